This design comes from an exercise in tuning for small area, a short achievable clock period and few clock cycles per item on the open sky130 flow, not from production work. Function was checked by simulation only, so behaviour that the tests miss may differ from the original. Runs are listed by start time; runs that overlapped did not see each other's results, and the first one shown may already differ from the original design. Some runs may be left out. An edit can pass the tests and still lose a function that they never use. Power is estimated from default activity; no workload was simulated.

--- design/flow/run.sh ---
#!/bin/bash
# synth_recipe.tcl (not shown) runs the flow's synth.tcl, then flattens the netlist and writes it again
# the make line also repeats each setting of config.mk as NAME=value (left out here)
make -C /OpenROAD-flow-scripts/flow DESIGN_CONFIG=/design/flow/config.mk WORK_HOME=/design/flow/orfs CLKGATE_MAP_FILE= SYNTH_SCRIPT=/design/flow/synth_recipe.tcl finish
--- design/flow/constraint.sdc ---
create_clock -name core_clock -period 5.0 [get_ports {clk}]
set_input_delay 1.0000 -clock core_clock [delete_from_list [all_inputs] [get_ports {clk}]]
set_output_delay 1.0000 -clock core_clock [all_outputs]
set_load 0.01 [all_outputs]
--- design/flow/design.v ---
`timescale 1ns/1ps
`default_nettype none
package fetch_pkg;
	localparam int DATA_WIDTH      = 16;
	localparam int N_CHANNELS      = 16;
	localparam int COMMIT_ID_WIDTH = 6;
	typedef logic signed [DATA_WIDTH - 1 : 0] data_t;
	typedef logic [3 : 0] chan_addr_t;
	typedef logic [COMMIT_ID_WIDTH - 1 : 0] commit_id_t;
	typedef logic [7 : 0] tag_t;
	localparam chan_addr_t SRC_REG0    = 4'd0;
	localparam chan_addr_t SRC_REG1    = 4'd1;
	localparam chan_addr_t SRC_QUARTER = 4'd3;
	localparam chan_addr_t SRC_HALF    = 4'd4;
	localparam data_t SCALE_QUARTER = data_t'({2'b01, {(DATA_WIDTH - 2){1'b0}}});
	localparam data_t SCALE_HALF    = data_t'({1'b1, {(DATA_WIDTH - 1){1'b0}}});
	typedef struct packed {
		logic       needed;
		logic       is_reg;
		chan_addr_t src;
	} operand_sel_t;
	typedef struct packed {
		tag_t         tag;
		chan_addr_t   dest;
		logic         writes_channel;
		data_t        register_0;
		data_t        register_1;
		operand_sel_t op_a;
		operand_sel_t op_b;
		operand_sel_t op_c;
	} instr_t;
	typedef struct packed {
		instr_t     instr;
		commit_id_t commit_id;
		data_t      arg_a;
		data_t      arg_b;
		data_t      arg_c;
	} stage_word_t;
	typedef struct packed {
		tag_t       tag;
		chan_addr_t dest;
		logic       writes_channel;
		commit_id_t commit_id;
		data_t      arg_a;
		data_t      arg_b;
		data_t      arg_c;
	} fetched_t;
	typedef struct packed {
		logic       valid;
		chan_addr_t addr;
		data_t      value;
	} chan_write_t;
	typedef enum logic {
		FETCH_IDLE,
		FETCH_BUSY
	} fetch_state_t;
endpackage
`default_nettype wire
`timescale 1ns/1ps
`default_nettype none
module channel_file
(
	input  wire         clk,
	input  wire         reset,
	input  fetch_pkg::chan_write_t chan_write,
	input  fetch_pkg::chan_addr_t  read_addr_a,
	input  fetch_pkg::chan_addr_t  read_addr_b,
	input  fetch_pkg::chan_addr_t  read_addr_c,
	output fetch_pkg::data_t       read_a,
	output fetch_pkg::data_t       read_b,
	output fetch_pkg::data_t       read_c
);
	fetch_pkg::data_t channels [fetch_pkg::N_CHANNELS];
	always_ff @(posedge clk) begin
		if (reset) begin
			for (int i = 0; i < fetch_pkg::N_CHANNELS; i++)
				channels[i] <= '0;
		end else if (chan_write.valid) begin
			channels[chan_write.addr] <= chan_write.value;
		end
	end
	assign read_a = channels[read_addr_a];
	assign read_b = channels[read_addr_b];
	assign read_c = channels[read_addr_c];
endmodule
`default_nettype wire
`timescale 1ns/1ps
`default_nettype none
module pending_write_counter
#(
	parameter int pending_width = 4
) (
	input  wire              clk,
	input  wire              reset,
	input  wire              issue,
	input  fetch_pkg::chan_addr_t  issue_addr,
	input  fetch_pkg::chan_write_t chan_write,
	input  fetch_pkg::chan_addr_t  query_addr,
	output logic             pending_zero,
	output logic             pending_one
);
	logic [pending_width - 1 : 0] count [fetch_pkg::N_CHANNELS];
	logic [fetch_pkg::N_CHANNELS - 1 : 0] busy;    
	logic [fetch_pkg::N_CHANNELS - 1 : 0] inc;
	logic [fetch_pkg::N_CHANNELS - 1 : 0] dec;
	always_comb begin
		for (int i = 0; i < fetch_pkg::N_CHANNELS; i++) begin
			inc[i] = issue && (issue_addr == fetch_pkg::chan_addr_t'(i));
			dec[i] = chan_write.valid && (chan_write.addr == fetch_pkg::chan_addr_t'(i));
		end
	end
	always_ff @(posedge clk) begin
		if (reset) begin
			for (int i = 0; i < fetch_pkg::N_CHANNELS; i++) begin
				count[i] <= '0;
				busy[i]  <= 1'b0;
			end
		end else begin
			for (int i = 0; i < fetch_pkg::N_CHANNELS; i++) begin
				case ({inc[i], dec[i]})
					2'b10: begin
						count[i] <= count[i] + 1'b1;
						busy[i]  <= 1'b1;
					end
					2'b01: begin
						if (busy[i]) begin    
							count[i] <= count[i] - 1'b1;
							busy[i]  <= (count[i] != 1);
						end
					end
					default: ;    
				endcase
			end
		end
	end
	assign pending_zero = ~busy[query_addr];
	assign pending_one  = (count[query_addr] == 1);
endmodule
`default_nettype wire
`timescale 1ns/1ps
`default_nettype none
module fetch_control
(
	input  wire   clk,
	input  wire   reset,
	input  wire   in_valid,
	output logic  in_ready,
	input  wire   out_ready,
	input  wire   needs_stall,
	input  wire   resolved,
	output fetch_pkg::fetch_state_t state,
	output logic  capture_direct,
	output logic  capture_latched,
	output logic  out_valid
);
	logic out_free;
	logic take_in;
	assign out_free = ~out_valid | out_ready;    
	assign in_ready = (state == fetch_pkg::FETCH_IDLE) & out_free;
	assign take_in  = in_valid & in_ready;
	assign capture_direct  = take_in & ~needs_stall;
	assign capture_latched = (state == fetch_pkg::FETCH_BUSY) & resolved & out_free;
	always_ff @(posedge clk) begin
		if (reset) begin
			state <= fetch_pkg::FETCH_IDLE;
		end else begin
			case (state)
				fetch_pkg::FETCH_IDLE: begin
					if (take_in && needs_stall)
						state <= fetch_pkg::FETCH_BUSY;    
				end
				fetch_pkg::FETCH_BUSY: begin
					if (capture_latched)
						state <= fetch_pkg::FETCH_IDLE;
				end
				default: state <= fetch_pkg::FETCH_IDLE;
			endcase
		end
	end
	always_ff @(posedge clk) begin
		if (reset)
			out_valid <= 1'b0;
		else if (capture_direct || capture_latched)
			out_valid <= 1'b1;
		else if (out_ready)
			out_valid <= 1'b0;
	end
endmodule
`default_nettype wire
`timescale 1ns/1ps
`default_nettype none
module fetch_substage
#(
	parameter int operand_index = 0,
	parameter int pending_width = 4
) (
	input  wire              clk,
	input  wire              reset,
	input  wire              in_valid,
	output logic             in_ready,
	input  fetch_pkg::stage_word_t in_word,
	output logic             out_valid,
	input  wire              out_ready,
	output fetch_pkg::stage_word_t      out_word,
	input  fetch_pkg::chan_write_t chan_write,
	output fetch_pkg::chan_addr_t       chan_read_addr,
	input  fetch_pkg::data_t       chan_read
);
	fetch_pkg::fetch_state_t state;
	fetch_pkg::stage_word_t  busy_word;
	fetch_pkg::stage_word_t  live_word;
	fetch_pkg::stage_word_t  next_word;
	fetch_pkg::operand_sel_t sel;
	fetch_pkg::data_t        reg_value;
	fetch_pkg::data_t        operand;
	fetch_pkg::commit_id_t   commit_count;
	logic pending_zero;
	logic pending_one;
	logic bypass_hit;
	logic resolved;
	logic needs_stall;
	logic capture_direct;
	logic capture_latched;
	logic send;
	assign live_word = (state == fetch_pkg::FETCH_BUSY) ? busy_word : in_word;
	always_comb begin
		case (operand_index)
			0:       sel = live_word.instr.op_a;
			1:       sel = live_word.instr.op_b;
			default: sel = live_word.instr.op_c;
		endcase
	end
	assign chan_read_addr = sel.src;
	always_comb begin
		case (sel.src)
			fetch_pkg::SRC_REG0:    reg_value = live_word.instr.register_0;
			fetch_pkg::SRC_REG1:    reg_value = live_word.instr.register_1;
			fetch_pkg::SRC_QUARTER: reg_value = fetch_pkg::SCALE_QUARTER;
			fetch_pkg::SRC_HALF:    reg_value = fetch_pkg::SCALE_HALF;
			default:     reg_value = '0;
		endcase
	end
	assign bypass_hit  = chan_write.valid & (chan_write.addr == sel.src) & pending_one;
	assign resolved    = ~sel.needed | sel.is_reg | pending_zero | bypass_hit;
	assign needs_stall = ~resolved;
	always_comb begin
		if (!sel.needed)
			operand = '0;
		else if (sel.is_reg)
			operand = reg_value;
		else if (pending_zero)
			operand = chan_read;
		else
			operand = chan_write.value;
	end
	always_comb begin
		next_word = live_word;
		case (operand_index)
			0: next_word.arg_a = operand;
			1: next_word.arg_b = operand;
			default: begin
				next_word.arg_c     = operand;
				next_word.commit_id = commit_count;
			end
		endcase
	end
	assign send = capture_direct | capture_latched;
	always_ff @(posedge clk) begin
		if (in_valid && in_ready && needs_stall)
			busy_word <= in_word;
		if (send)
			out_word <= next_word;
	end
	always_ff @(posedge clk) begin
		if (reset)
			commit_count <= '0;
		else if (operand_index == 2 && send && live_word.instr.writes_channel)
			commit_count <= commit_count + 1'b1;
	end
	fetch_control control (
		.clk(clk),
		.reset(reset),
		.in_valid(in_valid),
		.in_ready(in_ready),
		.out_ready(out_ready),
		.needs_stall(needs_stall),
		.resolved(resolved),
		.state(state),
		.capture_direct(capture_direct),
		.capture_latched(capture_latched),
		.out_valid(out_valid)
	);
	pending_write_counter #(.pending_width(pending_width)) pending (
		.clk(clk),
		.reset(reset),
		.issue(send & live_word.instr.writes_channel),
		.issue_addr(live_word.instr.dest),
		.chan_write(chan_write),
		.query_addr(sel.src),
		.pending_zero(pending_zero),
		.pending_one(pending_one)
	);
endmodule
`default_nettype wire
`timescale 1ns/1ps
`default_nettype none
module skid_buffer
(
	input  wire           clk,
	input  wire           reset,
	input  wire           in_valid,
	output logic          in_ready,
	input  fetch_pkg::fetched_t in_data,
	output logic          out_valid,
	input  wire           out_ready,
	output fetch_pkg::fetched_t      out_data
);
	fetch_pkg::fetched_t skid_data;
	logic     skid_valid;
	logic     main_free;
	logic     take_in;
	assign in_ready  = ~skid_valid;    
	assign take_in   = in_valid & in_ready;
	assign main_free = ~out_valid | out_ready;
	always_ff @(posedge clk) begin
		if (reset) begin
			out_valid  <= 1'b0;
			skid_valid <= 1'b0;
		end else if (main_free) begin
			out_valid  <= skid_valid | take_in;
			skid_valid <= 1'b0;
		end else if (take_in) begin
			skid_valid <= 1'b1;    
		end
	end
	always_ff @(posedge clk) begin
		if (main_free)
			out_data <= skid_valid ? skid_data : in_data;
		else if (take_in)
			skid_data <= in_data;
	end
endmodule
`default_nettype wire
`timescale 1ns/1ps
`default_nettype none
module operand_fetch
#(
	parameter int pending_width = 4
) (
	input  wire              clk,
	input  wire              reset,
	input  wire              in_valid,
	output logic             in_ready,
	input  fetch_pkg::instr_t      in_instr,
	output logic             out_valid,
	input  wire              out_ready,
	output fetch_pkg::fetched_t         out_fetched,
	input  fetch_pkg::chan_write_t chan_write
);
	fetch_pkg::stage_word_t first_word;
	fetch_pkg::stage_word_t word_a;
	fetch_pkg::stage_word_t word_b;
	fetch_pkg::stage_word_t word_c;
	fetch_pkg::fetched_t    last_fetched;
	logic valid_a;
	logic valid_b;
	logic valid_c;
	logic ready_b;
	logic ready_c;
	logic ready_skid;
	fetch_pkg::chan_addr_t addr_a;
	fetch_pkg::chan_addr_t addr_b;
	fetch_pkg::chan_addr_t addr_c;
	fetch_pkg::data_t      read_a;
	fetch_pkg::data_t      read_b;
	fetch_pkg::data_t      read_c;
	always_comb begin
		first_word       = '0;
		first_word.instr = in_instr;
	end
	fetch_substage #(.operand_index(0), .pending_width(pending_width)) fetch_a (
		.clk(clk), .reset(reset),
		.in_valid(in_valid), .in_ready(in_ready), .in_word(first_word),
		.out_valid(valid_a), .out_ready(ready_b), .out_word(word_a),
		.chan_write(chan_write), .chan_read_addr(addr_a), .chan_read(read_a)
	);
	fetch_substage #(.operand_index(1), .pending_width(pending_width)) fetch_b (
		.clk(clk), .reset(reset),
		.in_valid(valid_a), .in_ready(ready_b), .in_word(word_a),
		.out_valid(valid_b), .out_ready(ready_c), .out_word(word_b),
		.chan_write(chan_write), .chan_read_addr(addr_b), .chan_read(read_b)
	);
	fetch_substage #(.operand_index(2), .pending_width(pending_width)) fetch_c (
		.clk(clk), .reset(reset),
		.in_valid(valid_b), .in_ready(ready_c), .in_word(word_b),
		.out_valid(valid_c), .out_ready(ready_skid), .out_word(word_c),
		.chan_write(chan_write), .chan_read_addr(addr_c), .chan_read(read_c)
	);
	channel_file channels (
		.clk(clk), .reset(reset),
		.chan_write(chan_write),
		.read_addr_a(addr_a), .read_addr_b(addr_b), .read_addr_c(addr_c),
		.read_a(read_a), .read_b(read_b), .read_c(read_c)
	);
	always_comb begin
		last_fetched.tag            = word_c.instr.tag;
		last_fetched.dest           = word_c.instr.dest;
		last_fetched.writes_channel = word_c.instr.writes_channel;
		last_fetched.commit_id      = word_c.commit_id;
		last_fetched.arg_a          = word_c.arg_a;
		last_fetched.arg_b          = word_c.arg_b;
		last_fetched.arg_c          = word_c.arg_c;
	end
	skid_buffer skid (
		.clk(clk), .reset(reset),
		.in_valid(valid_c), .in_ready(ready_skid), .in_data(last_fetched),
		.out_valid(out_valid), .out_ready(out_ready), .out_data(out_fetched)
	);
endmodule
`default_nettype wire
`timescale 1ns/1ps
`default_nettype none
module operand_fetch_top
(
	input  wire          clk,
	input  wire          reset,
	input  wire          in_valid,
	output logic         in_ready,
	input  wire  [7:0]   in_tag,
	input  wire  [3:0]   in_dest,
	input  wire          in_writes_channel,
	input  wire  [15:0]  in_register_0,
	input  wire  [15:0]  in_register_1,
	input  wire  [5:0]   in_op_a,
	input  wire  [5:0]   in_op_b,
	input  wire  [5:0]   in_op_c,
	output logic         out_valid,
	input  wire          out_ready,
	output logic [7:0]   out_tag,
	output logic [3:0]   out_dest,
	output logic         out_writes_channel,
	output logic [5:0]   out_commit_id,
	output logic [15:0]  out_arg_a,
	output logic [15:0]  out_arg_b,
	output logic [15:0]  out_arg_c,
	input  wire          chan_write_valid,
	input  wire  [3:0]   chan_write_addr,
	input  wire  [15:0]  chan_write_value
);
	fetch_pkg::instr_t      instr;
	fetch_pkg::fetched_t    fetched;
	fetch_pkg::chan_write_t chan_write;
	always_comb begin
		instr.tag            = in_tag;
		instr.dest           = in_dest;
		instr.writes_channel = in_writes_channel;
		instr.register_0     = in_register_0;
		instr.register_1     = in_register_1;
		instr.op_a           = in_op_a;
		instr.op_b           = in_op_b;
		instr.op_c           = in_op_c;
	end
	always_comb begin
		chan_write.valid = chan_write_valid;
		chan_write.addr  = chan_write_addr;
		chan_write.value = chan_write_value;
	end
	operand_fetch #(.pending_width(4)) core (
		.clk(clk),
		.reset(reset),
		.in_valid(in_valid),
		.in_ready(in_ready),
		.in_instr(instr),
		.out_valid(out_valid),
		.out_ready(out_ready),
		.out_fetched(fetched),
		.chan_write(chan_write)
	);
	assign out_tag            = fetched.tag;
	assign out_dest           = fetched.dest;
	assign out_writes_channel = fetched.writes_channel;
	assign out_commit_id      = fetched.commit_id;
	assign out_arg_a          = fetched.arg_a;
	assign out_arg_b          = fetched.arg_b;
	assign out_arg_c          = fetched.arg_c;
endmodule
`default_nettype wire
--- design/flow/config.mk ---
export PLATFORM = sky130hd
export DESIGN_NAME = operand_fetch_top
export DESIGN_NICKNAME = operand_fetch_top
export VERILOG_FILES = /design/flow/design.v
export SDC_FILE = /design/flow/constraint.sdc
export NUM_CORES = 4
export LEC_CHECK = 0
export CAP_MARGIN = 20
export CORE_MARGIN = 2
export CORE_UTILIZATION = 40
export SLEW_MARGIN = 20
==> results of run 1 <==
-- cells in the final DEF, fill, tap and decap left out, types with 69 or more instances in the layout --
master	netlist	layout
buf_4	1	224
nand3_1	93	93
mux2_2	238	234
clkdlybuf4s50_1	0	155
clkbuf_16	0	119
inv_1	162	162
dfxtp_1	254	250
mux4_2	202	202
nand2_1	235	235
edfxtp_1	832	832
a21oi_1	216	216
xnor2_1	146	146
a22oi_1	126	126
nor2_1	486	473
nor2b_1	69	69
o21ai_0	102	101
and2_1	282	282
ha_1	241	241
-- cells in the mapped netlist (all sizes together) (8+ instances only) --
library cell,count,area share
nor3,42,0.0038
a41o,14,0.0025
clkbuf,174,0.012
a22oi,126,0.017
buf,60,0.0055
edfxtp,832,0.45
and3,8,0.00090
nand2b,19,0.0021
nor4,13,0.0015
nor2,486,0.033
xor2,11,0.0017
nand4,36,0.0041
o22ai,54,0.0061
a31oi,8,0.00090
or4b,37,0.0067
dfxtp,254,0.092
ha,241,0.054
or2,22,0.0025
mux4,202,0.082
mux2,238,0.048
a21oi,216,0.019
nand3,93,0.0084
mux2i,65,0.012
inv,162,0.011
xnor2,146,0.023
a221oi,59,0.0093
nand2,235,0.016
nor2b,69,0.0078
a41oi,13,0.0021
o41ai,39,0.0065
o21ai,102,0.0092
and2,282,0.032
nand3b,9,0.0012
-- worst min path at each step --
stage | from | endpoint | depth (start not counted)
floorplan | core.fetch_a.out_word[100] | core.fetch_b.busy_word[100] | 0
global placement | core.fetch_b.out_word[25] | core.fetch_c.busy_word[25] | 0
detailed placement | core.fetch_c.out_word[21] | core.skid.skid_data[21] | 0
CTS | core.fetch_b.out_word[58] | core.fetch_c.busy_word[58] | 0
global route | core.fetch_a.out_word[74] | core.fetch_b.busy_word[74] | 0
finish | core.fetch_c.out_word[51] | core.skid.skid_data[51] | 0
-- where the power goes --
| group | switching (mW) | internal (mW) | total, mW |
|---|---|---|---|
| clock | 3.81 | 4.95 | 8.76 |
| sequential | 0.190 | 9.98 | 10.2 |
| combinational | 1.02 | 0.738 | 1.75 |
-- stage by stage --
stage	setup slack, ps	power (mW)	utilization	hold slack, ps
6_report	402	20.7	0.469	418
5_1_grt	75.0	21.3	0.469	415
4_1_cts	405	20.8	0.469	419
3_5_place_dp	-255	12.1	0.441	431
3_3_place_gp	-257	12.1	0.441	427
2_1_floorplan	99.6	11.3	-	422
-- metal layers --
layer	vias to the layer above	global-route usage	wire length, um
li1	17281	-	-
met1	19113	0.317	69500
met2	1648	0.357	74500
met3	324	0.0457	14500
met4	6	0.0810	5520
met5	-	0	34
-- sequential cells by signal (all words and copies together), names as in the netlist, 6 cells and up --
register and count:
core.channels.channels 256, core.fetch_b.out_word 83, core.fetch_c.busy_word 83, core.fetch_a.out_word 73
core.fetch_b.busy_word 73, core.fetch_c.out_word 67, core.skid.out_data 67, core.skid.skid_data 67
core.fetch_a.pending.count 64, core.fetch_b.pending.count 64, core.fetch_c.pending.count 64, core.fetch_a.busy_word 63
core.fetch_a.pending.busy 16, core.fetch_b.pending.busy 16, core.fetch_c.pending.busy 16, core.fetch_c.commit_count 6
-- worst register-to-register path, cell delays in order (launching register included) --
cell      delay [ps]
dfxtp_4          580
buf_4            530
nor3b_1          140
or2_2            430
a21oi_1          190
a311oi_1         140
a31oi_1          330
nand4b_1         230
a21boi_2         180
buf_4            170
nand2_1          150
nor2_1           190
ha_1             280
or4b_2           670
a21oi_1          160
nor2_1            50
-- final cells by class --
class,count,area (um^2),area share
diodes,3,7.51,0.000116
clock buffers,145,3150,0.0487
clock inverters,70,744,0.0115
inverters,162,608,0.00941
multi-input cells,2985,24100,0.373
flip-flops and latches,1086,30100,0.466
well taps,1794,2240,0.0347
repair buffers,401,3670,0.0568
-- cell families after synthesis --
logic type               count (synthesis)  share of synthesized area
AO/OA/AOI/OAI                          704                     0.0852
flip-flops                            1086                      0.542
XOR/XNOR                               157                     0.0248
multiplexers                           505                      0.143
adder cells (fa/ha/maj)                241                     0.0543
AND/OR/NAND/NOR                       1378                      0.123
buffers and inverters                  396                     0.0282
==> impl_results.md, run 1 <==
* Status: timing/DRC/antenna clean
* Least-Margin Pin Slew at 1020 ps
* Die X at 377 um
* Share of cells above drive strength 1 at 0.199
* Worst Skew at 76.1 ps
* Placer Congestion at 0.911
* Hpwl dp at 112000 um
* CP cell instances: buf_4 > nor3b_1 > or2_2 > a21oi_1 > a311oi_1 > a31oi_1 > nand4b_1 > a21boi_2 > buf_4 > nand2_1 > nor2_1 > ha_1 > or4b_2 > a21oi_1 > nor2_1
* CTS H-tree depth at 3
* Unique masters post-synth at 77
* Worst EP required at 5570 ps
* Crit path max-delay family: simple AND/OR/NAND/NOR gates
* Pins Over Slew Limit at 0
* Starting DRT DRC Count at 4197
* Post-CTS setup repair buffer count at 0
* CTS tree: done
* CTS root buffer: clkbuf_16
* Crit Path Category: flip-flop to flip-flop
* Gr usage total at 0.229
* Initial antenna violation count at 8
* Final setup viols at 0
* Post-CTS Resized at 0
* Crit path max fanout at 37
* Worst setup path endpoint: core.fetch_c.pending.busy[2]
* Die ar. at 142000 um^2
* Placed inst area at 60700 um^2
* Port bufs at 156
* CP Capture Type: flip-flop
* FF-to-FF Start: core.fetch_c.control.state
* # fillers at 12198
* Startpoint Class: flip-flop
* GR Overflow Total at 0
* Die H at 377 um
* Synth Register Bits at 1086
* Worst Path Buf+Inv at 2
* Power Density at 320 nW/um^2
* Vias at 38372
* Clock transition at the registers of the reported paths at 60 ps
* Clock Latency Late Sink at 780 ps
* Max Fclk at 217 MHz
* FFs w/ async S/R, synth at 0
* Fin crit share at 0.920
* Largest stage delay, worst path at 670 ps
* Worst R2R End: core.fetch_c.pending.busy[2]
* IR drop worst, VDD at 271 uV
* Final min period at 4600 ps
* Max-cap viol count at 0
* Area delta synth->final at 16.3%
* Setup total negative slack at 0 ps
* CTS Buf Count at 118
* Syn Area/Cell at 12.4 um^2
* R2R Setup Slk at 400 ps
* Netlist Area Pre-Place at 55500 um^2
* Starting Density at 0.403
* Syn Inst Count at 4467
* Max-slew headroom at 0.322
* Post-synthesis sequential area ratio at 0.542
* Drt first pass iters at 6
* Global-route wire length before repair at 243000 um
* Final instance area at 64600 um^2
* Dpl cells at 6428
* Crit. Startpoint: core.fetch_c.control.state
* Clock Tree Buf Depth at 3
* Critical path's slowest cell: or4b_2
* RSZ-0062 raised after global routing: false
* Leakage power at 22.5 nW
* Row count at 136
* Hold buffer count at CTS at 0
* DRC violations left at 0
* Worst r2r path cells at 15
* DRT antenna net count at 0
* Warnings, synthesis at 10
* Placeable Area at 138000 um^2
* I/O pins at 157
* Largest net degree at the start of global routing at 170
* Arrival time at the worst endpoint at 5170 ps
* Stages on worst setup path at 15
* Nets at 5083
* Via density at 5.77
* Clock Sinks at 1086
* Vias in the first global route at 36874
* Worst Hold Class: flip-flop to flip-flop
* Synthesized Nets at 4796
* WL per Instance at 24.7 um
* Primary FF master, synth: edfxtp_1
* Routed wire length at 164000 um
* Hold violation total from the final report at 0
* Post-synth EDFFs at 832
* Final Non-Filler Cells at 6646
Testbench counts, summed over its fixed seeds: cycles 34,013, items 16,000.
==> run 2: changes to the inputs <==
==> design/flow/design.v (replaced) <==
`timescale 1ns/1ps
`default_nettype none
package fetch_pkg;
	localparam int DATA_WIDTH      = 16;
	localparam int N_CHANNELS      = 16;
	localparam int COMMIT_ID_WIDTH = 6;
	typedef logic signed [DATA_WIDTH - 1 : 0] data_t;
	typedef logic [3 : 0] chan_addr_t;
	typedef logic [COMMIT_ID_WIDTH - 1 : 0] commit_id_t;
	typedef logic [7 : 0] tag_t;
	localparam chan_addr_t SRC_REG0    = 4'd0;
	localparam chan_addr_t SRC_REG1    = 4'd1;
	localparam chan_addr_t SRC_QUARTER = 4'd3;
	localparam chan_addr_t SRC_HALF    = 4'd4;
	localparam data_t SCALE_QUARTER = data_t'({2'b01, {(DATA_WIDTH - 2){1'b0}}});
	localparam data_t SCALE_HALF    = data_t'({1'b1, {(DATA_WIDTH - 1){1'b0}}});
	typedef struct packed {
		logic       needed;
		logic       is_reg;
		chan_addr_t src;
	} operand_sel_t;
	typedef struct packed {
		tag_t         tag;
		chan_addr_t   dest;
		logic         writes_channel;
		data_t        register_0;
		data_t        register_1;
		operand_sel_t op_a;
		operand_sel_t op_b;
		operand_sel_t op_c;
	} instr_t;
	typedef struct packed {
		instr_t     instr;
		commit_id_t commit_id;
		data_t      arg_a;
		data_t      arg_b;
		data_t      arg_c;
	} stage_word_t;
	typedef struct packed {
		tag_t       tag;
		chan_addr_t dest;
		logic       writes_channel;
		commit_id_t commit_id;
		data_t      arg_a;
		data_t      arg_b;
		data_t      arg_c;
	} fetched_t;
	typedef struct packed {
		logic       valid;
		chan_addr_t addr;
		data_t      value;
	} chan_write_t;
	typedef enum logic {
		FETCH_IDLE,
		FETCH_BUSY
	} fetch_state_t;
endpackage
`default_nettype wire
`timescale 1ns/1ps
`default_nettype none
module operand_fetch_top
(
	input  wire          clk,
	input  wire          reset,
	input  wire          in_valid,
	output logic         in_ready,
	input  wire  [7:0]   in_tag,
	input  wire  [3:0]   in_dest,
	input  wire          in_writes_channel,
	input  wire  [15:0]  in_register_0,
	input  wire  [15:0]  in_register_1,
	input  wire  [5:0]   in_op_a,
	input  wire  [5:0]   in_op_b,
	input  wire  [5:0]   in_op_c,
	output logic         out_valid,
	input  wire          out_ready,
	output logic [7:0]   out_tag,
	output logic [3:0]   out_dest,
	output logic         out_writes_channel,
	output logic [5:0]   out_commit_id,
	output logic [15:0]  out_arg_a,
	output logic [15:0]  out_arg_b,
	output logic [15:0]  out_arg_c,
	input  wire          chan_write_valid,
	input  wire  [3:0]   chan_write_addr,
	input  wire  [15:0]  chan_write_value
);
	localparam int MAX_OUT = 3;    
	logic [15:0] chan [16];    
	logic [1:0]  pos  [16];    
	logic [1:0]  outs;         
	logic [5:0]  commit;       
	logic        occ;          
	logic [15:0] val  [3];
	logic [1:0]  wait_n [3];   
	logic        cwv;
	logic [5:0]  sel [3];
	logic [15:0] in_val [3];
	logic [1:0]  in_wait [3];
	logic [2:0]  res;
	logic        take;
	logic        issue;
	logic        out_fire;
	assign cwv = chan_write_valid;
	assign sel[0] = in_op_a;
	assign sel[1] = in_op_b;
	assign sel[2] = in_op_c;
	always_comb begin
		for (int k = 0; k < 3; k++)
			res[k] = (wait_n[k] == 2'd0) | ((wait_n[k] == 2'd1) & cwv);
	end
	assign out_valid = occ & (&res);
	assign out_fire  = out_valid & out_ready;
	assign out_arg_a = (cwv & (wait_n[0] != 2'd0)) ? chan_write_value : val[0];
	assign out_arg_b = (cwv & (wait_n[1] != 2'd0)) ? chan_write_value : val[1];
	assign out_arg_c = (cwv & (wait_n[2] != 2'd0)) ? chan_write_value : val[2];
	assign in_ready = (~occ | out_fire) & ~(in_writes_channel & (outs == 2'(MAX_OUT)) & ~cwv);
	assign take     = in_valid & in_ready;
	assign issue    = take & in_writes_channel;
	always_comb begin
		for (int k = 0; k < 3; k++) begin
			logic [3:0] src;
			logic [1:0] p;
			src = sel[k][3:0];
			p   = pos[src];
			in_val[k]  = '0;
			in_wait[k] = '0;
			if (sel[k][5]) begin
				if (sel[k][4]) begin
					case (src)
						4'd0:    in_val[k] = in_register_0;
						4'd1:    in_val[k] = in_register_1;
						4'd3:    in_val[k] = 16'h4000;
						4'd4:    in_val[k] = 16'h8000;
						default: in_val[k] = '0;
					endcase
				end else begin
					in_val[k] = ((p == 2'd1) & cwv) ? chan_write_value : chan[src];
					if (p != 2'd0)
						in_wait[k] = p - 2'(cwv);
				end
			end
		end
	end
	always_ff @(posedge clk) begin
		if (reset)
			occ <= 1'b0;
		else if (take)
			occ <= 1'b1;
		else if (out_fire)
			occ <= 1'b0;
	end
	always_ff @(posedge clk) begin
		if (take) begin
			out_tag            <= in_tag;
			out_dest           <= in_dest;
			out_writes_channel <= in_writes_channel;
			out_commit_id      <= commit;
		end
	end
	always_ff @(posedge clk) begin
		for (int k = 0; k < 3; k++) begin
			if (take) begin
				val[k]    <= in_val[k];
				wait_n[k] <= in_wait[k];
			end else if (cwv && wait_n[k] != 2'd0) begin
				wait_n[k] <= wait_n[k] - 2'd1;
				if (wait_n[k] == 2'd1)
					val[k] <= chan_write_value;
			end
		end
	end
	always_ff @(posedge clk) begin
		if (reset) begin
			outs   <= '0;
			commit <= '0;
			for (int c = 0; c < 16; c++)
				pos[c] <= '0;
		end else begin
			outs   <= outs - 2'(cwv) + 2'(issue);
			commit <= commit + 6'(issue);
			for (int c = 0; c < 16; c++) begin
				if (issue && in_dest == 4'(c))
					pos[c] <= outs - 2'(cwv) + 2'd1;
				else if (cwv && pos[c] != 2'd0)
					pos[c] <= pos[c] - 2'd1;
			end
		end
	end
	logic [15:0] wr_data;
	assign wr_data = chan_write_value & {16{~reset}};
	always_ff @(posedge clk) begin
		for (int c = 0; c < 16; c++)
			if (reset || (cwv && chan_write_addr == 4'(c)))
				chan[c] <= wr_data;
	end
endmodule
`default_nettype wire
==> run 2 against run 1 <==
Net effect: critical endpoint is now out_arg_a[10]; total power is 51% lower; design area is 57% lower; die area is 58% lower; highest routed layer unchanged; largest cell class is now multi-input combinational cells.
==> impl_results.md, run 2 <==
* Arrival time at the worst endpoint at 3100 ps (-2070 ps)
* Synthesized Nets at 2319 (-52%)
* Synth top cells by count: edfxtp_1, o21ai_0, nor2_1, a22oi_1, nand2_1
* Post-synth EDFFs at 329 (-60%)
* CP Capture Type: output pin
* Gr busiest metal: met2
* Post-CTS Resized at 0 (unchanged)
* DRC violations left at 0 (unchanged)
* Drt first pass iters at 9 (+3)
* Largest reg by FF count: chan
* Dpl cells at 3106 (-52%)
* CTS tree: done
* Starting Density at 0.405 (+0.00162)
* Adder and majority gate portion of the synthesized area at 0.0159 (-0.0384)
* Register share of total power at 0.410 (-0.082)
* Worst Hold Class: flip-flop to flip-flop
* Row count at 87 (-36%)
* Area delta synth->final at 20.0%
* WL per Instance at 40.4 um (+64%)
* Psw at 3.32 mW (-34%)
* Via density at 7.14 (+24%)
* RSZ-0062 raised after global routing: false
* Yosys top cell area share at 0.432 (-0.0181)
* Warnings, synthesis at 8 (-2)
* Most frequent cell after synthesis: edfxtp_1
* GR Overflow Total at 0 (unchanged)
* Final setup viols at 0 (unchanged)
* I/O pins at 157 (unchanged)
* Primary FF master, synth: edfxtp_1
* Global-route wire length before repair at 177000 um (-27%)
* Compound-gate portion of the synthesized area at 0.250 (+0.165)
* Clock share of power at 0.330 (-0.093)
* Sw frac at 0.331 (+0.0883)
* Fin crit share at 0.821 (-0.0990)
* Final min period at 4100 ps (-495 ps)
* Synth Register Bits at 370 (-66%)
* Leakage power at 9.41 nW (-58%)
* Initial antenna violation count at 8 (unchanged)
* Met2 Use GR at 0.622 (+0.264)
* Power Density at 366 nW/um^2 (+14%)
* Status: timing/DRC/antenna clean
* Max-cap viol count at 0 (unchanged)
* Unique masters post-synth at 83 (+7.8%)
* Hold violation total from the final report at 0 (unchanged)
* Pwr Total at 10.0 mW (-51%)
* Syn Area/Cell at 10.4 um^2 (-16%)
* Largest registers: chan (256), val (48), pos (32)
* Vias in the first global route at 21784 (-41%)
* Clock Tree Buf Depth at 3 (unchanged)
* # fillers at 5172 (-58%)
* Most frequent cells in the layout: edfxtp_1, buf_4, o21ai_0
* Pins Over Slew Limit at 0 (unchanged)
* Port bufs at 156 (unchanged)
* Share of cells above drive strength 1 at 0.180 (-0.0194)
* Pint at 6.72 mW (-57%)
* Vias at 22771 (-41%)
* Main combinational cell family by area after synthesis: compound AO/OA/AOI/OAI gates
* Max Fclk at 244 MHz (+12%)
* Starting DRT DRC Count at 3770 (-10%)
* Routed wire length at 129000 um (-21%)
* Comb power frac at 0.260 (+0.175)
* Die ar. at 59100 um^2 (-58%)
* FFs w/ async S/R, synth at 0 (unchanged)
* Clock Sinks at 370 (-66%)
* Netlist Area Pre-Place at 22900 um^2 (-59%)
* CTS root buffer: clkbuf_16
* DRT antenna net count at 0 (unchanged)
* Die H at 243 um (-35%)
* Max-slew headroom at 0.136 (-0.186)
* Startpoint Class: input pin
* Placer Congestion at 1.08 (+19%)
* Largest net degree at the start of global routing at 51 (-70%)
* Worst EP required at 4000 ps (-1570 ps)
* Footprint of the multi-input gates at 11100 um^2 (-54%)
* Multiplexer share of the synthesized area at 0.0887 (-0.0540)
* Nets at 2513 (-51%)
* Post-synthesis sequential area ratio at 0.468 (-0.0738)
* Setup total negative slack at 0 ps (unchanged)
* Clock transition at the registers of the reported paths at 60 ps (about the same)
* Met3 GRT Util at 0.133 (+0.0875)
* Gr usage total at 0.427 (+0.198)
* Top cells by area, synth: edfxtp_1, mux2_2, a22oi_1, o21ai_0, dfxtp_1
* Least-Margin Pin Slew at 1290 ps (+276 ps)
* Simple-Gate Fraction of Synth Area at 0.118 (-0.00571)
* Final Non-Filler Cells at 3189 (-52%)
* Placeable Area at 56500 um^2 (-59%)
* Met1 Use GR at 0.546 (+0.229)
* Syn Inst Count at 2202 (-51%)
* Max reg flops at 256 (unchanged)
* WHS at 453 ps (+35.3 ps)
* Die X at 243 um (-35%)
* Post-CTS setup repair buffer count at 0 (unchanged)
* Clock Latency Late Sink at 610 ps (-170 ps)
* CTS Buf Count at 43 (-64%)
* Crit Path Category: input pin to output pin
* Synth area leader: edfxtp_1
* Xor/xnor share of the synthesized area at 0.00881 (-0.0160)
* Hpwl dp at 91900 um (-18%)
* Crit path max fanout at 18 (-51%)
* CTS H-tree depth at 2 (-1)
* Hold buffer count at CTS at 0 (unchanged)
* IR drop worst, VDD at 275 uV (+1.6%)
* Register Area at 10700 um^2 (-64%)
* Worst Skew at 26.0 ps (-50.1 ps)
* Commonest non-fill, non-tap cell in the layout: edfxtp_1
## run 2: layout make-up
class                           count  share of cell area
Sequential cell                   370               0.390
Clock inverter                     23             0.00993
Antenna cell                        5            0.000456
Clock buffer                       54              0.0423
Timing Repair Buffer              342               0.107
Inverter                           75              0.0103
Tap cell                          756              0.0345
Multi-Input combinational cell   1564               0.406
## run 2: stage by stage
step / instance area, um^2 / worst slack [ps] / util
2_1_floorplan: 22900 / 1690 / -
3_3_place_gp: 26000 / 447 / 0.460
3_5_place_dp: 26000 / 536 / 0.460
4_1_cts: 27400 / 844 / 0.486
5_1_grt: 27400 / 777 / 0.486
6_report: 27500 / 897 / 0.486
## run 2: worst paths after layout
check	start	endpoint	slack [ps]	cells past startpoint
max reg2reg	wait_n[1][0]	val[1][1]	1500	8
min	commit[5]	out_commit_id[5]	450	0
max	chan_write_valid	out_arg_a[10]	900	4
min reg2reg	commit[5]	out_commit_id[5]	450	0
## run 2: logic make-up after synthesis
family,after synthesis
buffers and inverters,268
AOI/OAI and AO/OA,806
muxes,176
and+or+nand+nor,530
adders and majority gates,29
xor gates and xnor gates,23
DFF,370
## run 2: worst max-delay path: stages
cell and delay (ps):
clkdlybuf4s50_1 520, nand2b_1 660, mux2_2 420, clkdlybuf4s50_1 500
## run 2: per-layer routing
layer | up-vias | share of wire | wire, um
li1 | 9102 | - | -
met1 | 11167 | 0.38 | 48400
met2 | 1982 | 0.42 | 54000
met3 | 506 | 0.13 | 16500
met4 | 14 | 0.077 | 9920
met5 | - | 0.00098 | 127
## run 2: power by group through the flow
stage	registers (mW)	logic [mW]	clock network [mW]
floorplan	4.01	1.36	0
global placement	4.17	2.49	0
CTS	4.10	2.52	3.33
global route	4.14	2.71	3.44
detailed placement	4.16	2.50	0
finish	4.12	2.61	3.31
Testbench counts for the RTL of run 2, summed over its fixed seeds: cycles 20,173, items 16,000.
==> run 3: changes to the inputs <==
--- a/design/flow/design.v
+++ b/design/flow/design.v
@@ -89,3 +89,3 @@
 	logic [15:0] chan [16];    
-	logic [1:0]  pos  [16];    
+	logic [3:0]  wq   [3];     
 	logic [1:0]  outs;         
@@ -119,2 +119,21 @@
 	assign issue    = take & in_writes_channel;
+	logic [15:0] rd_t [3];
+	always_comb begin
+		for (int k = 0; k < 3; k++) begin
+			logic [15:0] m [4];
+			for (int j = 0; j < 4; j++)
+				case (sel[k][1:0])
+					2'd0: m[j] = chan[4*j];
+					2'd1: m[j] = chan[4*j+1];
+					2'd2: m[j] = chan[4*j+2];
+					default: m[j] = chan[4*j+3];
+				endcase
+			case (sel[k][3:2])
+				2'd0: rd_t[k] = m[0];
+				2'd1: rd_t[k] = m[1];
+				2'd2: rd_t[k] = m[2];
+				default: rd_t[k] = m[3];
+			endcase
+		end
+	end
 	always_comb begin
@@ -124,3 +143,6 @@
 			src = sel[k][3:0];
-			p   = pos[src];
+			p   = 2'd0;
+			for (int i = 0; i < 3; i++)
+				if (2'(i) < outs && wq[i] == src)
+					p = 2'(i + 1);
 			in_val[k]  = '0;
@@ -137,3 +159,3 @@
 				end else begin
-					in_val[k] = ((p == 2'd1) & cwv) ? chan_write_value : chan[src];
+					in_val[k] = ((p == 2'd1) & cwv) ? chan_write_value : rd_t[k];
 					if (p != 2'd0)
@@ -176,4 +198,2 @@
 			commit <= '0;
-			for (int c = 0; c < 16; c++)
-				pos[c] <= '0;
 		end else begin
@@ -181,8 +201,10 @@
 			commit <= commit + 6'(issue);
-			for (int c = 0; c < 16; c++) begin
-				if (issue && in_dest == 4'(c))
-					pos[c] <= outs - 2'(cwv) + 2'd1;
-				else if (cwv && pos[c] != 2'd0)
-					pos[c] <= pos[c] - 2'd1;
-			end
+		end
+	end
+	always_ff @(posedge clk) begin
+		for (int i = 0; i < 3; i++) begin
+			if (issue && 2'(i) == outs - 2'(cwv))
+				wq[i] <= in_dest;
+			else if (cwv && i < 2)
+				wq[i] <= wq[i + 1];
 		end
--- a/design/flow/config.mk
+++ b/design/flow/config.mk
@@ -10,2 +10,3 @@
 export CORE_UTILIZATION = 40
+export SETUP_SLACK_MARGIN = 2.3
 export SLEW_MARGIN = 20
==> run 3 against run 2 <==
Net effect: still clean; worst setup slack better by 1100 ps; sequential share of layout area is 3.1 points higher; core utilization rose by 1.8 points; routed wire length shrank 51%; maximum frequency rose by 38%; clock skew fell by 2.6 ps; sequential cell count shrank 20; total power shrank 14%; non-clock buffer count is 90 lower; critical path depth increased by 3; critical path type is now flip-flop to output pin; critical endpoint is now in_ready.
==> impl_results.md, run 3 <==
* Crit path max-delay family: flip-flops
* Global-route wire length before repair at 89900 um (-49%)
* Clock Sinks at 350 (-5.4%)
* Clock Latency Late Sink at 570 ps (-40 ps)
* Comb power frac at 0.243 (-0.017)
* Die ar. at 51700 um^2 (-13%)
* Pint at 6.21 mW (-7.6%)
* Die H at 227 um (-6.5%)
* Worst Path Buf+Inv at 3 (+1)
* Clock share of power at 0.322 (-0.008)
* Post-synth EDFFs at 341 (+3.6%)
* Worst Hold Class: flip-flop to flip-flop
* Register share of total power at 0.435 (+0.025)
* CTS H-tree depth at 2 (unchanged)
* Critical path's slowest cell: edfxtp_1
* GR Overflow Total at 0 (unchanged)
* Synth Register Bits at 350 (-5.4%)
* Least-Margin Pin Slew at 1040 ps (-254 ps)
* Max-slew headroom at 0.304 (+0.168)
* Final setup viols at 0 (unchanged)
* Commonest non-fill, non-tap cell in the layout: edfxtp_1
* Pre-CTS WS at 774 ps (+238 ps)
* Gr usage total at 0.241 (-0.186)
* # fillers at 4096 (-21%)
* Port bufs at 156 (unchanged)
* CP Capture Type: output pin
* Pins Over Slew Limit at 0 (unchanged)
* Post-synthesis sequential area ratio at 0.522 (+0.0541)
* FFs w/ async S/R, synth at 0 (unchanged)
* Synthesized Nets at 1398 (-40%)
* Hold violation total from the final report at 0 (unchanged)
* Placeable Area at 49200 um^2 (-13%)
* Fin crit share at 0.596 (-0.224)
* Placer Congestion at 0.852 (-21%)
* Largest stage delay, worst path at 410 ps (-250 ps)
* Hold path start: commit[0]
* Unique masters post-synth at 67 (-19%)
* Top cells by area, synth: edfxtp_1, mux4_2, o21ai_0, nand2_1, xnor2_1
* Arrival time at the worst endpoint at 1980 ps (-1120 ps)
* Vias at 13504 (-41%)
* Primary FF master, synth: edfxtp_1
* Max reg flops at 256 (unchanged)
* Psw at 2.45 mW (-26%)
* Leakage power at 8.49 nW (-9.7%)
* Synth top cells by count: edfxtp_1, mux4_2, o21ai_0, nand2_1, nor2_1
* Synth area leader: edfxtp_1
* Clock Tree Buf Depth at 3 (unchanged)
* IR drop worst, VDD at 205 uV (-25%)
* Startpoint Class: flip-flop
* Nets at 1582 (-37%)
* Share of cells above drive strength 1 at 0.401 (+0.221)
* Power Density at 349 nW/um^2 (-4.5%)
* I/O pins at 157 (unchanged)
* Area delta synth->final at 24.2%
* Vias in the first global route at 13647 (-37%)
* Max Fclk at 336 MHz (+38%)
* Routed wire length at 62600 um (-51%)
* Yosys top cell area share at 0.513 (+0.0810)
* Most frequent cell after synthesis: edfxtp_1
* CTS root buffer: clkbuf_16
* CTS Buf Count at 38 (-12%)
* Syn Area/Cell at 15.4 um^2 (+48%)
* Status: timing/DRC/antenna clean
* Largest reg by FF count: chan
* CP cell instances: inv_2 > ha_4 > buf_6 > a31oi_4 > o31ai_4 > and2_1 > buf_2
* Starting DRT DRC Count at 1525 (-60%)
* Crit. Startpoint: wait_n[1][0]
* Syn Inst Count at 1297 (-41%)
* Worst Skew at 23.4 ps (-2.55 ps)
* Initial antenna violation count at 2 (-6)
* Clock transition at the registers of the reported paths at 60 ps (about the same)
* Largest net degree at the start of global routing at 43 (-16%)
* Via density at 6.21 (-13%)
* WL per Instance at 28.8 um (-29%)
* DRT antenna net count at 0 (unchanged)
* Crit path max fanout at 3 (-15)
* Drt first pass iters at 5 (-4)
* Largest registers: chan (256), val (48), wq (12)
* Most frequent cells in the layout: edfxtp_1, mux4_2, clkdlybuf4s50_1
* Crit Path Category: flip-flop to output pin
* Setup total negative slack at 0 ps (unchanged)
* Die X at 227 um (-6.5%)
* Final min period at 2980 ps (-1120 ps)
* CTS tree: done
* Netlist Area Pre-Place at 20000 um^2 (-13%)
* Warnings, synthesis at 12 (+4)
* Fin worst setup slack at 2020 ps (+1120 ps)
* Sw frac at 0.283 (-0.0476)
* RSZ-0062 raised after global routing: true
* DRC violations left at 0 (unchanged)
* FF-to-FF Start: wait_n[1][0]
* Hold buffer count at CTS at 0 (unchanged)
* Row count at 81 (-6.9%)
* Hpwl dp at 39400 um (-57%)
* Diode count at 0 (-5)
* Max-cap viol count at 0 (unchanged)
* Starting Density at 0.406 (+0.00128)
* Worst EP required at 4000 ps (about the same)
## run 3: cell types whose count changed in the layout (fill, tap and decap cells not counted), sizes merged, moves of 33 or more
cell and delta:
nor2b -70, a21oi -75, buf -50, nand2 -53, mux2 -90, o22ai -54
a32oi -33, mux4 +209, inv -44, o21ai -76, mux2i -41, a22oi -99
clkdlybuf4s50 -67, nor2 -88
## run 3: repair_timing
action	4_1_cts	5_1_grt
resized for setup	383	109
endpoints found under the setup margin	390	136
pin swaps	48	19
endpoints found under the hold margin	0	0
setup buffers	33	6
cloned	8	3
## run 3: worst reg2reg max path, cell delays in order (launching register included)
cell and delay, ps:
edfxtp_1 410, inv_2 100, ha_4 150, buf_6 110, a31oi_4 100, o31ai_4 250
buf_4 180, nand2_4 160, inv_8 160, o31ai_1 120, or2_4 340, o221a_2 280
## run 3: final cells by class
class | instances | area [um^2] | area share
sequential | 350 | 10400 | 0.420
clock inverter | 21 | 194 | 0.00782
multi-input combinational | 805 | 9580 | 0.386
tap | 664 | 831 | 0.0335
inverter | 34 | 160 | 0.00646
timing repair buffer | 252 | 2600 | 0.105
clock buffer | 48 | 1010 | 0.0407
## run 3: final timing paths
path	cells past startpoint	slack, ps	end
setup / recovery	7	2020	in_ready
hold / removal	0	440	out_commit_id[0]
setup reg to reg	11	2390	val[2][5]
hold reg to reg	0	440	out_commit_id[0]
## run 3: kinds of logic after synthesis
kind of cell	count (synthesis)	synth area share
and+or+nand+nor	226	0.0566
xor gates and xnor gates	42	0.0184
muxes	254	0.266
adders and majority gates	13	0.00815
AOI/OAI and AO/OA	270	0.0937
buffers and inverters	142	0.0355
DFF	350	0.522
## run 3: stage by stage
step	cells	util	instance area, um^2	power (mW)	hold WS (ps)
after floorplan	1297	-	20300	4.86	415
after global placement	2055	0.454	22300	5.51	423
after detailed placement	2055	0.454	22300	5.54	423
after CTS	2165	0.493	24200	8.52	437
after global routing	2174	0.504	24800	8.96	468
final	2174	0.504	24800	8.66	439
## run 3: metal layers
layer,vias to the layer above,share of wire,global-route usage
li1,5765,-,-
met4,2,0.031,0.0869
met2,673,0.50,0.407
met1,6938,0.39,0.308
met3,126,0.085,0.0497
met5,-,0.00019,0
## run 3: power groups by stage
| stage | Sequential [mW] | Clock, mW | Combinational (mW) |
|---|---|---|---|
| 2_1_floorplan | 3.74 | 0 | 1.12 |
| 3_5_place_dp | 3.79 | 0 | 1.75 |
| 6_report | 3.76 | 2.78 | 2.11 |
| 3_3_place_gp | 3.78 | 0 | 1.74 |
| 5_1_grt | 3.80 | 2.93 | 2.23 |
| 4_1_cts | 3.74 | 2.83 | 1.95 |
Testbench counts for the RTL of run 3, summed over its fixed seeds: cycles 20,173, items 16,000.
==> run 4: changes to the inputs <==
--- a/design/flow/design.v
+++ b/design/flow/design.v
@@ -87,6 +87,5 @@
 );
-	localparam int MAX_OUT = 3;    
 	logic [15:0] chan [16];    
 	logic [3:0]  wq   [3];     
-	logic [1:0]  outs;         
+	logic [2:0]  outs;         
 	logic [5:0]  commit;       
@@ -94,8 +93,11 @@
 	logic [15:0] val  [3];
-	logic [1:0]  wait_n [3];   
+	logic [2:0]  wait_t [3];   
 	logic        cwv;
 	logic [5:0]  sel [3];
+	logic [15:0] rd_t [3];
 	logic [15:0] in_val [3];
-	logic [1:0]  in_wait [3];
+	logic [2:0]  in_wait [3];
+	logic [2:0]  in_fwd;
 	logic [2:0]  res;
+	logic        free;
 	logic        take;
@@ -103,2 +105,3 @@
 	logic        out_fire;
+	logic [2:0]  outs_dn;      
 	assign cwv = chan_write_valid;
@@ -109,3 +112,3 @@
 		for (int k = 0; k < 3; k++)
-			res[k] = (wait_n[k] == 2'd0) | ((wait_n[k] == 2'd1) & cwv);
+			res[k] = ~wait_t[k][0] | (~wait_t[k][1] & cwv);
 	end
@@ -113,9 +116,9 @@
 	assign out_fire  = out_valid & out_ready;
-	assign out_arg_a = (cwv & (wait_n[0] != 2'd0)) ? chan_write_value : val[0];
-	assign out_arg_b = (cwv & (wait_n[1] != 2'd0)) ? chan_write_value : val[1];
-	assign out_arg_c = (cwv & (wait_n[2] != 2'd0)) ? chan_write_value : val[2];
-	assign in_ready = (~occ | out_fire) & ~(in_writes_channel & (outs == 2'(MAX_OUT)) & ~cwv);
+	assign out_arg_a = wait_t[0][0] ? chan_write_value : val[0];
+	assign out_arg_b = wait_t[1][0] ? chan_write_value : val[1];
+	assign out_arg_c = wait_t[2][0] ? chan_write_value : val[2];
+	assign free     = ~occ | out_fire;
+	assign in_ready = free & ~(in_writes_channel & outs[2] & ~cwv);
 	assign take     = in_valid & in_ready;
 	assign issue    = take & in_writes_channel;
-	logic [15:0] rd_t [3];
 	always_comb begin
@@ -141,10 +144,11 @@
 			logic [3:0] src;
-			logic [1:0] p;
+			logic [2:0] p;     
 			src = sel[k][3:0];
-			p   = 2'd0;
+			p   = 3'b000;
 			for (int i = 0; i < 3; i++)
-				if (2'(i) < outs && wq[i] == src)
-					p = 2'(i + 1);
+				if (outs[i] && wq[i] == src)
+					p = 3'((2 << i) - 1);
 			in_val[k]  = '0;
 			in_wait[k] = '0;
+			in_fwd[k]  = 1'b0;
 			if (sel[k][5]) begin
@@ -159,5 +163,5 @@
 				end else begin
-					in_val[k] = ((p == 2'd1) & cwv) ? chan_write_value : rd_t[k];
-					if (p != 2'd0)
-						in_wait[k] = p - 2'(cwv);
+					in_val[k]  = rd_t[k];
+					in_fwd[k]  = cwv & p[0] & ~p[1];
+					in_wait[k] = cwv ? (p >> 1) : p;
 				end
@@ -175,3 +179,3 @@
 	always_ff @(posedge clk) begin
-		if (take) begin
+		if (free) begin
 			out_tag            <= in_tag;
@@ -184,12 +188,13 @@
 		for (int k = 0; k < 3; k++) begin
-			if (take) begin
-				val[k]    <= in_val[k];
-				wait_n[k] <= in_wait[k];
-			end else if (cwv && wait_n[k] != 2'd0) begin
-				wait_n[k] <= wait_n[k] - 2'd1;
-				if (wait_n[k] == 2'd1)
-					val[k] <= chan_write_value;
-			end
-		end
-	end
+			if (free)
+				wait_t[k] <= in_wait[k];
+			else if (cwv)
+				wait_t[k] <= wait_t[k] >> 1;
+			if (free ? in_fwd[k] : (cwv & wait_t[k][0] & ~wait_t[k][1]))
+				val[k] <= chan_write_value;
+			else if (free)
+				val[k] <= in_val[k];
+		end
+	end
+	assign outs_dn = cwv ? (outs >> 1) : outs;
 	always_ff @(posedge clk) begin
@@ -199,3 +204,3 @@
 		end else begin
-			outs   <= outs - 2'(cwv) + 2'(issue);
+			outs   <= issue ? {outs_dn[1:0], 1'b1} : outs_dn;
 			commit <= commit + 6'(issue);
@@ -205,3 +210,3 @@
 		for (int i = 0; i < 3; i++) begin
-			if (issue && 2'(i) == outs - 2'(cwv))
+			if (issue && (i == 0 ? ~outs_dn[0] : (outs_dn[i - 1] & ~outs_dn[i])))
 				wq[i] <= in_dest;
--- a/design/flow/config.mk
+++ b/design/flow/config.mk
@@ -9,4 +9,4 @@
 export CORE_MARGIN = 2
-export CORE_UTILIZATION = 40
-export SETUP_SLACK_MARGIN = 2.3
+export CORE_UTILIZATION = 60
+export SETUP_SLACK_MARGIN = 2.5
 export SLEW_MARGIN = 20
==> run 4 against run 3 <==
Net effect: still clean on timing, DRC and antenna; largest power group unchanged; worst hold slack improved by 57 ps; count of clock-buffer cells in the layout stayed put; synthesized cell count is 1.4% lower.
==> impl_results.md, run 4 <==
* RSZ-0062 raised after global routing: true
* Final instance area at 25100 um^2 (+1.1%)
* Xor/xnor share of the synthesized area at 0.0164 (-0.00200)
* Hold violation total from the final report at 0 (unchanged)
* Arrival time at the worst endpoint at 3250 ps (+1270 ps)
* Worst EP required at 5280 ps (+1280 ps)
* Adder and majority gate portion of the synthesized area at 0.00127 (-0.00688)
* Die X at 185 um (-19%)
* Share of cells above drive strength 1 at 0.402 (+0.00130)
* Psw at 2.07 mW (-15%)
* Post-synth EDFFs at 344 (+0.88%)
* Post-synthesis sequential area ratio at 0.534 (+0.0118)
* Die ar. at 34400 um^2 (-34%)
* Least-Margin Pin Slew at 1210 ps (+166 ps)
* Startpoint Class: input pin
* Max Fclk at 337 MHz (+0.41%)
* Placeable Area at 32500 um^2 (-34%)
* WL per Instance at 33.7 um (+17%)
* Fin crit share at 0.594 (-0.00245)
* Clock Tree Buf Depth at 3 (unchanged)
* Multiplexer share of the synthesized area at 0.284 (+0.0182)
* Largest reg by FF count: chan
* # fillers at 1871 (-54%)
* Status: timing/DRC/antenna clean
* Top cells by area, synth: edfxtp_1, mux4_2, mux2i_1, mux2_1, mux2_2
* I/O pins at 157 (unchanged)
* Leakage power at 8.90 nW (+4.8%)
* Most frequent cells in the layout: edfxtp_1, mux4_2, mux2i_1
* Area delta synth->final at 27.0%
* Main combinational cell family by area after synthesis: multiplexers
* Register share of total power at 0.456 (+0.021)
* Pint at 6.07 mW (-2.2%)
* Starting DRT DRC Count at 2263 (+48%)
* Unique masters post-synth at 58 (-13%)
* Gr usage total at 0.391 (+0.150)
* Vias in the first global route at 14177 (+3.9%)
* Setup total negative slack at 0 ps (unchanged)
* CTS Buf Count at 38 (unchanged)
* GR Overflow Total at 0 (unchanged)
* Final setup viols at 0 (unchanged)
* Port bufs at 156 (unchanged)
* Placed inst area at 22100 um^2 (-0.72%)
* Crit Path Category: input pin to flip-flop
* Die H at 185 um (-19%)
* Drt first pass iters at 6 (+1)
* Largest registers: chan (256), val (48), wq (12)
* DRC violations left at 0 (unchanged)
* Syn Area/Cell at 15.4 um^2 (+0.21%)
* CP Capture Type: flip-flop
* Final min period at 2970 ps (-12.2 ps)
* Clock share of power at 0.353 (+0.031)
* Via density at 7.38 (+19%)
* Hpwl dp at 41000 um (+4.0%)
* Comb power frac at 0.191 (-0.052)
* Starting Density at 0.608 (+0.202)
* Largest net degree at the start of global routing at 47 (+9.3%)
* FFs w/ async S/R, synth at 0 (unchanged)
* Crit path max fanout at 8 (+5)
* Worst Hold Class: flip-flop to flip-flop
* Routed wire length at 66500 um (+6.2%)
* Synth Register Bits at 354 (+1.1%)
* Power Density at 325 nW/um^2 (-6.9%)
* Clock Sinks at 354 (+1.1%)
* Worst Skew at 26.8 ps (+3.35 ps)
* Primary FF master, synth: edfxtp_1
* Synth top cells by count: edfxtp_1, mux4_2, mux2i_1, mux2_1, clkbuf_1
* Initial antenna violation count at 4 (+2)
* Synth area leader: edfxtp_1
* Simple-Gate Fraction of Synth Area at 0.0438 (-0.0128)
* CTS tree: done
* Global-route wire length before repair at 94600 um (+5.2%)
* Row count at 66 (-19%)
* Warnings, synthesis at 12 (unchanged)
* Most frequent cell after synthesis: edfxtp_1
* Pins Over Slew Limit at 0 (unchanged)
* Placer Congestion at 0.929 (+8.9%)
* Sw frac at 0.255 (-0.0285)
* Commonest non-fill, non-tap cell in the layout: edfxtp_1
* Hold buffer count at CTS at 0 (unchanged)
* Clock Latency Late Sink at 540 ps (-30 ps)
* Synthesized Nets at 1369 (-2.1%)
* Max-slew headroom at 0.194 (-0.110)
* Clock transition at the registers of the reported paths at 60 ps (about the same)
* CTS root buffer: clkbuf_16
* Compound-gate portion of the synthesized area at 0.0941 (+0.000425)
* Register Area at 10500 um^2 (+1.1%)
* Max reg flops at 256 (unchanged)
* Footprint of the multi-input gates at 9510 um^2 (-0.71%)
* Nets at 1587 (+0.32%)
* Vias at 14562 (+7.8%)
* Max-cap viol count at 0 (unchanged)
* IR drop worst, VDD at 340 uV (+65%)
* Yosys top cell area share at 0.524 (+0.0107)
* Syn Inst Count at 1279 (-1.4%)
* CTS H-tree depth at 2 (unchanged)
* DRT antenna net count at 0 (unchanged)
* Netlist Area Pre-Place at 19700 um^2 (-1.2%)
-- run 4: final timing paths --
check / slack [ps] / cells after the start / end / from
min reg2reg: 500 / 0 / out_commit_id[5] / commit[5]
min: 500 / 0 / out_commit_id[5] / commit[5]
max: 2030 / 12 / val[0][4] / chan_write_valid
max reg2reg: 2060 / 12 / val[0][4] / wait_t[0][0]
-- run 4: layer usage --
layer	GRT usage	wire (um)	vias up
li1	-	-	5841
met5	0	13	-
met1	0.524	23400	7243
met4	0.176	3410	2
met2	0.599	30600	1240
met3	0.113	9070	236
-- run 4: critical path, stage by stage --
cell and delay [ps]:
buf_8 90, and2b_1 170, a2bb2oi_2 160, buf_4 140, a31oi_4 100, buf_6 140
buf_6 110, buf_6 100, or4_4 450, o32ai_4 270, buf_12 210, mux2_4 310
-- run 4: cell type report --
| type | count | area share |
|---|---|---|
| Clock buffer | 48 | 0.0419 |
| Timing Repair Buffer | 287 | 0.125 |
| Inverter | 14 | 0.00225 |
| Multi-Input combinational cell | 802 | 0.380 |
| Sequential cell | 354 | 0.420 |
| Clock inverter | 20 | 0.00879 |
| Antenna cell | 5 | 0.000499 |
| Tap cell | 442 | 0.0221 |
-- run 4: cells by family after synthesis --
group / count (synthesis)
flip-flops: 354
multiplexers: 348
AO/OA/AOI/OAI: 251
AND/OR/NAND/NOR: 163
buffers and inverters: 124
XOR/XNOR: 37
adder cells (fa/ha/maj): 2
-- run 4: timing repair --
action / 4_1_cts / 5_1_grt
hold endpoints to repair: 0 / 0
pin swaps: 17 / 11
setup buffers: 57 / 11
gates cloned: 6 / 1
resized for setup: 416 / 110
endpoints found under the setup margin: 647 / 336
-- run 4: power groups by stage --
stage | combinational [mW] | sequential, mW | clock, mW
after floorplan | 0.835 | 3.71 | 0
after global placement | 1.33 | 3.76 | 0
after detailed placement | 1.34 | 3.77 | 0
after CTS | 1.47 | 3.70 | 2.89
after global routing | 1.61 | 3.74 | 3.01
final | 1.56 | 3.71 | 2.88
-- run 4: through the flow --
stage | power (mW) | utilization | hold WS (ps) | std cells | worst slack, ps
2_1_floorplan | 4.55 | - | 419 | 1279 | 2080
3_3_place_gp | 5.09 | 0.682 | 424 | 1824 | 769
3_5_place_dp | 5.11 | 0.682 | 446 | 1824 | 801
4_1_cts | 8.06 | 0.760 | 460 | 1955 | 2070
5_1_grt | 8.36 | 0.772 | 507 | 1968 | 1990
6_report | 8.14 | 0.772 | 497 | 1972 | 2030
Testbench counts for the RTL of run 4, summed over its fixed seeds: cycles 20,173, items 16,000.
==> run 5: changes to the inputs <==
--- a/design/flow/design.v
+++ b/design/flow/design.v
@@ -100,3 +100,2 @@
 	logic [2:0]  in_fwd;
-	logic [2:0]  res;
 	logic        free;
@@ -110,7 +109,10 @@
 	assign sel[2] = in_op_c;
-	always_comb begin
-		for (int k = 0; k < 3; k++)
-			res[k] = ~wait_t[k][0] | (~wait_t[k][1] & cwv);
-	end
-	assign out_valid = occ & (&res);
+	logic ready_now;
+	logic ready_wb;
+	logic ready_now_d;
+	logic ready_wb_d;
+	logic free_now;
+	logic free_wb;
+	logic in_ready_now;
+	assign out_valid = cwv ? ready_wb : ready_now;
 	assign out_fire  = out_valid & out_ready;
@@ -119,4 +121,7 @@
 	assign out_arg_c = wait_t[2][0] ? chan_write_value : val[2];
-	assign free     = ~occ | out_fire;
-	assign in_ready = free & ~(in_writes_channel & outs[2] & ~cwv);
+	assign free_now     = ~occ | (out_ready & ready_now);
+	assign free_wb      = ~occ | (out_ready & ready_wb);
+	assign in_ready_now = free_now & ~(in_writes_channel & outs[2]);
+	assign free         = cwv ? free_wb : free_now;
+	assign in_ready     = cwv ? free_wb : in_ready_now;
 	assign take     = in_valid & in_ready;
@@ -178,2 +183,27 @@
 	end
+	always_comb begin
+		logic [2:0] w0;
+		logic [2:0] w1;
+		for (int k = 0; k < 3; k++) begin
+			w0[k] = free ? in_wait[k][0] : (cwv ? wait_t[k][1] : wait_t[k][0]);
+			w1[k] = free ? in_wait[k][1] : (cwv ? wait_t[k][2] : wait_t[k][1]);
+		end
+		ready_now_d = ~(|w0);
+		ready_wb_d  = ~(|w1);
+	end
+	always_ff @(posedge clk) begin
+		if (reset) begin
+			ready_now <= 1'b0;
+			ready_wb  <= 1'b0;
+		end else if (take) begin
+			ready_now <= ready_now_d;
+			ready_wb  <= ready_wb_d;
+		end else if (out_fire) begin
+			ready_now <= 1'b0;
+			ready_wb  <= 1'b0;
+		end else begin
+			ready_now <= ready_now_d & occ;
+			ready_wb  <= ready_wb_d & occ;
+		end
+	end
 	always_ff @(posedge clk) begin
--- a/design/flow/config.mk
+++ b/design/flow/config.mk
@@ -9,3 +9,3 @@
 export CORE_MARGIN = 2
-export CORE_UTILIZATION = 60
+export CORE_UTILIZATION = 45
 export SETUP_SLACK_MARGIN = 2.5
==> run 5 against run 4 <==
Net effect: final cell count rose by 13%; global-route usage decreased by 12 points; register-to-register slack gained 650 ps; worst hold slack got worse by 52 ps; still clean; critical path type is now input pin to output pin; largest cell class unchanged; core utilization fell by 20 points; total power increased by 0.94%; sequential cell count rose by 2; maximum frequency is 7.4% higher.
==> impl_results.md, run 5 <==
* Crit Path Category: input pin to output pin
* Starting DRT DRC Count at 1791 (-21%)
* Hold path start: commit[0]
* Final setup viols at 0 (unchanged)
* Final Non-Filler Cells at 2219 (+13%)
* Hold buffer count at CTS at 0 (unchanged)
* RSZ-0062 raised after global routing: true
* Dpl cells at 2087 (+14%)
* Sw frac at 0.267 (+0.0128)
* Pre-CTS WS at 978 ps (+177 ps)
* Placeable Area at 44400 um^2 (+37%)
* Power Density at 324 nW/um^2 (-0.27%)
* Psw at 2.20 mW (+6.0%)
* CTS root buffer: clkbuf_16
* Clock Latency Late Sink at 580 ps (+40 ps)
* Arrival time at the worst endpoint at 1760 ps (-1490 ps)
* Status: timing/DRC/antenna clean
* Final min period at 2760 ps (-205 ps)
* Startpoint Class: input pin
* Starting Density at 0.458 (-0.150)
* Clock Sinks at 356 (+0.56%)
* Setup total negative slack at 0 ps (unchanged)
* Syn Area/Cell at 14.4 um^2 (-6.5%)
* Warnings, synthesis at 12 (unchanged)
* Least-Margin Pin Slew at 794 ps (-412 ps)
* Clock transition at the registers of the reported paths at 60 ps (about the same)
* CTS H-tree depth at 2 (unchanged)
* Commonest non-fill, non-tap cell in the layout: edfxtp_1
* Metal2 WL at 30500 um (-0.46%)
* FFs w/ async S/R, synth at 0 (unchanged)
* CTS Buf Count at 40 (+5.3%)
* Leakage power at 9.14 nW (+2.7%)
* Vias in the first global route at 14195 (+0.13%)
* Max-cap viol count at 0 (unchanged)
* Register share of total power at 0.453 (-0.003)
* Hold depth at 0 (unchanged)
* Die ar. at 46900 um^2 (+37%)
* Primary FF master, synth: edfxtp_1
* WHS Endpoint: out_commit_id[0]
* Routed wire length at 65500 um (-1.4%)
* Pint at 6.02 mW (-0.79%)
* Die H at 217 um (+17%)
* Largest reg by FF count: chan
* Max reg flops at 256 (unchanged)
* Fin worst setup slack at 2240 ps (+205 ps)
* Worst r2r path cells at 7 (-5)
* Top cells by area, synth: edfxtp_1, mux4_2, mux2_2, mux2i_1, a21oi_1
* Initial antenna violation count at 1 (-3)
* Largest net degree at the start of global routing at 52 (+11%)
* Max-slew headroom at 0.468 (+0.274)
* Register Area at 10600 um^2 (+0.38%)
* Pins Over Slew Limit at 0 (unchanged)
* Share of cells above drive strength 1 at 0.377 (-0.0246)
* R2R Setup Slk at 2710 ps (+650 ps)
* Placer Congestion at 0.971 (+4.6%)
* Worst Skew at 21.6 ps (-5.19 ps)
* Crit path max fanout at 2 (-6)
* DRT met1 WL at 26100 um (+12%)
* FF-to-FF Start: wq[0][1]
* Hpwl dp at 42700 um (+4.3%)
* Clock share of power at 0.346 (-0.007)
* Max Fclk at 362 MHz (+7.4%)
* DRT antenna net count at 0 (unchanged)
* Synth Register Bits at 356 (+0.56%)
* WL met3 at 7050 um (-22%)
* # fillers at 3484 (+86%)
* Footprint of the multi-input gates at 9610 um^2 (+0.99%)
* Diode count at 0 (-5)
* CP Capture Type: output pin
* Post-synthesis sequential area ratio at 0.520 (-0.0141)
* Gr usage total at 0.274 (-0.117)
* Post-synth EDFFs at 344 (unchanged)
* Clock Tree Buf Depth at 3 (unchanged)
* Row count at 77 (+17%)
* Top layer used by detailed routing: met5
* Worst R2R End: val[1][8]
* Yosys top cell area share at 0.508 (-0.0157)
* Synth area leader: edfxtp_1
* Unique masters post-synth at 69 (+19%)
* WL per Instance at 29.5 um (-12%)
* I/O pins at 157 (unchanged)
* Hold violation total from the final report at 0 (unchanged)
* Syn Inst Count at 1411 (+10%)
* Synthesized Nets at 1501 (+9.6%)
* Worst Hold Class: flip-flop to flip-flop
* Netlist Area Pre-Place at 20300 um^2 (+3.1%)
* DRC violations left at 0 (unchanged)
* IR drop worst, VDD at 213 uV (-37%)
* Fin crit share at 0.553 (-0.0409)
* CTS tree: done
* Final core utilization at 0.571 (-0.201)
* Vias at 14284 (-1.9%)
* Comb power frac at 0.200 (+0.009)
* Largest registers: chan (256), val (48), wq (12)
* Global-route wire length before repair at 94800 um (+0.13%)
* Worst EP required at 4000 ps (-1280 ps)
* WHS at 444 ps (-52.3 ps)
* Port bufs at 156 (unchanged)
* Drt first pass iters at 9 (+3)
* Die X at 217 um (+17%)
* Synth top cells by count: edfxtp_1, mux4_2, a21oi_1, nor2_1, mux2i_1
* GR Overflow Total at 0 (unchanged)
* Most frequent cells in the layout: edfxtp_1, mux4_2, nor2_1
* Most frequent cell after synthesis: edfxtp_1
* Via density at 6.44 (-13%)
* Nets at 1687 (+6.3%)
* Area delta synth->final at 24.7%
==> run 5: changes by cell type after synthesis, sizes merged, moves of 27 or more <==
| cell | before | now |
|---|---|---|
| nor2 | 24 | 94 |
| o221ai | 28 | 1 |
| a211oi | 46 | 4 |
| a221oi | 31 | 1 |
| a222oi | 0 | 43 |
| a21oi | 18 | 94 |
==> run 5: what timing repair did <==
action,4_1_cts,5_1_grt
pin swaps,9,11
resized for setup,403,110
endpoints found under the setup margin,325,147
gates cloned,9,8
setup buffers,20,23
hold endpoints to repair,0,0
==> run 5: power by group through the flow <==
stage	sequential, mW	combinational, mW	clock (mW)
2_1_floorplan	3.74	0.920	0
3_3_place_gp	3.78	1.43	0
5_1_grt	3.76	1.72	3.00
4_1_cts	3.73	1.55	2.89
6_report	3.73	1.65	2.85
3_5_place_dp	3.80	1.44	0
==> run 5: final cells by class <==
class	instances	area share
Inverter	27	0.00483
Multi-Input combinational cell	904	0.379
Clock buffer	54	0.0424
Tap cell	592	0.0292
Sequential cell	356	0.417
Timing Repair Buffer	268	0.122
Clock inverter	18	0.00661
==> run 5: cell families after synthesis <==
kind of cell,count (synthesis),synth area share
mux,342,0.270
buf+inv,152,0.0379
xor+xnor,37,0.0159
simple gates,221,0.0551
compound gates,301,0.100
flops,356,0.520
fa+ha+maj,2,0.00123
==> run 5: worst max-delay path by stage <==
stage	from	to	slack (ps)	cells after the start
floorplan	chan_write_valid	val[1][10]	2270	8
global placement	in_op_c[2]	val[2][15]	980	7
detailed placement	in_op_c[2]	val[2][15]	980	7
CTS	wait_t[2][0]	out_arg_c[11]	2210	3
global route	chan_write_valid	in_ready	2210	5
finish	chan_write_valid	in_ready	2240	5
==> run 5: stage by stage <==
step / power [mW] / instance area, um^2
3_5_place_dp: 5.24 / 22600
2_1_floorplan: 4.66 / 20800
4_1_cts: 8.16 / 24700
5_1_grt: 8.48 / 25400
6_report: 8.22 / 25400
3_3_place_gp: 5.21 / 22600
==> run 5: critical path, cell delays in order <==
cell and delay [ps]:
buf_8 100, mux2_4 300, a21boi_4 170, a31oi_4 50, buf_6 140
==> run 5: layer usage <==
layer,vias up,global-route usage
li1,6143,-
met3,114,0.0519
met5,-,0
met4,2,0.0806
met2,821,0.427
met1,7204,0.392
Testbench counts for the RTL of run 5, summed over its fixed seeds: cycles 20,173, items 16,000.
==> run 6: changes to the inputs <==
==> design/flow/design.v: back to that of run 3 <==
==> design/flow/flow/run.sh (new file) <==
#!/bin/bash
# Standard layout with small port buffers and a lighter clock tree.
set -e
cat >> config.mk <<'EOM'
export BUFFER_PORTS_ARGS = -buffer_cell sky130_fd_sc_hd__buf_1
export CTS_ARGS = -sink_clustering_enable -repair_clock_nets -sink_clustering_size 24 -sink_clustering_max_diameter 60 -buf_list sky130_fd_sc_hd__clkbuf_16 -dont_use_dummy_load
EOM
bash standard.sh > standard.log 2>&1
==> design/flow/standard.sh (new file) <==
#!/bin/bash
# synth_recipe.tcl (not shown) runs the flow's synth.tcl, then flattens the netlist and writes it again
# the make line also repeats each setting of config.mk as NAME=value (left out here)
make -C /OpenROAD-flow-scripts/flow DESIGN_CONFIG=/design/flow/config.mk WORK_HOME=/design/flow/orfs CLKGATE_MAP_FILE= SYNTH_SCRIPT=/design/flow/synth_recipe.tcl "${@:-finish}"
--- a/design/flow/config.mk
+++ b/design/flow/config.mk
@@ -10,3 +10,5 @@
 export CORE_UTILIZATION = 45
-export SETUP_SLACK_MARGIN = 2.5
+export SETUP_SLACK_MARGIN = 2.3
 export SLEW_MARGIN = 20
+export BUFFER_PORTS_ARGS = -buffer_cell sky130_fd_sc_hd__buf_1
+export CTS_ARGS = -sink_clustering_enable -repair_clock_nets -sink_clustering_size 24 -sink_clustering_max_diameter 60 -buf_list sky130_fd_sc_hd__clkbuf_16 -dont_use_dummy_load
removed: design/flow/run.sh
==> run 6 against run 5 <==
Net effect: worst hold slack improved by 5.3 ps; still clean; synthesized area down 1.8%; critical path type is now flip-flop to output pin; final cell count fell by 7.3%; die area shrank 1.8%; maximum frequency is 6.1% lower; register-to-register slack worse by 330 ps; core utilization shrank 3.6 points; clock skew is 58 ps higher; highest routed layer is now met4; sequential cell count down 6; largest power group unchanged.
==> impl_results.md, run 6 <==
* Max reg flops at 256 (unchanged)
* Stages on worst setup path at 6 (+1)
* Synth Register Bits at 350 (-1.7%)
* Crit Path Category: flip-flop to output pin
* R2R Setup Slk at 2380 ps (-330 ps)
* Fin crit share at 0.589 (+0.0360)
* Starting Density at 0.454 (-0.00452)
* Diode count at 0 (unchanged)
* Yosys top cell area share at 0.513 (+0.00503)
* Worst r2r path cells at 11 (+4)
* Syn Inst Count at 1297 (-8.1%)
* Clock Latency Late Sink at 590 ps (about the same)
* Post-synth EDFFs at 341 (-0.87%)
* Netlist Area Pre-Place at 20000 um^2 (-1.8%)
* Vias at 13566 (-5.0%)
* Worst Skew at 79.3 ps (+57.7 ps)
* Syn Area/Cell at 15.4 um^2 (+6.8%)
* CTS root buffer: clkbuf_16
* CP Capture Type: output pin
* Routed wire length at 61500 um (-6.2%)
* Final setup viols at 0 (unchanged)
* Crit path max fanout at 4 (+2)
* DRT antenna net count at 0 (unchanged)
* Vias in the first global route at 13523 (-4.7%)
* Synth top cells by count: edfxtp_1, mux4_2, o21ai_0, nand2_1, nor2_1
* Die ar. at 46100 um^2 (-1.8%)
* WL met3 at 5640 um (-20%)
* Drt first pass iters at 6 (-3)
* Unique masters post-synth at 67 (-2.9%)
* Row count at 77 (unchanged)
* Crit path max-delay family: compound AO/OA/AOI/OAI gates
* Synth area leader: edfxtp_1
* Most frequent cell after synthesis: edfxtp_1
* Leakage power at 7.94 nW (-13%)
* Worst Hold Class: flip-flop to flip-flop
* DRC violations left at 0 (unchanged)
* Gr usage total at 0.265 (-0.00871)
* CP cell instances: inv_2 > ha_4 > a31oi_2 > o31ai_4 > and2_1 > buf_2
* Initial antenna violation count at 2 (+1)
* Status: timing/DRC/antenna clean
* Clock Tree Buf Depth at 3 (unchanged)
* Largest reg by FF count: chan
* Setup total negative slack at 0 ps (unchanged)
* Placeable Area at 44000 um^2 (-0.87%)
* Die X at 215 um (-0.91%)
* Worst Path Buf+Inv at 2 (unchanged)
* GR Overflow Total at 0 (unchanged)
* Synthesized Nets at 1398 (-6.9%)
* Least-Margin Pin Slew at 1060 ps (+269 ps)
* Largest registers: chan (256), val (48), wq (12)
* WL per Instance at 29.9 um (+1.2%)
* Arrival time at the worst endpoint at 1940 ps (+180 ps)
* Fin worst setup slack at 2060 ps (-180 ps)
* Largest net degree at the start of global routing at 50 (-3.8%)
* I/O pins at 157 (unchanged)
* Pre-CTS WS at 1040 ps (+59.0 ps)
* Clock transition at the registers of the reported paths at 70 ps (about the same)
* Port bufs at 156 (unchanged)
* Startpoint Class: flip-flop
* CTS H-tree depth at 1 (-1)
* Most frequent cells in the layout: edfxtp_1, mux4_2, buf_1
* Worst EP required at 4000 ps (about the same)
* Final min period at 2940 ps (+180 ps)
* FFs w/ async S/R, synth at 0 (unchanged)
* Starting DRT DRC Count at 1770 (-1.2%)
* Commonest non-fill, non-tap cell in the layout: edfxtp_1
* Critical path's slowest cell: edfxtp_1
* Max-cap viol count at 0 (unchanged)
* Nets at 1567 (-7.1%)
* Via density at 6.60 (+2.5%)
* # fillers at 3511 (+0.77%)
* Pins Over Slew Limit at 0 (unchanged)
* CTS tree: done
* Largest stage delay, worst path at 430 ps (+130 ps)
* CTS Buf Count at 29 (-28%)
* Clock Sinks at 350 (-1.7%)
* RSZ-0062 raised after global routing: true
* Placer Congestion at 0.860 (-11%)
* Hpwl dp at 38300 um (-10%)
* Post-synthesis sequential area ratio at 0.522 (+0.00225)
* Max-slew headroom at 0.290 (-0.178)
* Share of cells above drive strength 1 at 0.381 (+0.00377)
* Warnings, synthesis at 12 (unchanged)
* Top cells by area, synth: edfxtp_1, mux4_2, o21ai_0, nand2_1, xnor2_1
* Die H at 215 um (-0.91%)
* Area delta synth->final at 18.0%
* Hold depth at 0 (unchanged)
* IR drop worst, VDD at 283 uV (+33%)
* Power Density at 329 nW/um^2 (+1.6%)
* Top layer used by detailed routing: met4
* Pwr Total at 7.75 mW (-5.7%)
* DRT met1 WL at 23600 um (-9.6%)
* Global-route wire length before repair at 90100 um (-4.9%)
* Max Fclk at 340 MHz (-6.1%)
* Metal2 WL at 30200 um (-0.80%)
* Hold violation total from the final report at 0 (unchanged)
* Primary FF master, synth: edfxtp_1
* WHS at 450 ps (+5.33 ps)
[run 6: worst register-to-register path, cell delays in order, from the launching register on]
cell,delay [ps]
edfxtp_1,430
inv_2,90
ha_4,150
a31oi_2,140
o31ai_4,300
buf_4,160
buf_4,130
nand2_8,120
inv_6,120
o31ai_2,130
or2_4,360
o221a_1,240
[run 6: area by class of cell]
cell class | count | area, um^2 | share of cell area
multi-input cells | 808 | 9550 | 0.406
inverters | 34 | 135 | 0.00574
flip-flops and latches | 350 | 10400 | 0.442
repair buffers | 243 | 1980 | 0.0840
clock buffers | 29 | 726 | 0.0308
well taps | 592 | 741 | 0.0314
[run 6: metal layers]
metal | track usage | up-vias
li1 | - | 5700
met1 | 0.349 | 6961
met2 | 0.445 | 784
met3 | 0.0521 | 121
met4 | 0.0854 | 0
met5 | 0 | -
[run 6: path summary, 6_finish.rpt]
check	from	to
max	wait_n[1][0]	in_ready
min	commit[0]	out_commit_id[0]
max reg2reg	wait_n[1][0]	val[2][0]
min reg2reg	commit[0]	out_commit_id[0]
[run 6: cells by family after synthesis]
group	count (synthesis)	share of synthesized area
buf+inv	142	0.0355
mux	254	0.266
fa+ha+maj	13	0.00815
flops	350	0.522
simple gates	226	0.0566
xor+xnor	42	0.0184
compound gates	270	0.0937
[run 6: repair_timing]
item                       CTS  global route
setup buffers               28             9
gates resized for setup    176            95
pin swaps                   27            21
hold buffers                 0             0
gates cloned                 9             4
hold endpoints to repair     0             0
setup endpoints to repair  132            96
[run 6: stage by stage]
stage | util | instances | cell area, um^2
finish | 0.535 | 2056 | 23600
global route | 0.535 | 2056 | 23600
CTS | 0.523 | 2043 | 23000
detailed placement | 0.483 | 1977 | 21300
global placement | 0.483 | 1977 | 21300
floorplan | - | 1297 | 20300
[run 6: report_power, final]
| group | internal [mW] | switching, mW | total, mW |
|---|---|---|---|
| combinational | 0.969 | 1.05 | 2.02 |
| clock | 1.01 | 0.955 | 1.97 |
| sequential | 3.58 | 0.186 | 3.76 |
Testbench counts for the RTL of run 6, summed over its fixed seeds: cycles 20,173, items 16,000.
==> run 7: changes to the inputs <==
==> design/flow/design.v: back to that of run 5 <==
--- a/design/flow/config.mk
+++ b/design/flow/config.mk
@@ -10,3 +10,3 @@
 export CORE_UTILIZATION = 45
-export SETUP_SLACK_MARGIN = 2.3
+export SETUP_SLACK_MARGIN = 2.5
 export SLEW_MARGIN = 20
==> run 7 against run 6 <==
Net effect: combinational power is 28% lower; clock skew is 33 ps lower; critical path depth is 1 lower; synthesized cell count is 8.8% higher; die area is 1.8% higher; still clean; worst hold slack worse by 0.84 ps; critical path type is now input pin to output pin; largest cell class unchanged.
==> impl_results.md, run 7 <==
* Status: timing/DRC/antenna clean
* Hold depth at 0 (unchanged)
* Max Fclk at 361 MHz (+6.2%)
* Yosys top cell area share at 0.508 (-0.00503)
* Unique masters post-synth at 69 (+3.0%)
* Crit Path Category: input pin to output pin
* Synth top cells by count: edfxtp_1, mux4_2, a21oi_1, nor2_1, mux2i_1
* Clock Sinks at 356 (+1.7%)
* Hold buffer count at CTS at 0 (unchanged)
* Clock Tree Buf Depth at 3 (unchanged)
* Commonest non-fill, non-tap cell in the layout: edfxtp_1
* Setup total negative slack at 0 ps (unchanged)
* Worst r2r path cells at 5 (-6)
* Routed wire length at 66200 um (+7.6%)
* Crit path max-delay family: multiplexers
* Max reg flops at 256 (unchanged)
* Placeable Area at 44400 um^2 (+0.88%)
* Largest net degree at the start of global routing at 40 (-20%)
* Initial antenna violation count at 0 (-2)
* Post-synthesis sequential area ratio at 0.520 (-0.00225)
* Hold violation total from the final report at 0 (unchanged)
* Warnings, synthesis at 12 (unchanged)
* FFs w/ async S/R, synth at 0 (unchanged)
* CP cell instances: buf_8 > mux2_4 > a21boi_4 > a31oi_4 > buf_6
* Most frequent cells in the layout: edfxtp_1, mux4_2, buf_1
* CTS H-tree depth at 1 (unchanged)
* Netlist Area Pre-Place at 20300 um^2 (+1.9%)
* Post-synth EDFFs at 344 (+0.88%)
* GR Overflow Total at 0 (unchanged)
* Leakage power at 8.21 nW (+3.4%)
* RSZ-0062 raised after global routing: true
* DRT antenna net count at 0 (unchanged)
* CTS tree: done
* Worst Hold Class: flip-flop to flip-flop
* Die H at 217 um (+0.92%)
* Least-Margin Pin Slew at 1090 ps (+23.5 ps)
* Largest reg by FF count: chan
* Area delta synth->final at 15.4%
* DRC violations left at 0 (unchanged)
* Row count at 77 (unchanged)
* Starting Density at 0.458 (+0.00452)
* Synthesized Nets at 1501 (+7.4%)
* Worst Skew at 46.7 ps (-32.5 ps)
* Placer Congestion at 0.929 (+8.0%)
* Port bufs at 156 (unchanged)
* Worst EP required at 4000 ps (about the same)
* Arrival time at the worst endpoint at 1770 ps (-170 ps)
* Crit path max fanout at 3 (-1)
* Syn Area/Cell at 14.4 um^2 (-6.4%)
* Power Density at 311 nW/um^2 (-5.5%)
* Clock transition at the registers of the reported paths at 80 ps (about the same)
* CTS Buf Count at 31 (+6.9%)
* Drt first pass iters at 7 (+1)
* Synth area leader: edfxtp_1
* I/O pins at 157 (unchanged)
* Die ar. at 46900 um^2 (+1.8%)
* WHS at 449 ps (-0.841 ps)
* Startpoint Class: input pin
* Critical path's slowest cell: mux2_4
* Vias at 14383 (+6.0%)
* Top cells by area, synth: edfxtp_1, mux4_2, mux2_2, mux2i_1, a21oi_1
* Primary FF master, synth: edfxtp_1
* CP Capture Type: output pin
* Max-cap viol count at 0 (unchanged)
* Most frequent cell after synthesis: edfxtp_1
* Final min period at 2770 ps (-172 ps)
* Nets at 1659 (+5.9%)
* Largest registers: chan (256), val (48), wq (12)
* Hpwl dp at 44700 um (+17%)
* Largest stage delay, worst path at 310 ps (-120 ps)
* CTS root buffer: clkbuf_16
* Global-route wire length before repair at 96300 um (+6.9%)
* Die X at 217 um (+0.92%)
* Worst Path Buf+Inv at 2 (unchanged)
* Syn Inst Count at 1411 (+8.8%)
* IR drop worst, VDD at 257 uV (-9.1%)
* Fin crit share at 0.554 (-0.0344)
* Max-slew headroom at 0.274 (-0.0164)
* Pins Over Slew Limit at 0 (unchanged)
* Vias in the first global route at 14278 (+5.6%)
* Final setup viols at 0 (unchanged)
* Gr usage total at 0.279 (+0.0136)
* Via density at 6.66 (+0.92%)
* Stages on worst setup path at 5 (-1)
* Starting DRT DRC Count at 1942 (+9.7%)
* Synth Register Bits at 356 (+1.7%)
* Share of cells above drive strength 1 at 0.320 (-0.0608)
* Clock Latency Late Sink at 610 ps (+20 ps)
* WL per Instance at 30.6 um (+2.5%)
==> run 7: changes by cell type in the layout (fill, tap and decap cells not counted), moves of 28 or more <==
cell / before / now
buf_1: 94 / 122
o21ai_1: 31 / 2
mux2_2: 8 / 75
a222oi_1: 0 / 43
mux4_2: 220 / 149
mux2i_1: 23 / 89
a21oi_1: 33 / 92
nor2_1: 58 / 88
==> run 7: cells by family after synthesis <==
group,count (synthesis),synth area share
DFF,356,0.520
AOI/OAI and AO/OA,301,0.100
xor gates and xnor gates,37,0.0159
and+or+nand+nor,221,0.0551
muxes,342,0.270
adders and majority gates,2,0.00123
buffers and inverters,152,0.0379
==> run 7: area by class of cell <==
| cell class | count | area [um^2] |
|---|---|---|
| Inverter | 27 | 115 |
| Fill cell | 3665 | 20900 |
| Sequential cell | 356 | 10600 |
| Antenna cell | 1 | 2.50 |
| Multi-Input combinational cell | 903 | 9450 |
| Timing Repair Buffer | 250 | 1830 |
| Clock buffer | 31 | 776 |
| Tap cell | 592 | 741 |
==> run 7: routing by layer <==
| layer | up-vias | routed length, um | GRT usage |
|---|---|---|---|
| met5 | - | 0 | 0 |
| met4 | 0 | 1860 | 0.0767 |
| met3 | 131 | 7990 | 0.0738 |
| met2 | 925 | 30500 | 0.440 |
| met1 | 7282 | 25900 | 0.382 |
| li1 | 6045 | - | - |
==> run 7: what timing repair did <==
action	CTS	global route
gates cloned	4	1
setup buffers	11	14
hold endpoints to repair	0	0
endpoints found under the setup margin	123	154
pin swaps	2	5
resized for setup	95	31
==> run 7: final timing paths <==
check	start	end	slack, ps
setup / recovery	chan_write_valid	in_ready	2230
hold / removal	commit[0]	out_commit_id[0]	450
setup reg to reg	outs[2]	val[0][0]	2700
hold reg to reg	commit[0]	out_commit_id[0]	450
==> run 7: worst reg2reg max path, cell delays in order, from the launching register on <==
cell,delay [ps]
dfxtp_1,600
o2111ai_1,250
o32ai_1,380
o22a_1,240
buf_12,200
mux2_2,370
==> run 7: power breakdown <==
group	total, mW	leakage, nW	switching (mW)	internal, mW
Clock	2.10	0.382	1.02	1.08
Combinational	1.46	4.31	0.805	0.652
Sequential	3.74	3.52	0.162	3.58
Total	7.30	8.21	1.99	5.31
==> run 7: metrics by stage <==
| step | area, um^2 | std cells | setup slack, ps | utilization | power [mW] |
|---|---|---|---|---|---|
| 2_1_floorplan | 20800 | 1411 | 2270 | - | 4.66 |
| 3_3_place_gp | 21800 | 2097 | 1320 | 0.490 | 5.11 |
| 3_5_place_dp | 21800 | 2098 | 1330 | 0.491 | 5.13 |
| 4_1_cts | 23200 | 2144 | 2210 | 0.522 | 7.26 |
| 5_1_grt | 23500 | 2159 | 2210 | 0.529 | 7.52 |
| 6_report | 23500 | 2160 | 2230 | 0.529 | 7.30 |
Testbench counts for the RTL of run 7, summed over its fixed seeds: cycles 20,173, items 16,000.
==> run 8: changes to the inputs <==
--- a/design/flow/design.v
+++ b/design/flow/design.v
@@ -111,2 +111,4 @@
 	logic ready_wb;
+	logic ready_open;
+	logic empty_open;
 	logic ready_now_d;
@@ -115,3 +117,2 @@
 	logic free_wb;
-	logic in_ready_now;
 	assign out_valid = cwv ? ready_wb : ready_now;
@@ -121,7 +122,6 @@
 	assign out_arg_c = wait_t[2][0] ? chan_write_value : val[2];
-	assign free_now     = ~occ | (out_ready & ready_now);
-	assign free_wb      = ~occ | (out_ready & ready_wb);
-	assign in_ready_now = free_now & ~(in_writes_channel & outs[2]);
-	assign free         = cwv ? free_wb : free_now;
-	assign in_ready     = cwv ? free_wb : in_ready_now;
+	assign free_now = ~occ | (out_ready & ready_now);
+	assign free_wb  = ~occ | (out_ready & ready_wb);
+	assign free     = cwv ? free_wb : free_now;
+	assign in_ready = cwv ? free_wb : (empty_open | (out_ready & ready_open));
 	assign take     = in_valid & in_ready;
@@ -193,15 +193,17 @@
 	end
+	logic occ_d;
+	logic full_d;
+	assign occ_d  = take | (occ & ~out_fire);
+	assign full_d = issue ? outs_dn[1] : outs_dn[2];
 	always_ff @(posedge clk) begin
 		if (reset) begin
-			ready_now <= 1'b0;
-			ready_wb  <= 1'b0;
-		end else if (take) begin
-			ready_now <= ready_now_d;
-			ready_wb  <= ready_wb_d;
-		end else if (out_fire) begin
-			ready_now <= 1'b0;
-			ready_wb  <= 1'b0;
+			ready_now  <= 1'b0;
+			ready_wb   <= 1'b0;
+			ready_open <= 1'b0;
+			empty_open <= 1'b1;
 		end else begin
-			ready_now <= ready_now_d & occ;
-			ready_wb  <= ready_wb_d & occ;
+			ready_now  <= occ_d & ready_now_d;
+			ready_wb   <= occ_d & ready_wb_d;
+			ready_open <= occ_d & ready_now_d & ~full_d;
+			empty_open <= ~occ_d & ~full_d;
 		end
==> design/flow/flow/run.sh (replaced) <==
#!/bin/bash
# Standard layout with small port buffers and a lighter clock tree.
set -e
cat >> config.mk <<'EOM'
export BUFFER_PORTS_ARGS = -buffer_cell sky130_fd_sc_hd__buf_1
export CTS_ARGS = -sink_clustering_enable -repair_clock_nets -sink_clustering_size 26 -sink_clustering_max_diameter 100 -buf_list sky130_fd_sc_hd__clkbuf_16 -dont_use_dummy_load
EOM
bash standard.sh > standard.log 2>&1
==> design/flow/config.mk (replaced) <==
export PLATFORM = sky130hd
export DESIGN_NAME = operand_fetch_top
export DESIGN_NICKNAME = operand_fetch_top
export VERILOG_FILES = /design/flow/design.v
export SDC_FILE = /design/flow/constraint.sdc
export NUM_CORES = 4
export LEC_CHECK = 0
export CAP_MARGIN = 20
export CORE_MARGIN = 2
export CORE_UTILIZATION = 45
export SETUP_SLACK_MARGIN = 2.8
export SLEW_MARGIN = 20
export BUFFER_PORTS_ARGS = -buffer_cell sky130_fd_sc_hd__buf_1
export CTS_ARGS = -sink_clustering_enable -repair_clock_nets -sink_clustering_size 26 -sink_clustering_max_diameter 100 -buf_list sky130_fd_sc_hd__clkbuf_16 -dont_use_dummy_load
==> run 8 against run 7 <==
Net effect: global-route usage grew 3.6 points; first-iteration DRC count grew 14%; synthesized area shrank 1.3%; maximum frequency shrank 4.3%; sequential cell count grew 2; critical endpoint unchanged; largest power group unchanged; highest routed layer unchanged.
==> impl_results.md, run 8 <==
* Vias in the first global route at 15226 (+6.6%)
* Port bufs at 156 (unchanged)
* RSZ-0062 raised after global routing: true
* Final core utilization at 0.599 (+0.0704)
* Netlist Area Pre-Place at 20100 um^2 (-1.3%)
* Clock Sinks at 358 (+0.56%)
* Hold buffer count at CTS at 0 (unchanged)
* CTS root buffer: clkbuf_16
* Largest reg by FF count: chan
* Via density at 6.90 (+3.6%)
* Routed wire length at 74200 um (+12%)
* WL per Instance at 32.8 um (+7.0%)
* FFs w/ async S/R, synth at 0 (unchanged)
* Drt first pass iters at 5 (-2)
* Synth top cells by count: edfxtp_1, mux4_2, o21ai_0, mux2i_1, nand2_1
* Leakage power at 9.26 nW (+13%)
* Die ar. at 46300 um^2 (-1.3%)
* Max Fclk at 345 MHz (-4.3%)
* Unique masters post-synth at 57 (-17%)
* Post-synthesis sequential area ratio at 0.529 (+0.00899)
* Share of cells above drive strength 1 at 0.435 (+0.114)
* Crit path max fanout at 5 (+2)
* Clock Tree Buf Depth at 3 (unchanged)
* IR drop worst, VDD at 176 uV (-32%)
* Power Density at 273 nW/um^2 (-12%)
* Placer Congestion at 0.912 (-1.8%)
* CP Capture Type: output pin
* Max reg flops at 256 (unchanged)
* Commonest non-fill, non-tap cell in the layout: edfxtp_1
* Most frequent cells in the layout: edfxtp_1, mux4_2, buf_4
* Clock transition at the registers of the reported paths at 90 ps (about the same)
* Syn Area/Cell at 14.3 um^2 (-0.62%)
* DRT antenna net count at 0 (unchanged)
* Most frequent cell after synthesis: edfxtp_1
* Yosys top cell area share at 0.515 (+0.00684)
* Die X at 215 um (-0.66%)
* Largest net degree at the start of global routing at 28 (-30%)
* Synth area leader: edfxtp_1
* Arrival time at the worst endpoint at 1900 ps (+130 ps)
* Clock Latency Late Sink at 570 ps (-40 ps)
* CTS H-tree depth at 1 (unchanged)
* Initial antenna violation count at 0 (unchanged)
* Primary FF master, synth: edfxtp_1
* Syn Inst Count at 1401 (-0.71%)
* CTS tree: done
* Pins Over Slew Limit at 0 (unchanged)
* Placeable Area at 44100 um^2 (-0.65%)
* Synthesized Nets at 1491 (-0.67%)
* Setup total negative slack at 0 ps (unchanged)
* Gr usage total at 0.315 (+0.0360)
* Post-synth EDFFs at 344 (unchanged)
* Largest registers: chan (256), val (48), wq (12)
* Warnings, synthesis at 12 (unchanged)
* Synth Register Bits at 358 (+0.56%)
* Top cells by area, synth: edfxtp_1, mux4_2, mux2i_1, mux2_2, o21ai_0
* Final min period at 2900 ps (+126 ps)
* Worst EP required at 4000 ps (about the same)
* GR Overflow Total at 0 (unchanged)
* Global-route wire length before repair at 107000 um (+11%)
* Worst Hold Class: flip-flop to flip-flop
* Status: timing/DRC/antenna clean
* I/O pins at 157 (unchanged)
* Nets at 1765 (+6.4%)
* Least-Margin Pin Slew at 888 ps (-199 ps)
* Area delta synth->final at 31.7%
* Startpoint Class: input pin
* Final setup viols at 0 (unchanged)
* Starting DRT DRC Count at 2217 (+14%)
* Starting Density at 0.455 (-0.00312)
* Worst Skew at 56.7 ps (+9.93 ps)
* CTS Buf Count at 18 (-42%)
* Dpl cells at 2080 (-0.86%)
* Final Non-Filler Cells at 2265 (+4.9%)
* Max-cap viol count at 0 (unchanged)
* Row count at 77 (unchanged)
* Max-slew headroom at 0.406 (+0.132)
* Diode count at 0 (-1)
* Pwr Total at 7.23 mW (-1.0%)
* Hold violation total from the final report at 0 (unchanged)
* Crit Path Category: input pin to output pin
* DRC violations left at 0 (unchanged)
* Fin worst setup slack at 2100 ps (-126 ps)
* Die H at 215 um (-0.66%)
* Pre-CTS WS at 1120 ps (-208 ps)
* Hpwl dp at 43200 um (-3.3%)
* Vias at 15630 (+8.7%)
* Fin crit share at 0.580 (+0.0252)
run 8: cell count changes after synthesis, sizes merged, moves of 43 or more:
cell / change
nor2: -66
o21ai: +64
nand2: +50
mux2: -46
o31ai: +44
a222oi: -43
o32ai: +43
run 8: cell families (layout without fill, tap and decap cells):
group | after synthesis | after routing | share of synthesized area
muxes | 293 | 293 | 0.244
adders and majority gates | 2 | 2 | 0.00125
AOI/OAI and AO/OA | 375 | 378 | 0.127
buffers and inverters | 133 | 399 | 0.0313
DFF | 358 | 358 | 0.529
and+or+nand+nor | 202 | 205 | 0.0516
xor gates and xnor gates | 38 | 38 | 0.0166
run 8: path summary, 6_finish.rpt:
| check | to | depth (start not counted) | start | slack (ps) |
|---|---|---|---|---|
| setup / recovery | in_ready | 4 | chan_write_valid | 2100 |
| hold / removal | out_commit_id[5] | 0 | commit[5] | 470 |
| setup reg to reg | val[2][7] | 8 | wait_t[2][0] | 2580 |
| hold reg to reg | out_commit_id[5] | 0 | commit[5] | 470 |
run 8: through the flow:
| stage | hold slack (ps) | area (um^2) |
|---|---|---|
| 3_3_place_gp | 439 | 21800 |
| 4_1_cts | 466 | 25500 |
| 6_report | 467 | 26400 |
| 5_1_grt | 489 | 26400 |
| 3_5_place_dp | 449 | 21800 |
| 2_1_floorplan | 428 | 20900 |
run 8: metal layers:
layer	global-route usage	vias up	part of all wire
met5	0	-	0
met4	0.132	0	0.046
met3	0.0599	199	0.12
met2	0.497	1152	0.47
met1	0.429	7950	0.37
li1	-	6329	-
run 8: power breakdown:
part           internal, mW  switching, mW  leakage (nW)
combinational         0.882          0.958          5.49
sequential             3.61          0.182          3.55
clock                 0.650          0.947         0.222
total                  5.14           2.09          9.26
run 8: cell type report:
cell class,instances,area (um^2)
Clock buffer,18,450
Sequential cell,358,10600
Timing Repair Buffer,370,3530
Inverter,10,68.8
Timing Repair inverter,1,8.76
Tap cell,592,741
Fill cell,3291,17700
Multi-Input combinational cell,916,11000
run 8: timing repair:
action,CTS,global route
cloned,21,4
resized for setup,309,163
setup endpoints to repair,444,193
pin swaps,94,39
setup buffers,132,10
run 8: critical path, stage by stage:
cell and delay, ps:
buf_12 110, mux2_4 290, a221o_2 360, buf_6 130
Testbench counts for the RTL of run 8, summed over its fixed seeds: cycles 20,239, items 16,000.
==> run 9: changes to the inputs <==
--- a/design/flow/design.v
+++ b/design/flow/design.v
@@ -90,3 +90,2 @@
 	logic [2:0]  outs;         
-	logic [5:0]  commit;       
 	logic        occ;          
@@ -215,3 +214,2 @@
 			out_writes_channel <= in_writes_channel;
-			out_commit_id      <= commit;
 		end
@@ -234,7 +232,11 @@
 			outs   <= '0;
-			commit <= '0;
 		end else begin
 			outs   <= issue ? {outs_dn[1:0], 1'b1} : outs_dn;
-			commit <= commit + 6'(issue);
-		end
+		end
+	end
+	always_ff @(posedge clk) begin
+		if (reset)
+			out_commit_id <= '0;
+		else if (out_fire && out_writes_channel)
+			out_commit_id <= out_commit_id + 6'd1;
 	end
==> design/flow/flow/run.sh (replaced) <==
#!/bin/bash
# Standard layout with small port buffers and a lighter clock tree.
set -e
cat >> config.mk <<'EOM'
export BUFFER_PORTS_ARGS = -buffer_cell sky130_fd_sc_hd__buf_1
export CTS_ARGS = -sink_clustering_enable -repair_clock_nets -sink_clustering_size 24 -sink_clustering_max_diameter 80 -buf_list sky130_fd_sc_hd__clkbuf_16 -dont_use_dummy_load
EOM
bash standard.sh > standard.log 2>&1
==> design/flow/config.mk (replaced) <==
export PLATFORM = sky130hd
export DESIGN_NAME = operand_fetch_top
export DESIGN_NICKNAME = operand_fetch_top
export VERILOG_FILES = /design/flow/design.v
export SDC_FILE = /design/flow/constraint.sdc
export NUM_CORES = 4
export LEC_CHECK = 0
export CAP_MARGIN = 20
export CORE_MARGIN = 2
export CORE_UTILIZATION = 45
export SETUP_SLACK_MARGIN = 2.4
export SLEW_MARGIN = 20
export BUFFER_PORTS_ARGS = -buffer_cell sky130_fd_sc_hd__buf_1
export CTS_ARGS = -sink_clustering_enable -repair_clock_nets -sink_clustering_size 24 -sink_clustering_max_diameter 80 -buf_list sky130_fd_sc_hd__clkbuf_16 -dont_use_dummy_load
==> run 9 against run 8 <==
Net effect: synthesized area is 1.0% lower; non-clock buffer count is 90 lower; core utilization is 5.6 points lower; design area is 11% lower; global-route usage is 4.0 points lower; routed wire length is 11% lower; register-to-register slack better by 60 ps; final cell count is 4.5% lower; critical path type unchanged; critical endpoint unchanged; largest power group unchanged.
==> impl_results.md, run 9 <==
* Hold violation total from the final report at 0 (unchanged)
* Post-synth EDFFs at 338 (-1.7%)
* Port bufs at 156 (unchanged)
* Startpoint Class: input pin
* Global-route wire length before repair at 94500 um (-11%)
* Crit Path Category: input pin to output pin
* DRT antenna net count at 0 (unchanged)
* Largest reg by FF count: chan
* Most frequent cell after synthesis: edfxtp_1
* Status: timing/DRC/antenna clean
* Psw at 1.94 mW (-7.1%)
* Crit path max fanout at 3 (-2)
* Fin crit share at 0.593 (+0.0135)
* Area delta synth->final at 18.5%
* RSZ-0062 raised after global routing: true
* WL per Instance at 30.4 um (-7.1%)
* Drt first pass iters at 6 (+1)
* Pins Over Slew Limit at 0 (unchanged)
* Max-cap viol count at 0 (unchanged)
* Yosys top cell area share at 0.511 (-0.00388)
* Placeable Area at 43400 um^2 (-1.7%)
* Commonest non-fill, non-tap cell in the layout: edfxtp_1
* Unique masters post-synth at 56 (-1.8%)
* Die X at 214 um (-0.49%)
* Warnings, synthesis at 12 (unchanged)
* Setup total negative slack at 0 ps (unchanged)
* CTS Buf Count at 20 (+2)
* Starting DRT DRC Count at 1671 (-25%)
* Arrival time at the worst endpoint at 1960 ps (+60 ps)
* Primary FF master, synth: edfxtp_1
* Comb power frac at 0.215 (-0.040)
* CTS root buffer: clkbuf_16
* Clock Sinks at 352 (-1.7%)
* GR Overflow Total at 0 (unchanged)
* Post-synthesis sequential area ratio at 0.525 (-0.00374)
* Placer Congestion at 0.866 (-5.1%)
* Register Area at 10400 um^2 (-1.7%)
* Row count at 76 (-1.3%)
* Synth top cells by count: edfxtp_1, mux4_2, o21ai_0, mux2i_1, nand2_1
* Final setup viols at 0 (unchanged)
* Pint at 4.93 mW (-4.1%)
* Register share of total power at 0.541 (+0.016)
* Top cells by area, synth: edfxtp_1, mux4_2, mux2i_1, mux2_2, o21ai_0
* Worst Skew at 40.4 ps (-16.3 ps)
* Leakage power at 7.85 nW (-15%)
* Clock share of power at 0.244 (+0.023)
* Clock transition at the registers of the reported paths at 100 ps (about the same)
* Least-Margin Pin Slew at 1120 ps (+227 ps)
* Synth area leader: edfxtp_1
* DRC violations left at 0 (unchanged)
* Footprint of the multi-input gates at 9750 um^2 (-12%)
* # fillers at 3524 (+7.1%)
* Clock Latency Late Sink at 560 ps (about the same)
* Hpwl dp at 42300 um (-2.1%)
* Power Density at 292 nW/um^2 (+6.6%)
* Vias at 14514 (-7.1%)
* Worst Hold Class: flip-flop to flip-flop
* I/O pins at 157 (unchanged)
* WHS at 536 ps (+68.9 ps)
* Sw frac at 0.282 (-0.00647)
* Netlist Area Pre-Place at 19900 um^2 (-1.0%)
* Syn Area/Cell at 14.2 um^2 (-1.0%)
* Largest net degree at the start of global routing at 42 (+50%)
* Worst r2r path cells at 7 (-1)
* Max reg flops at 256 (unchanged)
* Nets at 1669 (-5.4%)
* Clock Tree Buf Depth at 3 (unchanged)
* Die ar. at 45900 um^2 (-0.98%)
* CP Capture Type: output pin
* Share of cells above drive strength 1 at 0.334 (-0.101)
* Most frequent cells in the layout: edfxtp_1, mux4_2, buf_1
* Vias in the first global route at 13784 (-9.5%)
* Synth Register Bits at 352 (-1.7%)
* Die H at 214 um (-0.49%)
* FF-to-FF Start: wq[1][2]
* FFs w/ async S/R, synth at 0 (unchanged)
* Worst EP required at 4000 ps (about the same)
* Syn Inst Count at 1401 (unchanged)
* Starting Density at 0.458 (+0.00339)
* Largest registers: chan (256), val (48), wq (12)
* Placed inst area at 21300 um^2 (-2.5%)
* Hold depth at 2 (+2)
* Hold path start: out_commit_id[5]
* Max-slew headroom at 0.255 (-0.151)
* Crit. Startpoint: chan_write_valid
* Synthesized Nets at 1490 (-0.067%)
* CTS H-tree depth at 1 (unchanged)
* CTS tree: done
* Fin worst setup slack at 2040 ps (-67.4 ps)
* Initial antenna violation count at 1 (+1)
* IR drop worst, VDD at 222 uV (+26%)
* Routed wire length at 65900 um (-11%)
* Final instance area at 23500 um^2 (-11%)
* Gr usage total at 0.275 (-0.0400)
* Hold buffer count at CTS at 0 (unchanged)
* Pre-CTS WS at 1260 ps (+137 ps)
* Final min period at 2960 ps (+67.4 ps)
* Max Fclk at 337 MHz (-2.3%)
* Via density at 6.71 (-2.8%)
-- run 9: changes by cell type after synthesis, sizes merged, moves of 3 or more --
cell | previous run | this run
nand2 | 78 | 86
edfxtp | 344 | 338
nor2 | 28 | 32
o22ai | 7 | 3
nand3b | 16 | 13
-- run 9: worst paths after layout --
check,slack (ps),end
setup / recovery,2040,in_ready
hold reg to reg,540,out_commit_id[5]
hold / removal,540,out_commit_id[5]
setup reg to reg,2640,val[2][1]
-- run 9: area by class of cell --
type                            instances  area share
Sequential cell                       352       0.443
Timing Repair Buffer                  280      0.0888
Multi-Input combinational cell        917       0.414
Inverter                                9     0.00175
Tap cell                              585      0.0311
Antenna cell                            1    0.000106
Clock buffer                           20      0.0213
-- run 9: metal layers --
| layer | up-vias | share of wire | global-route usage | wire length (um) |
|---|---|---|---|---|
| met5 | - | 0 | 0 | 0 |
| met4 | 0 | 0.025 | 0.0676 | 1650 |
| met2 | 953 | 0.46 | 0.429 | 30300 |
| met1 | 7330 | 0.40 | 0.397 | 26600 |
| li1 | 6103 | - | - | - |
| met3 | 128 | 0.11 | 0.0539 | 7350 |
-- run 9: cells by family (layout without fill, tap and decap cells) --
group / Yosys count / after routing / synth area share
adders and majority gates: 1 / 1 / 0.000630
muxes: 293 / 293 / 0.245
DFF: 352 / 352 / 0.525
and+or+nand+nor: 211 / 211 / 0.0528
buffers and inverters: 133 / 309 / 0.0312
xor gates and xnor gates: 38 / 38 / 0.0167
other: 0 / 1 / 0
AOI/OAI and AO/OA: 373 / 374 / 0.129
-- run 9: critical path, cell delays in order --
cell     delay (ps)
buf_8           100
buf_6           120
mux2_4          290
a221o_1         310
buf_2           150
-- run 9: power by group through the flow --
stage          clock network, mW  registers, mW  logic, mW
3_3_place_gp                   0           3.78       1.26
2_1_floorplan                  0           3.72      0.872
4_1_cts                     1.68           3.71       1.35
5_1_grt                     1.78           3.75       1.55
3_5_place_dp                   0           3.79       1.27
6_report                    1.67           3.72       1.47
-- run 9: per-stage QoR --
| step | instances | power (mW) | util |
|---|---|---|---|
| 3_5_place_dp | 2082 | 5.06 | 0.491 |
| 6_report | 2164 | 6.87 | 0.543 |
| 5_1_grt | 2163 | 7.07 | 0.543 |
| 4_1_cts | 2137 | 6.75 | 0.518 |
| 2_1_floorplan | 1401 | 4.59 | - |
| 3_3_place_gp | 2080 | 5.04 | 0.491 |
-- run 9: repair_timing --
| action | in CTS | in global routing |
|---|---|---|
| setup buffers | 33 | 19 |
| gates resized for setup | 77 | 157 |
| setup endpoints to repair | 160 | 102 |
| pin swaps | 6 | 12 |
| cloned | 2 | 7 |
Testbench counts for the RTL of run 9, summed over its fixed seeds: cycles 20,239, items 16,000.
==> run 10: changes to the inputs <==
--- a/design/flow/config.mk
+++ b/design/flow/config.mk
@@ -10,3 +10,3 @@
 export CORE_UTILIZATION = 45
-export SETUP_SLACK_MARGIN = 2.4
+export SETUP_SLACK_MARGIN = 2.2
 export SLEW_MARGIN = 20
==> run 10 against run 9 <==
Net effect: register-to-register slack improved by 60 ps; non-clock buffer count is 46 lower; clock power about the same; still clean on timing, DRC and antenna; worst hold slack about the same; highest routed layer is now met5; global-route usage is 0.24 points lower; sequential share of layout area is 2.7 points higher.
==> impl_results.md, run 10 <==
* Via density at 6.66 (-0.73%)
* Setup total negative slack at 0 ps (unchanged)
* Nets at 1622 (-2.8%)
* Max-slew headroom at 0.329 (+0.0743)
* Placer Congestion at 0.866 (about the same)
* WHS at 536 ps (+0.123 ps)
* Top cells by area, synth: edfxtp_1, mux4_2, mux2i_1, mux2_2, o21ai_0
* Clock Sinks at 352 (unchanged)
* Clock transition at the registers of the reported paths at 90 ps (about the same)
* Starting DRT DRC Count at 1548 (-7.4%)
* Final min period at 2950 ps (-19.7 ps)
* Post-synth EDFFs at 338 (unchanged)
* Routed wire length at 62900 um (-4.5%)
* Hold buffer count at CTS at 0 (unchanged)
* Yosys top cell area share at 0.511 (unchanged)
* Crit Path Category: input pin to output pin
* GR Overflow Total at 0 (unchanged)
* CTS tree: done
* Die X at 214 um (unchanged)
* Global-route wire length before repair at 93200 um (-1.4%)
* Vias in the first global route at 13983 (+1.4%)
* Worst Hold Class: flip-flop to flip-flop
* Pins Over Slew Limit at 0 (unchanged)
* Worst Skew at 46.7 ps (+6.27 ps)
* Footprint of the multi-input gates at 9080 um^2 (-6.8%)
* Max reg flops at 256 (unchanged)
* Warnings, synthesis at 12 (unchanged)
* Starting Density at 0.458 (unchanged)
* # fillers at 3667 (+4.1%)
* Worst EP required at 4000 ps (about the same)
* Syn Area/Cell at 14.2 um^2 (unchanged)
* Drt first pass iters at 7 (+1)
* DRT antenna net count at 0 (unchanged)
* Clock Tree Buf Depth at 3 (unchanged)
* Power Density at 303 nW/um^2 (+3.8%)
* Port bufs at 156 (unchanged)
* Syn Inst Count at 1401 (unchanged)
* WL per Instance at 29.7 um (-2.4%)
* I/O pins at 157 (unchanged)
* Crit. Startpoint: chan_write_valid
* Largest registers: chan (256), val (48), wq (12)
* Pre-CTS WS at 1100 ps (-157 ps)
* Die ar. at 45900 um^2 (unchanged)
* Synth area leader: edfxtp_1
* Row count at 76 (unchanged)
* Netlist Area Pre-Place at 19900 um^2 (unchanged)
* Gr usage total at 0.272 (-0.00239)
* Register Area at 10400 um^2 (unchanged)
* Max Fclk at 340 MHz (+0.67%)
* Startpoint Class: input pin
* Crit path max fanout at 2 (-1)
* Die H at 214 um (unchanged)
* Final setup viols at 0 (unchanged)
* Post-synthesis sequential area ratio at 0.525 (unchanged)
* CTS H-tree depth at 1 (unchanged)
* Least-Margin Pin Slew at 1000 ps (-112 ps)
* Diode count at 0 (-1)
* CP Capture Type: output pin
* Hold violation total from the final report at 0 (unchanged)
* Status: timing/DRC/antenna clean
* Most frequent cells in the layout: edfxtp_1, mux4_2, buf_1
* Commonest non-fill, non-tap cell in the layout: edfxtp_1
* CTS root buffer: clkbuf_16
* Synthesized Nets at 1490 (unchanged)
* Initial antenna violation count at 5 (+4)
* Arrival time at the worst endpoint at 1950 ps (about the same)
* Most frequent cell after synthesis: edfxtp_1
* Hpwl dp at 41400 um (-2.1%)
* Vias at 14089 (-2.9%)
* CTS Buf Count at 20 (unchanged)
* Hold path start: out_commit_id[5]
* RSZ-0062 raised after global routing: true
* Fin crit share at 0.589 (-0.00394)
* Synth Register Bits at 352 (unchanged)
* Largest reg by FF count: chan
* FF-to-FF Start: chan[1][14]
* FFs w/ async S/R, synth at 0 (unchanged)
* Area delta synth->final at 11.6%
* Unique masters post-synth at 56 (unchanged)
* Largest net degree at the start of global routing at 49 (+17%)
* Pwr Total at 6.71 mW (-2.3%)
* Fin worst setup slack at 2050 ps (+19.7 ps)
* Synth top cells by count: edfxtp_1, mux4_2, o21ai_0, mux2i_1, nand2_1
* IR drop worst, VDD at 199 uV (-10%)
* Max-cap viol count at 0 (unchanged)
* Primary FF master, synth: edfxtp_1
* Share of cells above drive strength 1 at 0.243 (-0.0910)
* Leakage power at 7.26 nW (-7.5%)
* DRC violations left at 0 (unchanged)
* Placeable Area at 43400 um^2 (unchanged)
* Clock Latency Late Sink at 550 ps (about the same)
-- run 10: path summary, 6_finish.rpt --
check | depth (start not counted) | to | slack [ps]
setup / recovery | 5 | in_ready | 2050
hold / removal | 2 | out_commit_id[5] | 540
setup reg to reg | 4 | val[1][14] | 2700
hold reg to reg | 2 | out_commit_id[5] | 540
-- run 10: final cells by class --
class,count,area share
Inverter,9,0.00169
Clock buffer,20,0.0226
Tap cell,585,0.0330
Timing Repair Buffer,234,0.0627
Sequential cell,352,0.470
Multi-Input combinational cell,916,0.410
-- run 10: power by group --
part	internal (mW)	total, mW	switching (mW)
logic	0.593	1.36	0.764
registers	3.55	3.71	0.161
clock network	0.717	1.65	0.928
total	4.86	6.71	1.85
-- run 10: logic make-up (layout without fill, tap and decap cells) --
family / after synthesis / after routing / synth area share
AO/OA/AOI/OAI: 373 / 373 / 0.129
XOR/XNOR: 38 / 38 / 0.0167
adder cells (fa/ha/maj): 1 / 1 / 0.000630
buffers and inverters: 133 / 263 / 0.0312
flip-flops: 352 / 352 / 0.525
multiplexers: 293 / 293 / 0.245
AND/OR/NAND/NOR: 211 / 211 / 0.0528
-- run 10: metrics by stage --
| step | util | cells | area (um^2) |
|---|---|---|---|
| 2_1_floorplan | - | 1401 | 20000 |
| 3_3_place_gp | 0.489 | 2081 | 21200 |
| 3_5_place_dp | 0.489 | 2081 | 21200 |
| 4_1_cts | 0.508 | 2114 | 22000 |
| 5_1_grt | 0.511 | 2116 | 22200 |
| 6_report | 0.511 | 2116 | 22200 |
-- run 10: critical path, stage by stage --
cell and delay [ps]:
buf_6 100, buf_6 110, mux2_4 280, a221o_1 320, buf_6 140
-- run 10: metal layers --
metal	track usage	up-vias	part of all wire
met3	0.0586	119	0.11
met1	0.387	7155	0.41
li1	-	6004	-
met2	0.428	803	0.46
met5	0	-	0.00083
met4	0.0676	8	0.024
-- run 10: timing repair --
action                                  4_1_cts  5_1_grt
pin swaps                                     2        1
setup buffers                                13        2
gates resized for setup                      38       27
endpoints found under the setup margin      148       61
==> run 11: changes to the inputs <==
--- a/design/flow/design.v
+++ b/design/flow/design.v
@@ -110,4 +110,2 @@
 	logic ready_wb;
-	logic ready_open;
-	logic empty_open;
 	logic ready_now_d;
@@ -116,2 +114,3 @@
 	logic free_wb;
+	logic in_ready_now;
 	assign out_valid = cwv ? ready_wb : ready_now;
@@ -121,6 +120,7 @@
 	assign out_arg_c = wait_t[2][0] ? chan_write_value : val[2];
-	assign free_now = ~occ | (out_ready & ready_now);
-	assign free_wb  = ~occ | (out_ready & ready_wb);
-	assign free     = cwv ? free_wb : free_now;
-	assign in_ready = cwv ? free_wb : (empty_open | (out_ready & ready_open));
+	assign free_now     = ~occ | (out_ready & ready_now);
+	assign free_wb      = ~occ | (out_ready & ready_wb);
+	assign in_ready_now = free_now & ~(in_writes_channel & outs[2]);
+	assign free         = cwv ? free_wb : free_now;
+	assign in_ready     = cwv ? free_wb : in_ready_now;
 	assign take     = in_valid & in_ready;
@@ -192,17 +192,15 @@
 	end
-	logic occ_d;
-	logic full_d;
-	assign occ_d  = take | (occ & ~out_fire);
-	assign full_d = issue ? outs_dn[1] : outs_dn[2];
 	always_ff @(posedge clk) begin
 		if (reset) begin
-			ready_now  <= 1'b0;
-			ready_wb   <= 1'b0;
-			ready_open <= 1'b0;
-			empty_open <= 1'b1;
+			ready_now <= 1'b0;
+			ready_wb  <= 1'b0;
+		end else if (take) begin
+			ready_now <= ready_now_d;
+			ready_wb  <= ready_wb_d;
+		end else if (out_fire) begin
+			ready_now <= 1'b0;
+			ready_wb  <= 1'b0;
 		end else begin
-			ready_now  <= occ_d & ready_now_d;
-			ready_wb   <= occ_d & ready_wb_d;
-			ready_open <= occ_d & ready_now_d & ~full_d;
-			empty_open <= ~occ_d & ~full_d;
+			ready_now <= ready_now_d & occ;
+			ready_wb  <= ready_wb_d & occ;
 		end
==> design/flow/flow/run.sh (replaced) <==
#!/bin/bash
# Standard layout with small port buffers and a lighter clock tree.
set -e
cat >> config.mk <<'EOM'
export BUFFER_PORTS_ARGS = -buffer_cell sky130_fd_sc_hd__buf_1
export CTS_ARGS = -sink_clustering_enable -repair_clock_nets -sink_clustering_size 26 -sink_clustering_max_diameter 100 -buf_list sky130_fd_sc_hd__clkbuf_16 -dont_use_dummy_load
EOM
bash standard.sh > standard.log 2>&1
==> design/flow/config.mk (replaced) <==
export PLATFORM = sky130hd
export DESIGN_NAME = operand_fetch_top
export DESIGN_NICKNAME = operand_fetch_top
export VERILOG_FILES = /design/flow/design.v
export SDC_FILE = /design/flow/constraint.sdc
export NUM_CORES = 4
export LEC_CHECK = 0
export CAP_MARGIN = 20
export CORE_MARGIN = 2
export CORE_UTILIZATION = 45
export SETUP_SLACK_MARGIN = 2.3
export SLEW_MARGIN = 20
export BUFFER_PORTS_ARGS = -buffer_cell sky130_fd_sc_hd__buf_1
export CTS_ARGS = -sink_clustering_enable -repair_clock_nets -sink_clustering_size 26 -sink_clustering_max_diameter 100 -buf_list sky130_fd_sc_hd__clkbuf_16 -dont_use_dummy_load
==> run 11 against run 10 <==
Net effect: routed wire length down 2.7%; first-iteration DRC count is 31% higher; register-to-register slack barely moved; critical path type unchanged; critical endpoint unchanged.
==> impl_results.md, run 11 <==
* Commonest non-fill, non-tap cell in the layout: edfxtp_1
* Worst Skew at 26.2 ps (-20.4 ps)
* Gr busiest metal: met2
* Largest registers: chan (256), val (48), wq (12)
* Primary FF master, synth: edfxtp_1
* Drt first pass iters at 9 (+2)
* WL per Instance at 28.7 um (-3.6%)
* Clock Latency Late Sink at 520 ps (-30 ps)
* Final min period at 2780 ps (-164 ps)
* Power Density at 292 nW/um^2 (-3.6%)
* Worst R2R End: val[0][15]
* Hold violation total from the final report at 0 (unchanged)
* Via density at 6.51 (-2.2%)
* Routed wire length at 61200 um (-2.7%)
* Max-cap viol count at 0 (unchanged)
* Pre-CTS WS at 1270 ps (+168 ps)
* CTS tree: done
* Worst Hold Class: flip-flop to flip-flop
* Hold path start: out_commit_id[5]
* Clock Sinks at 350 (-0.57%)
* # fillers at 3698 (+0.85%)
* Top cells by area, synth: edfxtp_1, mux4_2, mux2_2, mux2i_1, a21oi_1
* Clock Tree Buf Depth at 3 (unchanged)
* Max reg flops at 256 (unchanged)
* Worst r2r path cells at 7 (+3)
* WHS Endpoint: out_commit_id[5]
* Hold buffer count at CTS at 0 (unchanged)
* Final setup viols at 0 (unchanged)
* Synthesized Nets at 1516 (+1.7%)
* RSZ-0062 raised after global routing: true
* Synth top cells by count: edfxtp_1, mux4_2, nor2_1, a21oi_1, mux2_2
* Die ar. at 46400 um^2 (+1.3%)
* Initial antenna violation count at 2 (-3)
* Row count at 77 (+1.3%)
* Die X at 216 um (+0.63%)
* Netlist Area Pre-Place at 20100 um^2 (+1.3%)
* Post-synth EDFFs at 338 (unchanged)
* Share of cells above drive strength 1 at 0.272 (+0.0292)
* Post-synthesis sequential area ratio at 0.516 (-0.00868)
* CTS H-tree depth at 1 (unchanged)
* Diode count at 0 (unchanged)
* Crit path max fanout at 3 (+1)
* Startpoint Class: input pin
* R2R Setup Slk at 2700 ps (about the same)
* Max Fclk at 360 MHz (+5.9%)
* Placed inst area at 21400 um^2 (+0.73%)
* Die H at 216 um (+0.63%)
* Syn Inst Count at 1427 (+1.9%)
* I/O pins at 157 (unchanged)
* Nets at 1634 (+0.74%)
* Max-slew headroom at 0.247 (-0.0827)
* Crit Path Category: input pin to output pin
* Gr usage total at 0.261 (-0.0107)
* Leakage power at 7.77 nW (+7.1%)
* Placer Congestion at 0.955 (+10%)
* Port bufs at 156 (unchanged)
* FFs w/ async S/R, synth at 0 (unchanged)
* Worst EP required at 4000 ps (about the same)
* Unique masters post-synth at 55 (-1.8%)
* Met1 Use GR at 0.386 (-0.00143)
* Largest net degree at the start of global routing at 49 (unchanged)
* Starting Density at 0.455 (-0.00311)
* DRC violations left at 0 (unchanged)
* Pins Over Slew Limit at 0 (unchanged)
* Met3 GRT Util at 0.0421 (-0.0164)
* DRT antenna net count at 0 (unchanged)
* Fin crit share at 0.556 (-0.0328)
* Fin worst setup slack at 2220 ps (+164 ps)
* Starting DRT DRC Count at 2026 (+31%)
* Syn Area/Cell at 14.1 um^2 (-0.55%)
* Synth Register Bits at 350 (-0.57%)
* Hpwl dp at 42600 um (+2.8%)
* Warnings, synthesis at 12 (unchanged)
* Least-Margin Pin Slew at 1130 ps (+126 ps)
* CTS root buffer: clkbuf_16
* Arrival time at the worst endpoint at 1780 ps (-170 ps)
* Vias at 13904 (-1.3%)
* Vias in the first global route at 13551 (-3.1%)
* FF-to-FF Start: ready_now
* Most frequent cells in the layout: edfxtp_1, mux4_2, buf_1
* Status: timing/DRC/antenna clean
* Yosys top cell area share at 0.504 (-0.00651)
* Setup total negative slack at 0 ps (unchanged)
* Hold depth at 2 (unchanged)
* CTS Buf Count at 17 (-15%)
* IR drop worst, VDD at 257 uV (+30%)
* GR Overflow Total at 0 (unchanged)
* Final instance area at 22400 um^2 (+0.99%)
* Global-route wire length before repair at 91100 um (-2.3%)
* Placeable Area at 44200 um^2 (+2.0%)
* Largest reg by FF count: chan
* Met2 Use GR at 0.409 (-0.0191)
* Clock transition at the registers of the reported paths at 100 ps (about the same)
* Synth area leader: edfxtp_1
* Most frequent cell after synthesis: edfxtp_1
* Area delta synth->final at 11.3%
* CP Capture Type: output pin
[run 11: changes by cell type in the layout (fill, tap and decap cells not counted), moves of 26 or more]
cell / delta
a211o_1: +26
nand2_1: -51
a222oi_1: +43
nor2_1: +73
o32ai_1: -43
a22oi_1: +30
inv_1: +28
mux2_2: +40
a21oi_1: +44
o31ai_1: -43
a211oi_1: -27
o21ai_0: -83
a22o_1: -40
[run 11: cell families (layout without fill, tap and decap cells)]
| logic type | count (synthesis) | in the layout | share of synthesized area |
|---|---|---|---|
| buffers and inverters | 167 | 283 | 0.0396 |
| XOR/XNOR | 38 | 38 | 0.0165 |
| adder cells (fa/ha/maj) | 1 | 1 | 0.000621 |
| multiplexers | 340 | 340 | 0.270 |
| AO/OA/AOI/OAI | 284 | 284 | 0.0983 |
| AND/OR/NAND/NOR | 247 | 247 | 0.0584 |
| flip-flops | 350 | 350 | 0.516 |
[run 11: worst max-delay path, stage by stage]
cell and delay [ps]:
buf_6 100, mux2_4 320, a21boi_4 170, a31oi_4 40
buf_6 140
[run 11: repair_timing]
| item | 4_1_cts | 5_1_grt |
|---|---|---|
| cloned | 1 | 0 |
| endpoints found under the setup margin | 129 | 74 |
| pin swaps | 2 | 4 |
| setup buffers | 14 | 8 |
| resized for setup | 32 | 39 |
[run 11: per-layer routing]
layer | up-vias | share of wire
met5 | - | 0.00013
met4 | 2 | 0.022
met3 | 78 | 0.093
met2 | 764 | 0.46
met1 | 7080 | 0.43
li1 | 5980 | -
[run 11: stage by stage]
stage / power (mW) / instances / hold slack, ps / utilization
6_report: 6.54 / 2135 / 544 / 0.506
5_1_grt: 6.76 / 2135 / 567 / 0.506
4_1_cts: 6.52 / 2126 / 544 / 0.500
3_5_place_dp: 5.01 / 2094 / 523 / 0.483
3_3_place_gp: 4.98 / 2094 / 499 / 0.483
2_1_floorplan: 4.56 / 1427 / 490 / -
[run 11: power breakdown]
group	internal, mW	total, mW	switching, mW	leakage [nW]
clock	0.615	1.52	0.901	0.209
combinational	0.601	1.36	0.756	4.11
sequential	3.52	3.66	0.146	3.45
[run 11: worst max-delay path by stage]
| stage | cells after the start | start | slack [ps] | end |
|---|---|---|---|---|
| floorplan | 5 | chan_write_valid | 2150 | in_ready |
| global placement | 6 | in_op_c[0] | 1300 | val[2][4] |
| detailed placement | 6 | in_op_c[0] | 1270 | val[2][4] |
| CTS | 5 | chan_write_valid | 1970 | in_ready |
| global route | 5 | chan_write_valid | 2200 | in_ready |
| finish | 5 | chan_write_valid | 2220 | in_ready |
[run 11: final cells by class]
| class | count | area [um^2] | share of cell area |
|---|---|---|---|
| Tap cell | 592 | 741 | 0.0331 |
| Timing Repair Buffer | 227 | 1410 | 0.0627 |
| Sequential cell | 350 | 10400 | 0.464 |
| Inverter | 39 | 154 | 0.00687 |
| Multi-Input combinational cell | 910 | 9280 | 0.414 |
| Clock buffer | 17 | 425 | 0.0190 |
Testbench counts for the RTL of run 11, summed over its fixed seeds: cycles 20,173, items 16,000.
==> run 12: changes to the inputs <==
--- a/design/flow/config.mk
+++ b/design/flow/config.mk
@@ -10,3 +10,3 @@
 export CORE_UTILIZATION = 45
-export SETUP_SLACK_MARGIN = 2.3
+export SETUP_SLACK_MARGIN = 2.5
 export SLEW_MARGIN = 20
==> run 12 against run 11 <==
Net effect: still clean on timing, DRC and antenna; clock skew up 23 ps; first-iteration DRC count up 11%; total power up 2.9%; critical path depth unchanged; sequential cell count unchanged; die area unchanged.
==> impl_results.md, run 12 <==
* CP Capture Type: output pin
* Commonest non-fill, non-tap cell in the layout: edfxtp_1
* Clock Latency Late Sink at 550 ps (+30 ps)
* Placeable Area at 44200 um^2 (unchanged)
* Worst r2r path cells at 6 (-1)
* Hold violation total from the final report at 0 (unchanged)
* Clock transition at the registers of the reported paths at 100 ps (about the same)
* Pins Over Slew Limit at 0 (unchanged)
* Netlist Area Pre-Place at 20100 um^2 (unchanged)
* Max-cap viol count at 0 (unchanged)
* FF-to-FF Start: wq[2][1]
* Top layer used by detailed routing: met5
* Hold path start: out_commit_id[5]
* Synthesized Nets at 1516 (unchanged)
* Share of cells above drive strength 1 at 0.317 (+0.0446)
* Final Non-Filler Cells at 2168 (+1.5%)
* WL met3 at 8070 um (+42%)
* Setup total negative slack at 0 ps (unchanged)
* Synth area leader: edfxtp_1
* Max-slew headroom at 0.356 (+0.109)
* Post-synthesis sequential area ratio at 0.516 (unchanged)
* Simple-Gate Fraction of Synth Area at 0.0584 (unchanged)
* Max reg flops at 256 (unchanged)
* Die ar. at 46400 um^2 (unchanged)
* DRC violations left at 0 (unchanged)
* Crit path max fanout at 2 (-1)
* Primary FF master, synth: edfxtp_1
* DRT met1 WL at 26200 um (+0.10%)
* CTS tree: done
* Metal2 WL at 30700 um (+9.9%)
* Unique masters post-synth at 55 (unchanged)
* Main combinational cell family by area after synthesis: multiplexers
* Most frequent cell after synthesis: edfxtp_1
* Largest reg by FF count: chan
* WL per Instance at 31.1 um (+8.4%)
* DRT antenna net count at 0 (unchanged)
* Pre-CTS WS at 1330 ps (+60.7 ps)
* FFs w/ async S/R, synth at 0 (unchanged)
* Via density at 6.76 (+3.8%)
* Global-route wire length before repair at 96800 um (+6.2%)
* Die H at 216 um (unchanged)
* Area delta synth->final at 15.1%
* Startpoint Class: input pin
* Dpl cells at 2105 (+0.53%)
* Syn Area/Cell at 14.1 um^2 (unchanged)
* Least-Margin Pin Slew at 965 ps (-165 ps)
* Top cells by area, synth: edfxtp_1, mux4_2, mux2_2, mux2i_1, a21oi_1
* Leakage power at 8.19 nW (+5.4%)
* Final setup viols at 0 (unchanged)
* Hold depth at 2 (unchanged)
* Vias in the first global route at 14283 (+5.4%)
* IR drop worst, VDD at 230 uV (-11%)
* Port bufs at 156 (unchanged)
* Worst EP required at 4000 ps (about the same)
* Xor/xnor share of the synthesized area at 0.0165 (unchanged)
* Fin worst setup slack at 2230 ps (+7.21 ps)
* CTS root buffer: clkbuf_16
* Max Fclk at 360 MHz (+0.26%)
* Starting DRT DRC Count at 2240 (+11%)
* Most frequent cells in the layout: edfxtp_1, mux4_2, buf_1
* Final min period at 2770 ps (-7.21 ps)
* Final core utilization at 0.524 (+0.0175)
* Fin crit share at 0.555 (-0.00144)
* Starting Density at 0.455 (unchanged)
* Worst Hold Class: flip-flop to flip-flop
* Largest registers: chan (256), val (48), wq (12)
* CTS H-tree depth at 1 (unchanged)
* Clock Sinks at 350 (unchanged)
* Synth top cells by count: edfxtp_1, mux4_2, nor2_1, a21oi_1, mux2_2
* Syn Inst Count at 1427 (unchanged)
* Post-synth EDFFs at 338 (unchanged)
* Compound-gate portion of the synthesized area at 0.0983 (unchanged)
* Multiplexer share of the synthesized area at 0.270 (unchanged)
* Largest net degree at the start of global routing at 41 (-16%)
* Power Density at 290 nW/um^2 (-0.54%)
* Yosys top cell area share at 0.504 (unchanged)
* Pwr Total at 6.72 mW (+2.9%)
* Routed wire length at 67300 um (+10%)
* Die X at 216 um (unchanged)
* CTS Buf Count at 18 (+1)
* Worst Skew at 49.1 ps (+22.9 ps)
* Adder and majority gate portion of the synthesized area at 0.000622 (unchanged)
* Initial antenna violation count at 1 (-1)
* Vias at 14656 (+5.4%)
* Warnings, synthesis at 12 (unchanged)
* Nets at 1666 (+2.0%)
* Crit. Startpoint: chan_write_valid
* Synth Register Bits at 350 (unchanged)
* I/O pins at 157 (unchanged)
* GR Overflow Total at 0 (unchanged)
* Status: timing/DRC/antenna clean
* Hpwl dp at 44300 um (+4.2%)
* Crit Path Category: input pin to output pin
* Drt first pass iters at 9 (unchanged)
* Row count at 77 (unchanged)
* RSZ-0062 raised after global routing: true
* Placer Congestion at 0.949 (-0.63%)
* Gr usage total at 0.281 (+0.0194)
* Clock Tree Buf Depth at 3 (unchanged)
* Arrival time at the worst endpoint at 1770 ps (about the same)
[run 12: cell counts after synthesis]
No cell type changed its count.
[run 12: path summary, 6_finish.rpt]
check | slack [ps] | end
worst max-delay path | 2230 | in_ready
worst min-delay path | 530 | out_commit_id[5]
worst max register to register | 2800 | val[0][14]
worst min register to register | 530 | out_commit_id[5]
[run 12: repair_timing]
action	in CTS	in global routing
endpoints found under the setup margin	131	101
cloned	4	6
setup buffers	27	7
hold buffers	0	0
pin swaps	6	8
resized for setup	92	69
[run 12: power by group]
part / leakage [nW] / switching (mW) / internal, mW
registers: 3.45 / 0.155 / 3.52
logic: 4.51 / 0.819 / 0.664
clock network: 0.222 / 0.921 / 0.649
total: 8.19 / 1.89 / 4.83
[run 12: per-stage QoR]
step	area (um^2)	hold WS, ps
6_report	23200	531
5_1_grt	23200	563
4_1_cts	22700	542
3_5_place_dp	21500	519
3_3_place_gp	21500	498
2_1_floorplan	20500	488
[run 12: cell families after synthesis]
kind of cell / after synthesis
multiplexers: 340
buffers and inverters: 167
AND/OR/NAND/NOR: 247
AO/OA/AOI/OAI: 284
flip-flops: 350
XOR/XNOR: 38
adder cells (fa/ha/maj): 1
[run 12: routing by layer]
layer / up-vias / global-route usage
li1: 6047 / -
met3: 145 / 0.0641
met1: 7435 / 0.396
met4: 2 / 0.0894
met5: - / 0
met2: 1027 / 0.434
[run 12: worst max-delay path, stage by stage]
cell,delay [ps]
buf_8,100
mux2_4,310
a21boi_4,170
a31oi_4,40
buf_6,140
[run 12: layout make-up]
type / instances / area (um^2)
Tap cell: 592 / 741
Sequential cell: 350 / 10400
Clock buffer: 18 / 450
Multi-Input combinational cell: 910 / 9420
Inverter: 39 / 149
Timing Repair Buffer: 258 / 2010
Fill cell: 3669 / 21100
Antenna cell: 1 / 2.50
==> run 13: changes to the inputs <==
==> design/flow/flow/run.sh (replaced) <==
#!/bin/bash
# Standard layout with small port buffers and a lighter clock tree.
set -e
cat >> config.mk <<'EOM'
export BUFFER_PORTS_ARGS = -buffer_cell sky130_fd_sc_hd__buf_1
export CTS_ARGS = -sink_clustering_enable -repair_clock_nets -sink_clustering_size 24 -sink_clustering_max_diameter 80 -buf_list sky130_fd_sc_hd__clkbuf_16 -dont_use_dummy_load
EOM
bash standard.sh > standard.log 2>&1
--- a/design/flow/config.mk
+++ b/design/flow/config.mk
@@ -12,3 +12,4 @@
 export SLEW_MARGIN = 20
+export TNS_END_PERCENT = 0
 export BUFFER_PORTS_ARGS = -buffer_cell sky130_fd_sc_hd__buf_1
-export CTS_ARGS = -sink_clustering_enable -repair_clock_nets -sink_clustering_size 26 -sink_clustering_max_diameter 100 -buf_list sky130_fd_sc_hd__clkbuf_16 -dont_use_dummy_load
+export CTS_ARGS = -sink_clustering_enable -repair_clock_nets -sink_clustering_size 24 -sink_clustering_max_diameter 80 -buf_list sky130_fd_sc_hd__clkbuf_16 -dont_use_dummy_load
==> run 13 against run 12 <==
Net effect: still clean on timing, DRC and antenna; final cell count fell by 1.4%; clock power rose by 8%; clock skew fell by 9.9 ps; global-route usage fell by 0.73 points; total power fell by 0.21%; count of clock-buffer cells in the layout rose by 3; sequential power barely moved; critical path depth rose by 1; first-iteration DRC count fell by 2.3%; critical path type is now input pin to flip-flop; largest cell class unchanged; largest power group unchanged.
==> impl_results.md, run 13 <==
* Gr usage total at 0.274 (-0.00729)
* I/O pins at 157 (unchanged)
* Crit. Startpoint: in_op_c[1]
* Vias at 14231 (-2.9%)
* Synth top cells by count: edfxtp_1, mux4_2, nor2_1, a21oi_1, mux2_2
* Unique masters post-synth at 55 (unchanged)
* DRT antenna net count at 0 (unchanged)
* Crit path max fanout at 48 (+46)
* Die H at 216 um (unchanged)
* Clock Latency Late Sink at 570 ps (+20 ps)
* CTS root buffer: clkbuf_16
* Largest stage delay, worst path at 480 ps (+170 ps)
* Status: timing/DRC/antenna clean
* Post-synth EDFFs at 338 (unchanged)
* Yosys top cell area share at 0.504 (unchanged)
* Fin crit share at 0.565 (+0.0102)
* Port bufs at 156 (unchanged)
* Power Density at 302 nW/um^2 (+4.0%)
* Max Fclk at 354 MHz (-1.8%)
* Max reg flops at 256 (unchanged)
* Diode count at 0 (-1)
* Final instance area at 22200 um^2 (-4.0%)
* Synth area leader: edfxtp_1
* Primary FF master, synth: edfxtp_1
* Starting Density at 0.455 (unchanged)
* Synthesized Nets at 1516 (unchanged)
* WL per Instance at 29.9 um (-3.8%)
* Nets at 1637 (-1.7%)
* CTS Buf Count at 21 (+3)
* CP cell instances: buf_4 > buf_12 > mux4_2 > a22oi_1 > a21oi_1 > mux2_2
* Hold violation total from the final report at 0 (unchanged)
* RSZ-0062 raised after global routing: true
* FFs w/ async S/R, synth at 0 (unchanged)
* CP Capture Type: flip-flop
* CTS tree: done
* Vias in the first global route at 13919 (-2.5%)
* Largest reg by FF count: chan
* Pwr Total at 6.71 mW (-0.21%)
* Die ar. at 46400 um^2 (unchanged)
* Worst Skew at 39.2 ps (-9.92 ps)
* Startpoint Class: input pin
* Dpl cells at 2106 (+0.048%)
* Critical path's slowest cell: a22oi_1
* Worst Hold Class: flip-flop to flip-flop
* Most frequent cells in the layout: edfxtp_1, mux4_2, buf_1
* Largest net degree at the start of global routing at 49 (+20%)
* Routed wire length at 63800 um (-5.2%)
* Hpwl dp at 43700 um (-1.4%)
* Final setup viols at 0 (unchanged)
* Leakage power at 7.75 nW (-5.3%)
* Placeable Area at 44200 um^2 (unchanged)
* Syn Inst Count at 1427 (unchanged)
* Max-slew headroom at 0.316 (-0.0398)
* Crit Path Category: input pin to flip-flop
* Netlist Area Pre-Place at 20100 um^2 (unchanged)
* DRC violations left at 0 (unchanged)
* Via density at 6.66 (-1.5%)
* Pins Over Slew Limit at 0 (unchanged)
* Share of cells above drive strength 1 at 0.255 (-0.0620)
* Placed inst area at 21400 um^2 (-0.49%)
* Syn Area/Cell at 14.1 um^2 (unchanged)
* Area delta synth->final at 10.5%
* Final min period at 2830 ps (+51.0 ps)
* Warnings, synthesis at 12 (unchanged)
* Post-synthesis sequential area ratio at 0.516 (unchanged)
* Clock transition at the registers of the reported paths at 100 ps (about the same)
* Arrival time at the worst endpoint at 3160 ps (+1390 ps)
* Drt first pass iters at 10 (+1)
* IR drop worst, VDD at 183 uV (-20%)
* Row count at 77 (unchanged)
* Final Non-Filler Cells at 2138 (-1.4%)
* Starting DRT DRC Count at 2188 (-2.3%)
* Clock Tree Buf Depth at 3 (unchanged)
* Die X at 216 um (unchanged)
* Largest registers: chan (256), val (48), wq (12)
* Placer Congestion at 0.928 (-2.2%)
* Clock Sinks at 350 (unchanged)
* Setup total negative slack at 0 ps (unchanged)
* Synth Register Bits at 350 (unchanged)
* FF-to-FF Start: ready_now
* Most frequent cell after synthesis: edfxtp_1
* Top cells by area, synth: edfxtp_1, mux4_2, mux2_2, mux2i_1, a21oi_1
* Worst EP required at 5330 ps (+1330 ps)
* Max-cap viol count at 0 (unchanged)
* Least-Margin Pin Slew at 1020 ps (+58.2 ps)
* Hold path start: outs[1]
* Initial antenna violation count at 0 (-1)
* Global-route wire length before repair at 94500 um (-2.4%)
* CTS H-tree depth at 1 (unchanged)
* Commonest non-fill, non-tap cell in the layout: edfxtp_1
* GR Overflow Total at 0 (unchanged)
[run 13: critical path: cells and delay by family]
family | cells | cell delay, ps
AO/OA/AOI/OAI | 2 | 680
multiplexers | 2 | 650
buffers and inverters | 2 | 780
[run 13: stage by stage]
stage,hold WS [ps],setup slack [ps],util
3_3_place_gp,499,1190,0.483
5_1_grt,560,2180,0.503
2_1_floorplan,490,2150,-
6_report,542,2170,0.503
3_5_place_dp,516,1190,0.483
4_1_cts,528,2180,0.501
[run 13: cell families after synthesis]
group / count (synthesis) / share of synthesized area
buffers and inverters: 167 / 0.0396
AO/OA/AOI/OAI: 284 / 0.0983
XOR/XNOR: 38 / 0.0165
adder cells (fa/ha/maj): 1 / 0.000621
AND/OR/NAND/NOR: 247 / 0.0584
multiplexers: 340 / 0.270
flip-flops: 350 / 0.516
[run 13: layout make-up]
class	instances	area (um^2)
multi-input cells	910	9110
inverters	39	150
fillers	3793	22000
clock buffers	21	526
well taps	592	741
flip-flops and latches	350	10400
repair buffers	226	1320
[run 13: where the power goes]
| part | switching, mW | internal (mW) |
|---|---|---|
| clock network | 0.942 | 0.748 |
| logic | 0.766 | 0.589 |
| registers | 0.147 | 3.52 |
[run 13: routing by layer]
| metal | vias to the layer above | track usage | wire, um |
|---|---|---|---|
| met5 | - | 0 | 0 |
| met4 | 0 | 0.0701 | 1420 |
| met3 | 105 | 0.0509 | 6930 |
| met2 | 940 | 0.421 | 28800 |
| met1 | 7197 | 0.402 | 26700 |
| li1 | 5989 | - | - |
[run 13: path summary, 6_finish.rpt]
kind	end	slack (ps)	depth (start not counted)
max	val[2][1]	2170	6
min	outs[2]	540	2
max reg2reg	val[1][13]	2540	7
min reg2reg	outs[2]	540	2
[run 13: repair_timing]
| item | 4_1_cts | 5_1_grt |
|---|---|---|
| setup endpoints to repair | 164 | 150 |
| gates resized for setup | 28 | 11 |
| hold buffers | 0 | 0 |
| setup buffers | 10 | 0 |
| gates cloned | 1 | 0 |
| pin swaps | 1 | 1 |
==> run 14: changes to the inputs <==
--- a/design/flow/design.v
+++ b/design/flow/design.v
@@ -115,3 +115,3 @@
 	logic in_ready_now;
-	assign out_valid = cwv ? ready_wb : ready_now;
+	assign out_valid = ready_now | (cwv & ready_wb);
 	assign out_fire  = out_valid & out_ready;
@@ -123,4 +123,4 @@
 	assign in_ready_now = free_now & ~(in_writes_channel & outs[2]);
-	assign free         = cwv ? free_wb : free_now;
-	assign in_ready     = cwv ? free_wb : in_ready_now;
+	assign free         = free_now | (cwv & free_wb);
+	assign in_ready     = in_ready_now | (cwv & free_wb);
 	assign take     = in_valid & in_ready;
--- a/design/flow/config.mk
+++ b/design/flow/config.mk
@@ -10,5 +10,4 @@
 export CORE_UTILIZATION = 45
-export SETUP_SLACK_MARGIN = 2.5
+export SETUP_SLACK_MARGIN = 2.3
 export SLEW_MARGIN = 20
-export TNS_END_PERCENT = 0
 export BUFFER_PORTS_ARGS = -buffer_cell sky130_fd_sc_hd__buf_1
==> run 14 against run 13 <==
Net effect: final cell count shrank 4.6%; non-clock buffer count decreased by 3; still clean; worst setup slack improved by 97 ps; maximum frequency grew 3.6%; total power rose by 0.79%.
==> impl_results.md, run 14 <==
* Status: timing/DRC/antenna clean
* Diode count at 0 (unchanged)
* CP Capture Type: flip-flop
* Final Non-Filler Cells at 2039 (-4.6%)
* CTS root buffer: clkbuf_16
* Placeable Area at 44000 um^2 (-0.44%)
* Clock transition at the registers of the reported paths at 100 ps (about the same)
* CTS H-tree depth at 1 (unchanged)
* Synthesized Nets at 1406 (-7.3%)
* Startpoint Class: input pin
* Warnings, synthesis at 12 (unchanged)
* Most frequent cell after synthesis: edfxtp_1
* Global-route wire length before repair at 93900 um (-0.56%)
* Max reg flops at 256 (unchanged)
* Hold violation total from the final report at 0 (unchanged)
* Hold buffer count at CTS at 0 (unchanged)
* Largest registers: chan (256), val (48), wq (12)
* Gr usage total at 0.279 (+0.00586)
* Vias at 13677 (-3.9%)
* Commonest non-fill, non-tap cell in the layout: edfxtp_1
* Setup total negative slack at 0 ps (unchanged)
* Die H at 215 um (-0.26%)
* Yosys top cell area share at 0.507 (+0.00265)
* Synth area leader: edfxtp_1
* Clock Tree Buf Depth at 3 (unchanged)
* Max Fclk at 367 MHz (+3.6%)
* Syn Area/Cell at 15.2 um^2 (+7.8%)
* FFs w/ async S/R, synth at 0 (unchanged)
* Largest reg by FF count: chan
* IR drop worst, VDD at 198 uV (+7.7%)
* Die X at 215 um (-0.26%)
* CTS Buf Count at 20 (-4.8%)
* Worst Skew at 45.8 ps (+6.68 ps)
* Hpwl dp at 43800 um (about the same)
* Max-slew headroom at 0.221 (-0.0955)
* Share of cells above drive strength 1 at 0.315 (+0.0603)
* Least-Margin Pin Slew at 1170 ps (+143 ps)
* Pwr Total at 6.76 mW (+0.79%)
* Post-synthesis sequential area ratio at 0.519 (+0.00271)
* CTS tree: done
* WL per Instance at 32.3 um (+8.3%)
* Max-cap viol count at 0 (unchanged)
* RSZ-0062 raised after global routing: false
* Placer Congestion at 0.886 (-4.5%)
* GR Overflow Total at 0 (unchanged)
* Drt first pass iters at 6 (-4)
* Netlist Area Pre-Place at 20000 um^2 (-0.52%)
* Post-synth EDFFs at 338 (unchanged)
* Arrival time at the worst endpoint at 3050 ps (-110 ps)
* DRT antenna net count at 0 (unchanged)
* Starting Density at 0.455 (about the same)
* Clock Sinks at 350 (unchanged)
* Power Density at 302 nW/um^2 (about the same)
* Starting DRT DRC Count at 1609 (-26%)
* Routed wire length at 65900 um (+3.3%)
* Unique masters post-synth at 61 (+11%)
* I/O pins at 157 (unchanged)
* Final min period at 2730 ps (-97.1 ps)
* Synth Register Bits at 350 (unchanged)
* Pins Over Slew Limit at 0 (unchanged)
* Primary FF master, synth: edfxtp_1
* Synth top cells by count: edfxtp_1, mux4_2, nand2_1, mux2_2, nor2b_1
* Crit Path Category: input pin to flip-flop
* Top cells by area, synth: edfxtp_1, mux4_2, mux2_2, mux2i_1, nand2_1
* Dpl cells at 1999 (-5.1%)
* Worst Hold Class: flip-flop to flip-flop
* Crit path max fanout at 10 (-79%)
* Largest net degree at the start of global routing at 44 (-10%)
* Via density at 6.71 (+0.77%)
* Initial antenna violation count at 0 (unchanged)
* Vias in the first global route at 13443 (-3.4%)
* Port bufs at 156 (unchanged)
* Final setup viols at 0 (unchanged)
* Clock Latency Late Sink at 560 ps (about the same)
* Die ar. at 46200 um^2 (-0.51%)
* Most frequent cells in the layout: edfxtp_1, mux4_2, buf_1
* Nets at 1538 (-6.0%)
* Row count at 77 (unchanged)
* Area delta synth->final at 11.9%
* Worst EP required at 5320 ps (about the same)
* Fin crit share at 0.546 (-0.0194)
* Syn Inst Count at 1317 (-7.7%)
* Leakage power at 7.39 nW (-4.7%)
* DRC violations left at 0 (unchanged)
run 14: changes by cell type in the layout (fill, tap and decap cells not counted), moves of 18 or more:
cell / before / now
a21oi_1: 97 / 41
a222oi_1: 43 / 0
mux4_2: 149 / 187
a211oi_1: 2 / 20
inv_1: 37 / 5
mux2_2: 95 / 74
nand2_1: 33 / 82
nor2_1: 104 / 39
a22oi_1: 40 / 5
mux2_1: 1 / 27
nor2b_1: 15 / 37
a211o_1: 26 / 0
mux2i_1: 84 / 34
run 14: cell type report:
class                      count  area, um^2
fill                        3732       21600
multi-input combinational    844        9320
sequential                   350       10400
timing repair buffer         223        1390
tap                          592         741
clock buffer                  20         500
inverter                      10        56.3
run 14: worst paths after layout:
| check | cells after the start | slack (ps) | from | to |
|---|---|---|---|---|
| worst min register to register | 2 | 500 | out_commit_id[5] | out_commit_id[5] |
| worst max register to register | 5 | 2670 | wq[1][1] | val[2][14] |
| worst min-delay path | 2 | 500 | out_commit_id[5] | out_commit_id[5] |
| worst max-delay path | 6 | 2270 | in_op_a[4] | val[0][7] |
run 14: cell families (layout without fill, tap and decap cells):
group                      after synthesis  count (layout)  synth area share
adders and majority gates                1               1          0.000625
buffers and inverters                  124             253            0.0329
and+or+nand+nor                        240             240            0.0603
xor gates and xnor gates                37              37            0.0162
AOI/OAI and AO/OA                      243             244            0.0870
muxes                                  322             322             0.284
DFF                                    350             350             0.519
run 14: metal layers:
layer	share of wire	vias up	wire length, um	track usage
met5	0	-	0	0
met4	0.029	0	1900	0.0734
met3	0.12	108	8160	0.0870
met2	0.46	846	30200	0.436
met1	0.39	7038	25700	0.381
li1	-	5685	-	-
run 14: critical path: stages:
cell      delay (ps)
buf_1            260
and2b_2          470
nand2_2          340
o221ai_1         440
a31oi_2          150
mux2_1           380
run 14: through the flow:
stage	worst slack, ps	hold slack, ps	utilization	area [um^2]
floorplan	2030	502	-	20200
global placement	1220	468	0.484	21300
detailed placement	1210	488	0.484	21300
CTS	2280	502	0.503	22200
global route	2300	533	0.509	22400
finish	2270	503	0.509	22400
run 14: repair_timing:
| action | in CTS | in global routing |
|---|---|---|
| pin swaps | 4 | 1 |
| setup buffers | 11 | 5 |
| endpoints found under the setup margin | 102 | 58 |
| gates cloned | 2 | 2 |
| gates resized for setup | 48 | 36 |
run 14: report_power, final:
part | total (mW) | leakage, nW | internal [mW] | switching (mW)
clock network | 1.65 | 0.246 | 0.715 | 0.939
logic | 1.41 | 3.68 | 0.631 | 0.782
registers | 3.70 | 3.46 | 3.53 | 0.167
Testbench counts for the RTL of run 14, summed over its fixed seeds: cycles 20,173, items 16,000.
==> run 15: changes to the inputs <==
--- a/design/flow/config.mk
+++ b/design/flow/config.mk
@@ -10,3 +10,3 @@
 export CORE_UTILIZATION = 45
-export SETUP_SLACK_MARGIN = 2.3
+export SETUP_SLACK_MARGIN = 2.5
 export SLEW_MARGIN = 20
==> run 15 against run 14 <==
Net effect: largest power group unchanged; clock power decreased by 3%; combinational power grew 5%; via count increased by 0.80%; total power grew 0.11%; non-clock buffer count up 34.
==> impl_results.md, run 15 <==
* Routed wire length at 65900 um (about the same)
* Netlist Area Pre-Place at 20000 um^2 (unchanged)
* GR Overflow Total at 0 (unchanged)
* Setup total negative slack at 0 ps (unchanged)
* Clock Latency Late Sink at 560 ps (about the same)
* Starting DRT DRC Count at 1581 (-1.7%)
* Worst Path Buf+Inv at 2 (+1)
* Placed inst area at 21500 um^2 (+0.99%)
* Arrival time at the worst endpoint at 1620 ps (-1430 ps)
* Clock Sinks at 350 (unchanged)
* Pre-CTS WS at 1250 ps (+40.3 ps)
* CTS root buffer: clkbuf_16
* Port bufs at 156 (unchanged)
* Gr usage total at 0.279 (-0.000893)
* Crit Path Category: flip-flop to output pin
* Primary FF master, synth: edfxtp_1
* Drt first pass iters at 6 (unchanged)
* Pins Over Slew Limit at 0 (unchanged)
* Leakage power at 7.73 nW (+4.7%)
* Diode count at 0 (unchanged)
* Final min period at 2620 ps (-109 ps)
* # fillers at 3588 (-3.9%)
* Largest stage delay, worst path at 430 ps (-40 ps)
* Hpwl dp at 43400 um (-0.87%)
* DRC violations left at 0 (unchanged)
* Worst Skew at 56.5 ps (+10.7 ps)
* Largest registers: chan (256), val (48), wq (12)
* Final setup viols at 0 (unchanged)
* Top cells by area, synth: edfxtp_1, mux4_2, mux2_2, mux2i_1, nand2_1
* Placer Congestion at 0.861 (-2.9%)
* Share of cells above drive strength 1 at 0.365 (+0.0502)
* Post-synthesis sequential area ratio at 0.519 (unchanged)
* Vias at 13787 (+0.80%)
* Hold buffer count at CTS at 0 (unchanged)
* Unique masters post-synth at 61 (unchanged)
* Pwr Total at 6.77 mW (+0.11%)
* FFs w/ async S/R, synth at 0 (unchanged)
* Worst Hold Class: flip-flop to flip-flop
* Global-route wire length before repair at 93800 um (about the same)
* Placeable Area at 44000 um^2 (unchanged)
* Warnings, synthesis at 12 (unchanged)
* Footprint of the multi-input gates at 9620 um^2 (+3.1%)
* Fin crit share at 0.524 (-0.0219)
* Synthesized Nets at 1406 (unchanged)
* Hold violation total from the final report at 0 (unchanged)
* WL per Instance at 31.8 um (-1.7%)
* CTS Buf Count at 19 (-5.0%)
* Crit path max fanout at 15 (+5)
* Synth Register Bits at 350 (unchanged)
* Clock transition at the registers of the reported paths at 100 ps (about the same)
* Die H at 215 um (unchanged)
* CP Capture Type: output pin
* Most frequent cell after synthesis: edfxtp_1
* Most frequent cells in the layout: edfxtp_1, mux4_2, buf_1
* Final core utilization at 0.525 (+0.0165)
* Max-cap viol count at 0 (unchanged)
* Vias in the first global route at 13248 (-1.5%)
* Max Fclk at 382 MHz (+4.2%)
* IR drop worst, VDD at 181 uV (-8.5%)
* Worst EP required at 4000 ps (-1320 ps)
* Via density at 6.65 (-0.85%)
* Register Area at 10400 um^2 (unchanged)
* Die ar. at 46200 um^2 (unchanged)
* Die X at 215 um (unchanged)
* I/O pins at 157 (unchanged)
* Status: timing/DRC/antenna clean
* Synth top cells by count: edfxtp_1, mux4_2, nand2_1, mux2_2, nor2b_1
* CP cell instances: buf_12 > mux2_2 > buf_1
* Synth area leader: edfxtp_1
* Largest reg by FF count: chan
* Nets at 1572 (+2.2%)
* CTS tree: done
* Yosys top cell area share at 0.507 (unchanged)
* Syn Inst Count at 1317 (unchanged)
* Power Density at 293 nW/um^2 (-3.0%)
* Post-synth EDFFs at 338 (unchanged)
* Commonest non-fill, non-tap cell in the layout: edfxtp_1
* Largest net degree at the start of global routing at 39 (-11%)
* Max-slew headroom at 0.251 (+0.0304)
* Least-Margin Pin Slew at 1120 ps (-45.5 ps)
* DRT antenna net count at 0 (unchanged)
* Fin worst setup slack at 2380 ps (+109 ps)
* Critical path's slowest cell: edfxtp_1
* Crit path max-delay family: flip-flops
* Starting Density at 0.455 (unchanged)
* CTS H-tree depth at 1 (unchanged)
* Row count at 77 (unchanged)
* Startpoint Class: flip-flop
* Syn Area/Cell at 15.2 um^2 (unchanged)
* Max reg flops at 256 (unchanged)
* RSZ-0062 raised after global routing: true
* Area delta synth->final at 15.5%
* Clock Tree Buf Depth at 3 (unchanged)
* Initial antenna violation count at 0 (unchanged)
* Final instance area at 23100 um^2 (+3.3%)
==> run 15: changes by cell type in the layout (fill, tap and decap cells not counted), moves of 7 or more <==
cell     previous run  this run
nand2_1            82        71
mux2_1             27        17
nand2_4             1         8
buf_4              51        77
o22ai_1            32        22
o22ai_2             1        10
buf_6               6        13
mux2_4              0        15
==> run 15: repair_timing <==
item | CTS | global route
pin swaps | 6 | 7
resized for setup | 107 | 35
gates cloned | 4 | 5
endpoints found under the setup margin | 144 | 118
setup buffers | 23 | 19
==> run 15: kinds of logic after synthesis <==
kind of cell	Yosys count	share of synthesized area
AO/OA/AOI/OAI	243	0.0870
XOR/XNOR	37	0.0162
adder cells (fa/ha/maj)	1	0.000625
flip-flops	350	0.519
buffers and inverters	124	0.0329
multiplexers	322	0.284
AND/OR/NAND/NOR	240	0.0603
==> run 15: area by class of cell <==
type / instances / share of cell area
clock buffers: 19 / 0.0206
inverters: 10 / 0.00254
multi-input cells: 845 / 0.416
flip-flops and latches: 350 / 0.449
well taps: 592 / 0.0320
repair buffers: 257 / 0.0797
==> run 15: layer usage <==
layer	share of wire	global-route usage	vias to the layer above
li1	-	-	5745
met1	0.41	0.399	7196
met2	0.45	0.417	741
met3	0.11	0.0766	105
met4	0.032	0.0833	0
met5	0	0	-
==> run 15: worst register-to-register path, cell delays in order (launching register included) <==
cell	delay, ps
dfxtp_1	410
a21o_1	210
a21boi_4	90
inv_6	250
nand3_1	190
o22ai_4	290
buf_12	210
mux2_2	350
==> run 15: path summary, 6_finish.rpt <==
path	from	end	slack [ps]	cells past startpoint
worst max-delay path	wait_t[2][0]	out_arg_c[7]	2380	3
worst min-delay path	out_commit_id[5]	out_commit_id[5]	490	2
worst max register to register	ready_wb	val[0][0]	2750	7
worst min register to register	out_commit_id[5]	out_commit_id[5]	490	2
==> run 15: power breakdown <==
| part | switching, mW | leakage, nW | internal [mW] |
|---|---|---|---|
| sequential | 0.164 | 3.46 | 3.53 |
| combinational | 0.795 | 4.04 | 0.681 |
| clock | 0.921 | 0.234 | 0.682 |
==> run 15: metrics by stage <==
stage | cells | hold slack [ps]
finish | 2073 | 494
global route | 2073 | 528
CTS | 2049 | 497
detailed placement | 2003 | 483
global placement | 2003 | 471
floorplan | 1317 | 502
==> run 16: changes to the inputs <==
--- a/design/flow/config.mk
+++ b/design/flow/config.mk
@@ -9,4 +9,4 @@
 export CORE_MARGIN = 2
-export CORE_UTILIZATION = 45
-export SETUP_SLACK_MARGIN = 2.5
+export CORE_UTILIZATION = 55
+export SETUP_SLACK_MARGIN = 2.3
 export SLEW_MARGIN = 20
==> run 16 against run 15 <==
Net effect: maximum frequency down 2.6%; first-iteration DRC count up 2.9%; sequential share of layout area rose by 2.0 points; highest routed layer unchanged; global-route usage rose by 5.2 points; largest power group unchanged; clock skew fell by 18 ps; sequential power hardly changed; critical endpoint is now val[1][13]; non-clock buffer count decreased by 42; still clean; via count is 2.3% lower; routed wire length fell by 5.2%.
==> impl_results.md, run 16 <==
* Status: timing/DRC/antenna clean
* Synth top cells by count: edfxtp_1, mux4_2, nand2_1, mux2_2, nor2b_1
* Most frequent cell after synthesis: edfxtp_1
* DRT antenna net count at 0 (unchanged)
* Worst Hold Class: flip-flop to flip-flop
* Max Fclk at 372 MHz (-2.6%)
* CTS tree: done
* Via density at 7.08 (+6.5%)
* Placer Congestion at 0.888 (+3.1%)
* Gr usage total at 0.330 (+0.0519)
* WHS at 490 ps (-3.99 ps)
* Hold buffer count at CTS at 0 (unchanged)
* Main combinational cell family by area after synthesis: multiplexers
* Die H at 195 um (-9.4%)
* Share of cells above drive strength 1 at 0.310 (-0.0558)
* Clock Latency Late Sink at 560 ps (about the same)
* Synth Register Bits at 350 (unchanged)
* Post-synthesis sequential area ratio at 0.519 (unchanged)
* Pwr Total at 6.79 mW (+0.22%)
* GR Overflow Total at 0 (unchanged)
* RSZ-0062 raised after global routing: true
* Warnings, synthesis at 12 (unchanged)
* Pre-CTS WS at 1250 ps (-3.23 ps)
* Comb power frac at 0.204 (-0.014)
* Commonest non-fill, non-tap cell in the layout: edfxtp_1
* Unique masters post-synth at 61 (unchanged)
* Top cells by area, synth: edfxtp_1, mux4_2, mux2_2, mux2i_1, nand2_1
* Routed wire length at 62500 um (-5.2%)
* Clock share of power at 0.252 (+0.015)
* Leakage power at 7.33 nW (-5.2%)
* Final min period at 2690 ps (+69.2 ps)
* Synth area leader: edfxtp_1
* Simple-Gate Fraction of Synth Area at 0.0603 (unchanged)
* Largest registers: chan (256), val (48), wq (12)
* Xor/xnor share of the synthesized area at 0.0162 (unchanged)
* I/O pins at 157 (unchanged)
* Netlist Area Pre-Place at 20000 um^2 (unchanged)
* Setup total negative slack at 0 ps (unchanged)
* Clock transition at the registers of the reported paths at 100 ps (about the same)
* Post-synth EDFFs at 338 (unchanged)
* Nets at 1532 (-2.5%)
* # fillers at 2726 (-24%)
* Most frequent cells in the layout: edfxtp_1, mux4_2, buf_1
* Die X at 195 um (-9.4%)
* DRC violations left at 0 (unchanged)
* Worst EP required at 5280 ps (+1280 ps)
* Power Density at 307 nW/um^2 (+4.7%)
* Register Area at 10400 um^2 (unchanged)
* Vias at 13473 (-2.3%)
* Yosys top cell area share at 0.507 (unchanged)
* Starting DRT DRC Count at 1627 (+2.9%)
* Placeable Area at 35700 um^2 (-19%)
* Clock Tree Buf Depth at 3 (unchanged)
* CTS Buf Count at 22 (+3)
* Fin crit share at 0.538 (+0.0138)
* Area delta synth->final at 10.6%
* Drt first pass iters at 6 (unchanged)
* Synthesized Nets at 1406 (unchanged)
* Syn Inst Count at 1317 (unchanged)
* Max-slew headroom at 0.242 (-0.00940)
* Compound-gate portion of the synthesized area at 0.0870 (unchanged)
* Diode count at 0 (unchanged)
* FFs w/ async S/R, synth at 0 (unchanged)
* Largest reg by FF count: chan
* Fin worst setup slack at 2310 ps (-69.2 ps)
* Die ar. at 37900 um^2 (-18%)
* Crit Path Category: input pin to flip-flop
* Arrival time at the worst endpoint at 2960 ps (+1340 ps)
* Largest net degree at the start of global routing at 44 (+13%)
* CP Capture Type: flip-flop
* Clock Sinks at 350 (unchanged)
* Port bufs at 156 (unchanged)
* Pint at 4.93 mW (+0.80%)
* Least-Margin Pin Slew at 1130 ps (+14.1 ps)
* CTS H-tree depth at 1 (unchanged)
* Startpoint Class: input pin
* WL per Instance at 32.8 um (+3.4%)
* Vias in the first global route at 12824 (-3.2%)
* Final setup viols at 0 (unchanged)
* Pins Over Slew Limit at 0 (unchanged)
* Adder and majority gate portion of the synthesized area at 0.000625 (unchanged)
* Max reg flops at 256 (unchanged)
* Crit path max fanout at 8 (-7)
* Psw at 1.86 mW (-1.3%)
* Primary FF master, synth: edfxtp_1
* Register share of total power at 0.544 (about the same)
* Global-route wire length before repair at 89600 um (-4.5%)
* Row count at 69 (-10%)
* Max-cap viol count at 0 (unchanged)
* Starting Density at 0.560 (+0.105)
* Hold violation total from the final report at 0 (unchanged)
* CTS root buffer: clkbuf_16
* R2R Setup Slk at 2690 ps (-60 ps)
* Sw frac at 0.273 (-0.00416)
* Multiplexer share of the synthesized area at 0.284 (unchanged)
* Footprint of the multi-input gates at 9300 um^2 (-3.3%)
* Worst Skew at 38.7 ps (-17.8 ps)
* Hpwl dp at 42700 um (-1.6%)
* Syn Area/Cell at 15.2 um^2 (unchanged)
* Initial antenna violation count at 1 (+1)
* IR drop worst, VDD at 315 uV (+74%)
-- run 16: cell counts after synthesis --
Identical to the previous run, type by type.
-- run 16: stage by stage --
step,util,cells,area (um^2)
after floorplan,-,1317,20200
after global placement,0.592,1871,21200
after detailed placement,0.592,1871,21200
after CTS,0.616,1902,22000
after global routing,0.619,1902,22100
final,0.619,1902,22100
-- run 16: what timing repair did --
action / in CTS / in global routing
setup endpoints to repair: 113 / 58
endpoints found under the hold margin: 0 / 0
pin swaps: 2 / 0
gates cloned: 2 / 0
setup buffers: 7 / 0
resized for setup: 41 / 31
-- run 16: final cells by class --
| class | instances | area share |
|---|---|---|
| repair buffers | 215 | 0.0575 |
| multi-input cells | 844 | 0.420 |
| flip-flops and latches | 350 | 0.469 |
| well taps | 461 | 0.0261 |
| inverters | 10 | 0.00203 |
| clock buffers | 22 | 0.0249 |
-- run 16: path summary, 6_finish.rpt --
kind	start	end	depth (start not counted)
setup reg to reg	wq[1][1]	val[2][15]	5
hold / removal	out_commit_id[5]	out_commit_id[5]	2
hold reg to reg	out_commit_id[5]	out_commit_id[5]	2
setup / recovery	in_op_b[2]	val[1][13]	5
-- run 16: power groups by stage --
stage	Clock [mW]	Sequential [mW]	Combinational, mW
2_1_floorplan	0	3.69	0.903
3_3_place_gp	0	3.75	1.30
3_5_place_dp	0	3.76	1.30
4_1_cts	1.74	3.69	1.35
5_1_grt	1.84	3.72	1.45
6_report	1.71	3.69	1.38
-- run 16: per-layer routing --
metal  up-vias  GRT usage  share of wire
met5         -          0              0
met4         0     0.0599          0.016
met3        75      0.115           0.13
met2       839      0.484           0.44
met1      6875      0.487           0.41
li1       5684          -              -
-- run 16: logic make-up after synthesis --
| kind of cell | Yosys count |
|---|---|
| adder cells (fa/ha/maj) | 1 |
| AND/OR/NAND/NOR | 240 |
| AO/OA/AOI/OAI | 243 |
| XOR/XNOR | 37 |
| flip-flops | 350 |
| buffers and inverters | 124 |
| multiplexers | 322 |
-- run 16: worst max-delay path, stage by stage --
cell,delay [ps]
clkbuf_2,220
buf_4,260
or3_1,620
o22ai_1,680
o41ai_1,170
==> run 17: changes to the inputs <==
--- a/design/flow/config.mk
+++ b/design/flow/config.mk
@@ -10,3 +10,3 @@
 export CORE_UTILIZATION = 55
-export SETUP_SLACK_MARGIN = 2.3
+export SETUP_SLACK_MARGIN = 2.5
 export SLEW_MARGIN = 20
==> run 17 against run 16 <==
Net effect: synthesized cell count stayed put; core utilization is 2.0 points higher; first-iteration DRC count is 5.7% higher; sequential share of layout area is 1.4 points lower; via count is 1.2% higher; critical path type is now flip-flop to output pin; largest cell class unchanged; largest power group unchanged.
==> impl_results.md, run 17 <==
* Multiplexer share of the synthesized area at 0.284 (unchanged)
* Share of cells above drive strength 1 at 0.360 (+0.0507)
* RSZ-0062 raised after global routing: true
* WHS at 505 ps (+14.2 ps)
* Initial antenna violation count at 1 (unchanged)
* Max-cap viol count at 0 (unchanged)
* Clock transition at the registers of the reported paths at 90 ps (about the same)
* Vias at 13629 (+1.2%)
* Synth area leader: edfxtp_1
* Most frequent cell after synthesis: edfxtp_1
* Syn Area/Cell at 15.2 um^2 (unchanged)
* Hold path start: out_commit_id[5]
* Max Fclk at 378 MHz (+1.6%)
* CP Capture Type: output pin
* Register share of total power at 0.538 (-0.006)
* Final Non-Filler Cells at 1924 (+1.2%)
* Clock Sinks at 350 (unchanged)
* Fin crit share at 0.529 (-0.00850)
* CTS tree: done
* Largest reg by FF count: chan
* CTS root buffer: clkbuf_16
* Xor/xnor share of the synthesized area at 0.0162 (unchanged)
* Post-synthesis sequential area ratio at 0.519 (unchanged)
* Via density at 7.08 (about the same)
* Worst Skew at 50.8 ps (+12.1 ps)
* Pins Over Slew Limit at 0 (unchanged)
* Crit path max-delay family: flip-flops
* Global-route wire length before repair at 92600 um (+3.3%)
* Diode count at 0 (unchanged)
* Placeable Area at 35700 um^2 (unchanged)
* DRT antenna net count at 0 (unchanged)
* Hold violation total from the final report at 0 (unchanged)
* Crit path max fanout at 16 (+8)
* Synthesized Nets at 1406 (unchanged)
* Worst R2R End: val[1][12]
* Hold buffer count at CTS at 0 (unchanged)
* Nets at 1554 (+1.4%)
* Most frequent cells in the layout: edfxtp_1, mux4_2, buf_1
* Startpoint Class: flip-flop
* Dpl cells at 1871 (unchanged)
* Clock share of power at 0.249 (-0.003)
* Worst Hold Class: flip-flop to flip-flop
* Max reg flops at 256 (unchanged)
* Hpwl dp at 42400 um (-0.67%)
* Die X at 195 um (unchanged)
* Primary FF master, synth: edfxtp_1
* Worst Path Buf+Inv at 2 (unchanged)
* Top cells by area, synth: edfxtp_1, mux4_2, mux2_2, mux2i_1, nand2_1
* Synth Register Bits at 350 (unchanged)
* Pint at 4.98 mW (+1.0%)
* Comb power frac at 0.213 (+0.009)
* Die ar. at 37900 um^2 (unchanged)
* Starting Density at 0.560 (unchanged)
* WL per Instance at 32.9 um (+0.32%)
* FF-to-FF Start: wq[2][2]
* Final core utilization at 0.639 (+0.0197)
* Worst r2r path cells at 6 (+1)
* Least-Margin Pin Slew at 1060 ps (-71.2 ps)
* Critical path's slowest cell: edfxtp_1
* Commonest non-fill, non-tap cell in the layout: edfxtp_1
* Crit Path Category: flip-flop to output pin
* I/O pins at 157 (unchanged)
* Status: timing/DRC/antenna clean
* Drt first pass iters at 6 (unchanged)
* Final setup viols at 0 (unchanged)
* Unique masters post-synth at 61 (unchanged)
* Warnings, synthesis at 12 (unchanged)
* Pwr Total at 6.87 mW (+1.2%)
* DRC violations left at 0 (unchanged)
* Main combinational cell family by area after synthesis: multiplexers
* Largest net degree at the start of global routing at 40 (-9.1%)
* CTS H-tree depth at 1 (unchanged)
* Gr usage total at 0.337 (+0.00615)
* CTS Buf Count at 22 (unchanged)
* FFs w/ async S/R, synth at 0 (unchanged)
* Clock Latency Late Sink at 560 ps (about the same)
* Simple-Gate Fraction of Synth Area at 0.0603 (unchanged)
* Adder and majority gate portion of the synthesized area at 0.000625 (unchanged)
* Arrival time at the worst endpoint at 1650 ps (-1310 ps)
* Placer Congestion at 0.940 (+5.9%)
* GR Overflow Total at 0 (unchanged)
* Setup total negative slack at 0 ps (unchanged)
* Port bufs at 156 (unchanged)
* Largest registers: chan (256), val (48), wq (12)
* IR drop worst, VDD at 316 uV (+0.21%)
* Netlist Area Pre-Place at 20000 um^2 (unchanged)
* Sw frac at 0.275 (+0.00120)
* Routed wire length at 63400 um (+1.5%)
* Clock Tree Buf Depth at 3 (unchanged)
* Starting DRT DRC Count at 1719 (+5.7%)
* CP cell instances: buf_12 > mux2_2 > buf_1
* Synth top cells by count: edfxtp_1, mux4_2, nand2_1, mux2_2, nor2b_1
* Yosys top cell area share at 0.507 (unchanged)
* Post-synth EDFFs at 338 (unchanged)
* Die H at 195 um (unchanged)
* Hold depth at 2 (unchanged)
* WHS Endpoint: out_commit_id[5]
* Area delta synth->final at 14.1%
* Compound-gate portion of the synthesized area at 0.0870 (unchanged)
* Final min period at 2650 ps (-42.5 ps)
* R2R Setup Slk at 2790 ps (+100 ps)
* Syn Inst Count at 1317 (unchanged)
* Psw at 1.89 mW (+1.6%)
* Max-slew headroom at 0.289 (+0.0476)
* Vias in the first global route at 13354 (+4.1%)
* Leakage power at 7.67 nW (+4.7%)
* Worst EP required at 4000 ps (-1280 ps)
* Power Density at 301 nW/um^2 (-1.9%)
* Largest stage delay, worst path at 420 ps (-260 ps)
* Row count at 69 (unchanged)
==> run 17: how the worst max path moves through the flow <==
stage / start / to / slack, ps / cells past startpoint
final: wait_t[2][0] / out_arg_c[3] / 2350 / 3
after global routing: wait_t[2][0] / out_arg_c[3] / 2310 / 3
after CTS: wait_t[2][0] / out_arg_c[3] / 2370 / 3
after detailed placement: chan_write_valid / val[0][4] / 1240 / 7
after global placement: chan_write_valid / val[0][4] / 1290 / 7
after floorplan: in_op_a[2] / val[0][10] / 2290 / 7
==> run 17: cell type report <==
class / count / area, um^2
well taps: 461 / 577
repair buffers: 237 / 1640
clock buffers: 22 / 551
inverters: 10 / 56.3
multi-input cells: 844 / 9630
fillers: 2642 / 12900
flip-flops and latches: 350 / 10400
==> run 17: layer usage <==
layer,vias to the layer above,track usage,share of wire
met5,-,0.0230,0.0018
met4,2,0.0605,0.018
met3,76,0.114,0.14
met2,893,0.487,0.43
met1,6947,0.502,0.41
li1,5711,-,-
==> run 17: power by group through the flow <==
| stage | registers, mW | clock network, mW | logic [mW] |
|---|---|---|---|
| floorplan | 3.69 | 0 | 0.943 |
| global placement | 3.75 | 0 | 1.32 |
| detailed placement | 3.77 | 0 | 1.33 |
| CTS | 3.69 | 1.74 | 1.42 |
| global route | 3.72 | 1.84 | 1.54 |
| finish | 3.69 | 1.71 | 1.46 |
==> run 17: worst register-to-register path, delay by kind of cell, from the launching register on <==
kind | cells | cell delay (ps)
AO/OA/AOI/OAI | 3 | 840
flip-flops | 1 | 510
buffers and inverters | 1 | 260
XOR/XNOR | 1 | 220
AND/OR/NAND/NOR | 1 | 180
==> run 17: timing repair <==
item	in CTS	in global routing
pin swaps	6	6
endpoints found under the setup margin	149	350
setup buffers	19	7
hold endpoints to repair	0	0
gates resized for setup	98	29
cloned	4	1
==> run 17: kinds of logic after synthesis <==
logic type	Yosys count
muxes	322
AOI/OAI and AO/OA	243
adders and majority gates	1
buffers and inverters	124
xor gates and xnor gates	37
and+or+nand+nor	240
DFF	350
==> run 17: stage by stage <==
stage          setup WS, ps  instance area, um^2
2_1_floorplan          2290                20600
5_1_grt                2310                22800
6_report               2350                22800
3_5_place_dp           1240                21300
3_3_place_gp           1290                21300
4_1_cts                2370                22600
==> run 18: changes to the inputs <==
--- a/design/flow/config.mk
+++ b/design/flow/config.mk
@@ -9,3 +9,3 @@
 export CORE_MARGIN = 2
-export CORE_UTILIZATION = 55
+export CORE_UTILIZATION = 65
 export SETUP_SLACK_MARGIN = 2.5
==> run 18 against run 17 <==
Net effect: still clean on timing, DRC and antenna; core utilization up 12 points; synthesized cell count unchanged; critical path depth unchanged; total power fell by 1.3%; combinational power grew 3%; global-route usage is 4.5 points higher; design area is 1.0% higher; worst setup slack worse by 160 ps; die area is 15% lower; clock power down 8%; critical path type is now input pin to flip-flop; largest cell class unchanged.
==> impl_results.md, run 18 <==
* DRT met1 WL at 22900 um (-12%)
* Arrival time at the worst endpoint at 2790 ps (+1140 ps)
* Crit path max fanout at 16 (unchanged)
* Global-route wire length before repair at 89600 um (-3.2%)
* Worst Hold Class: flip-flop to flip-flop
* Fin crit share at 0.560 (+0.0312)
* GR Overflow Total at 0 (unchanged)
* Placer Congestion at 0.919 (-2.3%)
* Area delta synth->final at 15.2%
* Routed wire length at 63300 um (about the same)
* Die X at 180 um (-7.8%)
* Yosys top cell area share at 0.507 (unchanged)
* CTS H-tree depth at 1 (unchanged)
* Unique masters post-synth at 61 (unchanged)
* Vias in the first global route at 13258 (-0.72%)
* Share of cells above drive strength 1 at 0.375 (+0.0144)
* Most frequent cells in the layout: edfxtp_1, mux4_2, buf_1
* Max-cap viol count at 0 (unchanged)
* Initial antenna violation count at 0 (-1)
* Final setup viols at 0 (unchanged)
* Synth top cells by count: edfxtp_1, mux4_2, nand2_1, mux2_2, nor2b_1
* Drt first pass iters at 6 (unchanged)
* DRC violations left at 0 (unchanged)
* Top layer used by detailed routing: met4
* Startpoint Class: input pin
* Synthesized Nets at 1406 (unchanged)
* Synth area leader: edfxtp_1
* Netlist Area Pre-Place at 20000 um^2 (unchanged)
* Syn Area/Cell at 15.2 um^2 (unchanged)
* Max-slew headroom at 0.206 (-0.0839)
* Primary FF master, synth: edfxtp_1
* Hold violation total from the final report at 0 (unchanged)
* Status: timing/DRC/antenna clean
* Via density at 7.57 (+6.8%)
* Clock Sinks at 350 (unchanged)
* Pins Over Slew Limit at 0 (unchanged)
* Top cells by area, synth: edfxtp_1, mux4_2, mux2_2, mux2i_1, nand2_1
* Least-Margin Pin Slew at 1190 ps (+126 ps)
* CTS Buf Count at 19 (-14%)
* Final Non-Filler Cells at 1872 (-2.7%)
* Hpwl dp at 40800 um (-3.9%)
* Largest registers: chan (256), val (48), wq (12)
* CP cell instances: buf_1 > inv_1 > nand2_1
* Largest net degree at the start of global routing at 46 (+15%)
* Power Density at 294 nW/um^2 (-2.2%)
* Starting Density at 0.658 (+0.0978)
* Die ar. at 32200 um^2 (-15%)
* RSZ-0062 raised after global routing: true
* Critical path's slowest cell: nand2_1
* Syn Inst Count at 1317 (unchanged)
* Multiplexer share of the synthesized area at 0.284 (unchanged)
* Nets at 1567 (+0.84%)
* Die H at 180 um (-7.8%)
* WL met3 at 10300 um (+18%)
* I/O pins at 157 (unchanged)
* Port bufs at 156 (unchanged)
* Largest stage delay, worst path at 890 ps (+470 ps)
* Placeable Area at 30400 um^2 (-15%)
* CP Capture Type: flip-flop
* Leakage power at 7.82 nW (+1.9%)
* IR drop worst, VDD at 345 uV (+9.3%)
* Setup total negative slack at 0 ps (unchanged)
* Vias at 14166 (+3.9%)
* Worst EP required at 4990 ps (+990 ps)
* Dpl cells at 1799 (-3.8%)
* Largest reg by FF count: chan
* Max Fclk at 357 MHz (-5.6%)
* Post-synthesis sequential area ratio at 0.519 (unchanged)
* Most frequent cell after synthesis: edfxtp_1
* Metal2 WL at 28300 um (+3.2%)
* Warnings, synthesis at 12 (unchanged)
* Starting DRT DRC Count at 2314 (+35%)
* Commonest non-fill, non-tap cell in the layout: edfxtp_1
* Compound-gate portion of the synthesized area at 0.0870 (unchanged)
* Adder and majority gate portion of the synthesized area at 0.000625 (unchanged)
* Worst Skew at 31.1 ps (-19.7 ps)
* WL per Instance at 33.8 um (+2.7%)
* FFs w/ async S/R, synth at 0 (unchanged)
* Simple-Gate Fraction of Synth Area at 0.0603 (unchanged)
* Clock Latency Late Sink at 530 ps (-30 ps)
* Max reg flops at 256 (unchanged)
* Crit Path Category: input pin to flip-flop
* Post-synth EDFFs at 338 (unchanged)
* Main combinational cell family by area after synthesis: multiplexers
* Clock transition at the registers of the reported paths at 100 ps (about the same)
* Final min period at 2800 ps (+156 ps)
* Xor/xnor share of the synthesized area at 0.0162 (unchanged)
* Synth Register Bits at 350 (unchanged)
* CTS tree: done
* Gr usage total at 0.381 (+0.0449)
* CTS root buffer: clkbuf_16
* Clock Tree Buf Depth at 3 (unchanged)
* Diode count at 0 (unchanged)
* Row count at 64 (-7.2%)
* DRT antenna net count at 0 (unchanged)
[run 18: cell families (layout without fill, tap and decap cells)]
family / Yosys count / after routing
buffers and inverters: 124 / 281
muxes: 322 / 322
xor gates and xnor gates: 37 / 37
and+or+nand+nor: 240 / 240
adders and majority gates: 1 / 1
AOI/OAI and AO/OA: 243 / 245
DFF: 350 / 350
[run 18: worst max-delay path: cells and delay by family]
family	cells	cell delay [ps]
AND/OR/NAND/NOR	1	890
buffers and inverters	2	880
[run 18: report_power, final]
part           internal, mW  leakage [nW]  switching (mW)
Clock                 0.681         0.234           0.893
Combinational         0.697          4.13           0.816
Sequential             3.53          3.46           0.163
Total                  4.91          7.82            1.87
[run 18: repair_timing]
action,CTS,global route
hold buffers,0,0
pin swaps,7,8
cloned,5,6
setup endpoints to repair,191,146
setup buffers,20,22
resized for setup,94,66
[run 18: layout make-up]
cell class                 instances  area (um^2)
clock buffer                      19          475
timing repair buffer             252         1900
tap                              396          495
sequential                       350        10400
fill                            1887         7360
inverter                          10         55.1
multi-input combinational        845         9760
[run 18: per-layer routing]
metal  global-route usage  up-vias
met3                0.128      148
li1                     -     5734
met5                    0        -
met4                0.102        0
met2                0.563     1237
met1                0.554     7047
[run 18: final timing paths]
| check | cells past startpoint | startpoint | endpoint | slack (ps) |
|---|---|---|---|---|
| hold / removal | 2 | out_commit_id[5] | out_commit_id[5] | 490 |
| setup / recovery | 3 | reset | chan[3][15] | 2200 |
| setup reg to reg | 6 | wq[1][0] | val[2][1] | 2750 |
| hold reg to reg | 2 | out_commit_id[5] | out_commit_id[5] | 490 |
[run 18: per-stage QoR]
stage                util  cell area, um^2  power [mW]  worst slack, ps  hold slack (ps)
floorplan               -            20600        4.63             2290              502
global placement    0.698            21200        5.04             1320              469
detailed placement  0.698            21200        5.07             1250              479
CTS                 0.737            22400        6.67             2270              493
global route        0.758            23100        6.97             2190              546
finish              0.758            23100        6.78             2200              493
==> run 19: changes to the inputs <==
--- a/design/flow/config.mk
+++ b/design/flow/config.mk
@@ -9,4 +9,4 @@
 export CORE_MARGIN = 2
-export CORE_UTILIZATION = 65
-export SETUP_SLACK_MARGIN = 2.5
+export CORE_UTILIZATION = 50
+export SETUP_SLACK_MARGIN = 2.4
 export SLEW_MARGIN = 20
==> run 19 against run 18 <==
Net effect: still clean on timing, DRC and antenna; via count down 3.0%; global-route usage shrank 7.1 points; total power rose by 1.2%; synthesized cell count unchanged; final cell count increased by 5.4%; first-iteration DRC count down 28%; die area up 29%; maximum frequency rose by 6.7%; count of clock-buffer cells in the layout grew 3; sequential power about the same.
==> impl_results.md, run 19 <==
* Area delta synth->final at 13.4%
* Hold violation total from the final report at 0 (unchanged)
* IR drop worst, VDD at 204 uV (-41%)
* Vias in the first global route at 13069 (-1.4%)
* Row count at 73 (+14%)
* Synthesized Nets at 1406 (unchanged)
* Share of cells above drive strength 1 at 0.334 (-0.0404)
* Clock share of power at 0.251 (+0.019)
* Largest reg by FF count: chan
* Arrival time at the worst endpoint at 1630 ps (-1160 ps)
* Worst EP required at 4000 ps (-990 ps)
* Syn Area/Cell at 15.2 um^2 (unchanged)
* Leakage power at 7.48 nW (-4.3%)
* Final Non-Filler Cells at 1974 (+5.4%)
* Power Density at 302 nW/um^2 (+2.8%)
* Max-slew headroom at 0.177 (-0.0290)
* Placed inst area at 21300 um^2 (about the same)
* Most frequent cells in the layout: edfxtp_1, mux4_2, buf_1
* Final instance area at 22700 um^2 (-1.6%)
* Crit path max fanout at 16 (unchanged)
* Most frequent cell after synthesis: edfxtp_1
* Worst Hold Class: flip-flop to flip-flop
* Placeable Area at 39600 um^2 (+30%)
* CTS tree: done
* Post-synthesis sequential area ratio at 0.519 (unchanged)
* DRT antenna net count at 0 (unchanged)
* Synth area leader: edfxtp_1
* CP Capture Type: output pin
* WHS at 509 ps (+16.3 ps)
* Status: timing/DRC/antenna clean
* Clock Sinks at 350 (unchanged)
* Pre-CTS WS at 1050 ps (-206 ps)
* Setup total negative slack at 0 ps (unchanged)
* Drt first pass iters at 5 (-1)
* Warnings, synthesis at 12 (unchanged)
* Commonest non-fill, non-tap cell in the layout: edfxtp_1
* Unique masters post-synth at 61 (unchanged)
* Clock transition at the registers of the reported paths at 90 ps (about the same)
* # fillers at 3074 (+63%)
* Sw frac at 0.276 (about the same)
* Post-synth EDFFs at 338 (unchanged)
* Port bufs at 156 (unchanged)
* Die H at 204 um (+14%)
* CTS Buf Count at 22 (+3)
* Primary FF master, synth: edfxtp_1
* Fin crit share at 0.525 (-0.0349)
* Vias at 13737 (-3.0%)
* Gr usage total at 0.310 (-0.0714)
* Startpoint Class: flip-flop
* Nets at 1539 (-1.8%)
* Die X at 204 um (+14%)
* Largest net degree at the start of global routing at 49 (+6.5%)
* Max reg flops at 256 (unchanged)
* Initial antenna violation count at 0 (unchanged)
* Via density at 6.96 (-8.0%)
* CTS root buffer: clkbuf_16
* GR Overflow Total at 0 (unchanged)
* Hpwl dp at 41700 um (+2.3%)
* Netlist Area Pre-Place at 20000 um^2 (unchanged)
* DRC violations left at 0 (unchanged)
* Register Area at 10400 um^2 (unchanged)
* Crit Path Category: flip-flop to output pin
* Max Fclk at 381 MHz (+6.7%)
* Pint at 4.96 mW (+1.1%)
* Starting Density at 0.505 (-0.153)
* Comb power frac at 0.211 (-0.012)
* CP cell instances: buf_12 > mux2_2 > buf_1
* Largest stage delay, worst path at 410 ps (-480 ps)
* Hold buffer count at CTS at 0 (unchanged)
* Footprint of the multi-input gates at 9570 um^2 (-1.9%)
* Synth Register Bits at 350 (unchanged)
* I/O pins at 157 (unchanged)
* Critical path's slowest cell: edfxtp_1
* Max-cap viol count at 0 (unchanged)
* Least-Margin Pin Slew at 1230 ps (+43.4 ps)
* Starting DRT DRC Count at 1672 (-28%)
* Largest registers: chan (256), val (48), wq (12)
* WL per Instance at 33.0 um (-2.4%)
* Global-route wire length before repair at 92200 um (+2.9%)
* Psw at 1.90 mW (+1.3%)
* Top cells by area, synth: edfxtp_1, mux4_2, mux2_2, mux2i_1, nand2_1
* Final core utilization at 0.573 (-0.185)
* FFs w/ async S/R, synth at 0 (unchanged)
* Die ar. at 41700 um^2 (+29%)
* Yosys top cell area share at 0.507 (unchanged)
* Pins Over Slew Limit at 0 (unchanged)
* Syn Inst Count at 1317 (unchanged)
* Routed wire length at 65200 um (+2.9%)
* Clock Latency Late Sink at 560 ps (+30 ps)
* Final min period at 2630 ps (-175 ps)
* Dpl cells at 1925 (+7.0%)
* Register share of total power at 0.538 (-0.007)
* Placer Congestion at 0.843 (-8.2%)
* Clock Tree Buf Depth at 3 (unchanged)
* CTS H-tree depth at 1 (unchanged)
* Synth top cells by count: edfxtp_1, mux4_2, nand2_1, mux2_2, nor2b_1
* Final setup viols at 0 (unchanged)
* Worst Skew at 32.8 ps (+1.70 ps)
* RSZ-0062 raised after global routing: true
* Pwr Total at 6.86 mW (+1.2%)
* Fin worst setup slack at 2370 ps (+175 ps)
[run 19: critical path: cells and delay by family, from the launching register on]
kind	cells	cell delay, ps
muxes	1	350
DFF	1	410
buffers and inverters	2	300
[run 19: layout make-up]
cell class / count / share of cell area
Sequential cell: 350 / 0.458
Multi-Input combinational cell: 847 / 0.421
Timing Repair Buffer: 219 / 0.0654
Tap cell: 525 / 0.0289
Clock buffer: 22 / 0.0242
Inverter: 10 / 0.00231
Antenna cell: 1 / 0.000110
[run 19: what timing repair did]
item	CTS	global route
gates cloned	7	5
pin swaps	4	2
endpoints found under the setup margin	130	129
resized for setup	66	38
setup buffers	8	6
[run 19: cell families (layout without fill, tap and decap cells)]
family / count (synthesis) / count (layout) / synth area share
compound gates: 243 / 247 / 0.0870
other cells: 0 / 1 / 0
buf+inv: 124 / 251 / 0.0329
simple gates: 240 / 240 / 0.0603
xor+xnor: 37 / 37 / 0.0162
flops: 350 / 350 / 0.519
fa+ha+maj: 1 / 1 / 0.000625
mux: 322 / 322 / 0.284
[run 19: layer usage]
metal	GRT usage	part of all wire
met1	0.463	0.41
met2	0.463	0.45
met3	0.0700	0.12
met4	0.0789	0.025
met5	0	0
[run 19: path summary, 6_finish.rpt]
check                        start                to  slack [ps]  depth (start not counted)
setup reg to reg          wq[0][1]         val[2][1]        2730                          6
setup / recovery      wait_t[0][0]      out_arg_a[3]        2370                          3
hold reg to reg   out_commit_id[5]  out_commit_id[5]         510                          2
hold / removal    out_commit_id[5]  out_commit_id[5]         510                          2
[run 19: power by group through the flow]
| stage | clock, mW | combinational (mW) | sequential [mW] |
|---|---|---|---|
| finish | 1.72 | 1.45 | 3.69 |
| global placement | 0 | 1.31 | 3.75 |
| global route | 1.84 | 1.52 | 3.72 |
| CTS | 1.75 | 1.39 | 3.68 |
| detailed placement | 0 | 1.31 | 3.76 |
| floorplan | 0 | 0.927 | 3.69 |
==> run 20: changes to the inputs <==
--- a/design/flow/config.mk
+++ b/design/flow/config.mk
@@ -9,5 +9,6 @@
 export CORE_MARGIN = 2
-export CORE_UTILIZATION = 50
-export SETUP_SLACK_MARGIN = 2.4
+export CORE_UTILIZATION = 55
+export SETUP_SLACK_MARGIN = 2.3
 export SLEW_MARGIN = 20
+export TNS_END_PERCENT = 30
 export BUFFER_PORTS_ARGS = -buffer_cell sky130_fd_sc_hd__buf_1
==> run 20 against run 19 <==
Net effect: non-clock buffer count fell by 6; sequential power barely moved; first-iteration DRC count rose by 3.6%; via count fell by 1.3%; global-route usage rose by 2.7 points; synthesized area did not move; largest power group unchanged.
==> impl_results.md, run 20 <==
* Max Fclk at 351 MHz (-7.9%)
* Setup total negative slack at 0 ps (unchanged)
* Clock Sinks at 350 (unchanged)
* IR drop worst, VDD at 387 uV (+90%)
* Yosys top cell area share at 0.507 (unchanged)
* Top cells by area, synth: edfxtp_1, mux4_2, mux2_2, mux2i_1, nand2_1
* Area delta synth->final at 10.5%
* Crit path max-delay family: compound AO/OA/AOI/OAI gates
* Arrival time at the worst endpoint at 3150 ps (+1520 ps)
* Worst Skew at 46.6 ps (+13.8 ps)
* Worst R2R End: val[0][10]
* Pins Over Slew Limit at 0 (unchanged)
* CTS H-tree depth at 1 (unchanged)
* Primary FF master, synth: edfxtp_1
* Die ar. at 37900 um^2 (-8.9%)
* Crit. Startpoint: in_op_c[1]
* FFs w/ async S/R, synth at 0 (unchanged)
* RSZ-0062 raised after global routing: true
* Largest registers: chan (256), val (48), wq (12)
* Die H at 195 um (-4.6%)
* CP Capture Type: flip-flop
* Port bufs at 156 (unchanged)
* Placer Congestion at 0.870 (+3.2%)
* Netlist Area Pre-Place at 20000 um^2 (unchanged)
* Max-slew headroom at 0.251 (+0.0745)
* Crit Path Category: input pin to flip-flop
* Starting Density at 0.560 (+0.0551)
* Final instance area at 22100 um^2 (-2.6%)
* Syn Area/Cell at 15.2 um^2 (unchanged)
* WHS at 488 ps (-21.5 ps)
* Starting DRT DRC Count at 1733 (+3.6%)
* Power Density at 310 nW/um^2 (+2.5%)
* Post-synthesis sequential area ratio at 0.519 (unchanged)
* DRC violations left at 0 (unchanged)
* CP cell instances: clkbuf_8 > buf_4 > mux4_2 > nor2b_1 > a211oi_1 > o41ai_2
* Status: timing/DRC/antenna clean
* Final core utilization at 0.619 (+0.0462)
* CTS tree: done
* Worst r2r path cells at 7 (+1)
* Die X at 195 um (-4.6%)
* Synth Register Bits at 350 (unchanged)
* Hpwl dp at 42600 um (+2.1%)
* Via density at 7.13 (+2.4%)
* CTS root buffer: clkbuf_16
* Max-cap viol count at 0 (unchanged)
* Row count at 69 (-5.5%)
* Stages on worst setup path at 6 (+3)
* Final min period at 2850 ps (+225 ps)
* Fin crit share at 0.570 (+0.0451)
* Clock transition at the registers of the reported paths at 90 ps (about the same)
* Worst setup path endpoint: val[2][4]
* R2R Setup Slk at 2660 ps (-70 ps)
* CTS Buf Count at 23 (+4.5%)
* Crit path max fanout at 40 (+24)
* Synth top cells by count: edfxtp_1, mux4_2, nand2_1, mux2_2, nor2b_1
* Max reg flops at 256 (unchanged)
* Leakage power at 7.33 nW (-2.1%)
* WL per Instance at 33.3 um (+0.83%)
* Least-Margin Pin Slew at 1120 ps (-112 ps)
* Global-route wire length before repair at 92400 um (+0.24%)
* Routed wire length at 63300 um (-2.9%)
* Vias at 13553 (-1.3%)
* Hold path start: out_commit_id[5]
* I/O pins at 157 (unchanged)
* Drt first pass iters at 5 (unchanged)
* Critical path's slowest cell: a211oi_1
* FF-to-FF Start: wq[2][3]
* Hold violation total from the final report at 0 (unchanged)
* Clock Tree Buf Depth at 3 (unchanged)
* Largest stage delay, worst path at 710 ps (+300 ps)
* Final setup viols at 0 (unchanged)
* Largest reg by FF count: chan
* Share of cells above drive strength 1 at 0.300 (-0.0343)
* Clock Latency Late Sink at 560 ps (about the same)
* Warnings, synthesis at 12 (unchanged)
* Synthesized Nets at 1406 (unchanged)
* Nets at 1531 (-0.52%)
* Worst EP required at 5300 ps (+1300 ps)
* Placed inst area at 21100 um^2 (-0.75%)
* Most frequent cells in the layout: edfxtp_1, mux4_2, buf_1
* # fillers at 2753 (-10%)
* Worst Path Buf+Inv at 2 (unchanged)
* Most frequent cell after synthesis: edfxtp_1
* Worst Hold Class: flip-flop to flip-flop
* Initial antenna violation count at 1 (+1)
* GR Overflow Total at 0 (unchanged)
* Post-synth EDFFs at 338 (unchanged)
* Startpoint Class: input pin
* Synth area leader: edfxtp_1
* Largest net degree at the start of global routing at 47 (-4.1%)
* Hold buffer count at CTS at 0 (unchanged)
* DRT antenna net count at 0 (unchanged)
* Vias in the first global route at 13177 (+0.83%)
* Commonest non-fill, non-tap cell in the layout: edfxtp_1
* Gr usage total at 0.337 (+0.0273)
* Syn Inst Count at 1317 (unchanged)
* Diode count at 0 (-1)
* Placeable Area at 35700 um^2 (-9.8%)
* Unique masters post-synth at 61 (unchanged)
## run 20: power by group
group | leakage, nW | switching [mW] | internal (mW)
combinational | 3.59 | 0.762 | 0.620
sequential | 3.46 | 0.168 | 3.53
clock | 0.283 | 0.957 | 0.815
total | 7.33 | 1.89 | 4.96
## run 20: layout make-up
class	instances	area (um^2)	area share
flip-flops and latches	350	10400	0.470
multi-input cells	844	9270	0.419
repair buffers	213	1270	0.0572
well taps	461	577	0.0261
clock buffers	23	576	0.0260
inverters	10	47.5	0.00215
## run 20: repair_timing
item	in CTS	in global routing
resized for setup	45	15
endpoints found under the setup margin	113	85
cloned	3	0
setup buffers	6	1
pin swaps	1	0
## run 20: kinds of logic after synthesis
logic type | share of synthesized area
flip-flops | 0.519
multiplexers | 0.284
AND/OR/NAND/NOR | 0.0603
AO/OA/AOI/OAI | 0.0870
adder cells (fa/ha/maj) | 0.000625
XOR/XNOR | 0.0162
buffers and inverters | 0.0329
## run 20: metrics by stage
step	total power [mW]	std cells	worst slack, ps
floorplan	4.59	1317	1960
global placement	5.05	1866	1010
detailed placement	5.07	1867	1040
CTS	6.83	1899	1970
global route	7.07	1901	2190
finish	6.85	1901	2150
## run 20: worst register-to-register path, cell delays in order (launching register included)
cell and delay, ps:
edfxtp_1 500, inv_1 120, o221ai_1 140, nor4_2 480
a21o_1 170, o22ai_2 60, buf_4 230, mux2_1 380
## run 20: per-layer routing
layer,vias to the layer above,wire length (um),track usage
met1,6941,26500,0.515
met3,68,8560,0.106
met2,870,27300,0.486
li1,5674,-,-
met5,-,0,0
met4,0,932,0.0577
## run 20: how the worst min path moves through the flow
stage,end,slack [ps],depth (start not counted)
floorplan,out_commit_id[5],500,2
finish,out_commit_id[5],490,2
global placement,out_commit_id[5],470,2
detailed placement,out_commit_id[5],480,2
CTS,out_commit_id[5],490,2
global route,out_commit_id[5],540,2
==> run 21: changes to the inputs <==
--- a/design/flow/config.mk
+++ b/design/flow/config.mk
@@ -10,5 +10,5 @@
 export CORE_UTILIZATION = 55
+export PLACE_DENSITY = 0.72
 export SETUP_SLACK_MARGIN = 2.3
 export SLEW_MARGIN = 20
-export TNS_END_PERCENT = 30
 export BUFFER_PORTS_ARGS = -buffer_cell sky130_fd_sc_hd__buf_1
==> run 21 against run 20 <==
Net effect: still clean on timing, DRC and antenna; sequential cell count unchanged; register-to-register slack better by 80 ps; routed wire length shrank 6.5%; critical endpoint is now val[1][15]; largest power group unchanged.
==> impl_results.md, run 21 <==
* Setup total negative slack at 0 ps (unchanged)
* Pwr Total at 6.60 mW (-3.7%)
* Gr usage total at 0.309 (-0.0279)
* Vias at 13732 (+1.3%)
* Worst setup path endpoint: val[1][15]
* Post-synth EDFFs at 338 (unchanged)
* Row count at 69 (unchanged)
* Startpoint Class: input pin
* Share of cells above drive strength 1 at 0.299 (-0.000837)
* R2R Setup Slk at 2740 ps (+80 ps)
* Top cells by area, synth: edfxtp_1, mux4_2, mux2_2, mux2i_1, nand2_1
* Worst r2r path cells at 6 (-1)
* Placer Congestion at 0.875 (+0.56%)
* Worst R2R End: val[2][0]
* FF-to-FF Start: wq[1][1]
* RSZ-0062 raised after global routing: true
* Synth Register Bits at 350 (unchanged)
* DRT antenna net count at 0 (unchanged)
* Post-synthesis sequential area ratio at 0.519 (unchanged)
* Leakage power at 7.29 nW (-0.60%)
* CTS H-tree depth at 1 (unchanged)
* Hold violation total from the final report at 0 (unchanged)
* Largest registers: chan (256), val (48), wq (12)
* Clock Sinks at 350 (unchanged)
* WL per Instance at 31.2 um (-6.3%)
* IR drop worst, VDD at 178 uV (-54%)
* Footprint of the multi-input gates at 9300 um^2 (+0.38%)
* Clock transition at the registers of the reported paths at 90 ps (about the same)
* Max Fclk at 354 MHz (+0.89%)
* I/O pins at 157 (unchanged)
* Commonest non-fill, non-tap cell in the layout: edfxtp_1
* Starting DRT DRC Count at 2180 (+26%)
* Most frequent cells in the layout: edfxtp_1, mux4_2, buf_1
* Vias in the first global route at 13371 (+1.5%)
* Yosys top cell area share at 0.507 (unchanged)
* Worst EP required at 5240 ps (-60 ps)
* Final min period at 2830 ps (-25.2 ps)
* Max reg flops at 256 (unchanged)
* Arrival time at the worst endpoint at 3070 ps (-80 ps)
* Crit path max fanout at 41 (+2.5%)
* FFs w/ async S/R, synth at 0 (unchanged)
* Diode count at 0 (unchanged)
* Initial antenna violation count at 3 (+2)
* Max-slew headroom at 0.248 (-0.00276)
* Hpwl dp at 39800 um (-6.5%)
* Clock Latency Late Sink at 530 ps (-30 ps)
* Synthesized Nets at 1406 (unchanged)
* Area delta synth->final at 10.4% (about the same)
* Final setup viols at 0 (unchanged)
* Most frequent cell after synthesis: edfxtp_1
* Worst Skew at 30.7 ps (-15.9 ps)
* Hold buffer count at CTS at 0 (unchanged)
* Least-Margin Pin Slew at 1130 ps (+4.54 ps)
* Die X at 195 um (unchanged)
* Largest reg by FF count: chan
* CTS tree: done
* CTS root buffer: clkbuf_16
* Syn Area/Cell at 15.2 um^2 (unchanged)
* Die H at 195 um (unchanged)
* Crit Path Category: input pin to flip-flop
* Pins Over Slew Limit at 0 (unchanged)
* Routed wire length at 59100 um (-6.5%)
* Unique masters post-synth at 61 (unchanged)
* Warnings, synthesis at 12 (unchanged)
* Crit. Startpoint: in_op_b[1]
* Port bufs at 156 (unchanged)
* # fillers at 2562 (-6.9%)
* Fin crit share at 0.565 (-0.00504)
* Nets at 1525 (-0.39%)
* Hold depth at 2 (unchanged)
* Placeable Area at 35700 um^2 (unchanged)
* CP Capture Type: flip-flop
* Largest net degree at the start of global routing at 57 (+21%)
* Synth top cells by count: edfxtp_1, mux4_2, nand2_1, mux2_2, nor2b_1
* Synth area leader: edfxtp_1
* DRC violations left at 0 (unchanged)
* Worst Hold Class: flip-flop to flip-flop
* Syn Inst Count at 1317 (unchanged)
* GR Overflow Total at 0 (unchanged)
* Clock Tree Buf Depth at 3 (unchanged)
* Status: timing/DRC/antenna clean
* CTS Buf Count at 18 (-22%)
* Netlist Area Pre-Place at 20000 um^2 (unchanged)
* WHS at 495 ps (+7.18 ps)
* Global-route wire length before repair at 87000 um (-5.9%)
* Register Area at 10400 um^2 (unchanged)
* Drt first pass iters at 6 (+1)
* Via density at 7.25 (+1.6%)
* Power Density at 299 nW/um^2 (-3.6%)
* Max-cap viol count at 0 (unchanged)
* Starting Density at 0.560 (unchanged)
* Primary FF master, synth: edfxtp_1
* Die ar. at 37900 um^2 (unchanged)
[run 21: cell counts after synthesis]
Identical to the previous run, type by type.
[run 21: metal layers]
layer / routed length, um / global-route usage / share of wire
met5: 21 / 0 / 0.00036
met3: 8910 / 0.0994 / 0.15
met1: 22700 / 0.447 / 0.38
met4: 1280 / 0.0707 / 0.022
met2: 26200 / 0.463 / 0.44
[run 21: final cells by class]
type	instances	share of cell area
tap	461	0.0261
multi-input combinational	844	0.421
inverter	10	0.00226
sequential	350	0.470
clock buffer	18	0.0204
timing repair buffer	212	0.0603
[run 21: critical path, stage by stage]
cell,delay (ps)
clkbuf_8,350
buf_12,330
mux4_2,350
a22o_1,280
a211oi_1,530
o31ai_1,190
[run 21: metrics by stage]
stage	worst slack (ps)	util	cell area [um^2]	std cells
after CTS	2300	0.613	21900	1889
after global routing	2200	0.618	22100	1895
after global placement	1270	0.589	21100	1855
final	2170	0.618	22100	1895
after detailed placement	1260	0.591	21100	1857
after floorplan	2030	-	20200	1317
[run 21: worst min path at each step]
| stage | from | to | slack, ps |
|---|---|---|---|
| floorplan | out_commit_id[5] | out_commit_id[5] | 500 |
| global placement | out_commit_id[5] | out_commit_id[5] | 470 |
| detailed placement | out_commit_id[5] | out_commit_id[5] | 490 |
| CTS | out_commit_id[5] | out_commit_id[5] | 500 |
| global route | out_commit_id[5] | out_commit_id[5] | 560 |
| finish | out_commit_id[5] | out_commit_id[5] | 490 |
[run 21: cell families after synthesis]
group	count (synthesis)	share of synthesized area
fa+ha+maj	1	0.000625
mux	322	0.284
flops	350	0.519
compound gates	243	0.0870
simple gates	240	0.0603
xor+xnor	37	0.0162
buf+inv	124	0.0329
[run 21: repair_timing]
item,CTS,global route
endpoints found under the setup margin,134,32
setup buffers,12,5
gates cloned,2,1
pin swaps,5,1
resized for setup,44,18
[run 21: report_power, final]
group / internal, mW / switching (mW) / total (mW)
Clock: 0.648 / 0.885 / 1.53
Sequential: 3.53 / 0.169 / 3.70
Combinational: 0.624 / 0.747 / 1.37
==> run 22: changes to the inputs <==
==> design/flow/flow/run.sh (replaced) <==
#!/bin/bash
# Standard layout with small port buffers and a lighter clock tree.
set -e
cat >> config.mk <<'EOM'
export BUFFER_PORTS_ARGS = -buffer_cell sky130_fd_sc_hd__buf_1
export CTS_ARGS = -sink_clustering_enable -repair_clock_nets -sink_clustering_size 26 -sink_clustering_max_diameter 100 -buf_list sky130_fd_sc_hd__clkbuf_16 -dont_use_dummy_load
EOM
bash standard.sh > standard.log 2>&1
==> design/flow/config.mk (replaced) <==
export PLATFORM = sky130hd
export DESIGN_NAME = operand_fetch_top
export DESIGN_NICKNAME = operand_fetch_top
export VERILOG_FILES = /design/flow/design.v
export SDC_FILE = /design/flow/constraint.sdc
export NUM_CORES = 4
export LEC_CHECK = 0
export CAP_MARGIN = 20
export CORE_MARGIN = 2
export CORE_UTILIZATION = 50
export SETUP_SLACK_MARGIN = 2.3
export SLEW_MARGIN = 20
export BUFFER_PORTS_ARGS = -buffer_cell sky130_fd_sc_hd__buf_1
export CTS_ARGS = -sink_clustering_enable -repair_clock_nets -sink_clustering_size 26 -sink_clustering_max_diameter 100 -buf_list sky130_fd_sc_hd__clkbuf_16 -dont_use_dummy_load
==> run 22 against run 21 <==
Net effect: still clean; total power is 0.16% lower; clock power hardly changed; clock skew is 15 ps lower; design area hardly changed; worst hold slack better by 2.6 ps; first-iteration DRC count is 20% lower; sequential power hardly changed; critical path type is now input pin to output pin; highest routed layer unchanged.
==> impl_results.md, run 22 <==
* Placer Congestion at 0.879 (+0.47%)
* CTS root buffer: clkbuf_16
* Initial antenna violation count at 2 (-1)
* Setup total negative slack at 0 ps (unchanged)
* Die H at 204 um (+4.8%)
* Diode count at 0 (unchanged)
* Crit path max fanout at 11 (-73%)
* # fillers at 3204 (+25%)
* Worst R2R End: val[1][0]
* Clock transition at the registers of the reported paths at 100 ps (about the same)
* Sw frac at 0.277 (+0.00442)
* Placeable Area at 39600 um^2 (+11%)
* DRT antenna net count at 0 (unchanged)
* Fin worst setup slack at 2190 ps (+20.5 ps)
* Top cells by area, synth: edfxtp_1, mux4_2, mux2_2, mux2i_1, nand2_1
* Crit. Startpoint: chan_write_valid
* Power Density at 298 nW/um^2 (-0.15%)
* Status: timing/DRC/antenna clean
* Critical path's slowest cell: o22ai_4
* Hpwl dp at 42600 um (+7.1%)
* Post-synthesis sequential area ratio at 0.519 (unchanged)
* Startpoint Class: input pin
* CTS tree: done
* Global-route wire length before repair at 89200 um (+2.6%)
* CP Capture Type: output pin
* Warnings, synthesis at 12 (unchanged)
* Die X at 204 um (+4.8%)
* Synth top cells by count: edfxtp_1, mux4_2, nand2_1, mux2_2, nor2b_1
* Hold violation total from the final report at 0 (unchanged)
* Post-synth EDFFs at 338 (unchanged)
* Fin crit share at 0.561 (-0.00411)
* Commonest non-fill, non-tap cell in the layout: edfxtp_1
* Least-Margin Pin Slew at 1100 ps (-26.5 ps)
* Routed wire length at 62200 um (+5.1%)
* Worst r2r path cells at 6 (unchanged)
* Nets at 1526 (+0.066%)
* Dpl cells at 1929 (+3.9%)
* Clock Sinks at 350 (unchanged)
* Crit Path Category: input pin to output pin
* Vias in the first global route at 12985 (-2.9%)
* Area delta synth->final at 10.4% (about the same)
* Syn Inst Count at 1317 (unchanged)
* Clock Tree Buf Depth at 3 (unchanged)
* Drt first pass iters at 7 (+1)
* CTS H-tree depth at 1 (unchanged)
* Syn Area/Cell at 15.2 um^2 (unchanged)
* Psw at 1.83 mW (+1.5%)
* Share of cells above drive strength 1 at 0.301 (+0.00188)
* WL per Instance at 31.7 um (+1.7%)
* Row count at 73 (+5.8%)
* Worst Hold Class: flip-flop to flip-flop
* Pwr Total at 6.59 mW (-0.16%)
* Placed inst area at 21200 um^2 (+0.49%)
* Largest reg by FF count: chan
* Pint at 4.76 mW (-0.77%)
* Pins Over Slew Limit at 0 (unchanged)
* Clock Latency Late Sink at 530 ps (about the same)
* Max-cap viol count at 0 (unchanged)
* R2R Setup Slk at 2690 ps (-50 ps)
* Comb power frac at 0.210 (+0.002)
* GR Overflow Total at 0 (unchanged)
* CTS Buf Count at 17 (-1)
* Primary FF master, synth: edfxtp_1
* Die ar. at 41700 um^2 (+9.8%)
* Worst setup path endpoint: in_ready
* FFs w/ async S/R, synth at 0 (unchanged)
* RSZ-0062 raised after global routing: true
* Register share of total power at 0.559 (about the same)
* Yosys top cell area share at 0.507 (unchanged)
* Most frequent cell after synthesis: edfxtp_1
* FF-to-FF Start: wq[2][2]
* Synth area leader: edfxtp_1
* Via density at 6.82 (-5.8%)
* Final setup viols at 0 (unchanged)
* DRC violations left at 0 (unchanged)
* Final Non-Filler Cells at 1960 (+3.4%)
* Gr usage total at 0.297 (-0.0120)
* Final instance area at 22100 um^2 (about the same)
* Starting Density at 0.505 (-0.0551)
* I/O pins at 157 (unchanged)
* Largest registers: chan (256), val (48), wq (12)
* Synth Register Bits at 350 (unchanged)
* Max reg flops at 256 (unchanged)
* IR drop worst, VDD at 169 uV (-5.0%)
* Hold buffer count at CTS at 0 (unchanged)
* Worst Skew at 16.0 ps (-14.7 ps)
* Max-slew headroom at 0.266 (+0.0177)
* Final min period at 2810 ps (-20.5 ps)
* Most frequent cells in the layout: edfxtp_1, mux4_2, buf_1
* Clock share of power at 0.231 (about the same)
* Leakage power at 7.28 nW (about the same)
* Register Area at 10400 um^2 (unchanged)
* Pre-CTS WS at 1320 ps (+55.6 ps)
* Footprint of the multi-input gates at 9270 um^2 (-0.36%)
* Synthesized Nets at 1406 (unchanged)
* Worst EP required at 4000 ps (-1240 ps)
* Vias at 13375 (-2.6%)
* Max Fclk at 356 MHz (+0.73%)
* Largest stage delay, worst path at 230 ps (-300 ps)
* Starting DRT DRC Count at 1748 (-20%)
* Largest net degree at the start of global routing at 54 (-5.3%)
* Port bufs at 156 (unchanged)
* Netlist Area Pre-Place at 20000 um^2 (unchanged)
* Unique masters post-synth at 61 (unchanged)
* CP cell instances: clkbuf_2 > buf_12 > inv_4 > o22ai_4 > buf_6
* Arrival time at the worst endpoint at 1810 ps (-1260 ps)
run 22: worst min path at each step:
stage                     start          endpoint  slack, ps  cells past startpoint
2_1_floorplan  out_commit_id[5]  out_commit_id[5]        500                      2
3_3_place_gp   out_commit_id[5]  out_commit_id[5]        470                      2
3_5_place_dp   out_commit_id[5]  out_commit_id[5]        490                      2
4_1_cts        out_commit_id[5]  out_commit_id[5]        500                      2
5_1_grt        out_commit_id[5]  out_commit_id[5]        530                      2
6_report       out_commit_id[5]  out_commit_id[5]        500                      2
run 22: logic make-up (layout without fill, tap and decap cells):
family	count (synthesis)	after routing	share of synthesized area
buffers and inverters	124	241	0.0329
AOI/OAI and AO/OA	243	244	0.0870
xor gates and xnor gates	37	37	0.0162
muxes	322	322	0.284
and+or+nand+nor	240	240	0.0603
DFF	350	350	0.519
adders and majority gates	1	1	0.000625
run 22: stage by stage:
| step | util | hold WS [ps] |
|---|---|---|
| after floorplan | - | 502 |
| after detailed placement | 0.535 | 486 |
| after CTS | 0.552 | 500 |
| after global routing | 0.558 | 528 |
| after global placement | 0.535 | 471 |
| final | 0.558 | 497 |
run 22: repair_timing:
action | CTS | global route
setup buffers | 6 | 6
endpoints found under the setup margin | 104 | 49
resized for setup | 29 | 40
gates cloned | 0 | 2
pin swaps | 1 | 1
run 22: area by class of cell:
class	instances	share of cell area
Clock buffer	17	0.0192
Multi-Input combinational cell	844	0.419
Sequential cell	350	0.470
Inverter	10	0.00192
Tap cell	525	0.0297
Timing Repair Buffer	214	0.0596
run 22: worst max-delay path, delay by kind of cell:
family / cells / cell delay, ps
buffers and inverters: 4 / 560
AOI/OAI and AO/OA: 1 / 230
run 22: per-layer routing:
metal  wire [um]  vias to the layer above  track usage
met5          13                        -            0
met4        1170                        2       0.0580
met3        8430                       72       0.0995
met2       27400                      843        0.439
met1       25200                     6805        0.433
li1            -                     5653            -
run 22: power by group through the flow:
stage                     combinational [mW]  clock [mW]  sequential [mW]
after floorplan                        0.903           0             3.69
after global placement                  1.31           0             3.75
after detailed placement                1.31           0             3.76
after CTS                               1.35        1.55             3.68
after global routing                    1.46        1.63             3.72
final                                   1.39        1.52             3.68
==> run 23: changes to the inputs <==
==> design/flow/flow/run.sh (replaced) <==
#!/bin/bash
# Standard layout with small port buffers and a lighter clock tree.
set -e
cat >> config.mk <<'EOM'
export BUFFER_PORTS_ARGS = -buffer_cell sky130_fd_sc_hd__buf_1
export CTS_ARGS = -sink_clustering_enable -repair_clock_nets -sink_clustering_size 24 -sink_clustering_max_diameter 80 -buf_list sky130_fd_sc_hd__clkbuf_16 -dont_use_dummy_load
EOM
bash standard.sh > standard.log 2>&1
==> design/flow/config.mk (replaced) <==
export PLATFORM = sky130hd
export DESIGN_NAME = operand_fetch_top
export DESIGN_NICKNAME = operand_fetch_top
export VERILOG_FILES = /design/flow/design.v
export SDC_FILE = /design/flow/constraint.sdc
export NUM_CORES = 4
export LEC_CHECK = 0
export CAP_MARGIN = 20
export CORE_MARGIN = 2
export CORE_UTILIZATION = 55
export GPL_TIMING_DRIVEN = 0
export SETUP_SLACK_MARGIN = 2.3
export SLEW_MARGIN = 20
export BUFFER_PORTS_ARGS = -buffer_cell sky130_fd_sc_hd__buf_1
export CTS_ARGS = -sink_clustering_enable -repair_clock_nets -sink_clustering_size 24 -sink_clustering_max_diameter 80 -buf_list sky130_fd_sc_hd__clkbuf_16 -dont_use_dummy_load
==> run 23 against run 22 <==
Net effect: clock skew is 21 ps higher; still clean on timing, DRC and antenna; design area grew 5.2%; die area is 8.9% lower.
==> impl_results.md, run 23 <==
* Status: timing/DRC/antenna clean
* Worst Path Buf+Inv at 4 (unchanged)
* Most frequent cell after synthesis: edfxtp_1
* Fin crit share at 0.552 (-0.00922)
* CP cell instances: buf_8 > buf_12 > buf_8 > mux2_2 > buf_6
* DRC violations left at 0 (unchanged)
* # fillers at 2618 (-18%)
* Commonest non-fill, non-tap cell in the layout: edfxtp_1
* Warnings, synthesis at 12 (unchanged)
* Worst Skew at 37.4 ps (+21.4 ps)
* WHS at 501 ps (+3.74 ps)
* Syn Area/Cell at 15.2 um^2 (unchanged)
* Placeable Area at 35700 um^2 (-9.8%)
* Final setup viols at 0 (unchanged)
* Largest stage delay, worst path at 410 ps (+180 ps)
* Startpoint Class: flip-flop
* Routed wire length at 69300 um (+12%)
* Synthesized Nets at 1406 (unchanged)
* Register Area at 10400 um^2 (unchanged)
* Power Density at 300 nW/um^2 (+0.63%)
* Crit path max fanout at 5 (-6)
* Vias in the first global route at 13705 (+5.5%)
* Arrival time at the worst endpoint at 1760 ps (-50 ps)
* Crit path top cell by count: buf_8
* Final min period at 2760 ps (-46.1 ps)
* GR Overflow Total at 0 (unchanged)
* Yosys top cell area share at 0.507 (unchanged)
* FFs w/ async S/R, synth at 0 (unchanged)
* Worst EP required at 4000 ps (about the same)
* Clock Sinks at 350 (unchanged)
* Pins Over Slew Limit at 0 (unchanged)
* Register share of total power at 0.529 (-0.030)
* Starting DRT DRC Count at 1867 (+6.8%)
* Dpl cells at 1936 (+0.36%)
* Clock share of power at 0.248 (+0.017)
* Max-slew headroom at 0.225 (-0.0413)
* Sw frac at 0.283 (+0.00543)
* Hold violation total from the final report at 0 (unchanged)
* Top cells by area, synth: edfxtp_1, mux4_2, mux2_2, mux2i_1, nand2_1
* Initial antenna violation count at 3 (+1)
* Leakage power at 7.85 nW (+7.8%)
* Clock transition at the registers of the reported paths at 90 ps (about the same)
* Least-Margin Pin Slew at 1160 ps (+61.8 ps)
* Share of cells above drive strength 1 at 0.372 (+0.0714)
* Via density at 7.17 (+5.1%)
* Port bufs at 145 (-7.1%)
* Crit path max-delay family: buffers and inverters
* Most frequent cells in the layout: edfxtp_1, mux4_2, buf_1
* Area delta synth->final at 16.1%
* I/O pins at 157 (unchanged)
* Starting Density at 0.560 (+0.0551)
* Row count at 69 (-5.5%)
* Footprint of the multi-input gates at 9710 um^2 (+4.8%)
* Crit Path Category: flip-flop to output pin
* Unique masters post-synth at 61 (unchanged)
* Die X at 195 um (-4.6%)
* Die ar. at 37900 um^2 (-8.9%)
* CTS root buffer: clkbuf_16
* Synth top cells by count: edfxtp_1, mux4_2, nand2_1, mux2_2, nor2b_1
* Max reg flops at 256 (unchanged)
* Largest reg by FF count: chan
* Psw at 1.97 mW (+8.0%)
* IR drop worst, VDD at 302 uV (+79%)
* Post-synthesis sequential area ratio at 0.519 (unchanged)
* Post-synth EDFFs at 338 (unchanged)
* Nets at 1616 (+5.9%)
* RSZ-0062 raised after global routing: true
* Setup total negative slack at 0 ps (unchanged)
* Gr usage total at 0.365 (+0.0672)
* Max Fclk at 362 MHz (+1.7%)
* Drt first pass iters at 6 (-1)
* CP Capture Type: output pin
* WL per Instance at 34.9 um (+10%)
* Vias at 14251 (+6.5%)
* Hpwl dp at 50700 um (+19%)
* Clock Latency Late Sink at 560 ps (+30 ps)
* Comb power frac at 0.223 (+0.013)
* Worst Hold Class: flip-flop to flip-flop
* Clock Tree Buf Depth at 3 (unchanged)
* CTS tree: done
* Pint at 5.01 mW (+5.1%)
* Synth Register Bits at 350 (unchanged)
* Max-cap viol count at 0 (unchanged)
* Largest registers: chan (256), val (48), wq (12)
* Die H at 195 um (-4.6%)
* Final Non-Filler Cells at 1987 (+1.4%)
* CTS Buf Count at 22 (+5)
* Syn Inst Count at 1317 (unchanged)
* DRT antenna net count at 0 (unchanged)
* Largest net degree at the start of global routing at 25 (-54%)
* Global-route wire length before repair at 97500 um (+9.3%)
* Netlist Area Pre-Place at 20000 um^2 (unchanged)
* Placer Congestion at 0.960 (+9.2%)
* Synth area leader: edfxtp_1
* CTS H-tree depth at 1 (unchanged)
* Critical path's slowest cell: edfxtp_1
* Primary FF master, synth: edfxtp_1
==> run 23: power by group through the flow <==
stage | Sequential [mW] | Clock, mW | Combinational (mW)
after floorplan | 3.69 | 0 | 0.903
after global placement | 3.73 | 0 | 1.34
after detailed placement | 3.75 | 0 | 1.38
after CTS | 3.68 | 1.74 | 1.47
after global routing | 3.71 | 1.83 | 1.62
final | 3.69 | 1.73 | 1.56
==> run 23: routing by layer <==
layer / vias to the layer above / track usage / wire length (um) / part of all wire
li1: 5844 / - / - / -
met1: 7201 / 0.503 / 26100 / 0.38
met2: 1067 / 0.555 / 31200 / 0.45
met3: 139 / 0.127 / 9980 / 0.14
met4: 0 / 0.102 / 2110 / 0.030
met5: - / 0 / 0 / 0
==> run 23: worst paths after layout <==
kind         slack (ps)                to  cells past startpoint        startpoint
max                2240      out_arg_b[5]                      5      wait_t[1][0]
min                 500  out_commit_id[5]                      2  out_commit_id[5]
max reg2reg        2660         val[1][8]                      6          wq[0][3]
min reg2reg         500  out_commit_id[5]                      2  out_commit_id[5]
==> run 23: metrics by stage <==
step / instance area (um^2) / power [mW] / utilization / setup WS (ps)
after floorplan: 20200 / 4.59 / - / 2030
after global placement: 21300 / 5.07 / 0.596 / 345
after detailed placement: 21600 / 5.13 / 0.605 / 931
after CTS: 22800 / 6.89 / 0.638 / 2230
after global routing: 23300 / 7.17 / 0.651 / 2190
final: 23300 / 6.98 / 0.651 / 2240
==> run 23: logic make-up after synthesis <==
group / synth area share
buf+inv: 0.0329
compound gates: 0.0870
simple gates: 0.0603
mux: 0.284
xor+xnor: 0.0162
flops: 0.519
fa+ha+maj: 0.000625
==> run 23: layout make-up <==
type / count / share of cell area
clock buffers: 22 / 0.0237
diodes: 1 / 0.000108
well taps: 461 / 0.0248
inverters: 10 / 0.00188
plain buffers: 114 / 0.0378
multi-input cells: 843 / 0.417
flip-flops and latches: 350 / 0.447
repair buffers: 186 / 0.0475
==> run 23: repair_timing <==
item | in CTS | in global routing
resized for setup | 116 | 94
pin swaps | 5 | 2
gates cloned | 1 | 2
setup buffers | 18 | 6
hold buffers | 0 | 0
setup endpoints to repair | 305 | 90
==> run 23: worst register-to-register path, cell delays in order, from the launching register on <==
cell and delay [ps]:
edfxtp_1 480, xor2_1 200, nor4_2 410, nand3_1 160, o22ai_2 270, buf_2 380
o31ai_1 170
==> run 24: changes to the inputs <==
--- a/design/flow/config.mk
+++ b/design/flow/config.mk
@@ -10,4 +10,3 @@
 export CORE_UTILIZATION = 55
-export GPL_TIMING_DRIVEN = 0
-export SETUP_SLACK_MARGIN = 2.3
+export SETUP_SLACK_MARGIN = 2.4
 export SLEW_MARGIN = 20
==> run 24 against run 23 <==
Net effect: still clean; core utilization is 2.2 points lower; maximum frequency is 5.0% higher; clock skew is 4.1 ps higher; critical path depth is 2 lower; clock power is 2% lower; design area is 3.4% lower; routed wire length is 6.7% lower; die area stayed put; worst setup slack better by 130 ps; combinational power is 9% lower; sequential share of layout area is 1.6 points higher; synthesized area stayed put.
==> impl_results.md, run 24 <==
* Status: timing/DRC/antenna clean
* DRC violations left at 0 (unchanged)
* Startpoint Class: flip-flop
* Yosys top cell area share at 0.507 (unchanged)
* Hold buffer count at CTS at 0 (unchanged)
* IR drop worst, VDD at 284 uV (-6.1%)
* Area delta synth->final at 12.1%
* Crit. Startpoint: wait_t[2][0]
* Leakage power at 7.45 nW (-5.1%)
* Arrival time at the worst endpoint at 1630 ps (-130 ps)
* Placeable Area at 35700 um^2 (unchanged)
* Worst Hold Class: flip-flop to flip-flop
* Drt first pass iters at 5 (-1)
* CTS Buf Count at 21 (-4.5%)
* Critical path's slowest cell: edfxtp_1
* Clock Sinks at 350 (unchanged)
* CP Capture Type: output pin
* Clock Tree Buf Depth at 3 (unchanged)
* Max-slew headroom at 0.238 (+0.0135)
* Via density at 7.13 (-0.60%)
* Starting DRT DRC Count at 1835 (-1.7%)
* Worst r2r path cells at 5 (-1)
* Max reg flops at 256 (unchanged)
* Hold violation total from the final report at 0 (unchanged)
* CTS H-tree depth at 1 (unchanged)
* Clock Latency Late Sink at 560 ps (about the same)
* Pre-CTS WS at 1230 ps (+299 ps)
* Row count at 69 (unchanged)
* GR Overflow Total at 0 (unchanged)
* Pins Over Slew Limit at 0 (unchanged)
* CP cell instances: buf_12 > mux2_2 > buf_1
* CTS tree: done
* Vias in the first global route at 13162 (-4.0%)
* Largest stage delay, worst path at 400 ps (about the same)
* Gr usage total at 0.343 (-0.0213)
* Share of cells above drive strength 1 at 0.328 (-0.0444)
* Primary FF master, synth: edfxtp_1
* WHS Endpoint: out_commit_id[5]
* Vias at 13617 (-4.4%)
* Final setup viols at 0 (unchanged)
* Largest net degree at the start of global routing at 44 (+76%)
* Syn Area/Cell at 15.2 um^2 (unchanged)
* Post-synth EDFFs at 338 (unchanged)
* Final min period at 2630 ps (-131 ps)
* Most frequent cell after synthesis: edfxtp_1
* Top cells by area, synth: edfxtp_1, mux4_2, mux2_2, mux2i_1, nand2_1
* I/O pins at 157 (unchanged)
* DRT antenna net count at 0 (unchanged)
* Die X at 195 um (unchanged)
* Synth area leader: edfxtp_1
* Synth top cells by count: edfxtp_1, mux4_2, nand2_1, mux2_2, nor2b_1
* FF-to-FF Start: wq[1][1]
* Hpwl dp at 43300 um (-15%)
* Hold path start: out_commit_id[5]
* Starting Density at 0.560 (unchanged)
* Post-synthesis sequential area ratio at 0.519 (unchanged)
* Port bufs at 156 (+7.6%)
* Crit path max fanout at 16 (+11)
* Hold depth at 2 (unchanged)
* FFs w/ async S/R, synth at 0 (unchanged)
* Worst EP required at 4000 ps (about the same)
* Largest registers: chan (256), val (48), wq (12)
* Commonest non-fill, non-tap cell in the layout: edfxtp_1
* RSZ-0062 raised after global routing: true
* Max-cap viol count at 0 (unchanged)
* Unique masters post-synth at 61 (unchanged)
* Crit Path Category: flip-flop to output pin
* Nets at 1539 (-4.8%)
* Largest reg by FF count: chan
* Initial antenna violation count at 5 (+2)
* Clock transition at the registers of the reported paths at 100 ps (about the same)
* Worst R2R End: val[2][7]
* Warnings, synthesis at 12 (unchanged)
* Max Fclk at 380 MHz (+5.0%)
* Syn Inst Count at 1317 (unchanged)
* Synth Register Bits at 350 (unchanged)
* CTS root buffer: clkbuf_16
* WHS at 508 ps (+6.71 ps)
* Least-Margin Pin Slew at 1140 ps (-20.6 ps)
* Global-route wire length before repair at 92200 um (-5.4%)
* Setup total negative slack at 0 ps (unchanged)
* R2R Setup Slk at 2600 ps (-60 ps)
* Die H at 195 um (unchanged)
* Fin worst setup slack at 2370 ps (+131 ps)
* Netlist Area Pre-Place at 20000 um^2 (unchanged)
* Placer Congestion at 0.938 (-2.3%)
* Die ar. at 37900 um^2 (unchanged)
* Worst Skew at 41.5 ps (+4.05 ps)
* Synthesized Nets at 1406 (unchanged)
* WL per Instance at 33.9 um (-2.9%)
* Power Density at 303 nW/um^2 (+1.1%)
* Fin crit share at 0.526 (-0.0262)
* Routed wire length at 64700 um (-6.7%)
* Most frequent cells in the layout: edfxtp_1, mux4_2, buf_1
## run 24: cell count changes in the layout (fill, tap and decap cells not counted), moves of 10 or more
cell / before / now
clkbuf_1: 15 / 0
nor2b_1: 31 / 42
buf_2: 29 / 18
clkbuf_2: 31 / 3
nor2b_2: 13 / 2
mux2_4: 0 / 11
buf_6: 25 / 8
mux2_1: 27 / 17
## run 24: routing by layer
metal  part of all wire  up-vias  track usage
met1               0.40     6920        0.492
met3               0.14      113        0.113
met2               0.44      887        0.520
met4              0.022        4       0.0687
li1                   -     5693            -
met5            0.00037        -            0
## run 24: layout make-up
class                      instances  area, um^2
clock buffer                      21         526
antenna                            1        2.50
fill                            2709       13300
sequential                       350       10400
timing repair buffer             222        1410
inverter                          10        50.0
tap                              461         577
multi-input combinational        845        9500
## run 24: power breakdown
part	switching, mW	internal, mW
clock	0.944	0.748
sequential	0.171	3.53
combinational	0.777	0.646
total	1.89	4.92
## run 24: critical path: cells and delay by family (launching register included)
family / cells / cell delay (ps)
flip-flops: 1 / 400
buffers and inverters: 2 / 300
multiplexers: 1 / 350
## run 24: worst max-delay path by stage
stage	endpoint	slack [ps]
2_1_floorplan	val[0][10]	2320
3_3_place_gp	val[1][2]	1230
3_5_place_dp	val[1][2]	1230
4_1_cts	in_ready	2270
5_1_grt	out_arg_c[5]	2330
6_report	out_arg_c[1]	2370
## run 24: timing repair
action / 4_1_cts / 5_1_grt
setup buffers: 8 / 7
resized for setup: 73 / 37
gates cloned: 4 / 0
pin swaps: 3 / 10
setup endpoints to repair: 105 / 135
## run 24: per-stage QoR
step            util  instances  power, mW  instance area [um^2]
2_1_floorplan      -       1317       4.62                 20400
3_3_place_gp   0.594       1868       5.07                 21200
3_5_place_dp   0.595       1869       5.08                 21300
4_1_cts        0.623       1902       6.78                 22300
5_1_grt        0.628       1910       7.03                 22500
6_report       0.628       1910       6.81                 22500
## run 24: kinds of logic after synthesis
kind of cell,synth area share
compound gates,0.0870
fa+ha+maj,0.000625
buf+inv,0.0329
mux,0.284
flops,0.519
xor+xnor,0.0162
simple gates,0.0603

static timing again, ports no longer ideal:
In the flow no input, the clock included, has a driving cell. The finished layouts below were timed again as built, in two steps. Step 1 (the two cells are an assumption about what drives the block):
set clk [get_ports {clk}]
set_driving_cell -lib_cell sky130_fd_sc_hd__clkbuf_16 $clk
set_driving_cell -lib_cell sky130_fd_sc_hd__buf_2 [delete_from_list [all_inputs] $clk]
Step 2, shift: input delay + t, output delay - t, t = (earliest + latest rising clock arrival at the registers) / 2. This alone moves slack from input paths to output paths. Three values: no drivers, after step 1, after step 2; two values: the first two.
| run | t (ns) | slack for setup (ns) | latest minus earliest clock arrival (ns) | cell pins on the clock port's net |
|---|---|---|---|---|
| run 1 | 0.816 | 0.402 / 0.402 / -0.268 | 0.080 / 0.079 | 1 |
| run 2 | 0.659 | 0.897 / 0.872 / 0.378 | 0.034 / 0.034 | 1 |
| run 3 | 0.615 | 2.020 / 1.963 / 1.645 | 0.024 / 0.024 | 1 |
| run 4 | 0.579 | 2.032 / 2.015 / 1.458 | 0.028 / 0.028 | 1 |
| run 5 | 0.627 | 2.237 / 2.194 / 1.741 | 0.026 / 0.026 | 1 |
| run 6 | 0.618 | 2.056 / 1.995 / 1.730 | 0.084 / 0.084 | 1 |
| run 7 | 0.647 | 2.228 / 2.176 / 1.718 | 0.051 / 0.051 | 1 |
| run 8 | 0.593 | 2.102 / 2.052 / 1.681 | 0.061 / 0.061 | 1 |
| run 9 | 0.597 | 2.035 / 1.985 / 1.704 | 0.041 / 0.041 | 1 |
| run 10 | 0.587 | 2.055 / 2.014 / 1.636 | 0.048 / 0.047 | 1 |
| run 11 | 0.579 | 2.219 / 2.179 / 1.714 | 0.041 / 0.041 | 1 |
| run 12 | 0.584 | 2.226 / 2.185 / 1.835 | 0.051 / 0.051 | 1 |
| run 13 | 0.607 | 2.175 / 2.160 / 1.604 | 0.050 / 0.050 | 1 |
| run 14 | 0.595 | 2.272 / 2.284 / 1.689 | 0.047 / 0.047 | 1 |
| run 15 | 0.591 | 2.381 / 2.317 / 1.726 | 0.058 / 0.059 | 1 |
| run 16 | 0.602 | 2.312 / 2.296 / 1.746 | 0.043 / 0.044 | 1 |
| run 17 | 0.585 | 2.355 / 2.301 / 1.847 | 0.052 / 0.052 | 1 |
| run 18 | 0.569 | 2.199 / 2.230 / 1.661 | 0.035 / 0.034 | 1 |
| run 19 | 0.609 | 2.373 / 2.312 / 1.794 | 0.038 / 0.039 | 1 |
| run 20 | 0.595 | 2.148 / 2.159 / 1.565 | 0.048 / 0.049 | 1 |
| run 21 | 0.571 | 2.173 / 2.193 / 1.622 | 0.032 / 0.032 | 1 |
| run 22 | 0.585 | 2.194 / 2.165 / 1.767 | 0.020 / 0.019 | 1 |
| run 23 | 0.594 | 2.240 / 2.184 / 1.707 | 0.039 / 0.038 | 1 |
| run 24 | 0.597 | 2.371 / 2.316 / 1.825 | 0.042 / 0.043 | 1 |
Met with ideal ports but missed after step 2: setup timing in run 1. The setup slack of run 1, which loses most, moves by 0.000 ns with the drivers and by -0.670 ns with both steps.
